This design comes from an exercise in tuning for small area on the open sky130 flow, not from production work. RTL that was checked went through simulation tests only; none was proved equivalent to the original. The runs stand in the order in which they began. Some may have run side by side, so a run need not build on the results above it, and the first need not be the original design. The series may have gaps, and a smaller design here may also do less where the tests do not look. For runs 2 to 5, 10 and 16, only the layout was checked, not whether the RTL still works. Power is estimated from default activity; no workload was simulated.

==> flow/design.v <==
`default_nettype none
package cps_pkg;
  localparam int unsigned BYTE_W    = 8;
  localparam int unsigned WORD_W    = 32;
  localparam int unsigned OUT_WORDS = 5;
  typedef struct packed {
    logic [WORD_W-1:0] run;
    logic [WORD_W-1:0] tot;
  } sums_t;
endpackage
`default_nettype wire
`default_nettype none
module checksum_packet_sync_top #(
  parameter int unsigned WORDS_PER_PACKET = 6
) (
  input  wire logic                        clk_i,
  input  wire logic                        rst_ni,
  input  wire logic                        in_valid_i,
  output logic                             in_stall_o,
  input  wire logic [cps_pkg::BYTE_W-1:0]  in_byte_i,
  output logic                             out_valid_o,
  input  wire logic                        out_stall_i,
  output logic [cps_pkg::WORD_W-1:0]       word_0_o,
  output logic [cps_pkg::WORD_W-1:0]       word_1_o,
  output logic [cps_pkg::WORD_W-1:0]       word_2_o,
  output logic [cps_pkg::WORD_W-1:0]       word_3_o,
  output logic [cps_pkg::WORD_W-1:0]       word_4_o
);
  localparam int unsigned KEEP = 23;
  logic [KEEP-1:0][7:0] win_q;
  logic                 out_valid_q;
  logic [4:0]           fill_q;       
  logic [3:0]           cc1_q, cc2_q, cc3_q;
  logic                 ok1_q, ok2_q, ok3_q;
  logic                 in_xfer;
  logic [11:0]          p3;           
  logic [11:0]          t;            
  logic [11:0]          u1, u2, u3;
  logic [7:0]           want;
  logic                 full, hit;
  assign in_stall_o  = out_valid_q & out_stall_i;
  assign in_xfer     = in_valid_i & ~in_stall_o;
  assign out_valid_o = out_valid_q;
  always_comb begin
    p3 = {2'b0, win_q[3], 2'b0} + {4'b0, win_q[3]}
       + {2'b0, win_q[7], 2'b0}
       + {3'b0, win_q[11], 1'b0} + {4'b0, win_q[11]}
       + {3'b0, win_q[15], 1'b0}
       + {4'b0, win_q[19]};
    t    = p3 + {4'b0, ~in_byte_i};
    u1   = t + 12'd1;
    u2   = t + {8'b0, cc1_q};
    u3   = t + {8'b0, cc2_q};
    want = p3[7:0] + {4'b0, cc3_q} - 8'd1;
    full = (fill_q == 5'd23);
    hit  = full && ok3_q && (in_byte_i == want);
  end
  always_ff @(posedge clk_i or negedge rst_ni) begin
    if (!rst_ni) begin
      out_valid_q <= 1'b0;
      fill_q      <= '0;
    end else begin
      out_valid_q <= (in_xfer && hit) || in_stall_o;
      if (in_xfer) begin
        if (hit)       fill_q <= '0;
        else if (!full) fill_q <= fill_q + 5'd1;
      end
    end
  end
  always_ff @(posedge clk_i) begin
    if (in_xfer) begin
      cc1_q <= u1[11:8];
      ok1_q <= (u1[7:0] == 8'd0);
      cc2_q <= u2[11:8];
      ok2_q <= ok1_q && (u2[7:0] == 8'd0);
      cc3_q <= u3[11:8];
      ok3_q <= ok2_q && (u3[7:0] == 8'd0);
    end
    if (in_xfer && !hit) begin
      win_q <= {in_byte_i, win_q[KEEP-1:1]};
    end
  end
  assign word_0_o = {win_q[3],  win_q[2],  win_q[1],  win_q[0]};
  assign word_1_o = {win_q[7],  win_q[6],  win_q[5],  win_q[4]};
  assign word_2_o = {win_q[11], win_q[10], win_q[9],  win_q[8]};
  assign word_3_o = {win_q[15], win_q[14], win_q[13], win_q[12]};
  assign word_4_o = {win_q[19], win_q[18], win_q[17], win_q[16]};
endmodule
`default_nettype wire
==> flow/config.mk <==
export PLATFORM = sky130hd
export DESIGN_NAME = checksum_packet_sync_top
export DESIGN_NICKNAME = checksum_packet_sync_top
export VERILOG_FILES = /design/flow/design.v
export SDC_FILE = /design/flow/constraint.sdc
export NUM_CORES = 4
export LEC_CHECK = 0
export CAP_MARGIN = 20
export CORE_MARGIN = 2
export CORE_UTILIZATION = 40
export SLEW_MARGIN = 20
==> flow/constraint.sdc <==
create_clock -name core_clock -period 6.0 [get_ports {clk_i}]
set_input_delay 1.2000 -clock core_clock [delete_from_list [all_inputs] [get_ports {clk_i}]]
set_output_delay 1.2000 -clock core_clock [all_outputs]
set_load 0.01 [all_outputs]
==> flow/run.sh <==
#!/bin/bash
# synth_recipe.tcl (not shown) runs the flow's synth.tcl, then flattens the netlist and writes it again
# the make line also repeats each setting of config.mk as NAME=value (left out here)
make -C /OpenROAD-flow-scripts/flow DESIGN_CONFIG=/design/flow/config.mk WORK_HOME=/design/flow/orfs CLKGATE_MAP_FILE= SYNTH_SCRIPT=/design/flow/synth_recipe.tcl finish
==> notes.md, run 1 <==
status=complete, no violations; fin crit period=5.74 ns; data arrival time of the worst path=5.99 ns; hold_buf cts=0; Post-Syn Instances=751; synthesized flop and latch total=205; die area=27600 sq um; gr ovfl total=0; Layout Cells excl Fill=1166; crit-path cells=buf_4 -> fa_1 -> fa_1 -> fa_1 -> fa_1 -> ha_4 -> fa_2 -> a21o_1 -> a21oi_2 -> xnor2_2 -> ha_4 -> a21boi_4 -> o32ai_2 -> buf_4 -> nand2b_2 -> nor3_2 -> xnor3_2 -> xor2_1; most instantiated cells after synthesis=edfxtp_1, buf_4, inv_1, fa_1, ha_1; largest net degree at the start of global routing=65; share of layout cells above drive strength 1=0.130; Post-synth EDFFs=199; Avg Cell Area, Syn=14.0 sq um; cell area after placement=11700 sq um; TritonCTS Buffers=23; initial antenna violation count=0; clk root buf=clkbuf_16; Critical Path End Type=flop; cell area after layout=12700 sq um; crit path launch type=flop; crit path max fanout=5; Place WS=0.0209 ns; Max Freq=174 MHz; slowest stage cell, crit path=fa_1; clock sinks=205; FF-to-FF path depth=18; initial core utilization=0.405; TritonRoute pass-1 iters=4; slew margin rel.=0.485; Fin. Hold Viols=0; maxcap violations=0; vias in the first global route=5488; top_reg_cell synth=edfxtp_1; Synth area leaders=edfxtp_1, buf_4, fa_1; worst skew pair latency=0.51 ns; Final setup viols=0; Setup Skew=0.0154 ns; CTS tree=built; DRC violations left=0; top-count cell post-synth=edfxtp_1; Total GRT Usage=0.139; Worst-Margin Slew=0.771 ns; final setup margin=0.262 ns; Via density=4.69; port bufs=173; Warnings, synthesis=1; slowest cell delay on critical path=0.55 ns; clock-pin slew on the worst setup and hold paths=0.06 ns; Bufs and invs on worst path=2; Post-synth ARST share=0.0293; worst hold path type=flop to flop; Inst Count DP=1114; first-pass GRT wire length=30.3 mm; DP HPWL=14.5 mm; most numerous cell on the critical path=fa_1; WS Path Type=flop to flop; Synth cell types=61; Final period util=0.956; DRT iter0 DRCs=507; GP Congestion=0.838; RR Startpoint=win_q[91]; die width=166 um; ANT cells=0; hold path depth=0; Antenna Nets Post-Route=0; CP top delay family=adder cells; final WL=19.6 mm; Worst Path Required=6.25 ns; Syn-to-layout area delta=20.4%; number of I/O pins=174; CTS max path bufs=3; sequential share of the synthesized area=0.583; Chip Height=166 um; cell taking the most area after synthesis=edfxtp_1; pins over their slew limit=0; top-area cell type share of the netlist area=0.569; post-layout util=0.488; Placeable Area=25900 sq um; # H-tree levels=1; Post-layout nets=913; reg2reg setup slack=0.26 ns; hold_sp=win_q[175]; Critical R2R Capture=cc3_q[3]; wire per inst=16.8 um; vias=5470; row count=59; endpoint with the worst hold slack=win_q[167]; mapped cell area=10500 sq um
==> per-stage QoR <==
step | hold slack, ns | TNS [ns]
6_report | 0.411 | 0
5_1_grt | 0.427 | -0.00248
4_1_cts | 0.414 | 0
3_5_place_dp | 0.405 | 0
3_3_place_gp | 0.400 | 0
2_1_floorplan | 0.400 | -248.42
==> cell families (layout without fill, tap and decap cells) <==
logic type | after synthesis | count (layout) | share of synthesized area
AOI/OAI and AO/OA | 70 | 70 | 0.0494
xor gates and xnor gates | 42 | 42 | 0.0384
adders and majority gates | 84 | 84 | 0.130
buffers and inverters | 258 | 338 | 0.149
DFF | 205 | 205 | 0.583
muxes | 2 | 2 | 0.00191
and+or+nand+nor | 90 | 90 | 0.0476
==> registers in the layout, summed over array words and instances, names as in the netlist <==
register	count
win_q	184
cc3_q	4
ok3_q	1
out_valid_q	1
cc2_q	4
fill_q	5
ok1_q	1
cc1_q	4
ok2_q	1
==> per-layer routing <==
metal  vias to the layer above  wire (um)  share of wire  GRT usage
met4                         0        315          0.016     0.0321
met3                        22       1290          0.066     0.0296
met2                       163       8810           0.45      0.216
li1                       2571          -              -          -
met5                         -          0              0          0
met1                      2714       9180           0.47      0.202
==> cell type report <==
class | count | area, sq um
multi-input cells | 288 | 3050
flip-flops and latches | 205 | 6130
fillers | 2238 | 13300
well taps | 335 | 419
repair buffers | 202 | 1990
clock buffers | 29 | 598
inverters | 97 | 364
clock inverters | 10 | 104
==> worst reg2reg max path, cell delays in order (launching register included) <==
cell,delay (ns)
edfxtp_1,0.40
buf_4,0.16
fa_1,0.55
fa_1,0.45
fa_1,0.50
fa_1,0.52
ha_4,0.20
fa_2,0.41
a21o_1,0.22
a21oi_2,0.18
xnor2_2,0.11
ha_4,0.32
a21boi_4,0.26
o32ai_2,0.12
buf_4,0.16
nand2b_2,0.21
nor3_2,0.22
xnor3_2,0.32
xor2_1,0.18
==> worst max-delay path by stage <==
stage,start,endpoint,depth (start not counted)
after global routing,win_q[91],cc3_q[3],22
after floorplan,win_q[57],win_q[0],16
after global placement,win_q[91],ok3_q,20
after detailed placement,win_q[91],ok3_q,20
after CTS,win_q[91],ok3_q,20
final,win_q[91],cc3_q[3],18
==> placed cells by master, fill, tap and decap left out, types with 3 or more instances in the layout <==
cell and count:
a21o_1 17, a21oi_1 14, a21oi_2 3, and3_1 3, buf_12 3, buf_4 26, clkbuf_1 6, clkbuf_16 23
clkdlybuf4s50_1 173, clkinv_1 4, dfrtp_1 6, edfxtp_1 199, fa_1 39, fa_2 3, ha_1 34, ha_4 7
inv_1 90, inv_2 7, nand2_1 15, nand2b_1 5, nand3_1 5, nand3b_1 4, nand4_1 7, nor2_1 12
nor2b_1 3, nor3_1 7, nor3_2 3, nor4_1 3, o21ai_0 4, o21ai_1 3, o31ai_1 3, or2_2 3
or3_1 4, xnor2_1 26, xnor2_2 3, xor2_1 9
==> what timing repair did <==
| action | CTS | global route |
|---|---|---|
| endpoints found under the setup margin | 0 | 14 |
| resized for setup | 0 | 27 |
| setup buffers | 0 | 13 |
Power of run 1 is left out: the tool's default activity adds up to more than one toggle a clock period on the data nets, which glitch-free logic cannot reach.
==> inputs of run 2 (changes only) <==
--- a/flow/design.v
+++ b/flow/design.v
@@ -30,13 +30,12 @@
   logic [KEEP-1:0][7:0] win_q;
   logic                 out_valid_q;
   logic [4:0]           fill_q;       
-  logic [3:0]           cc1_q, cc2_q, cc3_q;
+  logic [3:0]           k1_q, k2_q, k3_q;
   logic                 ok1_q, ok2_q, ok3_q;
   logic                 in_xfer;
   logic [11:0]          p3;           
-  logic [11:0]          t;            
-  logic [11:0]          u1, u2, u3;
-  logic [7:0]           want;
+  logic [11:0]          s2, s3;
+  logic [7:0]           s4;
   logic                 full, hit;
   assign in_stall_o  = out_valid_q & out_stall_i;
   assign in_xfer     = in_valid_i & ~in_stall_o;
@@ -47,13 +46,11 @@
        + {3'b0, win_q[11], 1'b0} + {4'b0, win_q[11]}
        + {3'b0, win_q[15], 1'b0}
        + {4'b0, win_q[19]};
-    t    = p3 + {4'b0, ~in_byte_i};
-    u1   = t + 12'd1;
-    u2   = t + {8'b0, cc1_q};
-    u3   = t + {8'b0, cc2_q};
-    want = p3[7:0] + {4'b0, cc3_q} - 8'd1;
+    s2   = p3 + {8'b0, k1_q};
+    s3   = p3 + {8'b0, k2_q};
+    s4   = p3[7:0] + {4'b0, k3_q};
     full = (fill_q == 5'd23);
-    hit  = full && ok3_q && (in_byte_i == want);
+    hit  = full && ok3_q && (s4 == in_byte_i);
   end
   always_ff @(posedge clk_i or negedge rst_ni) begin
     if (!rst_ni) begin
@@ -62,19 +59,19 @@
     end else begin
       out_valid_q <= (in_xfer && hit) || in_stall_o;
       if (in_xfer) begin
-        if (hit)       fill_q <= '0;
+        if (hit)        fill_q <= '0;
         else if (!full) fill_q <= fill_q + 5'd1;
       end
     end
   end
   always_ff @(posedge clk_i) begin
     if (in_xfer) begin
-      cc1_q <= u1[11:8];
-      ok1_q <= (u1[7:0] == 8'd0);
-      cc2_q <= u2[11:8];
-      ok2_q <= ok1_q && (u2[7:0] == 8'd0);
-      cc3_q <= u3[11:8];
-      ok3_q <= ok2_q && (u3[7:0] == 8'd0);
+      k1_q  <= p3[11:8];
+      ok1_q <= (p3[7:0] == in_byte_i);
+      k2_q  <= s2[11:8];
+      ok2_q <= ok1_q && (s2[7:0] == in_byte_i);
+      k3_q  <= s3[11:8];
+      ok3_q <= ok2_q && (s3[7:0] == in_byte_i);
     end
     if (in_xfer && !hit) begin
       win_q <= {in_byte_i, win_q[KEEP-1:1]};
--- a/flow/config.mk
+++ b/flow/config.mk
@@ -5,7 +5,9 @@
 export SDC_FILE = /design/flow/constraint.sdc
 export NUM_CORES = 4
 export LEC_CHECK = 0
+export ABC_AREA = 0
 export CAP_MARGIN = 20
 export CORE_MARGIN = 2
-export CORE_UTILIZATION = 40
+export CORE_UTILIZATION = 55
+export CTS_BUF_LIST = sky130_fd_sc_hd__clkbuf_8
 export SLEW_MARGIN = 20
==> notes.md, run 2 <==
status=complete, no violations; max FFs per register=184 (unchanged); FF-to-FF path depth=18 (unchanged); row count=49 (-17%); Critical R2R Capture=win_q[139]; cell area after placement=11000 sq um (-5.9%); slew margin rel.=0.519 (+0.0341); pins over their slew limit=0 (unchanged); registers with the most flip-flops=win_q: 184 flops, fill_q: 5 flops; Biggest register=win_q; Avg Cell Area, Syn=14.8 sq um (+5.9%); initial core utilization=0.561 (+0.156); Post-synth ARST share=0.0293 (unchanged); hold_buf cts=0 (unchanged); sequential share of the synthesized area=0.608 (+0.0248); Worst Path Required=6.17 ns (-0.08 ns); synthesized flop and latch total=205 (unchanged); Antenna Nets Post-Route=0 (unchanged); mapped cell area=10100 sq um (-4.1%); setup TNS=0 ns (unchanged); number of I/O pins=174 (unchanged); Worst-Margin Slew=0.720 ns (-0.0511 ns); crit path max fanout=40 (+35); Syn-to-layout area delta=15.9%; worst hold path type=flop to flop; ANT cells=0 (unchanged); maxcap violations=0 (unchanged); CTS max path bufs=3 (unchanged); wire per inst=18.1 um (+7.8%); gr ovfl total=0 (unchanged); Hold WS=0.413 ns (+0.00211 ns); # H-tree levels=2 (+1); port bufs=173 (unchanged); Synth area leaders=edfxtp_1, buf_4, fa_1; WS Path Type=flop to flop; RSZ-0062 raised after global routing=no; fillers=1313 (-41%); worst skew pair latency=0.50 ns (about the same); fin crit period=5.47 ns (-0.263 ns); Chip Height=139 um (-16%); data arrival time of the worst path=5.64 ns (-0.35 ns); largest net degree at the start of global routing=45 (-31%); Max Freq=183 MHz (+4.8%); Fin. Hold Viols=0 (unchanged); Peak VDD IR=0.297 mV; most frequent cells in the layout=edfxtp_1, clkdlybuf4s50_1, inv_1; first-pass GRT wire length=28.4 mm (-6.4%); post-layout util=0.650 (+0.162); Tot Pwr=6.00 mW; share of layout cells above drive strength 1=0.104 (-0.0259); Synth cell types=56 (-8.2%); TritonCTS Buffers=35 (+52%); commonest non-fill, non-tap cell in the layout=edfxtp_1; top_reg_cell synth=edfxtp_1; final WL=17.9 mm (-8.7%); Resize count post-CTS=0 (unchanged); vias in the first global route=5127 (-6.6%); initial antenna violation count=0 (unchanged); die area=19400 sq um (-30%); crit path from=win_q[27]; DP HPWL=13.1 mm (-9.6%); cell area after layout=11700 sq um (-7.7%); Post-CTS Setup Inserts=0 (unchanged); clk root buf=clkbuf_8; Total GRT Usage=0.186 (+0.0472); top-count cell post-synth=edfxtp_1; clock sinks=205 (unchanged); RR Startpoint=win_q[27]; top-area cell type share of the netlist area=0.593 (+0.0242); Post-synth EDFFs=199 (unchanged); crit path launch type=flop; P_leak=4.44 nW; cell taking the most area after synthesis=edfxtp_1; Placeable Area=18000 sq um (-31%); PwrDens=514 nW/um^2; DRC violations left=0 (unchanged); vias=5030 (-8.0%); reg2reg setup slack=0.53 ns (+0.26 ns); DRT iter0 DRCs=254 (-50%); clock-pin slew on the worst setup and hold paths=0.06 ns (about the same); Setup Skew=0.0129 ns (-0.00244 ns); Via density=5.09 (+8.5%); Final setup viols=0 (unchanged); Post-layout nets=815 (-11%); GP Congestion=0.824 (-1.6%); TritonRoute pass-1 iters=5 (+1); CP endpoint=win_q[139]; Critical Path End Type=flop; die width=139 um (-16%); Warnings, synthesis=1 (unchanged); Final period util=0.912 (-0.0439); most instantiated cells after synthesis=edfxtp_1, buf_4, inv_1, fa_1, ha_1; CTS tree=built; Post-Syn Instances=680 (-9.5%)
run 2: cell count changes after synthesis, sizes merged, moves of 4 or more:
cell,before,now
inv,97,64
a21oi,19,11
ha,42,28
xnor2,29,25
and3,4,8
nor4,5,1
a21o,17,7
o21ai,7,15
xor2,11,16
o31ai,4,0
run 2: worst max-delay path, stage by stage, from the launching register on:
cell	delay [ns]
edfxtp_1	0.43
inv_1	0.18
fa_1	0.44
inv_1	0.08
fa_1	0.43
fa_1	0.50
inv_1	0.05
fa_1	0.47
inv_1	0.04
ha_2	0.19
fa_2	0.59
and3_1	0.23
a221o_1	0.32
xor2_1	0.16
o2111ai_2	0.14
nor2_2	0.11
a21oi_4	0.17
buf_12	0.27
buf_4	0.33
run 2: worst min path at each step:
stage,depth (start not counted),start,slack [ns],endpoint
6_report,0,win_q[178],0.41,win_q[170]
5_1_grt,0,win_q[174],0.43,win_q[166]
4_1_cts,0,win_q[174],0.41,win_q[166]
3_5_place_dp,0,win_q[174],0.40,win_q[166]
3_3_place_gp,0,win_q[167],0.40,win_q[159]
2_1_floorplan,0,win_q[160],0.40,win_q[152]
run 2: routing by layer:
| metal | track usage | vias up | wire length, um |
|---|---|---|---|
| met1 | 0.270 | 2494 | 7950 |
| met5 | 0 | - | 0 |
| met4 | 0.0505 | 0 | 312 |
| met2 | 0.284 | 186 | 8370 |
| met3 | 0.0478 | 28 | 1260 |
| li1 | - | 2322 | - |
run 2: final cells by class:
cell class	instances	area (sq um)	area share
Clock inverter	26	181	0.0155
Sequential cell	205	6130	0.524
Tap cell	229	287	0.0245
Timing Repair Buffer	179	1830	0.156
Inverter	64	240	0.0206
Clock buffer	36	495	0.0424
Multi-Input combinational cell	249	2530	0.216
run 2: where the power goes:
part / total (mW) / switching (mW) / internal (mW)
logic: 2.92 / 1.71 / 1.21
registers: 1.86 / 0.0801 / 1.78
clock network: 1.22 / 0.530 / 0.685
total: 6.00 / 2.32 / 3.68
run 2: metrics by stage:
step,setup WS (ns),instances
CTS,0.492,988
global route,0.257,988
floorplan,-1.63,680
global placement,0.633,926
detailed placement,0.553,926
finish,0.526,988
run 2: kinds of logic (layout without fill, tap and decap cells):
family | after synthesis | count (layout) | share of synthesized area
compound gates | 53 | 53 | 0.0373
xor+xnor | 43 | 43 | 0.0436
fa+ha+maj | 69 | 69 | 0.116
flops | 205 | 205 | 0.608
buf+inv | 226 | 305 | 0.144
simple gates | 84 | 84 | 0.0508
==> inputs of run 3 (changes only) <==
--- a/flow/config.mk
+++ b/flow/config.mk
@@ -5,9 +5,9 @@
 export SDC_FILE = /design/flow/constraint.sdc
 export NUM_CORES = 4
 export LEC_CHECK = 0
-export ABC_AREA = 0
+export ABC_AREA = 1
 export CAP_MARGIN = 20
 export CORE_MARGIN = 2
-export CORE_UTILIZATION = 55
-export CTS_BUF_LIST = sky130_fd_sc_hd__clkbuf_8
+export CORE_UTILIZATION = 70
+export CTS_BUF_LIST = sky130_fd_sc_hd__clkbuf_4 sky130_fd_sc_hd__clkbuf_2
 export SLEW_MARGIN = 20
==> notes.md, run 3 <==
status=complete, no violations; Post-synth EDFFs=199 (unchanged); initial antenna violation count=1 (+1); TritonRoute pass-1 iters=5 (unchanged); Net Sw Power=2.21 mW (-4.9%); worst hold path type=flop to flop; P_leak=4.70 nW (+5.7%); cell taking the most area after synthesis=edfxtp_1; clk root buf=clkbuf_4; Fin. Hold Viols=0 (unchanged); fillers=780 (-41%); Post-Syn Instances=762 (+12%); Chip Height=124 um (-11%); clock-pin slew on the worst setup and hold paths=0.08 ns (+0.02 ns); GP Congestion=0.851 (+3.3%); Placeable Area=14000 sq um (-22%); Setup Skew=0.0430 ns (+0.0301 ns); Resize count post-CTS=0 (unchanged); Critical Path End Type=flop; CTS tree=built; share of layout cells above drive strength 1=0.120 (+0.0161); Cell Int Power=3.31 mW (-10%); Via density=5.19 (+1.9%); cell area after placement=10900 sq um (-1.1%); slew margin rel.=0.666 (+0.147); Register Area=6130 sq um (unchanged); slowest cell delay on critical path=0.52 ns (-0.07 ns); Syn-to-layout area delta=14.6%; clock sinks=205 (unchanged); CP top delay family=adder cells; Bufs and invs on worst path=7 (+1); worst skew pair latency=0.67 ns (+0.17 ns); PwrDens=478 nW/um^2 (-6.9%); registers with the most flip-flops=win_q: 184 flops, fill_q: 5 flops; vias in the first global route=5411 (+5.5%); hold_buf cts=0 (unchanged); largest net degree at the start of global routing=94 (+110%); data arrival time of the worst path=5.68 ns (+0.04 ns); CP endpoint=win_q[178]; synthesized flop and latch total=205 (unchanged); TritonCTS Buffers=50 (+43%); DP HPWL=13.1 mm (about the same); hold_sp=win_q[181]; wire per inst=17.7 um (-2.3%); FF-to-FF path depth=22 (+4); Tot Pwr=5.52 mW (-8.1%); fin crit period=5.40 ns (-0.0751 ns); maxcap violations=0 (unchanged); cell area after layout=11500 sq um (-1.3%); max FFs per register=184 (unchanged); # H-tree levels=2 (unchanged); top-area cell type share of the netlist area=0.594 (about the same); post-layout util=0.825 (+0.174); crit path from=win_q[27]; most instantiated cells after synthesis=edfxtp_1, buf_4, inv_1, nand2_1, fa_1; Max Freq=185 MHz (+1.4%); top-count cell post-synth=edfxtp_1; RSZ-0062 raised after global routing=no; Biggest register=win_q; final WL=18.5 mm (+3.4%); commonest non-fill, non-tap cell in the layout=edfxtp_1; DRT iter0 DRCs=344 (+35%); initial core utilization=0.720 (+0.159); Layout Cells excl Fill=1046 (+5.9%); Synth cell types=31 (-45%); CTS max path bufs=3 (unchanged); Synth area leaders=edfxtp_1, buf_4, fa_1; first-pass GRT wire length=27.7 mm (-2.5%); Antenna Nets Post-Route=0 (unchanged); Post-layout nets=909 (+12%); vias=5426 (+7.9%); mapped cell area=10100 sq um (about the same); row count=43 (-12%); Seq pwr share=0.336 (+0.026); WS Path Type=flop to flop; most numerous cell on the critical path=inv_1; Peak VDD IR=0.408 mV (+37%); Warnings, synthesis=1 (unchanged); die area=15400 sq um (-21%); gr ovfl total=0 (unchanged); Post-CTS Setup Inserts=0 (unchanged); Final period util=0.900 (-0.0125); combinational share of power=0.452 (-0.035); sequential share of the synthesized area=0.609 (about the same); critical path depth=22 (+4); crit path launch type=flop; Worst Path Required=6.28 ns (+0.11 ns); Worst-Margin Slew=0.500 ns (-0.220 ns); crit-path cells=inv_1 -> fa_1 -> inv_1 -> fa_1 -> fa_1 -> inv_1 -> fa_1 -> inv_1 -> ha_2 -> fa_1 -> nand2_1 -> nand2_2 -> inv_1 -> nand2_1 -> a21oi_1 -> inv_1 -> nand3_1 -> nand2_1 -> nand2_1 -> nor2_4 -> nor2_4 -> buf_12; Post-synth ARST share=0.0293 (unchanged); Clk network pwr share=0.213 (+0.010); DRC violations left=0 (unchanged); Total GRT Usage=0.244 (+0.0582); Hold WS=0.411 ns (-0.00156 ns); Sw Ratio=0.400 (+0.0134); final setup margin=0.601 ns (+0.0751 ns); pins over their slew limit=0 (unchanged); Multi-input gate area=2350 sq um (-6.9%); Final setup viols=0 (unchanged); RR Startpoint=win_q[27]; Critical R2R Capture=win_q[178]; Avg Cell Area, Syn=13.2 sq um (-11%); number of I/O pins=174 (unchanged); setup TNS=0 ns (unchanged); port bufs=173 (unchanged); most frequent cells in the layout=edfxtp_1, clkdlybuf4s50_1, inv_1; die width=124 um (-11%); crit path max fanout=93 (+130%); top_reg_cell synth=edfxtp_1; reg2reg setup slack=0.60 ns (+0.08 ns); Place WS=0.774 ns (+0.222 ns); Inst Count DP=956 (+3.2%); slowest stage cell, crit path=fa_1
==> run 3: power by group through the flow <==
stage | clock network [mW] | registers (mW) | logic, mW
after floorplan | 0 | 1.85 | 1.93
after CTS | 1.20 | 1.85 | 2.48
final | 1.17 | 1.85 | 2.49
after global routing | 1.27 | 1.86 | 2.80
after detailed placement | 0 | 1.88 | 2.45
after global placement | 0 | 1.87 | 2.40
==> run 3: how the worst min path moves through the flow <==
stage                 endpoint  slack, ns  depth (start not counted)
floorplan           win_q[152]       0.40                          0
global route        win_q[173]       0.41                          0
detailed placement  win_q[169]       0.40                          0
global placement    win_q[152]       0.40                          0
CTS                 win_q[170]       0.41                          0
finish              win_q[173]       0.41                          0
==> run 3: layout make-up <==
cell class	instances	share of cell area
repair buffers	176	0.154
inverters	106	0.0345
clock buffers	76	0.0495
well taps	180	0.0195
clock inverters	13	0.00705
multi-input cells	289	0.204
flip-flops and latches	205	0.531
diodes	1	0.000217
==> run 3: kinds of logic (layout without fill, tap and decap cells) <==
family | Yosys count | count (layout) | share of synthesized area
DFF | 205 | 205 | 0.609
xor gates and xnor gates | 33 | 33 | 0.0302
AOI/OAI and AO/OA | 21 | 21 | 0.0134
and+or+nand+nor | 166 | 166 | 0.0718
other | 0 | 1 | 0
buffers and inverters | 268 | 371 | 0.160
adders and majority gates | 69 | 69 | 0.116
==> run 3: metal layers <==
layer | vias up | global-route usage | share of wire
li1 | 2521 | - | -
met1 | 2659 | 0.313 | 0.40
met2 | 222 | 0.408 | 0.50
met3 | 24 | 0.0627 | 0.079
met4 | 0 | 0.0913 | 0.017
met5 | - | 0 | 0
==> run 3: worst reg2reg max path: stages, from the launching register on <==
cell and delay (ns):
edfxtp_1 0.43, inv_1 0.19, fa_1 0.46, inv_1 0.10
fa_1 0.43, fa_1 0.52, inv_1 0.07, fa_1 0.49
inv_1 0.05, ha_2 0.18, fa_1 0.43, nand2_1 0.10
nand2_2 0.09, inv_1 0.11, nand2_1 0.10, a21oi_1 0.20
inv_1 0.06, nand3_1 0.07, nand2_1 0.08, nand2_1 0.13
nor2_4 0.08, nor2_4 0.16, buf_12 0.39
==> inputs of run 4 (changes only) <==
--- a/flow/design.v
+++ b/flow/design.v
@@ -30,27 +30,41 @@
   logic [KEEP-1:0][7:0] win_q;
   logic                 out_valid_q;
   logic [4:0]           fill_q;       
-  logic [3:0]           k1_q, k2_q, k3_q;
+  logic [3:0]           k_q;
   logic                 ok1_q, ok2_q, ok3_q;
   logic                 in_xfer;
   logic [11:0]          p3;           
-  logic [11:0]          s2, s3;
-  logic [7:0]           s4;
-  logic                 full, hit;
+  logic [8:0]           d;            
+  logic [3:0]           k_d;
+  logic                 zero, match, full, hit;
+  logic [11:0]          sm1, sm2, sm3, sm4, sm5, cy1, cy2, cy3, cy4, cy5;
+  logic                 rc;
+  function automatic logic [23:0] csa(input logic [11:0] x, input logic [11:0] y,
+                                      input logic [11:0] z);
+    logic [11:0] maj;
+    maj = (x & y) | (z & (x ^ y));
+    csa = {maj[10:0], 1'b0, x ^ y ^ z};
+  endfunction
   assign in_stall_o  = out_valid_q & out_stall_i;
   assign in_xfer     = in_valid_i & ~in_stall_o;
   assign out_valid_o = out_valid_q;
   always_comb begin
-    p3 = {2'b0, win_q[3], 2'b0} + {4'b0, win_q[3]}
-       + {2'b0, win_q[7], 2'b0}
-       + {3'b0, win_q[11], 1'b0} + {4'b0, win_q[11]}
-       + {3'b0, win_q[15], 1'b0}
-       + {4'b0, win_q[19]};
-    s2   = p3 + {8'b0, k1_q};
-    s3   = p3 + {8'b0, k2_q};
-    s4   = p3[7:0] + {4'b0, k3_q};
-    full = (fill_q == 5'd23);
-    hit  = full && ok3_q && (s4 == in_byte_i);
+    {cy1, sm1} = csa({4'b0, win_q[3]}, {2'b0, win_q[3], 2'b0}, {2'b0, win_q[7], 2'b0});
+    {cy2, sm2} = csa({4'b0, win_q[11]}, {3'b0, win_q[11], 1'b0}, {3'b0, win_q[15], 1'b0});
+    {cy3, sm3} = csa(sm1, cy1, sm2);
+    {cy4, sm4} = csa(sm3, cy3, cy2);
+    {cy5, sm5} = csa(sm4, cy4, {4'b0, win_q[19]});
+    rc = 1'b0;
+    for (int i = 0; i < 12; i++) begin
+      p3[i] = sm5[i] ^ cy5[i] ^ rc;
+      rc    = (sm5[i] & cy5[i]) | (rc & (sm5[i] ^ cy5[i]));
+    end
+    d     = {1'b0, in_byte_i} - {1'b0, p3[7:0]};
+    k_d   = p3[11:8] + {3'b0, d[8]};
+    zero  = (d[7:0] == 8'd0);
+    match = (d[7:0] == {4'b0, k_q});
+    full  = (fill_q == 5'd23);
+    hit   = full && ok3_q && match;
   end
   always_ff @(posedge clk_i or negedge rst_ni) begin
     if (!rst_ni) begin
@@ -66,12 +80,10 @@
   end
   always_ff @(posedge clk_i) begin
     if (in_xfer) begin
-      k1_q  <= p3[11:8];
-      ok1_q <= (p3[7:0] == in_byte_i);
-      k2_q  <= s2[11:8];
-      ok2_q <= ok1_q && (s2[7:0] == in_byte_i);
-      k3_q  <= s3[11:8];
-      ok3_q <= ok2_q && (s3[7:0] == in_byte_i);
+      k_q   <= k_d;
+      ok1_q <= zero;
+      ok2_q <= ok1_q && match;
+      ok3_q <= ok2_q && match;
     end
     if (in_xfer && !hit) begin
       win_q <= {in_byte_i, win_q[KEEP-1:1]};
==> flow/flow/run.sh (new file) <==
#!/bin/bash
# The standard layout, with the port buffers made from the smallest buffer cell.
set -euo pipefail
bash standard.sh BUFFER_PORTS_ARGS="-buffer_cell sky130_fd_sc_hd__buf_1" finish > layout.log 2>&1
==> flow/standard.sh (new file) <==
#!/bin/bash
# synth_recipe.tcl (not shown) runs the flow's synth.tcl, then flattens the netlist and writes it again
# the make line also repeats each setting of config.mk as NAME=value (left out here)
make -C /OpenROAD-flow-scripts/flow DESIGN_CONFIG=/design/flow/config.mk WORK_HOME=/design/flow/orfs CLKGATE_MAP_FILE= SYNTH_SCRIPT=/design/flow/synth_recipe.tcl "${@:-finish}"
--- a/flow/config.mk
+++ b/flow/config.mk
@@ -9,5 +9,7 @@
 export CAP_MARGIN = 20
 export CORE_MARGIN = 2
 export CORE_UTILIZATION = 70
-export CTS_BUF_LIST = sky130_fd_sc_hd__clkbuf_4 sky130_fd_sc_hd__clkbuf_2
+export CTS_BUF_LIST = sky130_fd_sc_hd__clkbuf_16
+export CTS_CLUSTER_DIAMETER = 80
+export CTS_CLUSTER_SIZE = 30
 export SLEW_MARGIN = 20
removed: flow/run.sh
==> notes.md, run 4 <==
Critical Path End Type=flop; Post-layout nets=799 (-12%); synthesized flop and latch total=197 (-3.9%); top_reg_cell synth=edfxtp_1; wire per inst=20.3 um (+15%); ANT cells=0 (-1); DRC violations left=0 (unchanged); worst skew pair latency=0.44 ns (-0.23 ns); Worst-Margin Slew=1.03 ns (+0.531 ns); DP HPWL=10.7 mm (-19%); Synth cell types=26 (-16%); gr ovfl total=0 (unchanged); clock-pin slew on the worst setup and hold paths=0.07 ns (about the same); worst hold path type=flop to flop; simple-gate share of the synthesized area=0.0456 (-0.0263); Fin. Hold Viols=0 (unchanged); Placeable Area=12700 sq um (-9.4%); XOR/XNOR share of the synthesized area=0.00479 (-0.0254); top-area cell type share of the netlist area=0.627 (+0.0338); maxcap violations=0 (unchanged); crit path max fanout=5 (-95%); cell taking the most area after synthesis=edfxtp_1; Chip Height=118 um (-4.6%); hold_buf cts=0 (unchanged); final setup margin=-0.348 ns (-0.949 ns); Final period util=1.06 (+0.158); TritonRoute pass-1 iters=4 (-1); initial core utilization=0.721 (+0.00176); Max Freq=158 MHz (-15%); Hold WS=0.418 ns (+0.00667 ns); CTS max path bufs=2 (-1); P_leak=4.20 nW (-11%); Post-synth EDFFs=191 (-4.0%); row count=41 (-4.7%); top-count cell post-synth=edfxtp_1; Tot Pwr=5.12 mW (-7.1%); largest net degree at the start of global routing=21 (-78%); most frequent cells in the layout=edfxtp_1, buf_1, inv_1; TritonCTS Buffers=17 (-66%); share of layout cells above drive strength 1=0.196 (+0.0754); Setup Skew=0.0126 ns (-0.0304 ns); post-layout util=0.835 (+0.0103); fin crit period=6.35 ns (+0.949 ns); slew margin rel.=0.310 (-0.357); status=complete, but fails checks; crit path launch type=flop; hold path depth=0 (unchanged); multiplexer area fraction after synthesis=0 (unchanged); FF-to-FF path depth=22 (unchanged); largest family of logic cells by synthesized area=buffers and inverters; final WL=18.3 mm (-1.0%); pins over their slew limit=0 (unchanged); clock sinks=197 (-3.9%); clk root buf=clkbuf_16; Total GRT Usage=0.253 (+0.00826); CTS tree=built; Peak VDD IR=0.482 mV (+18%); post-synthesis compound-gate area fraction=0.00602 (-0.00740); Post-synth ARST share=0.0305 (+0.00119); DRT iter0 DRCs=376 (+9.3%); die width=118 um (-4.6%); RSZ-0062 raised after global routing=yes; slowest cell delay on critical path=0.58 ns (+0.06 ns); max FFs per register=184 (unchanged); Warnings, synthesis=1 (unchanged); sequential share of the synthesized area=0.644 (+0.0354); Syn-to-layout area delta=15.7%; port bufs=173 (unchanged); slowest stage cell, crit path=fa_1; vias=4726 (-13%); mapped cell area=9140 sq um (-9.2%); number of I/O pins=174 (unchanged); registers with the most flip-flops=win_q: 184 flops, fill_q: 5 flops, k_q: 4 flops; most instantiated cells after synthesis=edfxtp_1, buf_4, inv_1, fa_1, nand2_1; commonest non-fill, non-tap cell in the layout=edfxtp_1; GP Congestion=0.801 (-6.0%); # H-tree levels=4 (+2); Post-Syn Instances=617 (-19%); Worst Path Required=6.16 ns (-0.12 ns); crit-path cells=fa_1 -> inv_2 -> fa_1 -> fa_1 -> inv_2 -> fa_1 -> inv_2 -> fa_2 -> fa_2 -> fa_2 -> fa_2 -> fa_1 -> ha_4 -> inv_4 -> nor2_4 -> nor2_2 -> and2_4 -> a31oi_4 -> buf_6 -> buf_12 -> buf_12 -> clkbuf_16; Avg Cell Area, Syn=14.8 sq um (+12%); initial antenna violation count=0 (-1); WS Path Type=flop to flop; Synth area leaders=edfxtp_1, buf_4, fa_1; vias in the first global route=4647 (-14%); most numerous cell on the critical path=fa_1; Via density=5.23 (+0.89%); first-pass GRT wire length=25.7 mm (-7.0%); SO Faults=negative setup slack; PwrDens=484 nW/um^2 (+1.3%); data arrival time of the worst path=6.51 ns (+0.83 ns); die area=14000 sq um (-8.9%); Biggest register=win_q; adder-cell share of the synthesized area=0.131 (+0.0151); Final setup viols=189 (+189); Antenna Nets Post-Route=0 (unchanged)
-- run 4: changes by cell type after synthesis, sizes merged, moves of 2 or more --
cell,before,now
edfxtp,199,191
nor3,4,0
a211oi,2,0
nand4,7,3
a21oi,11,6
nand2,99,47
fa,41,45
xnor2,6,3
ha,28,24
xor2,27,2
inv,105,90
clkbuf,2,0
nand3,34,14
-- run 4: kinds of logic after synthesis --
family                   count (synthesis)
AND/OR/NAND/NOR                         86
flip-flops                             197
XOR/XNOR                                 5
buffers and inverters                  250
AO/OA/AOI/OAI                           10
adder cells (fa/ha/maj)                 69
-- run 4: layout make-up --
cell class                 count  area, sq um
sequential                   197         5890
fill                         642         2090
multi-input combinational    170         1850
timing repair buffer         242         1690
clock buffer                  17          425
inverter                      90          340
tap                          172          215
clock inverter                15          178
-- run 4: path summary, 6_finish.rpt --
check                      slack, ns    endpoint       start
min in group asynchronous       0.64   fill_q[2]      rst_ni
min                             0.42  win_q[152]  win_q[160]
max reg2reg                    -0.35    win_q[4]   win_q[57]
min reg2reg                     0.42  win_q[152]  win_q[160]
max in group asynchronous       5.11   fill_q[1]      rst_ni
max                            -0.35    win_q[4]   win_q[57]
-- run 4: worst max-delay path, delay by kind of cell (launching register included) --
| kind | cells | cell delay, ns |
|---|---|---|
| AO/OA/AOI/OAI | 1 | 0.18 |
| adder cells (fa/ha/maj) | 10 | 4.39 |
| buffers and inverters | 8 | 0.72 |
| AND/OR/NAND/NOR | 3 | 0.31 |
| flip-flops | 1 | 0.45 |
-- run 4: power by group --
group / internal [mW] / switching (mW) / leakage (nW)
logic: 0.986 / 1.22 / 1.95
registers: 1.67 / 0.0724 / 1.95
clock network: 0.660 / 0.513 / 0.294
total: 3.31 / 1.81 / 4.20
-- run 4: repair_timing --
| item | 4_1_cts | 5_1_grt |
|---|---|---|
| pin swaps | 12 | 7 |
| setup buffers | 20 | 9 |
| gates cloned | 8 | 12 |
| endpoints found under the setup margin | 189 | 193 |
| gates resized for setup | 29 | 36 |
-- run 4: metal layers --
metal,up-vias,global-route usage,share of wire
li1,2076,-,-
met1,2379,0.333,0.38
met5,-,0,0
met3,29,0.0555,0.072
met4,0,0.110,0.022
met2,242,0.411,0.52
-- run 4: per-stage QoR --
stage | worst slack, ns | instance area (sq um) | std cells | TNS (ns)
6_report | -0.348 | 10600 | 903 | -51.33
5_1_grt | -0.488 | 10600 | 903 | -77.80
4_1_cts | -0.289 | 10300 | 893 | -41.96
3_5_place_dp | -0.370 | 9180 | 833 | -63.11
3_3_place_gp | -0.247 | 9180 | 833 | -41.94
2_1_floorplan | -2.88 | 9190 | 617 | -530.80
==> inputs of run 5 (changes only) <==
--- a/flow/config.mk
+++ b/flow/config.mk
@@ -9,7 +9,7 @@
 export CAP_MARGIN = 20
 export CORE_MARGIN = 2
 export CORE_UTILIZATION = 70
-export CTS_BUF_LIST = sky130_fd_sc_hd__clkbuf_16
-export CTS_CLUSTER_DIAMETER = 80
-export CTS_CLUSTER_SIZE = 30
+export CTS_BUF_LIST = sky130_fd_sc_hd__clkbuf_8
+export CTS_CLUSTER_DIAMETER = 60
+export CTS_CLUSTER_SIZE = 20
 export SLEW_MARGIN = 20
==> notes.md, run 5 <==
status=complete, but fails checks; SO Faults=negative setup slack; top-area cell type share of the netlist area=0.627 (unchanged); commonest non-fill, non-tap cell in the layout=edfxtp_1; max FFs per register=184 (unchanged); cell area after placement=9180 sq um (unchanged); Warnings, synthesis=1 (unchanged); port bufs=173 (unchanged); final WL=16.8 mm (-8.3%); pins over their slew limit=0 (unchanged); top-count cell post-synth=edfxtp_1; Synth area leaders=edfxtp_1, buf_4, fa_1; clk root buf=clkbuf_8; Antenna Nets Post-Route=0 (unchanged); Total GRT Usage=0.226 (-0.0268); P_leak=4.02 nW (-4.1%); Worst-Margin Slew=0.990 ns (-0.0423 ns); slowest stage cell, crit path=fa_1; die area=14000 sq um (unchanged); cell area after layout=10200 sq um (-3.4%); TritonCTS Buffers=17 (unchanged); die width=118 um (unchanged); top_reg_cell synth=edfxtp_1; PwrDens=458 nW/um^2 (-5.5%); most instantiated cells after synthesis=edfxtp_1, buf_4, inv_1, fa_1, nand2_1; Setup Skew=0.0200 ns (+0.00738 ns); mapped cell area=9140 sq um (unchanged); worst skew pair latency=0.48 ns (+0.04 ns); Avg Cell Area, Syn=14.8 sq um (unchanged); vias in the first global route=4370 (-6.0%); clock-pin slew on the worst setup and hold paths=0.10 ns (+0.03 ns); Post-synth ARST share=0.0305 (unchanged); TritonRoute pass-1 iters=4 (unchanged); DP HPWL=10.7 mm (unchanged); first-pass GRT wire length=23.5 mm (-8.9%); cell taking the most area after synthesis=edfxtp_1; share of layout cells above drive strength 1=0.175 (-0.0211); initial core utilization=0.721 (unchanged); Fin. Hold Viols=0 (unchanged); hold_buf cts=0 (unchanged); crit-path cells=buf_6 -> fa_1 -> ha_2 -> inv_2 -> fa_1 -> inv_1 -> fa_1 -> inv_1 -> fa_2 -> fa_2 -> fa_2 -> fa_2 -> fa_2 -> fa_1 -> ha_4 -> inv_4 -> nor2_2 -> nor2_2 -> and2_4 -> a31oi_4 -> buf_6 -> buf_12 -> clkbuf_16; worst hold path type=flop to flop; Final setup viols=187 (-1.1%); reg2reg setup slack=-0.26 ns (+0.08 ns); Max Freq=160 MHz (+1.3%); slew margin rel.=0.338 (+0.0283); Tot Pwr=4.68 mW (-8.7%); CTS max path bufs=2 (unchanged); Biggest register=win_q; Post-layout nets=790 (-1.1%); fillers=728 (+13%); # H-tree levels=4 (unchanged); slowest cell delay on critical path=0.53 ns (-0.05 ns); maxcap violations=0 (unchanged); Placeable Area=12700 sq um (unchanged); DRT iter0 DRCs=279 (-26%); most frequent cells in the layout=edfxtp_1, buf_1, inv_1; Worst Path Required=6.19 ns (+0.03 ns); Post-synth EDFFs=191 (unchanged); Synth cell types=26 (unchanged); ANT cells=0 (unchanged); number of I/O pins=174 (unchanged); Final period util=1.04 (-0.0138); Via density=5.10 (-2.6%); synthesized flop and latch total=197 (unchanged); vias=4558 (-3.6%); Chip Height=118 um (unchanged); wire per inst=18.8 um (-7.3%); registers with the most flip-flops=win_q: 184 flops, fill_q: 5 flops, k_q: 4 flops; WS Path Type=flop to flop; Peak VDD IR=0.409 mV (-15%); RSZ-0062 raised after global routing=yes; final setup margin=-0.265 ns (+0.0830 ns); Post-Syn Instances=617 (unchanged); DRC violations left=0 (unchanged); sequential share of the synthesized area=0.644 (unchanged); row count=41 (unchanged); initial antenna violation count=0 (unchanged); largest net degree at the start of global routing=22 (+4.8%); CTS tree=built; clock sinks=197 (unchanged); crit path max fanout=9 (+4); data arrival time of the worst path=6.45 ns (-0.06 ns); Critical Path End Type=flop; post-layout util=0.806 (-0.0285); most numerous cell on the critical path=fa_2; Place WS=-0.370 ns (unchanged); Syn-to-layout area delta=11.8%; Hold WS=0.421 ns (+0.00334 ns); gr ovfl total=0 (unchanged); GP Congestion=0.801 (unchanged); fin crit period=6.26 ns (-0.0830 ns); crit path launch type=flop
## run 5: critical path, delay by kind of cell, from the launching register on
family | cells | cell delay (ns)
simple gates | 3 | 0.30
fa+ha+maj | 11 | 4.16
flops | 1 | 0.47
buf+inv | 8 | 0.83
compound gates | 1 | 0.20
## run 5: layout make-up
| type | count | area (sq um) | area share |
|---|---|---|---|
| sequential | 197 | 5890 | 0.576 |
| multi-input combinational | 170 | 1800 | 0.177 |
| timing repair buffer | 233 | 1560 | 0.153 |
| inverter | 90 | 340 | 0.0333 |
| clock buffer | 17 | 234 | 0.0229 |
| tap | 172 | 215 | 0.0211 |
| clock inverter | 15 | 178 | 0.0174 |
## run 5: logic make-up after synthesis
family | Yosys count | share of synthesized area
flops | 197 | 0.644
compound gates | 10 | 0.00602
fa+ha+maj | 69 | 0.131
buf+inv | 250 | 0.168
simple gates | 86 | 0.0456
xor+xnor | 5 | 0.00479
## run 5: final timing paths
kind / startpoint / endpoint / cells past startpoint
worst min register to register: win_q[160] / win_q[152] / 0
max in group asynchronous: rst_ni / fill_q[1] / 1
worst min-delay path: win_q[160] / win_q[152] / 0
min in group asynchronous: rst_ni / fill_q[0] / 1
worst max-delay path: win_q[89] / win_q[173] / 23
worst max register to register: win_q[89] / win_q[173] / 23
## run 5: layer usage
layer,GRT usage,share of wire,vias up
met5,0,0,-
li1,-,-,2057
met4,0.0595,0.013,0
met2,0.364,0.51,186
met1,0.312,0.40,2296
met3,0.0598,0.068,19
## run 5: metrics by stage
stage | TNS [ns] | std cells
finish | -40.31 | 894
global route | -77.11 | 894
CTS | -44.58 | 879
detailed placement | -63.11 | 833
global placement | -41.94 | 833
floorplan | -530.80 | 617
## run 5: repair_timing
item,4_1_cts,5_1_grt
setup buffers,12,3
cloned,3,15
gates resized for setup,25,19
hold endpoints to repair,0,0
endpoints found under the setup margin,191,193
pin swaps,8,6
## run 5: where the power goes
| part | switching [mW] | internal, mW |
|---|---|---|
| combinational | 1.13 | 0.923 |
| clock | 0.468 | 0.416 |
| sequential | 0.0681 | 1.67 |
| total | 1.67 | 3.01 |
==> inputs of run 6 (changes only) <==
--- a/flow/design.v
+++ b/flow/design.v
@@ -33,17 +33,25 @@
   logic [3:0]           k_q;
   logic                 ok1_q, ok2_q, ok3_q;
   logic                 in_xfer;
-  logic [11:0]          p3;           
-  logic [8:0]           d;            
-  logic [3:0]           k_d;
+  logic [11:0]          sm1, sm2, sm3, sm4, sm5, cy1, cy2, cy3, cy4, cy5;
+  logic [11:0]          na, nb;       
+  logic [7:0]           want;         
+  logic [8:0]           t_zero, t_want;
+  logic [3:0]           n_hi, k_d;
   logic                 zero, match, full, hit;
-  logic [11:0]          sm1, sm2, sm3, sm4, sm5, cy1, cy2, cy3, cy4, cy5;
-  logic                 rc;
   function automatic logic [23:0] csa(input logic [11:0] x, input logic [11:0] y,
                                       input logic [11:0] z);
     logic [11:0] maj;
     maj = (x & y) | (z & (x ^ y));
     csa = {maj[10:0], 1'b0, x ^ y ^ z};
+  endfunction
+  function automatic logic [8:0] low_is(input logic [7:0] a, input logic [7:0] b,
+                                        input logic [7:0] t);
+    logic [7:0] kill;   
+    logic [7:0] bad;
+    kill   = (a & b) | ((a | b) & ~t);
+    bad    = a ^ b ^ t ^ {kill[6:0], 1'b1};
+    low_is = {kill[7], bad};
   endfunction
   assign in_stall_o  = out_valid_q & out_stall_i;
   assign in_xfer     = in_valid_i & ~in_stall_o;
@@ -52,19 +60,18 @@
     {cy1, sm1} = csa({4'b0, win_q[3]}, {2'b0, win_q[3], 2'b0}, {2'b0, win_q[7], 2'b0});
     {cy2, sm2} = csa({4'b0, win_q[11]}, {3'b0, win_q[11], 1'b0}, {3'b0, win_q[15], 1'b0});
     {cy3, sm3} = csa(sm1, cy1, sm2);
-    {cy4, sm4} = csa(sm3, cy3, cy2);
-    {cy5, sm5} = csa(sm4, cy4, {4'b0, win_q[19]});
-    rc = 1'b0;
-    for (int i = 0; i < 12; i++) begin
-      p3[i] = sm5[i] ^ cy5[i] ^ rc;
-      rc    = (sm5[i] & cy5[i]) | (rc & (sm5[i] ^ cy5[i]));
-    end
-    d     = {1'b0, in_byte_i} - {1'b0, p3[7:0]};
-    k_d   = p3[11:8] + {3'b0, d[8]};
-    zero  = (d[7:0] == 8'd0);
-    match = (d[7:0] == {4'b0, k_q});
-    full  = (fill_q == 5'd23);
-    hit   = full && ok3_q && match;
+    {cy4, sm4} = csa(cy2, {4'b0, win_q[19]}, {4'b0, ~in_byte_i});
+    {cy5, sm5} = csa(sm3, cy3, sm4);
+    {nb, na}   = csa(sm5, cy5, cy4);
+    want   = 8'd0 - {4'b0, k_q};
+    t_zero = low_is(na[7:0], nb[7:0], 8'd0);
+    t_want = low_is(na[7:0], nb[7:0], want);
+    zero   = (t_zero[7:0] == 8'd0);
+    match  = (t_want[7:0] == 8'd0);
+    n_hi   = na[11:8] + nb[11:8] + {3'b0, zero ? t_zero[8] : t_want[8]};
+    k_d    = n_hi - {3'b0, zero};
+    full   = (fill_q == 5'd23);
+    hit    = full && ok3_q && match;
   end
   always_ff @(posedge clk_i or negedge rst_ni) begin
     if (!rst_ni) begin
--- a/flow/config.mk
+++ b/flow/config.mk
@@ -9,7 +9,7 @@
 export CAP_MARGIN = 20
 export CORE_MARGIN = 2
 export CORE_UTILIZATION = 70
-export CTS_BUF_LIST = sky130_fd_sc_hd__clkbuf_8
-export CTS_CLUSTER_DIAMETER = 60
-export CTS_CLUSTER_SIZE = 20
+export CTS_BUF_LIST = sky130_fd_sc_hd__clkbuf_16
+export CTS_CLUSTER_DIAMETER = 80
+export CTS_CLUSTER_SIZE = 30
 export SLEW_MARGIN = 20
==> notes.md, run 6 <==
Multi-input gate area=1890 sq um (+4.8%); Chip Height=120 um (+1.2%); Post-synth ARST share=0.0305 (unchanged); Synth area leaders=edfxtp_1, buf_4, fa_1; RSZ-0062 raised after global routing=no; Register Area=5890 sq um (unchanged); DRC violations left=0 (unchanged); GP Congestion=0.861 (+7.5%); DP HPWL=9.86 mm (-7.7%); Warnings, synthesis=1 (unchanged); die width=120 um (+1.2%); PwrDens=423 nW/um^2 (-7.7%); P_leak=3.85 nW (-4.3%); final setup margin=0.746 ns (+1.01 ns); maxcap violations=0 (unchanged); post-layout util=0.744 (-0.0623); initial antenna violation count=0 (unchanged); vias=4321 (-5.2%); Antenna Nets Post-Route=0 (unchanged); Critical Path End Type=flop; Total GRT Usage=0.209 (-0.0166); gr ovfl total=0 (unchanged); Place WS=0.595 ns (+0.964 ns); Post-Syn Instances=638 (+3.4%); top_reg_cell synth=edfxtp_1; Final setup viols=0 (-100%); Synth cell types=22 (-15%); WS Path Type=flop to flop; status=complete, no violations; top-count cell post-synth=edfxtp_1; cell area after layout=9780 sq um (-4.3%); most instantiated cells after synthesis=edfxtp_1, buf_4, inv_1, fa_1, nand2_1; Placeable Area=13100 sq um (+3.7%); Post-layout nets=775 (-1.9%); clock sinks=197 (unchanged); sequential share of the synthesized area=0.629 (-0.0151); wire per inst=16.0 um (-15%); Avg Cell Area, Syn=14.7 sq um (-0.96%); max FFs per register=184 (unchanged); cell taking the most area after synthesis=edfxtp_1; synthesized flop and latch total=197 (unchanged); Peak VDD IR=0.254 mV (-38%); CTS tree=built; data arrival time of the worst path=5.45 ns (-1.00 ns); top-area cell type share of the netlist area=0.613 (-0.0148); row count=42 (+2.4%); port bufs=173 (unchanged); # H-tree levels=4 (unchanged); Post-synth EDFFs=191 (unchanged); registers with the most flip-flops=win_q: 184 flops, fill_q: 5 flops, k_q: 4 flops; hold_buf cts=0 (unchanged); Fin. Hold Viols=0 (unchanged); crit path max fanout=4 (-5); Via density=4.98 (-2.4%); commonest non-fill, non-tap cell in the layout=edfxtp_1; worst hold path type=flop to flop; hold path depth=0 (unchanged); slew margin rel.=0.676 (+0.338); vias in the first global route=4201 (-3.9%); fillers=847 (+16%); number of I/O pins=174 (unchanged); Resize count post-CTS=0 (-100%); TritonCTS Buffers=17 (unchanged); Hold WS=0.420 ns (-0.00130 ns); DRT iter0 DRCs=217 (-22%); Max Freq=190 MHz (+19%); ANT cells=0 (unchanged); Final period util=0.876 (-0.168); share of layout cells above drive strength 1=0.0723 (-0.102); worst skew pair latency=0.44 ns (-0.04 ns); die area=14300 sq um (+2.3%); FF-to-FF path depth=15 (-35%); Syn-to-layout area delta=4.44%; Biggest register=win_q; initial core utilization=0.713 (-0.00887); largest net degree at the start of global routing=35 (+59%); crit path launch type=flop; pins over their slew limit=0 (unchanged); Post-CTS Setup Inserts=0 (-12); clock-pin slew on the worst setup and hold paths=0.07 ns (-0.03 ns); CTS max path bufs=2 (unchanged); clk root buf=clkbuf_16; most frequent cells in the layout=edfxtp_1, buf_1, inv_1; final WL=13.9 mm (-17%); fin crit period=5.25 ns (-1.01 ns); Worst-Margin Slew=0.485 ns (-0.505 ns); cell area after placement=9200 sq um (+0.18%); mapped cell area=9360 sq um (+2.4%); Worst Path Required=6.20 ns (about the same); first-pass GRT wire length=22.0 mm (-6.2%); Setup Skew=0.0130 ns (-0.00694 ns); Tot Pwr=4.13 mW (-12%); TritonRoute pass-1 iters=4 (unchanged)
run 6: through the flow:
| step | instances | setup TNS (ns) |
|---|---|---|
| global placement | 836 | 0 |
| CTS | 868 | 0 |
| detailed placement | 836 | 0 |
| global route | 868 | 0 |
| finish | 868 | 0 |
| floorplan | 638 | -181.15 |
run 6: kinds of logic after synthesis:
kind of cell / count (synthesis) / synth area share
adders and majority gates: 84 / 0.154
xor gates and xnor gates: 6 / 0.00561
AOI/OAI and AO/OA: 10 / 0.00655
and+or+nand+nor: 78 / 0.0356
DFF: 197 / 0.629
buffers and inverters: 263 / 0.170
run 6: worst paths after layout:
check	startpoint	endpoint	slack, ns
worst max-delay path	win_q[28]	k_q[1]	0.75
worst min-delay path	win_q[176]	win_q[168]	0.42
worst max register to register	win_q[28]	k_q[1]	0.75
worst min register to register	win_q[176]	win_q[168]	0.42
max in group asynchronous	rst_ni	fill_q[0]	5.12
min in group asynchronous	rst_ni	fill_q[3]	0.63
run 6: worst max-delay path, cell delays in order (launching register included):
cell	delay [ns]
edfxtp_1	0.54
fa_1	0.60
inv_1	0.06
fa_1	0.51
fa_1	0.52
fa_1	0.65
inv_1	0.07
ha_1	0.31
o21ai_0	0.21
nor2_1	0.07
nand3_1	0.10
inv_1	0.08
ha_1	0.31
fa_1	0.47
fa_1	0.49
inv_1	0.04
run 6: final cells by class:
| cell class | instances | area share |
|---|---|---|
| sequential | 197 | 0.602 |
| multi-input combinational | 178 | 0.193 |
| clock inverter | 15 | 0.0156 |
| timing repair buffer | 182 | 0.0823 |
| tap | 176 | 0.0225 |
| inverter | 103 | 0.0407 |
| clock buffer | 17 | 0.0435 |
run 6: where the power goes:
group | switching (mW) | internal (mW)
sequential | 0.0636 | 1.65
clock | 0.516 | 0.584
combinational | 0.777 | 0.543
run 6: metal layers:
| metal | wire, um | global-route usage |
|---|---|---|
| met5 | 0 | 0 |
| met4 | 193 | 0.0750 |
| met3 | 898 | 0.0542 |
| met2 | 6470 | 0.305 |
| met1 | 6340 | 0.313 |
==> inputs of run 7 (changes only) <==
--- a/flow/config.mk
+++ b/flow/config.mk
@@ -9,7 +9,7 @@
 export CAP_MARGIN = 20
 export CORE_MARGIN = 2
 export CORE_UTILIZATION = 70
-export CTS_BUF_LIST = sky130_fd_sc_hd__clkbuf_16
-export CTS_CLUSTER_DIAMETER = 80
-export CTS_CLUSTER_SIZE = 30
+export CTS_BUF_LIST = sky130_fd_sc_hd__clkbuf_8
+export CTS_CLUSTER_DIAMETER = 60
+export CTS_CLUSTER_SIZE = 20
 export SLEW_MARGIN = 20
==> notes.md, run 7 <==
pins over their slew limit=0 (unchanged); post-layout util=0.730 (-0.0146); Fin. Hold Viols=0 (unchanged); Post-CTS Setup Inserts=0 (unchanged); commonest non-fill, non-tap cell in the layout=edfxtp_1; wire per inst=15.4 um (-4.1%); Warnings, synthesis=1 (unchanged); adder-cell share of the synthesized area=0.154 (unchanged); slew margin rel.=0.681 (+0.00446); data arrival time of the worst path=5.47 ns (+0.02 ns); Post-synth ARST share=0.0305 (unchanged); max FFs per register=184 (unchanged); Post-synth EDFFs=191 (unchanged); top-area cell type share of the netlist area=0.613 (unchanged); hold_buf cts=0 (unchanged); RR Startpoint=win_q[28]; Setup Skew=0.0109 ns (-0.00215 ns); Inst Count DP=836 (unchanged); synthesized flop and latch total=197 (unchanged); Worst-Margin Slew=0.478 ns (-0.00667 ns); Antenna Nets Post-Route=0 (unchanged); GP Congestion=0.861 (unchanged); gr ovfl total=0 (unchanged); DP HPWL=9.86 mm (unchanged); worst hold path type=flop to flop; TritonCTS Buffers=17 (unchanged); slowest stage cell, crit path=fa_1; most numerous cell on the critical path=fa_1; multiplexer area fraction after synthesis=0 (unchanged); slowest cell delay on critical path=0.65 ns (about the same); vias=4273 (-1.1%); Placeable Area=13100 sq um (unchanged); crit path from=win_q[28]; status=complete, no violations; die area=14300 sq um (unchanged); port bufs=173 (unchanged); worst skew pair latency=0.46 ns (+0.02 ns); Max Freq=191 MHz (+0.24%); maxcap violations=0 (unchanged); Biggest register=win_q; Hold WS=0.419 ns (-0.00118 ns); crit path max fanout=4 (unchanged); clk root buf=clkbuf_8; Sw Ratio=0.342 (+0.0132); XOR/XNOR share of the synthesized area=0.00561 (unchanged); DRT iter0 DRCs=282 (+30%); largest family of logic cells by synthesized area=buffers and inverters; Post-Syn Instances=638 (unchanged); Resize count post-CTS=0 (unchanged); DRC violations left=0 (unchanged); Chip Height=120 um (unchanged); # H-tree levels=4 (unchanged); P_leak=3.76 nW (-2.3%); Cell Int Power=2.53 mW (-8.9%); clock-pin slew on the worst setup and hold paths=0.10 ns (+0.03 ns); combinational share of power=0.342 (+0.023); sequential share of the synthesized area=0.629 (unchanged); top_reg_cell synth=edfxtp_1; Worst Path Required=6.23 ns (+0.03 ns); most frequent cells in the layout=edfxtp_1, buf_1, inv_1; row count=42 (unchanged); registers with the most flip-flops=win_q: 184 flops, fill_q: 5 flops, k_q: 4 flops; Syn-to-layout area delta=2.39%; post-synthesis compound-gate area fraction=0.00655 (unchanged); crit-path cells=fa_1 -> inv_1 -> fa_1 -> fa_1 -> fa_1 -> inv_1 -> ha_1 -> o21ai_0 -> nor2_1 -> nand3_1 -> inv_1 -> ha_1 -> fa_1 -> fa_1 -> inv_1; ANT cells=0 (unchanged); Via density=4.92 (-1.1%); Synth cell types=22 (unchanged); largest net degree at the start of global routing=35 (unchanged); initial core utilization=0.713 (unchanged); final WL=13.3 mm (-4.1%); TritonRoute pass-1 iters=4 (unchanged); number of I/O pins=174 (unchanged); share of layout cells above drive strength 1=0.0723 (unchanged); first-pass GRT wire length=21.1 mm (-4.1%); CTS tree=built; Net Sw Power=1.31 mW (-3.4%); mapped cell area=9360 sq um (unchanged); Final period util=0.874 (-0.00212); hold_sp=win_q[176]; PwrDens=400 nW/um^2 (-5.3%); CTS max path bufs=2 (unchanged); Layout Cells excl Fill=868 (unchanged); final setup margin=0.758 ns (+0.0127 ns); fin crit period=5.24 ns (-0.0127 ns); die width=120 um (unchanged); cell taking the most area after synthesis=edfxtp_1; Tot Pwr=3.84 mW (-7.1%); most instantiated cells after synthesis=edfxtp_1, buf_4, inv_1, fa_1, nand2_1; Final setup viols=0 (unchanged); Clk network pwr share=0.213 (-0.053); Peak VDD IR=0.297 mV (+17%); reg2reg setup slack=0.76 ns (about the same); Post-layout nets=775 (unchanged); WS Path Type=flop to flop; Place WS=0.595 ns (unchanged); simple-gate share of the synthesized area=0.0356 (unchanged); top-count cell post-synth=edfxtp_1; clock sinks=197 (unchanged); Total GRT Usage=0.198 (-0.0110); vias in the first global route=4126 (-1.8%); Critical Path End Type=flop; initial antenna violation count=0 (unchanged); Synth area leaders=edfxtp_1, buf_4, fa_1; crit path launch type=flop; RSZ-0062 raised after global routing=no; Avg Cell Area, Syn=14.7 sq um (unchanged); Seq pwr share=0.445 (+0.031)
==> run 7: cell types whose count changed in the layout (fill, tap and decap cells not counted) <==
cell	previous run	this run
clkbuf_8	0	17
clkbuf_16	17	0
==> run 7: area by class of cell <==
class	count	area, sq um
timing repair buffer	182	805
fill	896	3550
tap	176	220
multi-input combinational	178	1890
inverter	103	398
clock buffer	17	234
clock inverter	15	153
sequential	197	5890
==> run 7: metal layers <==
layer / GRT usage / part of all wire / up-vias
met2: 0.288 / 0.46 / 138
met5: 0 / 0 / -
met3: 0.0513 / 0.060 / 8
li1: - / - / 1998
met1: 0.300 / 0.47 / 2129
met4: 0.0669 / 0.0081 / 0
==> run 7: worst max-delay path: cells and delay by family (launching register included) <==
family	cells	cell delay, ns
adder cells (fa/ha/maj)	8	3.85
flip-flops	1	0.55
buffers and inverters	4	0.25
AO/OA/AOI/OAI	1	0.21
AND/OR/NAND/NOR	2	0.17
==> run 7: final timing paths <==
check | cells after the start | end
min reg2reg | 0 | win_q[168]
max reg2reg | 15 | k_q[1]
min | 0 | win_q[168]
max in group asynchronous | 1 | fill_q[0]
min in group asynchronous | 1 | fill_q[2]
max | 15 | k_q[1]
==> run 7: cells by family (layout without fill, tap and decap cells) <==
logic type | after synthesis | count (layout)
fa+ha+maj | 84 | 84
compound gates | 10 | 10
buf+inv | 263 | 317
flops | 197 | 197
xor+xnor | 6 | 6
simple gates | 78 | 78
==> run 7: metrics by stage <==
step	setup TNS (ns)	instance area, sq um
detailed placement	0	9200
global placement	0	9200
global route	0	9590
CTS	0	9590
floorplan	-181.15	9380
finish	0	9590
==> run 7: power groups by stage <==
stage | Sequential (mW) | Combinational (mW) | Clock [mW]
finish | 1.71 | 1.31 | 0.815
global placement | 1.74 | 1.26 | 0
CTS | 1.71 | 1.32 | 0.838
global route | 1.72 | 1.54 | 0.885
floorplan | 1.72 | 1.08 | 0
detailed placement | 1.74 | 1.31 | 0
==> inputs of run 8 (changes only) <==
--- a/flow/config.mk
+++ b/flow/config.mk
@@ -6,10 +6,10 @@
 export NUM_CORES = 4
 export LEC_CHECK = 0
 export ABC_AREA = 1
-export CAP_MARGIN = 20
+export CAP_MARGIN = 0
 export CORE_MARGIN = 2
-export CORE_UTILIZATION = 70
+export CORE_UTILIZATION = 85
 export CTS_BUF_LIST = sky130_fd_sc_hd__clkbuf_8
 export CTS_CLUSTER_DIAMETER = 60
 export CTS_CLUSTER_SIZE = 20
-export SLEW_MARGIN = 20
+export SLEW_MARGIN = 0
==> notes.md, run 8 <==
status=complete, no violations; die width=109 um (-8.9%); Antenna Nets Post-Route=0 (unchanged); max FFs per register=184 (unchanged); # H-tree levels=4 (unchanged); fin crit period=5.63 ns (+0.387 ns); RSZ-0062 raised after global routing=no; Final period util=0.938 (+0.0645); Critical Path End Type=flop; row count=38 (-9.5%); crit path max fanout=4 (unchanged); most frequent cells in the layout=edfxtp_1, buf_1, inv_1; Warnings, synthesis=1 (unchanged); top_reg_cell synth=edfxtp_1; largest net degree at the start of global routing=59 (+69%); Register Area=5890 sq um (unchanged); ANT cells=0 (unchanged); final WL=18.8 mm (+41%); Post-layout nets=773 (-0.26%); Via density=5.82 (+18%); Post-synth EDFFs=191 (unchanged); crit path launch type=flop; final setup margin=0.372 ns (-0.387 ns); Layout Cells excl Fill=830 (-4.4%); CTS tree=built; top-area cell type share of the netlist area=0.613 (unchanged); hold_buf cts=0 (unchanged); Inst Count DP=798 (-4.5%); gr ovfl total=0 (unchanged); P_leak=3.74 nW (-0.71%); mapped cell area=9360 sq um (unchanged); registers with the most flip-flops=win_q: 184 flops, fill_q: 5 flops, k_q: 4 flops; CP endpoint=k_q[2]; port bufs=173 (unchanged); vias=4827 (+13%); number of I/O pins=174 (unchanged); Max Freq=178 MHz (-6.9%); setup TNS=0 ns (unchanged); Fin. Hold Viols=0 (unchanged); reg2reg setup slack=0.37 ns (-0.39 ns); FF-to-FF path depth=16 (+1); cell area after layout=9470 sq um (-1.2%); share of layout cells above drive strength 1=0.0652 (-0.00704); data arrival time of the worst path=5.86 ns (+0.39 ns); first-pass GRT wire length=27.6 mm (+31%); GP Congestion=0.823 (-4.4%); initial core utilization=0.867 (+0.155); fillers=430 (-52%); Multi-input gate area=1890 sq um (unchanged); RR Startpoint=win_q[28]; Critical R2R Capture=k_q[2]; Placeable Area=10800 sq um (-18%); clk root buf=clkbuf_8; TritonRoute pass-1 iters=6 (+2); cell taking the most area after synthesis=edfxtp_1; Worst-Margin Slew=0.437 ns (-0.0415 ns); most instantiated cells after synthesis=edfxtp_1, buf_4, inv_1, fa_1, nand2_1; Syn-to-layout area delta=1.14%; clock-pin slew on the worst setup and hold paths=0.09 ns (about the same); synthesized flop and latch total=197 (unchanged); TritonCTS Buffers=17 (unchanged); Synth area leaders=edfxtp_1, buf_4, fa_1; pins over their slew limit=0 (unchanged); Final setup viols=0 (unchanged); initial antenna violation count=0 (unchanged); Setup Skew=0.0232 ns (+0.0124 ns); clock sinks=197 (unchanged); DP HPWL=11.9 mm (+21%); Synth cell types=22 (unchanged); Biggest register=win_q; worst hold path type=flop to flop; vias in the first global route=4787 (+16%); commonest non-fill, non-tap cell in the layout=edfxtp_1; Resize count post-CTS=0 (unchanged); Worst Path Required=6.23 ns (about the same); Peak VDD IR=0.501 mV (+69%); top-count cell post-synth=edfxtp_1; cell area after placement=9080 sq um (-1.3%); worst skew pair latency=0.49 ns (+0.03 ns); sequential share of the synthesized area=0.629 (unchanged); Place WS=0.401 ns (-0.194 ns); Post-Syn Instances=638 (unchanged); DRC violations left=0 (unchanged); Post-CTS Setup Inserts=0 (unchanged); Post-synth ARST share=0.0305 (unchanged); Chip Height=109 um (-8.9%); maxcap violations=0 (unchanged); Total GRT Usage=0.337 (+0.138); DRT iter0 DRCs=625 (+120%); Avg Cell Area, Syn=14.7 sq um (unchanged); slew margin rel.=0.708 (+0.0277); PwrDens=437 nW/um^2 (+9.1%); post-layout util=0.877 (+0.148); Tot Pwr=4.14 mW (+7.8%); Hold WS=0.428 ns (+0.00888 ns); crit path from=win_q[28]; CTS max path bufs=2 (unchanged); die area=11900 sq um (-17%); WS Path Type=flop to flop; wire per inst=22.7 um (+48%)
run 8: cell types whose count changed in the layout (fill, tap and decap cells not counted):
cell / change
buf_12: -5
buf_4: +3
clkinv_1: +2
clkinv_2: -2
bufinv_16: +1
clkinv_4: +1
clkinv_8: -1
clkinvlp_4: -1
inv_1: +1
inv_8: -1
run 8: how the worst min path moves through the flow:
stage,start,end,slack (ns),cells past startpoint
floorplan,win_q[160],win_q[152],0.40,0
global placement,win_q[164],win_q[156],0.40,0
detailed placement,win_q[162],win_q[154],0.41,0
CTS,win_q[162],win_q[154],0.43,0
global route,win_q[179],win_q[171],0.43,0
finish,win_q[161],win_q[153],0.43,0
run 8: layer usage:
layer,vias to the layer above,wire (um),track usage
met1,2387,6620,0.426
met2,368,9500,0.548
met5,-,0,0
met3,75,1830,0.0843
li1,1997,-,-
met4,0,885,0.173
run 8: where the power goes:
group          internal (mW)  switching, mW  leakage, nW  total, mW
clock network          0.374          0.483        0.198      0.857
registers               1.65         0.0749         1.95       1.72
logic                  0.571          0.986         1.59       1.56
total                   2.59           1.54         3.74       4.14
run 8: final cells by class:
type                       instances  area share
inverter                         103      0.0420
clock inverter                    15      0.0167
tap                              140      0.0185
timing repair buffer             180      0.0768
sequential                       197       0.622
clock buffer                      17      0.0247
multi-input combinational        178       0.200
run 8: logic make-up (layout without fill, tap and decap cells):
group	count (synthesis)	after routing	synth area share
AO/OA/AOI/OAI	10	10	0.00655
XOR/XNOR	6	6	0.00561
adder cells (fa/ha/maj)	84	84	0.154
buffers and inverters	263	315	0.170
flip-flops	197	197	0.629
AND/OR/NAND/NOR	78	78	0.0356
run 8: worst max-delay path: stages, from the launching register on:
cell      delay [ns]
edfxtp_1        0.55
fa_1            0.60
inv_1           0.07
fa_1            0.57
fa_1            0.49
fa_1            0.62
inv_1           0.09
ha_1            0.34
nand2_1         0.11
nand2_1         0.09
a211oi_1        0.27
nand3_1         0.17
inv_1           0.15
ha_1            0.27
fa_1            0.47
fa_1            0.41
xnor2_1         0.14
==> inputs of run 9 (changes only) <==
==> flow/flow/run.sh (replaced) <==
#!/bin/bash
# The standard layout after the standard synthesis, with the port buffers made from the
# smallest buffer cell and the largest buffers and inverters kept out of repair.
set -euo pipefail
bash standard.sh synth > synth.log 2>&1
export DONT_USE_CELLS="sky130_fd_sc_hd__buf_12 sky130_fd_sc_hd__buf_16 sky130_fd_sc_hd__bufinv_8 sky130_fd_sc_hd__bufinv_16 sky130_fd_sc_hd__inv_8 sky130_fd_sc_hd__inv_12 sky130_fd_sc_hd__inv_16 sky130_fd_sc_hd__clkinv_8 sky130_fd_sc_hd__clkinv_16 sky130_fd_sc_hd__clkbuf_16 sky130_fd_sc_hd__buf_8 sky130_fd_sc_hd__buf_6 sky130_fd_sc_hd__inv_6"
bash standard.sh BUFFER_PORTS_ARGS="-buffer_cell sky130_fd_sc_hd__buf_1" finish > layout.log 2>&1
--- a/flow/config.mk
+++ b/flow/config.mk
@@ -8,7 +8,7 @@
 export ABC_AREA = 1
 export CAP_MARGIN = 0
 export CORE_MARGIN = 2
-export CORE_UTILIZATION = 85
+export CORE_UTILIZATION = 70
 export CTS_BUF_LIST = sky130_fd_sc_hd__clkbuf_8
 export CTS_CLUSTER_DIAMETER = 60
 export CTS_CLUSTER_SIZE = 20
==> notes.md, run 9 <==
status=complete, no violations; final WL=13.3 mm (-29%); clk root buf=clkbuf_8; number of I/O pins=174 (unchanged); Layout Cells excl Fill=868 (+4.6%); hold_buf cts=0 (unchanged); Inst Count DP=836 (+4.8%); Max Freq=191 MHz (+7.4%); top_reg_cell synth=edfxtp_1; post-layout util=0.730 (-0.148); Worst-Margin Slew=0.478 ns (+0.0415 ns); die area=14300 sq um (+21%); TritonCTS Buffers=17 (unchanged); P_leak=3.76 nW (+0.72%); cell area after placement=9200 sq um (+1.4%); Resize count post-CTS=0 (unchanged); Worst Path Required=6.23 ns (about the same); DP HPWL=9.86 mm (-17%); maxcap violations=0 (unchanged); Biggest register=win_q; ANT cells=0 (unchanged); Synth area leaders=edfxtp_1, buf_4, fa_1; GP Congestion=0.861 (+4.6%); Post-synth EDFFs=191 (unchanged); vias in the first global route=4126 (-14%); Post-CTS Setup Inserts=0 (unchanged); share of layout cells above drive strength 1=0.0723 (+0.00704); sequential share of the synthesized area=0.629 (unchanged); Critical Path End Type=flop; cell taking the most area after synthesis=edfxtp_1; registers with the most flip-flops=win_q: 184 flops, fill_q: 5 flops, k_q: 4 flops; pins over their slew limit=0 (unchanged); initial antenna violation count=0 (unchanged); Fin. Hold Viols=0 (unchanged); CTS tree=built; row count=42 (+11%); Antenna Nets Post-Route=0 (unchanged); die width=120 um (+9.8%); Total GRT Usage=0.198 (-0.138); vias=4273 (-11%); # H-tree levels=4 (unchanged); Final setup viols=0 (unchanged); PwrDens=400 nW/um^2 (-8.4%); Syn-to-layout area delta=2.39%; worst hold path type=flop to flop; largest net degree at the start of global routing=35 (-41%); slew margin rel.=0.681 (-0.0277); Warnings, synthesis=1 (unchanged); wire per inst=15.4 um (-32%); CTS max path bufs=2 (unchanged); synthesized flop and latch total=197 (unchanged); gr ovfl total=0 (unchanged); Post-Syn Instances=638 (unchanged); DRC violations left=0 (unchanged); Post-synth ARST share=0.0305 (unchanged); top-count cell post-synth=edfxtp_1; initial core utilization=0.713 (-0.155); RSZ-0062 raised after global routing=no; data arrival time of the worst path=5.47 ns (-0.39 ns); Avg Cell Area, Syn=14.7 sq um (unchanged); DRT iter0 DRCs=282 (-55%); port bufs=173 (unchanged); Peak VDD IR=0.297 mV (-41%); clock sinks=197 (unchanged); cell area after layout=9590 sq um (+1.2%); max FFs per register=184 (unchanged); first-pass GRT wire length=21.1 mm (-24%); crit path max fanout=4 (unchanged); Setup Skew=0.0109 ns (-0.0124 ns); Via density=4.92 (-15%); top-area cell type share of the netlist area=0.613 (unchanged); most instantiated cells after synthesis=edfxtp_1, buf_4, inv_1, fa_1, nand2_1; WS Path Type=flop to flop; most frequent cells in the layout=edfxtp_1, buf_1, inv_1; crit path launch type=flop; TritonRoute pass-1 iters=4 (-2); commonest non-fill, non-tap cell in the layout=edfxtp_1; fin crit period=5.24 ns (-0.387 ns); clock-pin slew on the worst setup and hold paths=0.10 ns (about the same); Placeable Area=13100 sq um (+22%); Post-layout nets=775 (+0.26%); Hold WS=0.419 ns (-0.00888 ns); Synth cell types=22 (unchanged); Final period util=0.874 (-0.0645); worst skew pair latency=0.46 ns (-0.03 ns); Chip Height=120 um (+9.8%); mapped cell area=9360 sq um (unchanged)
-- run 9: changes by cell type in the layout (fill, tap and decap cells not counted), sizes merged --
cell      previous run  this run
bufinv               2         1
buf                180       182
clkinvlp             2         3
-- run 9: cell families (layout without fill, tap and decap cells) --
kind of cell / Yosys count / count (layout) / synth area share
flip-flops: 197 / 197 / 0.629
AO/OA/AOI/OAI: 10 / 10 / 0.00655
AND/OR/NAND/NOR: 78 / 78 / 0.0356
adder cells (fa/ha/maj): 84 / 84 / 0.154
buffers and inverters: 263 / 317 / 0.170
XOR/XNOR: 6 / 6 / 0.00561
-- run 9: worst max-delay path: stages (launching register included) --
cell and delay, ns:
edfxtp_1 0.55, fa_1 0.60, inv_1 0.06, fa_1 0.51
fa_1 0.52, fa_1 0.65, inv_1 0.07, ha_1 0.31
o21ai_0 0.21, nor2_1 0.07, nand3_1 0.10, inv_1 0.08
ha_1 0.32, fa_1 0.45, fa_1 0.49, inv_1 0.04
-- run 9: report_power, final --
group          switching (mW)  leakage [nW]  internal, mW  total [mW]
clock                   0.475         0.192         0.340       0.815
combinational           0.773          1.62         0.540        1.31
sequential             0.0623          1.95          1.65        1.71
total                    1.31          3.76          2.53        3.84
-- run 9: final timing paths --
check / from / end / slack (ns) / depth (start not counted)
max reg2reg: win_q[28] / k_q[1] / 0.76 / 15
min in group asynchronous: rst_ni / fill_q[2] / 0.60 / 1
max: win_q[28] / k_q[1] / 0.76 / 15
min reg2reg: win_q[176] / win_q[168] / 0.42 / 0
max in group asynchronous: rst_ni / fill_q[0] / 5.15 / 1
min: win_q[176] / win_q[168] / 0.42 / 0
-- run 9: final cells by class --
class                           instances  area, sq um
Sequential cell                       197         5890
Fill cell                             896         3550
Multi-Input combinational cell        178         1890
Timing Repair Buffer                  182          805
Inverter                              103          398
Clock buffer                           17          234
Tap cell                              176          220
Clock inverter                         15          153
-- run 9: through the flow --
stage	power [mW]	worst slack [ns]	TNS, ns
CTS	3.87	0.750	0
finish	3.84	0.758	0
floorplan	2.81	-0.978	-181.15
detailed placement	3.05	0.595	0
global placement	3.00	0.685	0
global route	4.15	0.470	0
-- run 9: metal layers --
layer,part of all wire,track usage,wire length [um],vias up
li1,-,-,-,1998
met1,0.47,0.300,6250,2129
met2,0.46,0.288,6170,138
met3,0.060,0.0513,806,8
met4,0.0081,0.0669,108,0
met5,0,0,0,-
==> inputs of run 10 (changes only) <==
--- a/flow/design.v
+++ b/flow/design.v
@@ -57,12 +57,9 @@
   assign in_xfer     = in_valid_i & ~in_stall_o;
   assign out_valid_o = out_valid_q;
   always_comb begin
-    {cy1, sm1} = csa({4'b0, win_q[3]}, {2'b0, win_q[3], 2'b0}, {2'b0, win_q[7], 2'b0});
-    {cy2, sm2} = csa({4'b0, win_q[11]}, {3'b0, win_q[11], 1'b0}, {3'b0, win_q[15], 1'b0});
-    {cy3, sm3} = csa(sm1, cy1, sm2);
-    {cy4, sm4} = csa(cy2, {4'b0, win_q[19]}, {4'b0, ~in_byte_i});
-    {cy5, sm5} = csa(sm3, cy3, sm4);
-    {nb, na}   = csa(sm5, cy5, cy4);
+    {nb, na} = {12'b0, {4'b0, win_q[3]} + {2'b0, win_q[3], 2'b0} + {2'b0, win_q[7], 2'b0}
+             + {4'b0, win_q[11]} + {3'b0, win_q[11], 1'b0} + {3'b0, win_q[15], 1'b0}
+             + {4'b0, win_q[19]} + {4'b0, ~in_byte_i}};
     want   = 8'd0 - {4'b0, k_q};
     t_zero = low_is(na[7:0], nb[7:0], 8'd0);
     t_want = low_is(na[7:0], nb[7:0], want);
==> flow/flow/run.sh (replaced) <==
#!/bin/bash
# The standard synthesis, then the standard layout steps with three changes:
#  - port buffers made from the smallest buffer cell (every port still gets one);
#  - the largest buffers and inverters kept out of placement and timing repair;
#  - clock tree synthesis without dummy loads.
# Each step's output goes to a log of its own here; ORFS's own logs are under orfs/logs.
set -euo pipefail
bash standard.sh synth > synth.log 2>&1
plat=$(sed -n '/^export DONT_USE_CELLS/,/^#/p' "$FLOW_HOME/platforms/sky130hd/config.mk" \
  | grep -o 'sky130_fd_sc_hd__[a-z0-9_]*' | tr '\n' ' ')
big="sky130_fd_sc_hd__buf_12 sky130_fd_sc_hd__buf_16 sky130_fd_sc_hd__buf_8 sky130_fd_sc_hd__buf_6
  sky130_fd_sc_hd__bufinv_8 sky130_fd_sc_hd__bufinv_16 sky130_fd_sc_hd__inv_6 sky130_fd_sc_hd__inv_8
  sky130_fd_sc_hd__inv_12 sky130_fd_sc_hd__inv_16 sky130_fd_sc_hd__clkinv_8 sky130_fd_sc_hd__clkinv_16
  sky130_fd_sc_hd__clkbuf_16"
cts="-sink_clustering_enable -repair_clock_nets -sink_clustering_size 20"
cts="$cts -sink_clustering_max_diameter 60 -buf_list sky130_fd_sc_hd__clkbuf_8 -dont_use_dummy_load"
bash standard.sh "DONT_USE_CELLS=$plat $(echo $big)" \
  BUFFER_PORTS_ARGS="-buffer_cell sky130_fd_sc_hd__buf_1" CTS_ARGS="$cts" finish > layout.log 2>&1
--- a/flow/config.mk
+++ b/flow/config.mk
@@ -6,10 +6,10 @@
 export NUM_CORES = 4
 export LEC_CHECK = 0
 export ABC_AREA = 1
-export CAP_MARGIN = 0
+export CAP_MARGIN = 20
 export CORE_MARGIN = 2
-export CORE_UTILIZATION = 70
+export CORE_UTILIZATION = 85
 export CTS_BUF_LIST = sky130_fd_sc_hd__clkbuf_8
 export CTS_CLUSTER_DIAMETER = 60
 export CTS_CLUSTER_SIZE = 20
-export SLEW_MARGIN = 0
+export SLEW_MARGIN = 20
==> notes.md, run 10 <==
ANT cells=0 (unchanged); maxcap violations=0 (unchanged); combinational share of power=0.451 (+0.109); vias in the first global route=4779 (+16%); crit path max fanout=55 (+51); DRT iter0 DRCs=459 (+63%); initial antenna violation count=0 (unchanged); hold_buf cts=0 (unchanged); Synth area leaders=edfxtp_1, buf_4, fa_1; P_leak=3.74 nW (-0.58%); die width=109 um (-8.9%); clock-pin slew on the worst setup and hold paths=0.09 ns (about the same); hold path depth=0 (unchanged); Final setup viols=0 (unchanged); TritonCTS Buffers=17 (unchanged); top-count cell post-synth=edfxtp_1; WS Path Type=flop to flop; Avg Cell Area, Syn=14.1 sq um (-4.1%); post-synthesis compound-gate area fraction=0.00828 (+0.00173); fillers=446 (-50%); RR Startpoint=win_q[25]; status=complete, no violations; # H-tree levels=4 (unchanged); Net Sw Power=1.67 mW (+28%); sequential share of the synthesized area=0.628 (about the same); Critical R2R Capture=win_q[93]; wire per inst=20.7 um (+35%); Fin. Hold Viols=0 (unchanged); Post-synth ARST share=0.0305 (unchanged); adder-cell share of the synthesized area=0.138 (-0.0161); registers with the most flip-flops=win_q: 184 flops, fill_q: 5 flops, k_q: 4 flops; CTS max path bufs=2 (unchanged); Synth cell types=23 (+4.5%); vias=4807 (+12%); PwrDens=463 nW/um^2 (+16%); simple-gate share of the synthesized area=0.0466 (+0.0111); final WL=17.5 mm (+31%); most frequent cells in the layout=edfxtp_1, buf_1, inv_1; gr ovfl total=0 (unchanged); Final period util=0.955 (+0.0810); endpoint with the worst hold slack=win_q[171]; die area=11900 sq um (-17%); worst hold path type=flop to flop; Cell Int Power=2.66 mW (+5.4%); Total GRT Usage=0.315 (+0.116); pins over their slew limit=0 (unchanged); number of I/O pins=174 (unchanged); cell taking the most area after synthesis=edfxtp_1; commonest non-fill, non-tap cell in the layout=edfxtp_1; crit path launch type=flop; Tot Pwr=4.34 mW (+13%); Hold WS=0.416 ns (-0.00244 ns); hold_sp=win_q[179]; Via density=5.71 (+16%); XOR/XNOR share of the synthesized area=0.0103 (+0.00467); share of layout cells above drive strength 1=0.0484 (-0.0238); Biggest register=win_q; top-area cell type share of the netlist area=0.612 (about the same); Post-synth EDFFs=191 (unchanged); data arrival time of the worst path=5.90 ns (+0.43 ns); Warnings, synthesis=1 (unchanged); Syn-to-layout area delta=-0.107%; reg2reg setup slack=0.27 ns (-0.49 ns); Chip Height=109 um (-8.9%); DRC violations left=0 (unchanged); Max Freq=175 MHz (-8.5%); Peak VDD IR=0.342 mV (+15%); Post-Syn Instances=666 (+4.4%); Clk network pwr share=0.147 (-0.066); Antenna Nets Post-Route=0 (unchanged); FF-to-FF path depth=23 (+8); fin crit period=5.73 ns (+0.486 ns); Critical Path End Type=flop; first-pass GRT wire length=26.1 mm (+24%); worst skew pair latency=0.49 ns (+0.03 ns); Sw Ratio=0.385 (+0.0440); largest family of logic cells by synthesized area=buffers and inverters; CTS tree=built; max FFs per register=184 (unchanged); port bufs=173 (unchanged); clk root buf=clkbuf_8; mapped cell area=9370 sq um (about the same); Post-layout nets=791 (+2.1%); row count=38 (-9.5%); Seq pwr share=0.402 (-0.043); clock sinks=197 (unchanged); initial core utilization=0.868 (+0.155); DP HPWL=12.1 mm (+23%); top_reg_cell synth=edfxtp_1; TritonRoute pass-1 iters=5 (+1); largest net degree at the start of global routing=58 (+66%); most instantiated cells after synthesis=edfxtp_1, buf_4, inv_1, nand2_1, fa_1; Setup Skew=0.0455 ns (+0.0346 ns); RSZ-0062 raised after global routing=no; Placeable Area=10800 sq um (-18%); GP Congestion=0.915 (+6.4%); Worst Path Required=6.18 ns (-0.05 ns); multiplexer area fraction after synthesis=0 (unchanged); synthesized flop and latch total=197 (unchanged)
## run 10: cell types whose count changed after synthesis, sizes merged, moves of 3 or more
cell	before	now
inv	103	100
nand2	43	65
nand3	7	12
ha	32	28
nor2	21	26
fa	52	47
xor2	3	7
## run 10: worst max-delay path: stages (launching register included)
cell,delay [ns]
edfxtp_1,0.56
fa_1,0.63
inv_1,0.07
fa_1,0.52
fa_1,0.55
fa_1,0.52
inv_1,0.08
ha_2,0.21
inv_2,0.05
fa_2,0.37
inv_2,0.07
nand3_2,0.05
nand2_2,0.11
xor2_1,0.21
ha_1,0.28
nand2_1,0.08
inv_1,0.05
nor2_1,0.08
nand2_1,0.06
nor2_1,0.08
nand3_1,0.13
nand2_1,0.13
clkinvlp_4,0.16
bufbuf_16,0.36
## run 10: layer usage
metal | share of wire | GRT usage | vias up
met3 | 0.092 | 0.0819 | 55
met1 | 0.37 | 0.414 | 2356
met2 | 0.50 | 0.508 | 326
met5 | 0 | 0 | -
met4 | 0.035 | 0.136 | 0
li1 | - | - | 2070
## run 10: cell families after synthesis
kind of cell | Yosys count
compound gates | 14
flops | 197
other cells | 1
simple gates | 108
buf+inv | 260
xor+xnor | 11
fa+ha+maj | 75
## run 10: area by class of cell
type / count / area (sq um) / share of cell area
clock buffer: 17 / 234 / 0.0250
inverter: 100 / 382 / 0.0408
multi-input combinational: 210 / 1920 / 0.206
sequential: 197 / 5890 / 0.629
tap: 140 / 175 / 0.0187
timing repair buffer: 178 / 757 / 0.0809
## run 10: how the worst max path moves through the flow
stage / startpoint / end / slack [ns] / cells past startpoint
finish: win_q[25] / win_q[93] / 0.27 / 23
global route: win_q[25] / win_q[85] / 0.02 / 22
CTS: win_q[25] / win_q[94] / 0.23 / 22
detailed placement: in_byte_i[1] / win_q[125] / -0.04 / 24
global placement: in_byte_i[1] / win_q[6] / 0.14 / 24
floorplan: in_byte_i[1] / win_q[0] / -1.77 / 23
## run 10: through the flow
step / cells / instance area, sq um / worst slack (ns) / TNS, ns / util
after floorplan: 667 / 9390 / -1.77 / -324.88 / -
after global placement: 825 / 9110 / 0.139 / 0 / 0.844
after detailed placement: 825 / 9110 / -0.0383 / -2.03 / 0.844
after CTS: 842 / 9350 / 0.229 / 0 / 0.866
after global routing: 842 / 9360 / 0.0229 / 0 / 0.867
final: 842 / 9360 / 0.273 / 0 / 0.867
## run 10: timing repair
action | in CTS | in global routing
setup endpoints to repair | 0 | 57
gates resized for setup | 0 | 2
setup buffers | 0 | 0
## run 10: power by group through the flow
| stage | combinational [mW] | clock (mW) | sequential (mW) |
|---|---|---|---|
| global route | 2.22 | 0.685 | 1.75 |
| floorplan | 1.50 | 0 | 1.74 |
| detailed placement | 1.85 | 0 | 1.77 |
| CTS | 1.91 | 0.647 | 1.74 |
| global placement | 1.71 | 0 | 1.76 |
| finish | 1.96 | 0.639 | 1.74 |
==> inputs of run 11 (changes only) <==
--- a/flow/design.v
+++ b/flow/design.v
@@ -57,9 +57,12 @@
   assign in_xfer     = in_valid_i & ~in_stall_o;
   assign out_valid_o = out_valid_q;
   always_comb begin
-    {nb, na} = {12'b0, {4'b0, win_q[3]} + {2'b0, win_q[3], 2'b0} + {2'b0, win_q[7], 2'b0}
-             + {4'b0, win_q[11]} + {3'b0, win_q[11], 1'b0} + {3'b0, win_q[15], 1'b0}
-             + {4'b0, win_q[19]} + {4'b0, ~in_byte_i}};
+    {cy1, sm1} = csa({4'b0, win_q[3]}, {2'b0, win_q[3], 2'b0}, {2'b0, win_q[7], 2'b0});
+    {cy2, sm2} = csa({4'b0, win_q[11]}, {3'b0, win_q[11], 1'b0}, {3'b0, win_q[15], 1'b0});
+    {cy3, sm3} = csa(sm1, cy1, sm2);
+    {cy4, sm4} = csa(cy2, {4'b0, win_q[19]}, {4'b0, ~in_byte_i});
+    {cy5, sm5} = csa(sm3, cy3, sm4);
+    {nb, na}   = csa(sm5, cy5, cy4);
     want   = 8'd0 - {4'b0, k_q};
     t_zero = low_is(na[7:0], nb[7:0], 8'd0);
     t_want = low_is(na[7:0], nb[7:0], want);
==> notes.md, run 11 <==
Worst Path Required=6.21 ns (+0.03 ns); GP Congestion=0.873 (-4.6%); Total GRT Usage=0.284 (-0.0305); Via density=5.54 (-3.0%); # H-tree levels=4 (unchanged); largest family of logic cells by synthesized area=buffers and inverters; Antenna Nets Post-Route=0 (unchanged); worst skew pair latency=0.46 ns (-0.03 ns); P_leak=3.68 nW (-1.6%); registers with the most flip-flops=win_q: 184 flops, fill_q: 5 flops, k_q: 4 flops; share of layout cells above drive strength 1=0.0475 (-0.000885); Final period util=0.912 (-0.0429); Post-synth ARST share=0.0305 (unchanged); top-area cell type share of the netlist area=0.613 (about the same); Register Area=5890 sq um (unchanged); worst hold path type=flop to flop; Cell Int Power=2.46 mW (-7.5%); Resize count post-CTS=0 (unchanged); Sw Ratio=0.353 (-0.0327); simple-gate share of the synthesized area=0.0356 (-0.0111); Post-synth EDFFs=191 (unchanged); Post-Syn Instances=638 (-4.2%); max FFs per register=184 (unchanged); slew margin rel.=0.375; Syn-to-layout area delta=-0.281%; multiplexer area fraction after synthesis=0 (unchanged); DRC violations left=0 (unchanged); largest net degree at the start of global routing=59 (+1.7%); cell area after layout=9340 sq um (-0.24%); mapped cell area=9360 sq um (about the same); Max Freq=183 MHz (+4.7%); Seq pwr share=0.451 (+0.049); clock-pin slew on the worst setup and hold paths=0.09 ns (about the same); row count=38 (unchanged); most instantiated cells after synthesis=edfxtp_1, buf_4, inv_1, fa_1, nand2_1; Multi-input gate area=1890 sq um (-1.8%); Clk network pwr share=0.163 (+0.016); die area=11900 sq um (about the same); Final setup viols=0 (unchanged); fin crit period=5.47 ns (-0.258 ns); top-count cell post-synth=edfxtp_1; XOR/XNOR share of the synthesized area=0.00561 (-0.00467); final WL=15.7 mm (-10%); WS Path Type=flop to flop; vias in the first global route=4508 (-5.7%); commonest non-fill, non-tap cell in the layout=edfxtp_1; cell area after placement=9100 sq um (-0.14%); die width=109 um (about the same); pins over their slew limit=0 (unchanged); Critical Path End Type=flop; Peak VDD IR=0.286 mV (-16%); DRT iter0 DRCs=463 (+0.87%); hold_buf cts=0 (unchanged); Net Sw Power=1.34 mW (-20%); TritonCTS Buffers=17 (unchanged); Warnings, synthesis=1 (unchanged); clk root buf=clkbuf_8; vias=4504 (-6.3%); Synth area leaders=edfxtp_1, buf_4, fa_1; clock sinks=197 (unchanged); CTS tree=built; RSZ-0062 raised after global routing=no; port bufs=173 (unchanged); combinational share of power=0.386 (-0.065); top_reg_cell synth=edfxtp_1; data arrival time of the worst path=5.68 ns (-0.22 ns); TritonRoute pass-1 iters=5 (unchanged); wire per inst=19.3 um (-6.9%); maxcap violations=0 (unchanged); ANT cells=0 (unchanged); Post-layout nets=771 (-2.5%); sequential share of the synthesized area=0.629 (about the same); Fin. Hold Viols=0 (unchanged); PwrDens=408 nW/um^2 (-12%); Avg Cell Area, Syn=14.7 sq um (+4.3%); Biggest register=win_q; cell taking the most area after synthesis=edfxtp_1; DP HPWL=11.9 mm (-2.0%); synthesized flop and latch total=197 (unchanged); gr ovfl total=0 (unchanged); Chip Height=109 um (about the same); crit path launch type=flop; Placeable Area=10800 sq um (unchanged); Synth cell types=22 (-4.3%); initial antenna violation count=0 (unchanged); adder-cell share of the synthesized area=0.154 (+0.0161); status=complete, no violations; number of I/O pins=174 (unchanged); Post-CTS Setup Inserts=0 (unchanged); CTS max path bufs=2 (unchanged); most frequent cells in the layout=edfxtp_1, buf_1, inv_1; Setup Skew=0.0276 ns (-0.0179 ns); crit path max fanout=4 (-93%); fillers=450 (+0.90%); initial core utilization=0.867 (about the same); Worst-Margin Slew=0.934 ns; post-synthesis compound-gate area fraction=0.00655 (-0.00173); first-pass GRT wire length=23.8 mm (-8.5%); setup TNS=0 ns (unchanged)
run 11: changes by cell type after synthesis, sizes merged, moves of 2 or more:
cell   delta
o21ai     -2
nor2      -5
fa        +5
a21oi     -2
nand3     -5
xor2      -4
ha        +4
inv       +3
nand2    -22
run 11: stage by stage:
stage	utilization	hold slack, ns	instances	setup WS [ns]	total power, mW
5_1_grt	0.865	0.404	813	0.357	4.04
3_3_place_gp	0.843	0.403	796	0.701	2.98
6_report	0.865	0.417	813	0.530	3.81
2_1_floorplan	-	0.400	638	-0.980	2.81
3_5_place_dp	0.843	0.405	796	0.424	3.14
4_1_cts	0.865	0.411	813	0.573	3.78
run 11: cell type report:
cell class,count,share of cell area
Clock buffer,17,0.0251
Tap cell,140,0.0188
Sequential cell,197,0.630
Multi-Input combinational cell,178,0.203
Timing Repair Buffer,178,0.0811
Inverter,103,0.0421
run 11: path summary, 6_finish.rpt:
path                             from    endpoint  slack (ns)  cells past startpoint
max                         win_q[92]      k_q[1]        0.53                     16
min                        win_q[171]  win_q[163]        0.42                      0
max reg2reg                 win_q[92]      k_q[1]        0.53                     16
min reg2reg                win_q[171]  win_q[163]        0.42                      0
max in group asynchronous      rst_ni   fill_q[0]        5.09                      1
min in group asynchronous      rst_ni   fill_q[3]        0.62                      1
run 11: cells by family (layout without fill, tap and decap cells):
logic type / after synthesis / count (layout)
fa+ha+maj: 84 / 84
simple gates: 78 / 78
buf+inv: 263 / 298
compound gates: 10 / 10
xor+xnor: 6 / 6
flops: 197 / 197
run 11: critical path: stages, from the launching register on:
cell	delay (ns)
edfxtp_1	0.53
fa_1	0.61
inv_1	0.07
fa_1	0.52
fa_1	0.53
fa_1	0.63
inv_1	0.09
ha_1	0.33
nand2_1	0.08
nand2_1	0.05
a211oi_1	0.21
nand3_1	0.15
inv_1	0.14
ha_1	0.26
fa_1	0.47
fa_1	0.50
inv_1	0.05
run 11: power groups by stage:
stage / Sequential, mW / Clock, mW / Combinational, mW
final: 1.72 / 0.621 / 1.47
after global placement: 1.73 / 0 / 1.25
after detailed placement: 1.75 / 0 / 1.40
after global routing: 1.73 / 0.671 / 1.64
after CTS: 1.72 / 0.632 / 1.44
after floorplan: 1.72 / 0 / 1.08
run 11: layer usage:
layer / vias up / routed length [um] / global-route usage
met3: 30 / 1290 / 0.0765
li1: 1978 / - / -
met2: 270 / 7770 / 0.448
met5: - / 0 / 0
met4: 0 / 345 / 0.118
met1: 2226 / 6290 / 0.386
==> inputs of run 12 (changes only) <==
--- a/flow/flow/run.sh
+++ b/flow/flow/run.sh
@@ -11,8 +11,8 @@
 big="sky130_fd_sc_hd__buf_12 sky130_fd_sc_hd__buf_16 sky130_fd_sc_hd__buf_8 sky130_fd_sc_hd__buf_6
   sky130_fd_sc_hd__bufinv_8 sky130_fd_sc_hd__bufinv_16 sky130_fd_sc_hd__inv_6 sky130_fd_sc_hd__inv_8
   sky130_fd_sc_hd__inv_12 sky130_fd_sc_hd__inv_16 sky130_fd_sc_hd__clkinv_8 sky130_fd_sc_hd__clkinv_16
-  sky130_fd_sc_hd__clkbuf_16"
-cts="-sink_clustering_enable -repair_clock_nets -sink_clustering_size 20"
-cts="$cts -sink_clustering_max_diameter 60 -buf_list sky130_fd_sc_hd__clkbuf_8 -dont_use_dummy_load"
+  sky130_fd_sc_hd__clkbuf_16 sky130_fd_sc_hd__bufbuf_8 sky130_fd_sc_hd__bufbuf_16"
+cts="-sink_clustering_enable -repair_clock_nets -sink_clustering_size 25"
+cts="$cts -sink_clustering_max_diameter 80 -buf_list sky130_fd_sc_hd__clkbuf_8 -dont_use_dummy_load"
 bash standard.sh "DONT_USE_CELLS=$plat $(echo $big)" \
   BUFFER_PORTS_ARGS="-buffer_cell sky130_fd_sc_hd__buf_1" CTS_ARGS="$cts" finish > layout.log 2>&1
==> notes.md, run 12 <==
status=aborted with a tool error; Stop stage=detailed placement (3_5_place_dp); error msg=[ERROR DPL-0033] detailed placement checks failed during check placement.; cell taking the most area after synthesis=edfxtp_1; top-count cell post-synth=edfxtp_1; number of I/O pins=174 (unchanged); top_reg_cell synth=edfxtp_1; Synth cell types=22 (unchanged); synthesized flop and latch total=197 (unchanged); Synth area leaders=edfxtp_1, buf_4, fa_1; port bufs=173 (unchanged); Warnings, synthesis=1 (unchanged); Avg Cell Area, Syn=14.7 sq um (unchanged); Post-Syn Instances=638 (unchanged); GP Congestion=0.828 (-5.1%); Post-synth ARST share=0.0305 (unchanged); most instantiated cells after synthesis=edfxtp_1, buf_4, inv_1, fa_1, nand2_1; sequential share of the synthesized area=0.629 (unchanged); initial core utilization=0.867 (unchanged); Chip Height=109 um (unchanged); mapped cell area=9360 sq um (unchanged); top-area cell type share of the netlist area=0.613 (unchanged); DP HPWL=12.1 mm (+2.0%); Post-synth EDFFs=191 (unchanged); die width=109 um (unchanged); row count=38 (unchanged)
==> run 12: cell counts after synthesis <==
Identical to the previous run, type by type.
==> run 12: kinds of logic after synthesis <==
kind of cell             Yosys count  synth area share
XOR/XNOR                           6           0.00561
adder cells (fa/ha/maj)           84             0.154
flip-flops                       197             0.629
buffers and inverters            263             0.170
AND/OR/NAND/NOR                   78            0.0356
AO/OA/AOI/OAI                     10           0.00655
==> run 12: per-stage QoR <==
step              hold slack, ns  setup WS, ns
floorplan                  0.400        -0.980
global placement           0.401         0.690
==> run 12: worst min-delay path by stage <==
stage / start / end / slack [ns] / cells after the start
floorplan: win_q[160] / win_q[152] / 0.40 / 0
global placement: win_q[174] / win_q[166] / 0.40 / 0
==> inputs of run 13 (changes only) <==
--- a/flow/flow/run.sh
+++ b/flow/flow/run.sh
@@ -12,7 +12,7 @@
   sky130_fd_sc_hd__bufinv_8 sky130_fd_sc_hd__bufinv_16 sky130_fd_sc_hd__inv_6 sky130_fd_sc_hd__inv_8
   sky130_fd_sc_hd__inv_12 sky130_fd_sc_hd__inv_16 sky130_fd_sc_hd__clkinv_8 sky130_fd_sc_hd__clkinv_16
   sky130_fd_sc_hd__clkbuf_16 sky130_fd_sc_hd__bufbuf_8 sky130_fd_sc_hd__bufbuf_16"
-cts="-sink_clustering_enable -repair_clock_nets -sink_clustering_size 25"
-cts="$cts -sink_clustering_max_diameter 80 -buf_list sky130_fd_sc_hd__clkbuf_8 -dont_use_dummy_load"
+cts="-sink_clustering_enable -repair_clock_nets -sink_clustering_size 20"
+cts="$cts -sink_clustering_max_diameter 60 -buf_list {sky130_fd_sc_hd__clkbuf_4 sky130_fd_sc_hd__clkbuf_8} -dont_use_dummy_load"
 bash standard.sh "DONT_USE_CELLS=$plat $(echo $big)" \
   BUFFER_PORTS_ARGS="-buffer_cell sky130_fd_sc_hd__buf_1" CTS_ARGS="$cts" finish > layout.log 2>&1
==> notes.md, run 13 <==
Post-Syn Instances=638 (unchanged); status=aborted with a tool error; port bufs=173 (unchanged); Stop stage=detailed placement (3_5_place_dp); Synth cell types=22 (unchanged); Synth area leaders=edfxtp_1, buf_4, fa_1; number of I/O pins=174 (unchanged); synthesized flop and latch total=197 (unchanged); DP HPWL=12.1 mm (unchanged); GP Congestion=0.828 (unchanged); Post-synth ARST share=0.0305 (unchanged); Post-synth EDFFs=191 (unchanged); Chip Height=109 um (unchanged); Warnings, synthesis=1 (unchanged); cell taking the most area after synthesis=edfxtp_1; mapped cell area=9360 sq um (unchanged); initial core utilization=0.867 (unchanged); row count=38 (unchanged); top-count cell post-synth=edfxtp_1; top_reg_cell synth=edfxtp_1; most instantiated cells after synthesis=edfxtp_1, buf_4, inv_1, fa_1, nand2_1; sequential share of the synthesized area=0.629 (unchanged); top-area cell type share of the netlist area=0.613 (unchanged); Avg Cell Area, Syn=14.7 sq um (unchanged); die width=109 um (unchanged); error msg=[ERROR DPL-0033] detailed placement checks failed during check placement.
run 13: cell counts after synthesis:
No cell type changed its count.
run 13: cell families after synthesis:
family / Yosys count / share of synthesized area
AO/OA/AOI/OAI: 10 / 0.00655
adder cells (fa/ha/maj): 84 / 0.154
XOR/XNOR: 6 / 0.00561
buffers and inverters: 263 / 0.170
flip-flops: 197 / 0.629
AND/OR/NAND/NOR: 78 / 0.0356
run 13: worst min-delay path by stage:
stage	endpoint	slack (ns)
floorplan	win_q[152]	0.40
global placement	win_q[166]	0.40
run 13: metrics by stage:
step	cells	setup TNS [ns]	hold slack [ns]	area (sq um)
2_1_floorplan	638	-181.50	0.400	9370
3_3_place_gp	795	0	0.401	9020
==> inputs of run 14 (changes only) <==
--- a/flow/flow/run.sh
+++ b/flow/flow/run.sh
@@ -12,7 +12,7 @@
   sky130_fd_sc_hd__bufinv_8 sky130_fd_sc_hd__bufinv_16 sky130_fd_sc_hd__inv_6 sky130_fd_sc_hd__inv_8
   sky130_fd_sc_hd__inv_12 sky130_fd_sc_hd__inv_16 sky130_fd_sc_hd__clkinv_8 sky130_fd_sc_hd__clkinv_16
   sky130_fd_sc_hd__clkbuf_16 sky130_fd_sc_hd__bufbuf_8 sky130_fd_sc_hd__bufbuf_16"
-cts="-sink_clustering_enable -repair_clock_nets -sink_clustering_size 20"
-cts="$cts -sink_clustering_max_diameter 60 -buf_list {sky130_fd_sc_hd__clkbuf_4 sky130_fd_sc_hd__clkbuf_8} -dont_use_dummy_load"
+cts="-sink_clustering_enable -repair_clock_nets -sink_clustering_size 25"
+cts="$cts -sink_clustering_max_diameter 80 -buf_list sky130_fd_sc_hd__clkbuf_8 -dont_use_dummy_load"
 bash standard.sh "DONT_USE_CELLS=$plat $(echo $big)" \
   BUFFER_PORTS_ARGS="-buffer_cell sky130_fd_sc_hd__buf_1" CTS_ARGS="$cts" finish > layout.log 2>&1
--- a/flow/config.mk
+++ b/flow/config.mk
@@ -8,7 +8,7 @@
 export ABC_AREA = 1
 export CAP_MARGIN = 20
 export CORE_MARGIN = 2
-export CORE_UTILIZATION = 85
+export CORE_UTILIZATION = 80
 export CTS_BUF_LIST = sky130_fd_sc_hd__clkbuf_8
 export CTS_CLUSTER_DIAMETER = 60
 export CTS_CLUSTER_SIZE = 20
==> notes.md, run 14 <==
ANT cells=0; gr ovfl total=0; clock sinks=197; TritonCTS Buffers=17; Setup Skew=0.0319 ns; # H-tree levels=4; DRT iter0 DRCs=329; Post-synth ARST share=0.0305 (unchanged); maxcap violations=0; Antenna Nets Post-Route=0; DP HPWL=10.5 mm (-13%); Final period util=0.873; Final setup viols=0; vias in the first global route=4449; crit-path cells=fa_1 -> inv_1 -> fa_1 -> fa_1 -> fa_1 -> inv_1 -> ha_1 -> nand2_1 -> nand2_1 -> a211oi_1 -> nand3_1 -> inv_1 -> ha_1 -> fa_1 -> fa_1 -> inv_1; Critical Path End Type=flop; number of I/O pins=174 (unchanged); share of layout cells above drive strength 1=0.0475; port bufs=173 (unchanged); largest net degree at the start of global routing=44; crit path max fanout=4; slowest stage cell, crit path=fa_1; pins over their slew limit=0; P_leak=3.64 nW; worst skew pair latency=0.46 ns; GR Util met2=0.367; mapped cell area=9360 sq um (unchanged); top-count cell post-synth=edfxtp_1; Syn-to-layout area delta=-0.949%; DRC violations left=0; most frequent cells in the layout=edfxtp_1, buf_1, inv_1; vias=4300; initial core utilization=0.820 (-0.0475); Layout Cells excl Fill=817; met1 usage=0.338; slowest cell delay on critical path=0.63 ns; GP Congestion=0.872 (+5.2%); first-pass GRT wire length=22.3 mm; CTS max path bufs=2; Place WS=0.587 ns; RSZ-0062 raised after global routing=no; Worst Path Required=6.20 ns; top_reg_cell synth=edfxtp_1; most instantiated cells after synthesis=edfxtp_1, buf_4, inv_1, fa_1, nand2_1; hold_sp=win_q[105]; clk root buf=clkbuf_8; Biggest register=win_q; CP top delay family=adder cells; worst hold path type=flop to flop; Resize count post-CTS=0; Total GRT Usage=0.237; top-area cell type share of the netlist area=0.613 (unchanged); Placeable Area=11400 sq um; initial antenna violation count=0; Inst Count DP=800; die width=112 um (+3.0%); Peak VDD IR=0.279 mV; status=complete, no violations; Post-CTS Setup Inserts=0; Max Freq=191 MHz; registers with the most flip-flops=win_q: 184 flops, fill_q: 5 flops, k_q: 4 flops; Synth area leaders=edfxtp_1, buf_4, fa_1; die area=12600 sq um; Warnings, synthesis=1 (unchanged); RR Startpoint=win_q[29]; PwrDens=396 nW/um^2; WS Path Type=flop to flop; Chip Height=112 um (+3.0%); most numerous cell on the critical path=fa_1; Synth cell types=22 (unchanged); synthesized flop and latch total=197 (unchanged); Via density=5.26; hold_buf cts=0; data arrival time of the worst path=5.44 ns; row count=39 (+2.6%); Avg Cell Area, Syn=14.7 sq um (unchanged); Fin. Hold Viols=0; cell taking the most area after synthesis=edfxtp_1; final setup margin=0.761 ns; setup TNS=0 ns; fin crit period=5.24 ns; Post-Syn Instances=638 (unchanged); TritonRoute pass-1 iters=4; met3 usage=0.0675; max FFs per register=184; Worst-Margin Slew=0.646 ns; Bufs and invs on worst path=4; commonest non-fill, non-tap cell in the layout=edfxtp_1; crit path launch type=flop; Post-synth EDFFs=191 (unchanged); final WL=14.0 mm; clock-pin slew on the worst setup and hold paths=0.10 ns; slew margin rel.=0.570; crit path from=win_q[29]; sequential share of the synthesized area=0.629 (unchanged); grt peak-use layer=met2; Post-layout nets=772; wire per inst=17.2 um; CTS tree=built
[run 14: cell counts after synthesis]
No cell type changed its count.
[run 14: stage by stage]
step           instance area [sq um]  hold slack [ns]   util  total power [mW]
2_1_floorplan                   9370            0.400      -              2.81
3_3_place_gp                    9040            0.404  0.792              2.98
3_5_place_dp                    9040            0.405  0.792              3.06
4_1_cts                         9270            0.416  0.812              3.68
5_1_grt                         9270            0.416  0.812              3.94
6_report                        9270            0.417  0.812              3.67
[run 14: path summary, 6_finish.rpt]
check / to / slack (ns) / cells after the start
max: k_q[1] / 0.76 / 16
min: win_q[97] / 0.42 / 0
max reg2reg: k_q[1] / 0.76 / 16
min reg2reg: win_q[97] / 0.42 / 0
max in group asynchronous: fill_q[0] / 5.12 / 1
min in group asynchronous: fill_q[3] / 0.62 / 1
[run 14: logic make-up after synthesis]
family / synth area share
buf+inv: 0.170
flops: 0.629
xor+xnor: 0.00561
simple gates: 0.0356
fa+ha+maj: 0.154
compound gates: 0.00655
[run 14: cell type report]
type                            count  area, sq um
Clock buffer                       17          234
Fill cell                         617         2150
Inverter                          103          393
Multi-Input combinational cell    178         1890
Sequential cell                   197         5890
Tap cell                          143          179
Timing Repair Buffer              179          691
[run 14: power breakdown]
| group | leakage, nW | switching (mW) | internal (mW) |
|---|---|---|---|
| logic | 1.57 | 0.790 | 0.541 |
| clock network | 0.122 | 0.374 | 0.251 |
| registers | 1.95 | 0.0651 | 1.65 |
| total | 3.64 | 1.23 | 2.44 |
[run 14: per-layer routing]
layer	up-vias	share of wire
met4	0	0.016
met2	172	0.49
met3	19	0.066
li1	1969	-
met5	-	0
met1	2140	0.43
==> inputs of run 15 (changes only) <==
--- a/flow/flow/run.sh
+++ b/flow/flow/run.sh
@@ -12,7 +12,7 @@
   sky130_fd_sc_hd__bufinv_8 sky130_fd_sc_hd__bufinv_16 sky130_fd_sc_hd__inv_6 sky130_fd_sc_hd__inv_8
   sky130_fd_sc_hd__inv_12 sky130_fd_sc_hd__inv_16 sky130_fd_sc_hd__clkinv_8 sky130_fd_sc_hd__clkinv_16
   sky130_fd_sc_hd__clkbuf_16 sky130_fd_sc_hd__bufbuf_8 sky130_fd_sc_hd__bufbuf_16"
-cts="-sink_clustering_enable -repair_clock_nets -sink_clustering_size 25"
-cts="$cts -sink_clustering_max_diameter 80 -buf_list sky130_fd_sc_hd__clkbuf_8 -dont_use_dummy_load"
+cts="-sink_clustering_enable -repair_clock_nets -sink_clustering_size 20"
+cts="$cts -sink_clustering_max_diameter 60 -buf_list {sky130_fd_sc_hd__clkbuf_4 sky130_fd_sc_hd__clkbuf_8} -dont_use_dummy_load"
 bash standard.sh "DONT_USE_CELLS=$plat $(echo $big)" \
   BUFFER_PORTS_ARGS="-buffer_cell sky130_fd_sc_hd__buf_1" CTS_ARGS="$cts" finish > layout.log 2>&1
==> notes.md, run 15 <==
Hold WS=0.417 ns (unchanged); top-count cell post-synth=edfxtp_1; port bufs=173 (unchanged); die width=112 um (unchanged); top-area cell type share of the netlist area=0.613 (unchanged); synthesized flop and latch total=197 (unchanged); number of I/O pins=174 (unchanged); max FFs per register=184 (unchanged); first-pass GRT wire length=22.3 mm (unchanged); Placeable Area=11400 sq um (unchanged); Biggest register=win_q; Max Freq=191 MHz (unchanged); Peak VDD IR=0.279 mV (unchanged); vias=4300 (unchanged); Syn-to-layout area delta=-0.949% (unchanged); cell taking the most area after synthesis=edfxtp_1; Post-layout nets=772 (unchanged); slew margin rel.=0.570 (unchanged); initial core utilization=0.820 (unchanged); Chip Height=112 um (unchanged); TritonCTS Buffers=17 (unchanged); ANT cells=0 (unchanged); commonest non-fill, non-tap cell in the layout=edfxtp_1; Synth cell types=22 (unchanged); Setup Skew=0.0319 ns (unchanged); slowest stage cell, crit path=fa_1; Critical Path End Type=flop; Bufs and invs on worst path=4 (unchanged); Worst-Margin Slew=0.646 ns (unchanged); data arrival time of the worst path=5.44 ns (about the same); Multi-input gate area=1890 sq um (unchanged); clock sinks=197 (unchanged); maxcap violations=0 (unchanged); slowest cell delay on critical path=0.63 ns (about the same); sequential share of the synthesized area=0.629 (unchanged); most instantiated cells after synthesis=edfxtp_1, buf_4, inv_1, fa_1, nand2_1; CTS tree=built; fillers=617 (unchanged); DP HPWL=10.5 mm (unchanged); Post-synth ARST share=0.0305 (unchanged); gr ovfl total=0 (unchanged); crit path max fanout=4 (unchanged); top_reg_cell synth=edfxtp_1; pins over their slew limit=0 (unchanged); Register Area=5890 sq um (unchanged); DRC violations left=0 (unchanged); crit path launch type=flop; mapped cell area=9360 sq um (unchanged); reg2reg setup slack=0.76 ns (about the same); wire per inst=17.2 um (unchanged); final WL=14.0 mm (unchanged); Post-Syn Instances=638 (unchanged); Warnings, synthesis=1 (unchanged); Post-synth EDFFs=191 (unchanged); Synth area leaders=edfxtp_1, buf_4, fa_1; Via density=5.26 (unchanged); PwrDens=396 nW/um^2 (unchanged); initial antenna violation count=0 (unchanged); GP Congestion=0.872 (unchanged); CTS max path bufs=2 (unchanged); DRT iter0 DRCs=329 (unchanged); worst hold path type=flop to flop; Tot Pwr=3.67 mW (unchanged); Final period util=0.873 (unchanged); # H-tree levels=4 (unchanged); registers with the most flip-flops=win_q: 184 flops, fill_q: 5 flops, k_q: 4 flops; worst skew pair latency=0.46 ns (about the same); die area=12600 sq um (unchanged); vias in the first global route=4449 (unchanged); share of layout cells above drive strength 1=0.0475 (unchanged); crit-path cells=fa_1 -> inv_1 -> fa_1 -> fa_1 -> fa_1 -> inv_1 -> ha_1 -> nand2_1 -> nand2_1 -> a211oi_1 -> nand3_1 -> inv_1 -> ha_1 -> fa_1 -> fa_1 -> inv_1; Total GRT Usage=0.237 (unchanged); most numerous cell on the critical path=fa_1; Final setup viols=0 (unchanged); Antenna Nets Post-Route=0 (unchanged); Avg Cell Area, Syn=14.7 sq um (unchanged); P_leak=3.64 nW (unchanged); Worst Path Required=6.20 ns (about the same); Post-CTS Setup Inserts=0 (unchanged); Resize count post-CTS=0 (unchanged); RSZ-0062 raised after global routing=no; hold_buf cts=0 (unchanged); status=complete, no violations; largest net degree at the start of global routing=44 (unchanged); row count=39 (unchanged); WS Path Type=flop to flop; CP top delay family=adder cells; TritonRoute pass-1 iters=4 (unchanged); fin crit period=5.24 ns (unchanged); clock-pin slew on the worst setup and hold paths=0.10 ns (about the same); most frequent cells in the layout=edfxtp_1, buf_1, inv_1; clk root buf=clkbuf_8; Fin. Hold Viols=0 (unchanged)
## run 15: cell counts after synthesis
Identical to the previous run, type by type.
## run 15: area by class of cell
cell class	instances	area share
multi-input combinational	178	0.204
inverter	103	0.0424
clock buffer	17	0.0252
timing repair buffer	179	0.0745
sequential	197	0.635
tap	143	0.0193
## run 15: per-stage QoR
| step | std cells | instance area, sq um | utilization | setup WS, ns | setup TNS, ns |
|---|---|---|---|---|---|
| 2_1_floorplan | 638 | 9370 | - | -0.980 | -181.50 |
| 3_3_place_gp | 800 | 9040 | 0.792 | 0.698 | 0 |
| 3_5_place_dp | 800 | 9040 | 0.792 | 0.587 | 0 |
| 4_1_cts | 817 | 9270 | 0.812 | 0.732 | 0 |
| 5_1_grt | 817 | 9270 | 0.812 | 0.470 | 0 |
| 6_report | 817 | 9270 | 0.812 | 0.761 | 0 |
## run 15: cells by family after synthesis
logic type | count (synthesis) | share of synthesized area
buffers and inverters | 263 | 0.170
DFF | 197 | 0.629
adders and majority gates | 84 | 0.154
and+or+nand+nor | 78 | 0.0356
AOI/OAI and AO/OA | 10 | 0.00655
xor gates and xnor gates | 6 | 0.00561
## run 15: worst reg2reg max path, cell delays in order, from the launching register on
cell and delay (ns):
edfxtp_1 0.51, fa_1 0.58, inv_1 0.06, fa_1 0.51
fa_1 0.52, fa_1 0.63, inv_1 0.06, ha_1 0.31
nand2_1 0.08, nand2_1 0.05, a211oi_1 0.16, nand3_1 0.13
inv_1 0.11, ha_1 0.26, fa_1 0.46, fa_1 0.50
inv_1 0.04
## run 15: power breakdown
part,internal (mW),total (mW),switching [mW]
logic,0.541,1.33,0.790
clock network,0.251,0.624,0.374
registers,1.65,1.71,0.0651
## run 15: metal layers
layer | up-vias | global-route usage | part of all wire
met5 | - | 0 | 0
met2 | 172 | 0.367 | 0.49
met4 | 0 | 0.0780 | 0.016
met3 | 19 | 0.0675 | 0.066
met1 | 2140 | 0.338 | 0.43
li1 | 1969 | - | -
## run 15: final timing paths
kind | startpoint | endpoint | depth (start not counted)
max in group asynchronous | rst_ni | fill_q[0] | 1
min in group asynchronous | rst_ni | fill_q[3] | 1
worst min-delay path | win_q[105] | win_q[97] | 0
worst max register to register | win_q[29] | k_q[1] | 16
worst max-delay path | win_q[29] | k_q[1] | 16
worst min register to register | win_q[105] | win_q[97] | 0
==> inputs of run 16 (changes only) <==
--- a/flow/design.v
+++ b/flow/design.v
@@ -33,45 +33,23 @@
   logic [3:0]           k_q;
   logic                 ok1_q, ok2_q, ok3_q;
   logic                 in_xfer;
-  logic [11:0]          sm1, sm2, sm3, sm4, sm5, cy1, cy2, cy3, cy4, cy5;
-  logic [11:0]          na, nb;       
+  logic [11:0]          n;            
   logic [7:0]           want;         
-  logic [8:0]           t_zero, t_want;
-  logic [3:0]           n_hi, k_d;
+  logic [3:0]           k_d;
   logic                 zero, match, full, hit;
-  function automatic logic [23:0] csa(input logic [11:0] x, input logic [11:0] y,
-                                      input logic [11:0] z);
-    logic [11:0] maj;
-    maj = (x & y) | (z & (x ^ y));
-    csa = {maj[10:0], 1'b0, x ^ y ^ z};
-  endfunction
-  function automatic logic [8:0] low_is(input logic [7:0] a, input logic [7:0] b,
-                                        input logic [7:0] t);
-    logic [7:0] kill;   
-    logic [7:0] bad;
-    kill   = (a & b) | ((a | b) & ~t);
-    bad    = a ^ b ^ t ^ {kill[6:0], 1'b1};
-    low_is = {kill[7], bad};
-  endfunction
   assign in_stall_o  = out_valid_q & out_stall_i;
   assign in_xfer     = in_valid_i & ~in_stall_o;
   assign out_valid_o = out_valid_q;
   always_comb begin
-    {cy1, sm1} = csa({4'b0, win_q[3]}, {2'b0, win_q[3], 2'b0}, {2'b0, win_q[7], 2'b0});
-    {cy2, sm2} = csa({4'b0, win_q[11]}, {3'b0, win_q[11], 1'b0}, {3'b0, win_q[15], 1'b0});
-    {cy3, sm3} = csa(sm1, cy1, sm2);
-    {cy4, sm4} = csa(cy2, {4'b0, win_q[19]}, {4'b0, ~in_byte_i});
-    {cy5, sm5} = csa(sm3, cy3, sm4);
-    {nb, na}   = csa(sm5, cy5, cy4);
-    want   = 8'd0 - {4'b0, k_q};
-    t_zero = low_is(na[7:0], nb[7:0], 8'd0);
-    t_want = low_is(na[7:0], nb[7:0], want);
-    zero   = (t_zero[7:0] == 8'd0);
-    match  = (t_want[7:0] == 8'd0);
-    n_hi   = na[11:8] + nb[11:8] + {3'b0, zero ? t_zero[8] : t_want[8]};
-    k_d    = n_hi - {3'b0, zero};
-    full   = (fill_q == 5'd23);
-    hit    = full && ok3_q && match;
+    n     = {4'b0, win_q[3]} + {2'b0, win_q[3], 2'b0} + {2'b0, win_q[7], 2'b0}
+          + {4'b0, win_q[11]} + {3'b0, win_q[11], 1'b0} + {3'b0, win_q[15], 1'b0}
+          + {4'b0, win_q[19]} + {4'b0, ~in_byte_i} + 12'd1;
+    want  = 8'd0 - {4'b0, k_q};
+    zero  = (n[7:0] == 8'd0);
+    match = (n[7:0] == want);
+    k_d   = n[11:8] - {3'b0, zero};
+    full  = (fill_q == 5'd23);
+    hit   = full && ok3_q && match;
   end
   always_ff @(posedge clk_i or negedge rst_ni) begin
     if (!rst_ni) begin
--- a/flow/flow/run.sh
+++ b/flow/flow/run.sh
@@ -12,7 +12,7 @@
   sky130_fd_sc_hd__bufinv_8 sky130_fd_sc_hd__bufinv_16 sky130_fd_sc_hd__inv_6 sky130_fd_sc_hd__inv_8
   sky130_fd_sc_hd__inv_12 sky130_fd_sc_hd__inv_16 sky130_fd_sc_hd__clkinv_8 sky130_fd_sc_hd__clkinv_16
   sky130_fd_sc_hd__clkbuf_16 sky130_fd_sc_hd__bufbuf_8 sky130_fd_sc_hd__bufbuf_16"
-cts="-sink_clustering_enable -repair_clock_nets -sink_clustering_size 20"
-cts="$cts -sink_clustering_max_diameter 60 -buf_list {sky130_fd_sc_hd__clkbuf_4 sky130_fd_sc_hd__clkbuf_8} -dont_use_dummy_load"
+cts="-sink_clustering_enable -repair_clock_nets -sink_clustering_size 25"
+cts="$cts -sink_clustering_max_diameter 80 -buf_list sky130_fd_sc_hd__clkbuf_8 -dont_use_dummy_load"
 bash standard.sh "DONT_USE_CELLS=$plat $(echo $big)" \
   BUFFER_PORTS_ARGS="-buffer_cell sky130_fd_sc_hd__buf_1" CTS_ARGS="$cts" finish > layout.log 2>&1
--- a/flow/config.mk
+++ b/flow/config.mk
@@ -5,7 +5,7 @@
 export SDC_FILE = /design/flow/constraint.sdc
 export NUM_CORES = 4
 export LEC_CHECK = 0
-export ABC_AREA = 1
+export ABC_AREA = 0
 export CAP_MARGIN = 20
 export CORE_MARGIN = 2
 export CORE_UTILIZATION = 80
==> notes.md, run 16 <==
Via density=5.34 (+1.4%); clk root buf=clkbuf_8; row count=39 (unchanged); met1 usage=0.318 (-0.0201); WS Path Type=flop to flop; commonest non-fill, non-tap cell in the layout=edfxtp_1; mapped cell area=9290 sq um (-0.74%); top-count cell post-synth=edfxtp_1; Inst Count DP=797 (-0.38%); PwrDens=404 nW/um^2 (+2.1%); most numerous cell on the critical path=fa_1; slowest stage cell, crit path=fa_1; initial antenna violation count=0 (unchanged); die width=112 um (-0.36%); cell taking the most area after synthesis=edfxtp_1; top-area cell type share of the netlist area=0.617 (+0.00454); P_leak=3.62 nW (-0.63%); slew margin rel.=0.735 (+0.166); slowest cell delay on critical path=0.59 ns (-0.04 ns); TritonRoute pass-1 iters=5 (+1); Syn-to-layout area delta=0.579%; Antenna Nets Post-Route=0 (unchanged); Peak VDD IR=0.289 mV (+3.7%); Final setup viols=0 (unchanged); wire per inst=17.4 um (+1.1%); most instantiated cells after synthesis=edfxtp_1, buf_4, inv_1, fa_1, ha_1; port bufs=173 (unchanged); Post-synth ARST share=0.0305 (unchanged); grt peak-use layer=met2; die area=12500 sq um (-0.71%); Synth cell types=44 (+100%); crit path launch type=flop; registers with the most flip-flops=win_q: 184 flops, fill_q: 5 flops, k_q: 4 flops; clock sinks=197 (unchanged); cell area after layout=9350 sq um (+0.80%); first-pass GRT wire length=22.1 mm (-0.65%); status=complete, no violations; Post-synth EDFFs=191 (unchanged); gr ovfl total=0 (unchanged); RSZ-0062 raised after global routing=no; Layout Cells excl Fill=820 (+0.37%); Cell Int Power=2.52 mW (+3.2%); sequential share of the synthesized area=0.633 (+0.00466); vias=4375 (+1.7%); Critical Path End Type=flop; initial core utilization=0.817 (-0.00253); fillers=613 (-0.65%); Setup Skew=0.0230 ns (-0.00884 ns); DRT iter0 DRCs=403 (+22%); Final period util=0.956 (+0.0824); Post-Syn Instances=620 (-2.8%); Warnings, synthesis=1 (unchanged); GP Congestion=0.815 (-6.5%); Total GRT Usage=0.238 (+0.000556); Worst Path Required=6.31 ns (+0.11 ns); Biggest register=win_q; vias in the first global route=4394 (-1.2%); combinational share of power=0.381 (+0.018); fin crit period=5.73 ns (+0.495 ns); met3 usage=0.0838 (+0.0163); Placeable Area=11400 sq um (-0.43%); data arrival time of the worst path=6.04 ns (+0.60 ns); Seq pwr share=0.455 (-0.012); Post-layout nets=757 (-1.9%); # H-tree levels=4 (unchanged); Chip Height=112 um (-0.36%); CTS max path bufs=2 (unchanged); Fin. Hold Viols=0 (unchanged); Max Freq=174 MHz (-8.6%); largest net degree at the start of global routing=32 (-27%); maxcap violations=0 (unchanged); TritonCTS Buffers=17 (unchanged); pins over their slew limit=0 (unchanged); most frequent cells in the layout=edfxtp_1, buf_1, inv_1; crit path max fanout=4 (unchanged); final WL=14.2 mm (+1.5%); Clk network pwr share=0.164 (-0.006); Avg Cell Area, Syn=15.0 sq um (+2.1%); GR Util met2=0.382 (+0.0143); Worst-Margin Slew=0.397 ns (-0.248 ns); ANT cells=0 (unchanged); share of layout cells above drive strength 1=0.0886 (+0.0411); max FFs per register=184 (unchanged); Sw Ratio=0.333 (-0.00198); number of I/O pins=174 (unchanged); synthesized flop and latch total=197 (unchanged); worst skew pair latency=0.46 ns (about the same); Net Sw Power=1.26 mW (+2.3%); clock-pin slew on the worst setup and hold paths=0.08 ns (-0.02 ns); DP HPWL=11.0 mm (+4.4%); hold_buf cts=0 (unchanged); CTS tree=built; top_reg_cell synth=edfxtp_1; DRC violations left=0 (unchanged); worst hold path type=flop to flop; crit-path cells=inv_1 -> fa_1 -> inv_1 -> fa_1 -> fa_1 -> fa_1 -> ha_2 -> fa_2 -> a211oi_4 -> or2_1 -> a221oi_2 -> and4b_1 -> ha_2 -> and4_1 -> a311oi_2 -> o211ai_1 -> a22oi_1 -> mux2_2 -> nand3_1; cell area after placement=9060 sq um (+0.24%); Synth area leaders=edfxtp_1, buf_4, fa_1
run 16: changes by cell type in the layout (fill, tap and decap cells not counted), moves of 4 or more:
cell,before,now
nor3b_1,0,4
nor2_1,19,10
o21ai_0,3,7
a21o_1,0,4
buf_1,174,185
buf_2,0,8
fa_2,0,4
nand2_1,40,8
xnor2_1,3,7
fa_1,52,42
ha_1,32,17
run 16: per-layer routing:
metal	vias to the layer above	part of all wire
met4	0	0.012
met3	13	0.072
met1	2192	0.41
li1	2009	-
met2	161	0.51
met5	-	0
run 16: layout make-up:
class                   instances  area [sq um]  share of cell area
clock buffers                  17           234              0.0250
inverters                     102           385              0.0412
multi-input cells             160          1870               0.200
flip-flops and latches        197          5890               0.630
well taps                     143           179              0.0191
repair buffers                201           795              0.0850
run 16: worst paths after layout:
kind / start / endpoint / slack, ns / cells past startpoint
worst max-delay path: win_q[25] / k_q[3] / 0.27 / 19
worst min-delay path: win_q[174] / win_q[166] / 0.41 / 0
worst max register to register: win_q[25] / k_q[3] / 0.27 / 19
worst min register to register: win_q[174] / win_q[166] / 0.41 / 0
max in group asynchronous: rst_ni / out_valid_q / 5.16 / 1
min in group asynchronous: rst_ni / fill_q[4] / 0.59 / 1
run 16: critical path: cells and delay by family (launching register included):
family | cells | cell delay [ns]
AO/OA/AOI/OAI | 5 | 0.98
adder cells (fa/ha/maj) | 7 | 2.95
buffers and inverters | 2 | 0.19
flip-flops | 1 | 0.39
multiplexers | 1 | 0.35
AND/OR/NAND/NOR | 4 | 0.72
run 16: metrics by stage:
step	worst slack, ns	hold slack (ns)	util	power [mW]	setup TNS, ns
finish	0.267	0.411	0.822	3.77	0
global route	0.0260	0.429	0.822	4.01	0
CTS	0.117	0.412	0.817	3.72	0
detailed placement	-0.209	0.405	0.797	3.10	-0.209
global placement	-0.000612	0.404	0.797	3.01	-0.000612
floorplan	-1.92	0.400	-	2.83	-353.43
run 16: power groups by stage:
| stage | sequential [mW] | clock [mW] | combinational [mW] |
|---|---|---|---|
| after floorplan | 1.73 | 0 | 1.11 |
| after global placement | 1.74 | 0 | 1.27 |
| after detailed placement | 1.75 | 0 | 1.36 |
| after CTS | 1.72 | 0.636 | 1.37 |
| after global routing | 1.73 | 0.680 | 1.60 |
| final | 1.72 | 0.620 | 1.44 |
run 16: what timing repair did:
| item | 4_1_cts | 5_1_grt |
|---|---|---|
| endpoints found under the setup margin | 0 | 1 |
| setup buffers | 0 | 6 |
| gates resized for setup | 0 | 5 |
run 16: cell families (layout without fill, tap and decap cells):
family | Yosys count | count (layout) | synth area share
buffers and inverters | 263 | 320 | 0.171
DFF | 197 | 197 | 0.633
adders and majority gates | 66 | 66 | 0.126
and+or+nand+nor | 49 | 49 | 0.0312
AOI/OAI and AO/OA | 32 | 32 | 0.0257
xor gates and xnor gates | 11 | 11 | 0.0104
muxes | 2 | 2 | 0.00242
==> inputs of run 17 (changes only) <==
==> flow/design.v: back to that of run 6 <==
==> notes.md, run 17 <==
clk root buf=clkbuf_8; mapped cell area=9260 sq um (-0.35%); Net Sw Power=1.19 mW (-5.4%); Worst Path Required=6.20 ns (-0.11 ns); Placeable Area=11400 sq um (unchanged); grt peak-use layer=met2; Max Freq=181 MHz (+3.8%); Synth cell types=29 (-34%); reg2reg setup slack=0.48 ns (+0.21 ns); combinational share of power=0.354 (-0.027); crit path launch type=flop; slowest stage cell, crit path=fa_1; Register Area=5890 sq um (unchanged); Final setup viols=0 (unchanged); crit path max fanout=4 (unchanged); P_leak=3.50 nW (-3.2%); Clk network pwr share=0.171 (+0.007); Seq pwr share=0.475 (+0.020); Post-layout nets=718 (-5.2%); top-area cell type share of the netlist area=0.619 (+0.00217); top_reg_cell synth=edfxtp_1; die width=112 um (-0.17%); Multi-input gate area=1870 sq um (about the same); PwrDens=400 nW/um^2 (-0.96%); first-pass GRT wire length=22.1 mm (-0.25%); Bufs and invs on worst path=2 (unchanged); ANT cells=0 (unchanged); die area=12500 sq um (-0.34%); fin crit period=5.52 ns (-0.209 ns); Cell Int Power=2.48 mW (-1.5%); most instantiated cells after synthesis=edfxtp_1, buf_4, inv_1, fa_1, ha_1; Avg Cell Area, Syn=15.8 sq um (+5.6%); GR Util met2=0.383 (+0.00111); initial core utilization=0.814 (-0.00286); commonest non-fill, non-tap cell in the layout=edfxtp_1; worst hold path type=flop to flop; TritonCTS Buffers=17 (unchanged); most numerous cell on the critical path=fa_1; Final period util=0.921 (-0.0349); DRC violations left=0 (unchanged); initial antenna violation count=0 (unchanged); Critical Path End Type=flop; gr ovfl total=0 (unchanged); CTS tree=built; port bufs=173 (unchanged); TritonRoute pass-1 iters=6 (+1); hold_buf cts=0 (unchanged); DRT iter0 DRCs=337 (-16%); CTS max path bufs=2 (unchanged); Critical R2R Capture=k_q[2]; fillers=632 (+3.1%); pins over their slew limit=0 (unchanged); Inst Count DP=746 (-6.4%); data arrival time of the worst path=5.73 ns (-0.31 ns); Post-synth EDFFs=191 (unchanged); Worst-Margin Slew=0.983 ns (+0.586 ns); endpoint with the worst hold slack=win_q[155]; Total GRT Usage=0.241 (+0.00282); max FFs per register=184 (unchanged); # H-tree levels=4 (unchanged); Synth area leaders=edfxtp_1, buf_4, fa_1; Via density=5.32 (-0.22%); Fin. Hold Viols=0 (unchanged); Warnings, synthesis=1 (unchanged); largest net degree at the start of global routing=43 (+34%); hold path depth=0 (unchanged); WS Path Type=flop to flop; share of layout cells above drive strength 1=0.0500 (-0.0386); most frequent cells in the layout=edfxtp_1, buf_1, inv_1; vias=4062 (-7.2%); top-count cell post-synth=edfxtp_1; RSZ-0062 raised after global routing=no; Setup Skew=0.0213 ns (-0.00177 ns); Syn-to-layout area delta=-0.905%; crit-path cells=fa_1 -> inv_1 -> fa_1 -> fa_1 -> fa_1 -> inv_1 -> ha_1 -> xor2_1 -> nand4_1 -> nor3_1 -> mux2_2 -> fa_1 -> fa_1 -> xnor2_1; post-layout util=0.807 (-0.0150); Post-synth ARST share=0.0305 (unchanged); clock sinks=197 (unchanged); Antenna Nets Post-Route=0 (unchanged); registers with the most flip-flops=win_q: 184 flops, fill_q: 5 flops, k_q: 4 flops; met3 usage=0.0729 (-0.0109); number of I/O pins=174 (unchanged); sequential share of the synthesized area=0.636 (+0.00223); slowest cell delay on critical path=0.63 ns (+0.04 ns); Chip Height=112 um (-0.17%); Post-Syn Instances=585 (-5.6%); hold_sp=win_q[163]; Sw Ratio=0.324 (-0.00890); synthesized flop and latch total=197 (unchanged); GP Congestion=0.799 (-2.0%); FF-to-FF path depth=14 (-5); final WL=13.5 mm (-4.9%); Layout Cells excl Fill=763 (-7.0%); met1 usage=0.327 (+0.00947); worst skew pair latency=0.46 ns (about the same); Peak VDD IR=0.284 mV (-1.9%); clock-pin slew on the worst setup and hold paths=0.09 ns (about the same); crit path from=win_q[28]; row count=39 (unchanged); slew margin rel.=0.343 (-0.392); wire per inst=17.8 um (+2.2%); Biggest register=win_q; Resize count post-CTS=0 (unchanged); CP top delay family=adder cells; DP HPWL=9.93 mm (-9.4%); Post-CTS Setup Inserts=0 (unchanged); RR Startpoint=win_q[28]; status=complete, no violations; vias in the first global route=4255 (-3.2%); maxcap violations=0 (unchanged); cell taking the most area after synthesis=edfxtp_1
==> run 17: per-layer routing <==
layer | part of all wire | routed length, um | up-vias
met4 | 0.019 | 259 | 0
li1 | - | - | 1829
met3 | 0.066 | 894 | 26
met5 | 0 | 0 | -
met1 | 0.41 | 5610 | 2052
met2 | 0.50 | 6780 | 155
==> run 17: worst max path at each step <==
stage | slack (ns) | depth (start not counted) | end
after floorplan | -1.10 | 11 | win_q[0]
after global routing | 0.12 | 14 | k_q[2]
final | 0.48 | 14 | k_q[2]
after CTS | 0.45 | 11 | win_q[164]
after detailed placement | 0.31 | 13 | win_q[34]
after global placement | 0.45 | 13 | win_q[66]
==> run 17: area by class of cell <==
class / instances / area share
repair buffers: 179 / 0.0754
flip-flops and latches: 197 / 0.641
multi-input cells: 142 / 0.203
inverters: 85 / 0.0348
clock buffers: 17 / 0.0255
well taps: 143 / 0.0195
==> run 17: per-stage QoR <==
stage / instance area [sq um] / setup TNS, ns / worst slack, ns / hold slack [ns] / power [mW]
after global placement: 8940 / 0 / 0.454 / 0.401 / 3.00
after CTS: 9180 / 0 / 0.449 / 0.420 / 3.71
after global routing: 9180 / 0 / 0.122 / 0.420 / 3.96
after floorplan: 9280 / -201.61 / -1.10 / 0.400 / 2.84
after detailed placement: 8940 / 0 / 0.313 / 0.406 / 3.07
final: 9180 / 0 / 0.476 / 0.416 / 3.67
==> run 17: cells by family after synthesis <==
group,share of synthesized area
buf+inv,0.165
compound gates,0.00824
flops,0.636
simple gates,0.0154
fa+ha+maj,0.156
xor+xnor,0.0170
mux,0.00351
==> run 17: worst register-to-register path: stages (launching register included) <==
cell and delay, ns:
edfxtp_1 0.54, fa_1 0.59, inv_1 0.07, fa_1 0.52
fa_1 0.53, fa_1 0.63, inv_1 0.06, ha_1 0.30
xor2_1 0.17, nand4_1 0.11, nor3_1 0.34, mux2_2 0.40
fa_1 0.45, fa_1 0.40, xnor2_1 0.14
==> run 17: power by group through the flow <==
stage | Sequential, mW | Combinational (mW) | Clock, mW
3_5_place_dp | 1.77 | 1.30 | 0
3_3_place_gp | 1.76 | 1.24 | 0
5_1_grt | 1.76 | 1.50 | 0.695
6_report | 1.74 | 1.30 | 0.628
2_1_floorplan | 1.75 | 1.09 | 0
4_1_cts | 1.74 | 1.32 | 0.644
==> inputs of run 18 (changes only) <==
==> flow/flow/run.sh (replaced) <==
#!/bin/bash
# The standard synthesis, then the standard layout steps with these changes:
#  - inverters moved across full adders (flow/polarity.py), which removes about half of
#    the inverters that synthesis leaves between adders; a Yosys equivalence proof with
#    the registers paired by name must pass, or the standard netlist is kept;
#  - port buffers made from the smallest buffer cell (every port still gets one);
#  - the largest buffers and inverters kept out of placement and timing repair;
#  - clock tree synthesis without dummy loads.
# Each step's output goes to a log of its own here; ORFS's own logs are under orfs/logs.
set -euo pipefail
bash standard.sh synth > synth.log 2>&1

res=orfs/results/sky130hd/checksum_packet_sync_top/base
lib="$FLOW_HOME/platforms/sky130hd/lib/sky130_fd_sc_hd__tt_025C_1v80.lib"
cp "$res/1_2_yosys.v" synth_standard.v
if python3 flow/polarity.py synth_standard.v synth_polarity.v > polarity.log 2>&1; then
  cat > equiv.ys <<EOY
read_liberty -ignore_miss_func $lib
read_verilog synth_standard.v
rename $FLOW_TOP gold
read_verilog synth_polarity.v
rename $FLOW_TOP gate
flatten
async2sync
rename -hide w:*.*
rename -hide w:_*_
rename -hide w:_pol*
opt_clean
equiv_make gold gate eq
hierarchy -top eq
equiv_simple
equiv_induct
equiv_status -assert
EOY
  yosys_bin="$FLOW_HOME/../tools/install/yosys/bin/yosys"
  [[ -x "$yosys_bin" ]] || yosys_bin=yosys
  if "$yosys_bin" -q -l equiv.log equiv.ys > equiv.out 2>&1; then
    cp synth_polarity.v "$res/1_2_yosys.v"
    rm -f "$res/1_synth.odb" "$res/1_synth.sdc"
    echo "using the netlist with moved inverters" >> polarity.log
  else
    echo "equivalence not proven: keeping the standard netlist" >> polarity.log
  fi
fi

plat=$(sed -n '/^export DONT_USE_CELLS/,/^#/p' "$FLOW_HOME/platforms/sky130hd/config.mk" \
  | grep -o 'sky130_fd_sc_hd__[a-z0-9_]*' | tr '\n' ' ')
big="sky130_fd_sc_hd__buf_12 sky130_fd_sc_hd__buf_16 sky130_fd_sc_hd__buf_8 sky130_fd_sc_hd__buf_6
  sky130_fd_sc_hd__bufinv_8 sky130_fd_sc_hd__bufinv_16 sky130_fd_sc_hd__inv_6 sky130_fd_sc_hd__inv_8
  sky130_fd_sc_hd__inv_12 sky130_fd_sc_hd__inv_16 sky130_fd_sc_hd__clkinv_8 sky130_fd_sc_hd__clkinv_16
  sky130_fd_sc_hd__clkbuf_16 sky130_fd_sc_hd__bufbuf_8 sky130_fd_sc_hd__bufbuf_16"
cts="-sink_clustering_enable -repair_clock_nets -sink_clustering_size 20"
cts="$cts -sink_clustering_max_diameter 60 -buf_list sky130_fd_sc_hd__clkbuf_8 -dont_use_dummy_load"
bash standard.sh "DONT_USE_CELLS=$plat $(echo $big)" \
  BUFFER_PORTS_ARGS="-buffer_cell sky130_fd_sc_hd__buf_1" CTS_ARGS="$cts" finish > layout.log 2>&1
==> flow/flow/polarity.py (new file) <==
#!/usr/bin/env python3
"""Move inverters across full adders in a flat Yosys netlist.

A full adder is self-dual: FA(~a, ~b, ~c) = (~sum, ~cout). So any full adder may be
"flipped": fed the complement of each input, it gives the complement of each output.
This script chooses which full adders to flip so that the fewest inverters are needed,
then rebuilds the inverters. The registers and every other cell stay as they are.

usage: polarity.py IN.v OUT.v
"""
import random
import re
import sys

INV = re.compile(r"sky130_fd_sc_hd__(inv|clkinv)_\d+$")
FA = re.compile(r"sky130_fd_sc_hd__fa_\d+$")
OUT_PINS = {"X", "Y", "Q", "Q_N", "SUM", "COUT", "GCLK", "HI", "LO"}

src = open(sys.argv[1]).read()
head, body = src.split(");", 1)  # module header ends at the first ");"
head += ");"
inst_re = re.compile(r"^  (sky130_fd_sc_hd__\w+) (\S+ ?)\s*\(\n(.*?)\n  \);\n", re.S | re.M)
pin_re = re.compile(r"^\s*\.(\w+)\((.*)\),?$")

cells = []  # [type, name, [(pin, net)], start, end]
for m in inst_re.finditer(body):
    pins = []
    for line in m.group(3).split("\n"):
        pm = pin_re.match(line)
        assert pm, line
        pins.append([pm.group(1), pm.group(2)])
    cells.append([m.group(1), m.group(2), pins, m.start(), m.end()])
rest = inst_re.sub("", body)
assert "assign" not in rest, "netlist has assign statements"

ports = set()
for decl in re.findall(r"^\s*(?:input|output)\s+(?:\[[^\]]*\]\s*)?(\S+);", head + body, re.M):
    ports.add(decl)

def is_port(net):
    base = net.split("[")[0].strip()
    return base in ports or net.strip() in ports

driver = {}
for i, c in enumerate(cells):
    for p, n in c[2]:
        if p in OUT_PINS:
            driver[n] = (i, p)

# inverters we may rebuild: output net not a port, input not constant
inv_ids = set()
for i, c in enumerate(cells):
    if INV.match(c[0]):
        pins = dict(c[2])
        if not is_port(pins["Y"]) and pins["A"] not in ("1'h0", "1'h1"):
            inv_ids.add(i)

def base_of(net):
    """(base net, polarity) following rebuildable inverters back."""
    pol = 0
    while net in driver and driver[net][0] in inv_ids:
        net = dict(cells[driver[net][0]][2])["A"]
        pol ^= 1
    return net, pol

fa_ids = [i for i, c in enumerate(cells) if FA.match(c[0])]
fa_index = {i: k for k, i in enumerate(fa_ids)}
# an adder driving a port net directly must not flip
fixed = set()
for i in fa_ids:
    for p, n in cells[i][2]:
        if p in OUT_PINS and is_port(n):
            fixed.add(i)

# loads: every input pin of a non-inverter cell (inverters are rebuilt)
loads = []  # (cell, pin index, base, pol)
for i, c in enumerate(cells):
    if i in inv_ids:
        continue
    for k, (p, n) in enumerate(c[2]):
        if p in OUT_PINS:
            continue
        b, pol = base_of(n)
        loads.append((i, k, b, pol))
for n in driver:
    if is_port(n) and driver[n][0] in inv_ids:
        sys.exit("port driven by a rebuilt inverter")

def base_flip(b, f):
    if b in driver:
        i = driver[b][0]
        if i in fa_index:
            return f[fa_index[i]]
    return 0

def cost(f):
    need = set()
    for i, k, b, pol in loads:
        fi = f[fa_index[i]] if i in fa_index else 0
        if pol ^ fi ^ base_flip(b, f):
            need.add(b)
    return len(need)

n = len(fa_ids)
best = [0] * n
best_c = cost(best)
orig_c = len(inv_ids)
rng = random.Random(1)
for restart in range(30):
    f = best[:] if restart == 0 else [rng.randint(0, 1) if fa_ids[j] not in fixed else 0 for j in range(n)]
    c = cost(f)
    improved = True
    while improved:
        improved = False
        for j in rng.sample(range(n), n):
            if fa_ids[j] in fixed:
                continue
            f[j] ^= 1
            c2 = cost(f)
            if c2 < c or (c2 == c and rng.random() < 0.1):
                if c2 < c:
                    improved = True
                c = c2
            else:
                f[j] ^= 1
    if c < best_c:
        best, best_c = f[:], c
print(f"inverters: {orig_c} before, {best_c} after; {sum(best)} of {n} full adders flipped",
      file=sys.stderr)

# rebuild
new_insts = []
new_wires = []
inv_net = {}
def inverted(b):
    if b not in inv_net:
        k = len(inv_net)
        name = f"_pol_n{k}_"
        inv_net[b] = name
        new_wires.append(f"  wire {name};\n")
        new_insts.append(
            f"  sky130_fd_sc_hd__inv_1 _pol_i{k}_ (\n    .A({b}),\n    .Y({name})\n  );\n")
    return inv_net[b]

for i, k, b, pol in loads:
    fi = best[fa_index[i]] if i in fa_index else 0
    cells[i][2][k][1] = inverted(b) if pol ^ fi ^ base_flip(b, best) else b

out = []
pos = 0
for i, c in enumerate(cells):
    out.append(body[pos:c[3]])
    pos = c[4]
    if i in inv_ids:
        continue
    pins = ",\n".join(f"    .{p}({nn})" for p, nn in c[2])
    out.append(f"  {c[0]} {c[1]}(\n{pins}\n  );\n")
tail = body[pos:]
idx = tail.rindex("endmodule")
text = head + "".join(out) + tail[:idx] + "".join(new_wires) + "".join(new_insts) + tail[idx:]
open(sys.argv[2], "w").write(text)
==> notes.md, run 18 <==
status=complete, no violations; initial core utilization=0.828 (+0.0136); maxcap violations=0 (unchanged); PwrDens=403 nW/um^2 (+0.82%); Worst-Margin Slew=0.662 ns (-0.321 ns); Final setup viols=0 (unchanged); Worst Path Required=6.19 ns (about the same); ANT cells=0 (unchanged); max FFs per register=184 (unchanged); TritonCTS Buffers=17 (unchanged); most frequent cells in the layout=edfxtp_1, buf_1, fa_1; crit path max fanout=4 (unchanged); wire per inst=18.7 um (+5.4%); Antenna Nets Post-Route=0 (unchanged); DRT iter0 DRCs=306 (-9.2%); largest net degree at the start of global routing=34 (-21%); data arrival time of the worst path=5.39 ns (-0.34 ns); Fin. Hold Viols=0 (unchanged); Total GRT Usage=0.235 (-0.00586); crit path launch type=flop; port bufs=173 (unchanged); fin crit period=5.20 ns (-0.327 ns); DP HPWL=10.2 mm (+2.5%); TritonRoute pass-1 iters=4 (-2); Resize count post-CTS=0 (unchanged); pins over their slew limit=0 (unchanged); clock sinks=197 (unchanged); most numerous cell on the critical path=fa_1; die area=12200 sq um (-1.7%); slowest stage cell, crit path=fa_1; Critical Path End Type=flop; number of I/O pins=174 (unchanged); Post-layout nets=681 (-5.2%); die width=111 um (-0.86%); Peak VDD IR=0.270 mV (-4.8%); vias in the first global route=4067 (-4.4%); Via density=5.44 (+2.1%); RSZ-0062 raised after global routing=no; Chip Height=111 um (-0.86%); final WL=13.5 mm (-0.10%); Setup Skew=0.0198 ns (-0.00145 ns); worst skew pair latency=0.45 ns (about the same); slowest cell delay on critical path=0.58 ns (-0.05 ns); Post-CTS Setup Inserts=0 (unchanged); clk root buf=clkbuf_8; DRC violations left=0 (unchanged); Warnings, synthesis=1 (unchanged); vias=3930 (-3.2%); Max Freq=192 MHz (+6.3%); Post-Syn Instances=541 (-7.5%); Biggest register=win_q; registers with the most flip-flops=win_q: 184 flops, fill_q: 5 flops, k_q: 4 flops; Inst Count DP=706 (-5.4%); Tot Pwr=3.65 mW (-0.50%); P_leak=3.32 nW (-5.3%); commonest non-fill, non-tap cell in the layout=edfxtp_1; WS Path Type=flop to flop; # H-tree levels=4 (unchanged); initial antenna violation count=0 (unchanged); clock-pin slew on the worst setup and hold paths=0.08 ns (about the same); share of layout cells above drive strength 1=0.0669 (+0.0169); Placeable Area=11000 sq um (-3.4%); mapped cell area=9090 sq um (-1.8%); slew margin rel.=0.558 (+0.215); gr ovfl total=0 (unchanged); Layout Cells excl Fill=723 (-5.2%); row count=38 (-2.6%); hold_buf cts=0 (unchanged); Final period util=0.866 (-0.0545); GP Congestion=0.814 (+1.9%); crit-path cells=fa_1 -> fa_1 -> fa_1 -> fa_1 -> ha_1 -> xor2_1 -> nand4_1 -> nor3_1 -> ha_1 -> inv_1 -> fa_1 -> fa_1 -> inv_1 -> xnor2_1; worst hold path type=flop to flop; CTS tree=built; first-pass GRT wire length=21.4 mm (-2.9%); Syn-to-layout area delta=-0.426%; Avg Cell Area, Syn=16.8 sq um (+6.2%); CTS max path bufs=2 (unchanged); fillers=558 (-12%)
==> run 18: worst paths after layout <==
kind                       startpoint    endpoint  slack (ns)  depth (start not counted)
max                         win_q[28]      k_q[2]        0.80                         14
min                        win_q[174]  win_q[166]        0.40                          0
max reg2reg                 win_q[28]      k_q[2]        0.80                         14
min reg2reg                win_q[174]  win_q[166]        0.40                          0
max in group asynchronous      rst_ni   fill_q[2]        5.12                          1
min in group asynchronous      rst_ni   fill_q[4]        0.62                          1
==> run 18: through the flow <==
| stage | cell area [sq um] | setup TNS [ns] | hold slack [ns] | setup WS, ns | util |
|---|---|---|---|---|---|
| 4_1_cts | 9060 | 0 | 0.401 | 0.793 | 0.825 |
| 3_3_place_gp | 8820 | 0 | 0.401 | 0.795 | 0.803 |
| 5_1_grt | 9060 | 0 | 0.400 | 0.560 | 0.825 |
| 6_report | 9060 | 0 | 0.403 | 0.803 | 0.825 |
| 2_1_floorplan | 9130 | -199.01 | 0.400 | -1.08 | - |
| 3_5_place_dp | 8820 | 0 | 0.405 | 0.621 | 0.803 |
==> run 18: cell type report <==
type                       count  area, sq um  share of cell area
tap                          140          175              0.0193
multi-input combinational    142         1880               0.207
sequential                   197         5890               0.650
clock buffer                  17          234              0.0258
inverter                      41          156              0.0173
timing repair buffer         186          727              0.0803
==> run 18: report_power, final <==
group / switching (mW) / internal, mW
clock network: 0.367 / 0.251
logic: 0.729 / 0.559
registers: 0.0837 / 1.66
==> run 18: metal layers <==
layer	track usage	vias up	part of all wire
met2	0.372	169	0.50
met1	0.330	1989	0.42
li1	-	1759	-
met3	0.0719	13	0.065
met4	0.0592	0	0.011
met5	0	-	0
==> run 18: critical path: cells and delay by family (launching register included) <==
family,cells,cell delay (ns)
buf+inv,2,0.13
fa+ha+maj,8,3.49
xor+xnor,2,0.22
flops,1,0.57
simple gates,2,0.50
==> inputs of run 19 (changes only) <==
--- a/flow/flow/run.sh
+++ b/flow/flow/run.sh
@@ -1,6 +1,6 @@
 #!/bin/bash
 # The standard synthesis, then the standard layout steps with these changes:
-#  - inverters moved across full adders (flow/polarity.py), which removes about half of
+#  - inverters moved across full adders and XOR gates (flow/polarity.py), which removes about half of
 #    the inverters that synthesis leaves between adders; a Yosys equivalence proof with
 #    the registers paired by name must pass, or the standard netlist is kept;
 #  - port buffers made from the smallest buffer cell (every port still gets one);
--- a/flow/flow/polarity.py
+++ b/flow/flow/polarity.py
@@ -1,10 +1,12 @@
 #!/usr/bin/env python3
-"""Move inverters across full adders in a flat Yosys netlist.
+"""Move inverters across full adders and XOR gates in a flat Yosys netlist.
 
 A full adder is self-dual: FA(~a, ~b, ~c) = (~sum, ~cout). So any full adder may be
 "flipped": fed the complement of each input, it gives the complement of each output.
-This script chooses which full adders to flip so that the fewest inverters are needed,
-then rebuilds the inverters. The registers and every other cell stay as they are.
+A two-input XOR gate absorbs an inverted input or output by becoming an XNOR gate of the
+same size, and the reverse. This script chooses which full adders and XOR/XNOR gates to
+flip so that the fewest inverters are needed, then rebuilds the inverters. The registers
+and every other cell stay as they are.
 
 usage: polarity.py IN.v OUT.v
 """
@@ -14,6 +16,7 @@
 
 INV = re.compile(r"sky130_fd_sc_hd__(inv|clkinv)_\d+$")
 FA = re.compile(r"sky130_fd_sc_hd__fa_\d+$")
+XOR = re.compile(r"sky130_fd_sc_hd__(xor2|xnor2)_(\d+)$")
 OUT_PINS = {"X", "Y", "Q", "Q_N", "SUM", "COUT", "GCLK", "HI", "LO"}
 
 src = open(sys.argv[1]).read()
@@ -63,7 +66,8 @@
         pol ^= 1
     return net, pol
 
-fa_ids = [i for i, c in enumerate(cells) if FA.match(c[0])]
+fa_ids = [i for i, c in enumerate(cells) if FA.match(c[0]) or XOR.match(c[0])]
+xor_ids = set(i for i in fa_ids if XOR.match(cells[i][0]))
 fa_index = {i: k for k, i in enumerate(fa_ids)}
 # an adder driving a port net directly must not flip
 fixed = set()
@@ -96,6 +100,8 @@
 def cost(f):
     need = set()
     for i, k, b, pol in loads:
+        if i in xor_ids:
+            continue
         fi = f[fa_index[i]] if i in fa_index else 0
         if pol ^ fi ^ base_flip(b, f):
             need.add(b)
@@ -125,7 +131,7 @@
                 f[j] ^= 1
     if c < best_c:
         best, best_c = f[:], c
-print(f"inverters: {orig_c} before, {best_c} after; {sum(best)} of {n} full adders flipped",
+print(f"inverters: {orig_c} before, {best_c} after; {sum(best)} of {n} full adders and XOR gates flipped",
       file=sys.stderr)
 
 # rebuild
@@ -142,9 +148,23 @@
             f"  sky130_fd_sc_hd__inv_1 _pol_i{k}_ (\n    .A({b}),\n    .Y({name})\n  );\n")
     return inv_net[b]
 
+parity = {i: best[fa_index[i]] for i in xor_ids}
 for i, k, b, pol in loads:
+    if i in xor_ids:
+        parity[i] ^= pol ^ base_flip(b, best)
+        cells[i][2][k][1] = b
+        continue
     fi = best[fa_index[i]] if i in fa_index else 0
     cells[i][2][k][1] = inverted(b) if pol ^ fi ^ base_flip(b, best) else b
+for i, par in parity.items():
+    if par:
+        m = XOR.match(cells[i][0])
+        kind = "xnor2" if m.group(1) == "xor2" else "xor2"
+        cells[i][0] = f"sky130_fd_sc_hd__{kind}_{m.group(2)}"
+        out_pin = "Y" if kind == "xnor2" else "X"
+        for pin in cells[i][2]:
+            if pin[0] in ("X", "Y"):
+                pin[0] = out_pin
 
 out = []
 pos = 0
==> notes.md, run 19 <==
Worst-Margin Slew=0.595 ns (-0.0666 ns); vias=3890 (-1.0%); met2 wire len=6.58 mm (-2.7%); Final setup viols=0 (unchanged); DRT iter0 DRCs=309 (+0.98%); worst skew pair latency=0.45 ns (about the same); Net Sw Power=1.18 mW (-0.15%); die width=111 um (about the same); fin crit period=5.27 ns (+0.0681 ns); Antenna Nets Post-Route=0 (unchanged); met3 wire length=903 um (+2.3%); Clk network pwr share=0.170 (about the same); Biggest register=win_q; combinational share of power=0.352 (about the same); CTS tree=built; DRC violations left=0 (unchanged); Critical Path End Type=flop; hold_buf cts=0 (unchanged); max FFs per register=184 (unchanged); gr ovfl total=0 (unchanged); GP Congestion=0.788 (-3.2%); port bufs=173 (unchanged); Setup Skew=0.0255 ns (+0.00565 ns); status=complete, no violations; # H-tree levels=4 (unchanged); wire per inst=18.6 um (-0.47%); Via density=5.44 (about the same); TritonCTS Buffers=17 (unchanged); Warnings, synthesis=1 (unchanged); clock sinks=197 (unchanged); most frequent cells in the layout=edfxtp_1, buf_1, fa_1; slew margin rel.=0.602 (+0.0445); Cell Int Power=2.48 mW (+0.15%); registers with the most flip-flops=win_q: 184 flops, fill_q: 5 flops, k_q: 4 flops; Max Freq=190 MHz (-1.3%); Chip Height=111 um (about the same); die area=12200 sq um (-0.12%); Placeable Area=11000 sq um (unchanged); maxcap violations=0 (unchanged); number of I/O pins=174 (unchanged); Seq pwr share=0.478 (about the same); crit path launch type=flop; Post-CTS Setup Inserts=0 (unchanged); CTS max path bufs=2 (unchanged); uppermost layer routed=met4; commonest non-fill, non-tap cell in the layout=edfxtp_1; PwrDens=405 nW/um^2 (+0.51%); vias in the first global route=3966 (-2.5%); clk root buf=clkbuf_8; Hold WS=0.405 ns (+0.00268 ns); Peak VDD IR=0.337 mV (+25%); P_leak=3.27 nW (-1.4%); largest net degree at the start of global routing=33 (-2.9%); WS Path Type=flop to flop; clock-pin slew on the worst setup and hold paths=0.09 ns (about the same); crit path max fanout=4 (unchanged); Resize count post-CTS=0 (unchanged); row count=38 (unchanged); Tot Pwr=3.65 mW (about the same); DP HPWL=9.95 mm (-2.1%); Sw Ratio=0.323 (-0.000639); final WL=13.3 mm (-1.6%); Syn-to-layout area delta=-0.758%; initial antenna violation count=0 (unchanged); Final period util=0.878 (+0.0113); initial core utilization=0.827 (-0.00103); ANT cells=0 (unchanged); first-pass GRT wire length=21.0 mm (-1.9%); RSZ-0062 raised after global routing=no; Worst Path Required=6.19 ns (about the same); Post-Syn Instances=538 (-0.55%); Fin. Hold Viols=0 (unchanged); Metal-1 WL=5.73 mm (-0.21%); Post-layout nets=673 (-1.2%); worst hold path type=flop to flop; Total GRT Usage=0.232 (-0.00300); mapped cell area=9080 sq um (-0.12%); pins over their slew limit=0 (unchanged); TritonRoute pass-1 iters=4 (unchanged); Avg Cell Area, Syn=16.9 sq um (+0.43%); share of layout cells above drive strength 1=0.0713 (+0.00441); data arrival time of the worst path=5.46 ns (+0.07 ns)
run 19: stage by stage:
step	util	setup TNS (ns)	area [sq um]	instances	worst slack [ns]
after global placement	0.799	0	8780	698	0.747
after CTS	0.821	0	9010	715	0.699
after global routing	0.821	0	9010	715	0.486
final	0.821	0	9010	715	0.735
after detailed placement	0.799	0	8780	698	0.578
after floorplan	-	-200.39	9120	538	-1.09
run 19: area by class of cell:
type                    instances  area, sq um
repair buffers                181          694
multi-input cells             142         1880
inverters                      38          145
well taps                     140          175
fillers                       554         1970
clock buffers                  17          234
flip-flops and latches        197         5890
run 19: worst paths after layout:
path,from,endpoint,slack [ns],cells after the start
max reg2reg,win_q[28],k_q[2],0.73,13
min in group asynchronous,rst_ni,fill_q[3],0.62,1
max,win_q[28],k_q[2],0.73,13
min,win_q[171],win_q[163],0.41,0
min reg2reg,win_q[171],win_q[163],0.41,0
max in group asynchronous,rst_ni,out_valid_q,5.12,1
run 19: power groups by stage:
stage          sequential, mW  combinational, mW  clock, mW
2_1_floorplan            1.75               1.09          0
5_1_grt                  1.76               1.48      0.688
3_3_place_gp             1.76               1.24          0
3_5_place_dp             1.78               1.29          0
6_report                 1.75               1.29      0.622
4_1_cts                  1.75               1.31      0.635
run 19: routing by layer:
| layer | GRT usage | up-vias |
|---|---|---|
| met3 | 0.0779 | 10 |
| met5 | 0 | - |
| met1 | 0.328 | 1978 |
| li1 | - | 1744 |
| met4 | 0.0550 | 0 |
| met2 | 0.362 | 158 |
run 19: worst max-delay path, cell delays in order, from the launching register on:
cell and delay (ns):
edfxtp_1 0.54, fa_1 0.57, fa_1 0.55, fa_1 0.57
fa_1 0.45, ha_1 0.33, xor2_1 0.19, nand4_1 0.11
nor3_1 0.42, ha_1 0.22, inv_1 0.06, fa_1 0.45
fa_1 0.39, xor2_1 0.15
==> inputs of run 20 (changes only) <==
--- a/flow/design.v
+++ b/flow/design.v
@@ -33,18 +33,12 @@
   logic [3:0]           k_q;
   logic                 ok1_q, ok2_q, ok3_q;
   logic                 in_xfer;
-  logic [11:0]          sm1, sm2, sm3, sm4, sm5, cy1, cy2, cy3, cy4, cy5;
+  logic [7:0]           nx;
   logic [11:0]          na, nb;       
   logic [7:0]           want;         
   logic [8:0]           t_zero, t_want;
   logic [3:0]           n_hi, k_d;
   logic                 zero, match, full, hit;
-  function automatic logic [23:0] csa(input logic [11:0] x, input logic [11:0] y,
-                                      input logic [11:0] z);
-    logic [11:0] maj;
-    maj = (x & y) | (z & (x ^ y));
-    csa = {maj[10:0], 1'b0, x ^ y ^ z};
-  endfunction
   function automatic logic [8:0] low_is(input logic [7:0] a, input logic [7:0] b,
                                         input logic [7:0] t);
     logic [7:0] kill;   
@@ -56,13 +50,128 @@
   assign in_stall_o  = out_valid_q & out_stall_i;
   assign in_xfer     = in_valid_i & ~in_stall_o;
   assign out_valid_o = out_valid_q;
+  assign nx = ~in_byte_i;
+  logic [41:0] ts, tc;
+  logic [3:0] hs, hc;
   always_comb begin
-    {cy1, sm1} = csa({4'b0, win_q[3]}, {2'b0, win_q[3], 2'b0}, {2'b0, win_q[7], 2'b0});
-    {cy2, sm2} = csa({4'b0, win_q[11]}, {3'b0, win_q[11], 1'b0}, {3'b0, win_q[15], 1'b0});
-    {cy3, sm3} = csa(sm1, cy1, sm2);
-    {cy4, sm4} = csa(cy2, {4'b0, win_q[19]}, {4'b0, ~in_byte_i});
-    {cy5, sm5} = csa(sm3, cy3, sm4);
-    {nb, na}   = csa(sm5, cy5, cy4);
+    ts[0] = win_q[3][2] ^ win_q[3][0] ^ win_q[7][0];
+    tc[0] = (win_q[3][2] & win_q[3][0]) | (win_q[7][0] & (win_q[3][2] ^ win_q[3][0]));
+    ts[1] = win_q[3][3] ^ win_q[3][1] ^ win_q[7][1];
+    tc[1] = (win_q[3][3] & win_q[3][1]) | (win_q[7][1] & (win_q[3][3] ^ win_q[3][1]));
+    hs[0] = win_q[11][3] ^ win_q[11][2];
+    hc[0] = win_q[11][3] & win_q[11][2];
+    ts[2] = win_q[3][4] ^ win_q[3][2] ^ win_q[7][2];
+    tc[2] = (win_q[3][4] & win_q[3][2]) | (win_q[7][2] & (win_q[3][4] ^ win_q[3][2]));
+    ts[3] = win_q[11][4] ^ win_q[11][3] ^ win_q[15][3];
+    tc[3] = (win_q[11][4] & win_q[11][3]) | (win_q[15][3] & (win_q[11][4] ^ win_q[11][3]));
+    ts[4] = win_q[3][5] ^ win_q[3][3] ^ win_q[7][3];
+    tc[4] = (win_q[3][5] & win_q[3][3]) | (win_q[7][3] & (win_q[3][5] ^ win_q[3][3]));
+    ts[5] = win_q[11][5] ^ win_q[11][4] ^ win_q[15][4];
+    tc[5] = (win_q[11][5] & win_q[11][4]) | (win_q[15][4] & (win_q[11][5] ^ win_q[11][4]));
+    ts[6] = win_q[3][6] ^ win_q[3][4] ^ win_q[7][4];
+    tc[6] = (win_q[3][6] & win_q[3][4]) | (win_q[7][4] & (win_q[3][6] ^ win_q[3][4]));
+    ts[7] = win_q[11][6] ^ win_q[11][5] ^ win_q[15][5];
+    tc[7] = (win_q[11][6] & win_q[11][5]) | (win_q[15][5] & (win_q[11][6] ^ win_q[11][5]));
+    ts[8] = win_q[3][7] ^ win_q[3][5] ^ win_q[7][5];
+    tc[8] = (win_q[3][7] & win_q[3][5]) | (win_q[7][5] & (win_q[3][7] ^ win_q[3][5]));
+    ts[9] = win_q[11][7] ^ win_q[11][6] ^ win_q[15][6];
+    tc[9] = (win_q[11][7] & win_q[11][6]) | (win_q[15][6] & (win_q[11][7] ^ win_q[11][6]));
+    ts[10] = win_q[3][1] ^ win_q[11][1] ^ win_q[11][0];
+    tc[10] = (win_q[3][1] & win_q[11][1]) | (win_q[11][0] & (win_q[3][1] ^ win_q[11][1]));
+    ts[11] = win_q[11][2] ^ win_q[11][1] ^ win_q[15][1];
+    tc[11] = (win_q[11][2] & win_q[11][1]) | (win_q[15][1] & (win_q[11][2] ^ win_q[11][1]));
+    hs[1] = win_q[19][2] ^ nx[2];
+    hc[1] = win_q[19][2] & nx[2];
+    ts[12] = win_q[15][2] ^ win_q[19][3] ^ nx[3];
+    tc[12] = (win_q[15][2] & win_q[19][3]) | (nx[3] & (win_q[15][2] ^ win_q[19][3]));
+    ts[13] = ts[1] ^ hs[0] ^ tc[0];
+    tc[13] = (ts[1] & hs[0]) | (tc[0] & (ts[1] ^ hs[0]));
+    ts[14] = win_q[19][4] ^ nx[4] ^ ts[2];
+    tc[14] = (win_q[19][4] & nx[4]) | (ts[2] & (win_q[19][4] ^ nx[4]));
+    ts[15] = ts[3] ^ tc[1] ^ hc[0];
+    tc[15] = (ts[3] & tc[1]) | (hc[0] & (ts[3] ^ tc[1]));
+    ts[16] = win_q[19][5] ^ nx[5] ^ ts[4];
+    tc[16] = (win_q[19][5] & nx[5]) | (ts[4] & (win_q[19][5] ^ nx[5]));
+    ts[17] = ts[5] ^ tc[2] ^ tc[3];
+    tc[17] = (ts[5] & tc[2]) | (tc[3] & (ts[5] ^ tc[2]));
+    ts[18] = win_q[19][6] ^ nx[6] ^ ts[6];
+    tc[18] = (win_q[19][6] & nx[6]) | (ts[6] & (win_q[19][6] ^ nx[6]));
+    ts[19] = ts[7] ^ tc[4] ^ tc[5];
+    tc[19] = (ts[7] & tc[4]) | (tc[5] & (ts[7] ^ tc[4]));
+    ts[20] = win_q[19][7] ^ nx[7] ^ ts[8];
+    tc[20] = (win_q[19][7] & nx[7]) | (ts[8] & (win_q[19][7] ^ nx[7]));
+    ts[21] = ts[9] ^ tc[6] ^ tc[7];
+    tc[21] = (ts[9] & tc[6]) | (tc[7] & (ts[9] ^ tc[6]));
+    ts[22] = win_q[3][6] ^ win_q[7][6] ^ win_q[11][7];
+    tc[22] = (win_q[3][6] & win_q[7][6]) | (win_q[11][7] & (win_q[3][6] ^ win_q[7][6]));
+    ts[23] = win_q[15][7] ^ tc[8] ^ tc[9];
+    tc[23] = (win_q[15][7] & tc[8]) | (tc[9] & (win_q[15][7] ^ tc[8]));
+    hs[2] = win_q[3][0] ^ win_q[11][0];
+    hc[2] = win_q[3][0] & win_q[11][0];
+    ts[24] = win_q[15][0] ^ win_q[19][1] ^ nx[1];
+    tc[24] = (win_q[15][0] & win_q[19][1]) | (nx[1] & (win_q[15][0] ^ win_q[19][1]));
+    ts[25] = ts[0] ^ ts[11] ^ hs[1];
+    tc[25] = (ts[0] & ts[11]) | (hs[1] & (ts[0] ^ ts[11]));
+    ts[26] = ts[12] ^ ts[13] ^ tc[11];
+    tc[26] = (ts[12] & ts[13]) | (tc[11] & (ts[12] ^ ts[13]));
+    ts[27] = ts[14] ^ ts[15] ^ tc[12];
+    tc[27] = (ts[14] & ts[15]) | (tc[12] & (ts[14] ^ ts[15]));
+    ts[28] = ts[16] ^ ts[17] ^ tc[14];
+    tc[28] = (ts[16] & ts[17]) | (tc[14] & (ts[16] ^ ts[17]));
+    ts[29] = ts[18] ^ ts[19] ^ tc[16];
+    tc[29] = (ts[18] & ts[19]) | (tc[16] & (ts[18] ^ ts[19]));
+    ts[30] = ts[20] ^ ts[21] ^ tc[18];
+    tc[30] = (ts[20] & ts[21]) | (tc[18] & (ts[20] ^ ts[21]));
+    ts[31] = ts[22] ^ ts[23] ^ tc[20];
+    tc[31] = (ts[22] & ts[23]) | (tc[20] & (ts[22] ^ ts[23]));
+    ts[32] = win_q[3][7] ^ win_q[7][7] ^ tc[22];
+    tc[32] = (win_q[3][7] & win_q[7][7]) | (tc[22] & (win_q[3][7] ^ win_q[7][7]));
+    hs[3] = win_q[19][0] ^ nx[0];
+    hc[3] = win_q[19][0] & nx[0];
+    ts[33] = ts[10] ^ ts[24] ^ hc[2];
+    tc[33] = (ts[10] & ts[24]) | (hc[2] & (ts[10] ^ ts[24]));
+    ts[34] = tc[10] ^ ts[25] ^ tc[24];
+    tc[34] = (tc[10] & ts[25]) | (tc[24] & (tc[10] ^ ts[25]));
+    ts[35] = hc[1] ^ ts[26] ^ tc[25];
+    tc[35] = (hc[1] & ts[26]) | (tc[25] & (hc[1] ^ ts[26]));
+    ts[36] = tc[13] ^ ts[27] ^ tc[26];
+    tc[36] = (tc[13] & ts[27]) | (tc[26] & (tc[13] ^ ts[27]));
+    ts[37] = tc[15] ^ ts[28] ^ tc[27];
+    tc[37] = (tc[15] & ts[28]) | (tc[27] & (tc[15] ^ ts[28]));
+    ts[38] = tc[17] ^ ts[29] ^ tc[28];
+    tc[38] = (tc[17] & ts[29]) | (tc[28] & (tc[17] ^ ts[29]));
+    ts[39] = tc[19] ^ ts[30] ^ tc[29];
+    tc[39] = (tc[19] & ts[30]) | (tc[29] & (tc[19] ^ ts[30]));
+    ts[40] = tc[21] ^ ts[31] ^ tc[30];
+    tc[40] = (tc[21] & ts[31]) | (tc[30] & (tc[21] ^ ts[31]));
+    ts[41] = tc[23] ^ ts[32] ^ tc[31];
+    tc[41] = (tc[23] & ts[32]) | (tc[31] & (tc[23] ^ ts[32]));
+    na[0] = hs[2];
+    nb[0] = hs[3];
+    na[1] = ts[33];
+    nb[1] = hc[3];
+    na[2] = ts[34];
+    nb[2] = tc[33];
+    na[3] = ts[35];
+    nb[3] = tc[34];
+    na[4] = ts[36];
+    nb[4] = tc[35];
+    na[5] = ts[37];
+    nb[5] = tc[36];
+    na[6] = ts[38];
+    nb[6] = tc[37];
+    na[7] = ts[39];
+    nb[7] = tc[38];
+    na[8] = ts[40];
+    nb[8] = tc[39];
+    na[9] = ts[41];
+    nb[9] = tc[40];
+    na[10] = tc[32];
+    nb[10] = tc[41];
+    na[11] = 1'b0;
+    nb[11] = 1'b0;
+  end
+  always_comb begin
     want   = 8'd0 - {4'b0, k_q};
     t_zero = low_is(na[7:0], nb[7:0], 8'd0);
     t_want = low_is(na[7:0], nb[7:0], want);
==> notes.md, run 20 <==
largest net degree at the start of global routing=32 (-3.0%); worst skew pair latency=0.46 ns (about the same); clock-pin slew on the worst setup and hold paths=0.08 ns (about the same); setup TNS=0 ns (unchanged); DRC violations left=0 (unchanged); TritonRoute pass-1 iters=5 (+1); pins over their slew limit=0 (unchanged); vias in the first global route=3905 (-1.5%); clock sinks=197 (unchanged); Total GRT Usage=0.236 (+0.00398); die width=110 um (-0.19%); endpoint with the worst hold slack=win_q[155]; hold path depth=0 (unchanged); worst hold path type=flop to flop; Placeable Area=10900 sq um (-0.43%); Worst Path Required=6.21 ns (+0.02 ns); DP HPWL=10.2 mm (+2.1%); GP Congestion=0.751 (-4.7%); Multi-input gate area=1820 sq um (-3.1%); row count=38 (unchanged); fin crit period=5.10 ns (-0.161 ns); Setup Skew=0.0282 ns (+0.00270 ns); CTS tree=built; initial antenna violation count=0 (unchanged); Antenna Nets Post-Route=0 (unchanged); Syn-to-layout area delta=-0.705% (about the same); number of I/O pins=174 (unchanged); Fin. Hold Viols=0 (unchanged); commonest non-fill, non-tap cell in the layout=edfxtp_1; DRT iter0 DRCs=349 (+13%); P_leak=3.25 nW (-0.77%); Post-CTS Setup Inserts=0 (unchanged); registers with the most flip-flops=win_q: 184 flops, fill_q: 5 flops, k_q: 4 flops; PwrDens=391 nW/um^2 (-3.6%); Chip Height=110 um (-0.19%); clk root buf=clkbuf_8; Peak VDD IR=0.261 mV (-22%); Final period util=0.851 (-0.0269); CTS max path bufs=2 (unchanged); Critical R2R Capture=k_q[2]; Via density=5.44 (about the same); WS Path Type=flop to flop; Critical Path End Type=flop; Resize count post-CTS=0 (unchanged); data arrival time of the worst path=5.31 ns (-0.15 ns); RSZ-0062 raised after global routing=no; met3 usage=0.0694 (-0.00857); vias=3903 (+0.33%); port bufs=173 (unchanged); die area=12200 sq um (-0.39%); hold_sp=win_q[163]; Worst-Margin Slew=0.602 ns (+0.00624 ns); Post-layout nets=671 (-0.30%); Post-Syn Instances=537 (-0.19%); Final setup viols=0 (unchanged); Max Freq=196 MHz (+3.2%); most frequent cells in the layout=edfxtp_1, buf_1, fa_1; ANT cells=0 (unchanged); maxcap violations=0 (unchanged); GR Util met2=0.371 (+0.00879); crit path max fanout=4 (unchanged); fillers=563 (+1.6%); max FFs per register=184 (unchanged); cell area after layout=8980 sq um (-0.35%); initial core utilization=0.827 (about the same); met1 usage=0.328 (+0.000878); crit path launch type=flop; RR Startpoint=win_q[94]; final WL=13.5 mm (+1.6%); Warnings, synthesis=1 (unchanged); Tot Pwr=3.51 mW (-3.9%); share of layout cells above drive strength 1=0.0692 (-0.00210); status=complete, no violations; hold_buf cts=0 (unchanged); Avg Cell Area, Syn=16.8 sq um (-0.21%); reg2reg setup slack=0.90 ns (+0.16 ns); # H-tree levels=4 (unchanged); mapped cell area=9050 sq um (-0.40%); Register Area=5890 sq um (unchanged); slew margin rel.=0.598 (-0.00417); grt peak-use layer=met2; cell area after placement=8750 sq um (-0.36%); FF-to-FF path depth=13 (unchanged); wire per inst=18.9 um (+1.2%); first-pass GRT wire length=20.1 mm (-4.3%); gr ovfl total=0 (unchanged); Biggest register=win_q; TritonCTS Buffers=17 (unchanged)
## run 20: layout make-up
type	count	share of cell area
Timing Repair Buffer	185	0.0792
Sequential cell	197	0.655
Tap cell	140	0.0195
Clock buffer	17	0.0260
Inverter	40	0.0173
Multi-Input combinational cell	139	0.203
## run 20: worst max path at each step
| stage | startpoint | to | slack, ns | cells past startpoint |
|---|---|---|---|---|
| after floorplan | in_byte_i[5] | win_q[0] | -1.14 | 10 |
| final | win_q[94] | k_q[2] | 0.90 | 13 |
| after global routing | win_q[25] | win_q[147] | 0.69 | 11 |
| after CTS | win_q[94] | k_q[2] | 0.87 | 13 |
| after detailed placement | in_byte_i[6] | k_q[2] | 0.66 | 14 |
| after global placement | in_byte_i[6] | k_q[2] | 0.77 | 14 |
## run 20: metrics by stage
step | setup WS, ns | utilization | hold WS, ns | std cells
after global routing | 0.695 | 0.822 | 0.415 | 718
final | 0.896 | 0.822 | 0.404 | 718
after detailed placement | 0.663 | 0.800 | 0.405 | 701
after global placement | 0.773 | 0.800 | 0.402 | 701
after floorplan | -1.14 | - | 0.400 | 537
after CTS | 0.875 | 0.822 | 0.408 | 718
## run 20: power by group
| group | internal (mW) | leakage [nW] | switching [mW] |
|---|---|---|---|
| clock network | 0.251 | 0.122 | 0.375 |
| registers | 1.66 | 1.94 | 0.0865 |
| logic | 0.510 | 1.18 | 0.631 |
## run 20: worst max-delay path, cell delays in order, from the launching register on
cell and delay, ns:
edfxtp_1 0.54, fa_1 0.54, fa_1 0.54, fa_2 0.56, fa_1 0.45, ha_1 0.32, xor2_1 0.22, nand4_1 0.12
nor2_1 0.31, ha_1 0.20, inv_1 0.06, fa_1 0.46, fa_1 0.39, xor2_1 0.15
## run 20: metal layers
metal	up-vias	wire length, um
met1	1976	5680
met3	12	994
met2	180	6720
met5	-	0
met4	0	141
li1	1735	-
==> inputs of run 21 (changes only) <==
--- a/flow/config.mk
+++ b/flow/config.mk
@@ -12,4 +12,5 @@
 export CTS_BUF_LIST = sky130_fd_sc_hd__clkbuf_8
 export CTS_CLUSTER_DIAMETER = 60
 export CTS_CLUSTER_SIZE = 20
+export GPL_TIMING_DRIVEN = 0
 export SLEW_MARGIN = 20
==> notes.md, run 21 <==
Chip Height=110 um (unchanged); Warnings, synthesis=1 (unchanged); port bufs=173 (unchanged); Resize count post-CTS=0 (unchanged); Peak VDD IR=0.259 mV (-0.90%); most frequent cells in the layout=edfxtp_1, buf_1, buf_4; Antenna Nets Post-Route=0 (unchanged); fin crit period=5.67 ns (+0.569 ns); pins over their slew limit=0 (unchanged); CTS tree=built; # H-tree levels=4 (unchanged); Place WS=0.232 ns (-0.431 ns); clk root buf=clkbuf_8; clock-pin slew on the worst setup and hold paths=0.10 ns (+0.02 ns); GP Congestion=0.801 (+6.7%); vias in the first global route=5041 (+29%); Critical R2R Capture=win_q[42]; combinational share of power=0.366 (+0.041); Worst-Margin Slew=0.478 ns (-0.123 ns); hold_sp=win_q[168]; Setup Skew=0.0267 ns (-0.00146 ns); wire per inst=21.4 um (+13%); Hold WS=0.420 ns (+0.0156 ns); Critical Path End Type=flop; ANT cells=0 (unchanged); Inst Count DP=858 (+22%); post-layout util=0.932 (+0.110); max FFs per register=184 (unchanged); Max Freq=176 MHz (-10%); initial antenna violation count=0 (unchanged); final setup margin=0.326 ns (-0.569 ns); Post-CTS Setup Inserts=0 (unchanged); final WL=18.7 mm (+38%); share of layout cells above drive strength 1=0.273 (+0.204); die area=12200 sq um (unchanged); Total GRT Usage=0.329 (+0.0932); slowest stage cell, crit path=fa_1; FF-to-FF path depth=13 (unchanged); P_leak=4.02 nW (+24%); worst hold path type=flop to flop; crit path max fanout=25 (+21); vias=4854 (+24%); initial core utilization=0.827 (unchanged); endpoint with the worst hold slack=win_q[160]; Syn-to-layout area delta=12.6%; TritonCTS Buffers=17 (unchanged); number of I/O pins=174 (unchanged); Placeable Area=10900 sq um (unchanged); die width=110 um (unchanged); first-pass GRT wire length=27.5 mm (+37%); WS Path Type=flop to flop; CTS max path bufs=2 (unchanged); crit-path cells=fa_1 -> fa_1 -> fa_1 -> fa_1 -> inv_2 -> fa_1 -> xnor2_1 -> nor3b_1 -> and4_4 -> a21oi_4 -> buf_4 -> buf_4 -> buf_4; PwrDens=371 nW/um^2 (-5.2%); Biggest register=win_q; slew margin rel.=0.680 (+0.0824); RR Startpoint=win_q[29]; data arrival time of the worst path=5.82 ns (+0.51 ns); gr ovfl total=0 (unchanged); mapped cell area=9050 sq um (unchanged); crit path launch type=flop; DRC violations left=0 (unchanged); Post-layout nets=828 (+23%); Final period util=0.946 (+0.0949); row count=38 (unchanged); Tot Pwr=3.78 mW (+7.5%); hold path depth=0 (unchanged); commonest non-fill, non-tap cell in the layout=edfxtp_1; slowest cell delay on critical path=0.61 ns (+0.05 ns); reg2reg setup slack=0.33 ns (-0.57 ns); Via density=5.55 (+2.1%); Fin. Hold Viols=0 (unchanged); status=complete, no violations; Seq pwr share=0.465 (-0.032); DRT iter0 DRCs=513 (+47%); worst skew pair latency=0.48 ns (+0.02 ns); most numerous cell on the critical path=fa_1; setup TNS=0 ns (unchanged); TritonRoute pass-1 iters=5 (unchanged); Avg Cell Area, Syn=16.8 sq um (unchanged); hold_buf cts=0 (unchanged); RSZ-0062 raised after global routing=no; Sw Ratio=0.331 (+0.0199); Net Sw Power=1.25 mW (+14%); Cell Int Power=2.53 mW (+4.4%); Final setup viols=0 (unchanged); DP HPWL=12.2 mm (+20%); clock sinks=197 (unchanged); Worst Path Required=6.15 ns (-0.06 ns); largest net degree at the start of global routing=28 (-13%); cell area after placement=9950 sq um (+14%); Layout Cells excl Fill=875 (+22%); registers with the most flip-flops=win_q: 184 flops, fill_q: 5 flops, k_q: 4 flops; Post-Syn Instances=537 (unchanged); Clk network pwr share=0.170 (-0.008); maxcap violations=0 (unchanged); cell area after layout=10200 sq um (+13%)
[run 21: cell type report]
type	instances	area, sq um
tap	140	175
inverter	40	155
clock buffer	17	234
timing repair buffer	181	709
fill	333	748
multi-input combinational	139	1820
buffer	161	1210
sequential	197	5890
[run 21: worst max-delay path, delay by kind of cell (launching register included)]
kind,cells,cell delay [ns]
AO/OA/AOI/OAI,1,0.41
XOR/XNOR,1,0.22
adder cells (fa/ha/maj),5,2.70
buffers and inverters,4,1.18
flip-flops,1,0.53
AND/OR/NAND/NOR,2,0.29
[run 21: power by group through the flow]
stage	Sequential [mW]	Clock, mW	Combinational [mW]
floorplan	1.75	0	0.984
global placement	1.77	0	1.19
detailed placement	1.77	0	1.29
CTS	1.75	0.653	1.37
global route	1.77	0.694	1.51
finish	1.75	0.640	1.38
[run 21: worst max path at each step]
stage	from	to	slack, ns	depth (start not counted)
4_1_cts	win_q[29]	win_q[42]	0.35	13
5_1_grt	win_q[29]	win_q[107]	0.1	13
6_report	win_q[29]	win_q[42]	0.33	13
3_5_place_dp	in_byte_i[5]	win_q[91]	0.23	14
3_3_place_gp	in_byte_i[5]	win_q[3]	-2.33	11
2_1_floorplan	in_byte_i[5]	win_q[0]	-1.14	10
[run 21: layer usage]
| metal | routed length (um) | part of all wire | global-route usage | vias to the layer above |
|---|---|---|---|---|
| li1 | - | - | - | 2047 |
| met1 | 6410 | 0.34 | 0.389 | 2447 |
| met2 | 10200 | 0.54 | 0.572 | 305 |
| met3 | 1500 | 0.080 | 0.0852 | 55 |
| met4 | 647 | 0.035 | 0.148 | 0 |
| met5 | 0 | 0 | 0 | - |
==> inputs of run 22 (changes only) <==
--- a/flow/config.mk
+++ b/flow/config.mk
@@ -8,9 +8,8 @@
 export ABC_AREA = 0
 export CAP_MARGIN = 20
 export CORE_MARGIN = 2
-export CORE_UTILIZATION = 80
+export CORE_UTILIZATION = 85
 export CTS_BUF_LIST = sky130_fd_sc_hd__clkbuf_8
 export CTS_CLUSTER_DIAMETER = 60
 export CTS_CLUSTER_SIZE = 20
-export GPL_TIMING_DRIVEN = 0
 export SLEW_MARGIN = 20
==> notes.md, run 22 <==
vias in the first global route=3982 (-21%); Syn-to-layout area delta=-0.609%; Post-layout nets=671 (-19%); Inst Count DP=697 (-19%); Chip Height=107 um (-2.9%); Total GRT Usage=0.261 (-0.0683); Avg Cell Area, Syn=16.8 sq um (unchanged); TritonRoute pass-1 iters=5 (unchanged); Setup Skew=0.0226 ns (-0.00410 ns); worst skew pair latency=0.46 ns (-0.02 ns); gr ovfl total=0 (unchanged); vias=3935 (-19%); Resize count post-CTS=0 (unchanged); WS Path Type=flop to flop; Layout Cells excl Fill=714 (-18%); slew margin rel.=0.600 (-0.0800); met3 usage=0.0772 (-0.00804); status=complete, no violations; DRC violations left=0 (unchanged); final WL=14.0 mm (-25%); most numerous cell on the critical path=fa_1; slowest cell delay on critical path=0.60 ns (about the same); cell area after placement=8760 sq um (-12%); Antenna Nets Post-Route=0 (unchanged); CP top delay family=adder cells; wire per inst=19.5 um (-8.6%); Place WS=0.746 ns (+0.514 ns); post-layout util=0.871 (-0.0605); number of I/O pins=174 (unchanged); cell area after layout=8990 sq um (-12%); Final period util=0.838 (-0.108); mapped cell area=9050 sq um (unchanged); grt peak-use layer=met2; Bufs and invs on worst path=1 (-3); first-pass GRT wire length=21.2 mm (-23%); P_leak=3.25 nW (-19%); Final setup viols=0 (unchanged); clk root buf=clkbuf_8; # H-tree levels=4 (unchanged); GP Congestion=0.782 (-2.4%); fin crit period=5.03 ns (-0.647 ns); most frequent cells in the layout=edfxtp_1, buf_1, fa_1; Peak VDD IR=0.258 mV (-0.58%); commonest non-fill, non-tap cell in the layout=edfxtp_1; Worst-Margin Slew=0.599 ns (+0.121 ns); met1 usage=0.369 (-0.0194); CTS tree=built; maxcap violations=0 (unchanged); crit path max fanout=4 (-84%); pins over their slew limit=0 (unchanged); PwrDens=394 nW/um^2 (+6.3%); crit-path cells=fa_1 -> fa_1 -> fa_1 -> fa_1 -> ha_1 -> xor2_1 -> nand4_1 -> nor2_1 -> ha_1 -> inv_1 -> fa_1 -> fa_1 -> xor2_1; row count=37 (-2.6%); die width=107 um (-2.9%); Max Freq=199 MHz (+13%); port bufs=173 (unchanged); initial antenna violation count=0 (unchanged); RSZ-0062 raised after global routing=no; DP HPWL=10.6 mm (-13%); slowest stage cell, crit path=fa_1; DRT iter0 DRCs=268 (-48%); Placeable Area=10300 sq um (-5.6%); GR Util met2=0.409 (-0.163); clock sinks=197 (unchanged); data arrival time of the worst path=5.24 ns (-0.58 ns); clock-pin slew on the worst setup and hold paths=0.09 ns (about the same); hold_buf cts=0 (unchanged); Post-CTS Setup Inserts=0 (unchanged); ANT cells=0 (unchanged); final setup margin=0.973 ns (+0.647 ns); largest net degree at the start of global routing=49 (+75%); Fin. Hold Viols=0 (unchanged); die area=11500 sq um (-5.7%); crit path launch type=flop; share of layout cells above drive strength 1=0.0709 (-0.203); registers with the most flip-flops=win_q: 184 flops, fill_q: 5 flops, k_q: 4 flops; Warnings, synthesis=1 (unchanged); TritonCTS Buffers=17 (unchanged); Biggest register=win_q; Post-Syn Instances=537 (unchanged); initial core utilization=0.876 (+0.0490); CTS max path bufs=2 (unchanged); Critical Path End Type=flop; worst hold path type=flop to flop; Worst Path Required=6.22 ns (+0.07 ns); Via density=5.51 (-0.65%); max FFs per register=184 (unchanged)
## run 22: metrics by stage
stage	total power, mW	TNS [ns]	hold WS (ns)
6_report	3.54	0	0.423
5_1_grt	3.78	0	0.428
4_1_cts	3.57	0	0.424
3_5_place_dp	2.95	0	0.406
3_3_place_gp	2.87	0	0.402
2_1_floorplan	2.73	-209.64	0.400
## run 22: layer usage
metal / wire, um / part of all wire
met1: 5620 / 0.40
met2: 7120 / 0.51
met3: 1020 / 0.073
met4: 206 / 0.015
met5: 0 / 0
## run 22: final timing paths
| path | start | end | slack (ns) | depth (start not counted) |
|---|---|---|---|---|
| worst max-delay path | win_q[25] | k_q[2] | 0.97 | 13 |
| worst min-delay path | win_q[169] | win_q[161] | 0.42 | 0 |
| worst max register to register | win_q[25] | k_q[2] | 0.97 | 13 |
| worst min register to register | win_q[169] | win_q[161] | 0.42 | 0 |
| max in group asynchronous | rst_ni | fill_q[0] | 5.14 | 1 |
| min in group asynchronous | rst_ni | fill_q[4] | 0.60 | 1 |
## run 22: area by class of cell
| type | instances | area, sq um |
|---|---|---|
| flip-flops and latches | 197 | 5890 |
| multi-input cells | 139 | 1820 |
| fillers | 420 | 1330 |
| repair buffers | 185 | 726 |
| clock buffers | 17 | 234 |
| well taps | 136 | 170 |
| inverters | 40 | 155 |
## run 22: power breakdown
group | internal, mW | total (mW) | switching, mW | leakage (nW)
clock network | 0.251 | 0.617 | 0.366 | 0.122
registers | 1.66 | 1.74 | 0.0864 | 1.94
logic | 0.523 | 1.18 | 0.659 | 1.19
==> inputs of run 23 (changes only) <==
--- a/flow/flow/run.sh
+++ b/flow/flow/run.sh
@@ -1,6 +1,6 @@
 #!/bin/bash
 # The standard synthesis, then the standard layout steps with these changes:
-#  - inverters moved across full adders and XOR gates (flow/polarity.py), which removes about half of
+#  - inverters moved across full adders, XOR gates and half adders (flow/polarity.py), which removes most of
 #    the inverters that synthesis leaves between adders; a Yosys equivalence proof with
 #    the registers paired by name must pass, or the standard netlist is kept;
 #  - port buffers made from the smallest buffer cell (every port still gets one);
--- a/flow/flow/polarity.py
+++ b/flow/flow/polarity.py
@@ -4,7 +4,8 @@
 A full adder is self-dual: FA(~a, ~b, ~c) = (~sum, ~cout). So any full adder may be
 "flipped": fed the complement of each input, it gives the complement of each output.
 A two-input XOR gate absorbs an inverted input or output by becoming an XNOR gate of the
-same size, and the reverse. This script chooses which full adders and XOR/XNOR gates to
+same size, and the reverse. A half adder fed two inverted inputs becomes an XOR gate
+and a NOR gate of the same total area: HA(~a, ~b) = (a ^ b, ~(a | b)). This script chooses which full adders and XOR/XNOR gates to
 flip so that the fewest inverters are needed, then rebuilds the inverters. The registers
 and every other cell stay as they are.
 
@@ -16,6 +17,7 @@
 
 INV = re.compile(r"sky130_fd_sc_hd__(inv|clkinv)_\d+$")
 FA = re.compile(r"sky130_fd_sc_hd__fa_\d+$")
+HA = re.compile(r"sky130_fd_sc_hd__ha_1$")
 XOR = re.compile(r"sky130_fd_sc_hd__(xor2|xnor2)_(\d+)$")
 OUT_PINS = {"X", "Y", "Q", "Q_N", "SUM", "COUT", "GCLK", "HI", "LO"}
 
@@ -97,10 +99,25 @@
             return f[fa_index[i]]
     return 0
 
+ha_ids = set(i for i, c in enumerate(cells) if HA.match(c[0]))
+ha_loads = {}
+for li, (i, k, b, pol) in enumerate(loads):
+    if i in ha_ids:
+        ha_loads.setdefault(i, []).append(li)
+
+def ha_dual(f):
+    """half adders whose inputs both want inverting"""
+    out = set()
+    for i, lis in ha_loads.items():
+        if len(lis) == 2 and all(loads[li][3] ^ base_flip(loads[li][2], f) for li in lis):
+            out.add(i)
+    return out
+
 def cost(f):
     need = set()
+    dual = ha_dual(f)
     for i, k, b, pol in loads:
-        if i in xor_ids:
+        if i in xor_ids or i in dual:
             continue
         fi = f[fa_index[i]] if i in fa_index else 0
         if pol ^ fi ^ base_flip(b, f):
@@ -131,7 +148,7 @@
                 f[j] ^= 1
     if c < best_c:
         best, best_c = f[:], c
-print(f"inverters: {orig_c} before, {best_c} after; {sum(best)} of {n} full adders and XOR gates flipped",
+print(f"inverters: {orig_c} before, {best_c} after; {sum(best)} of {n} full adders and XOR gates flipped, {len(ha_dual(best))} half adders split",
       file=sys.stderr)
 
 # rebuild
@@ -149,7 +166,11 @@
     return inv_net[b]
 
 parity = {i: best[fa_index[i]] for i in xor_ids}
+dual = ha_dual(best)
 for i, k, b, pol in loads:
+    if i in dual:
+        cells[i][2][k][1] = b
+        continue
     if i in xor_ids:
         parity[i] ^= pol ^ base_flip(b, best)
         cells[i][2][k][1] = b
@@ -173,6 +194,17 @@
     pos = c[4]
     if i in inv_ids:
         continue
+    if i in dual:
+        p = dict(c[2])
+        nm = c[1].strip()
+        esc = nm.startswith("\\")
+        def sub(tag):
+            return (nm + "_" + tag + " ") if esc else (nm + "_" + tag)
+        out.append(f"  sky130_fd_sc_hd__xor2_1 {sub('hx')} (\n    .A({p['A']}),\n    .B({p['B']}),\n"
+                   f"    .X({p['SUM']})\n  );\n")
+        out.append(f"  sky130_fd_sc_hd__nor2_1 {sub('hn')} (\n    .A({p['A']}),\n    .B({p['B']}),\n"
+                   f"    .Y({p['COUT']})\n  );\n")
+        continue
     pins = ",\n".join(f"    .{p}({nn})" for p, nn in c[2])
     out.append(f"  {c[0]} {c[1]}(\n{pins}\n  );\n")
 tail = body[pos:]
--- a/flow/config.mk
+++ b/flow/config.mk
@@ -8,7 +8,7 @@
 export ABC_AREA = 0
 export CAP_MARGIN = 20
 export CORE_MARGIN = 2
-export CORE_UTILIZATION = 85
+export CORE_UTILIZATION = 80
 export CTS_BUF_LIST = sky130_fd_sc_hd__clkbuf_8
 export CTS_CLUSTER_DIAMETER = 60
 export CTS_CLUSTER_SIZE = 20
==> notes.md, run 23 <==
largest net degree at the start of global routing=58 (+18%); RSZ-0062 raised after global routing=no; WS Path Type=flop to flop; vias=3867 (-1.7%); setup TNS=0 ns (unchanged); status=complete, no violations; CP top delay family=adder cells; Chip Height=109 um (+2.2%); Post-CTS Setup Inserts=0 (unchanged); Final setup viols=0 (unchanged); crit path launch type=flop; Post-layout nets=641 (-4.5%); Biggest register=win_q; TritonRoute pass-1 iters=5 (unchanged); # H-tree levels=4 (unchanged); hold_sp=win_q[173]; data arrival time of the worst path=5.19 ns (-0.05 ns); PwrDens=399 nW/um^2 (+1.3%); Total GRT Usage=0.242 (-0.0190); wire per inst=19.8 um (+1.3%); first-pass GRT wire length=20.5 mm (-3.6%); TritonCTS Buffers=17 (unchanged); Peak VDD IR=0.259 mV (+0.70%); maxcap violations=0 (unchanged); Avg Cell Area, Syn=17.1 sq um (+1.2%); row count=38 (+2.7%); Final period util=0.833 (-0.00461); slew margin rel.=0.504 (-0.0961); RR Startpoint=win_q[27]; number of I/O pins=174 (unchanged); hold path depth=0 (unchanged); Antenna Nets Post-Route=0 (unchanged); DRC violations left=0 (unchanged); Fin. Hold Viols=0 (unchanged); crit-path cells=fa_1 -> fa_1 -> fa_2 -> fa_1 -> ha_1 -> xor2_1 -> nand4_1 -> nor2_1 -> ha_1 -> inv_1 -> fa_1 -> fa_1 -> xor2_1; Inst Count DP=684 (-1.9%); clock sinks=197 (unchanged); vias in the first global route=3784 (-5.0%); FF-to-FF path depth=13 (unchanged); initial core utilization=0.821 (-0.0552); slowest cell delay on critical path=0.60 ns (about the same); DRT iter0 DRCs=300 (+12%); Resize count post-CTS=0 (unchanged); pins over their slew limit=0 (unchanged); ANT cells=0 (unchanged); Worst Path Required=6.19 ns (-0.03 ns); reg2reg setup slack=1.00 ns (+0.03 ns); Max Freq=200 MHz (+0.55%); commonest non-fill, non-tap cell in the layout=edfxtp_1; Warnings, synthesis=1 (unchanged); endpoint with the worst hold slack=win_q[165]; most frequent cells in the layout=edfxtp_1, buf_1, fa_1; Post-Syn Instances=522 (-2.8%); hold_buf cts=0 (unchanged); Critical Path End Type=flop; crit path max fanout=4 (unchanged); registers with the most flip-flops=win_q: 184 flops, fill_q: 5 flops, k_q: 4 flops; P_leak=3.12 nW (-4.2%); port bufs=173 (unchanged); Setup Skew=0.0230 ns (+0.000386 ns); die area=12000 sq um (+4.4%); GP Congestion=0.768 (-1.7%); worst hold path type=flop to flop; DP HPWL=10.5 mm (-1.2%); clock-pin slew on the worst setup and hold paths=0.09 ns (about the same); Place WS=0.747 ns (+0.00159 ns); mapped cell area=8900 sq um (-1.6%); crit path from=win_q[27]; final setup margin=1.00 ns (+0.0277 ns); CTS tree=built; Bufs and invs on worst path=1 (unchanged); initial antenna violation count=0 (unchanged); clk root buf=clkbuf_8; fin crit period=5.00 ns (-0.0277 ns); Critical R2R Capture=k_q[2]; max FFs per register=184 (unchanged); most numerous cell on the critical path=fa_1; share of layout cells above drive strength 1=0.0570 (-0.0139); Placeable Area=10800 sq um (+5.0%); Via density=5.52 (about the same); CTS max path bufs=2 (unchanged); worst skew pair latency=0.45 ns (about the same); Layout Cells excl Fill=701 (-1.8%); die width=109 um (+2.2%); gr ovfl total=0 (unchanged); slowest stage cell, crit path=fa_2; Syn-to-layout area delta=-0.843%; final WL=13.9 mm (-0.57%); Worst-Margin Slew=0.744 ns (+0.144 ns)
-- run 23: worst max path at each step --
| stage | end | slack, ns | cells after the start |
|---|---|---|---|
| 6_report | k_q[2] | 1.00 | 13 |
| 5_1_grt | win_q[129] | 0.78 | 10 |
| 4_1_cts | k_q[2] | 0.94 | 13 |
| 3_5_place_dp | k_q[2] | 0.75 | 14 |
| 3_3_place_gp | k_q[2] | 0.88 | 14 |
| 2_1_floorplan | win_q[0] | -1.12 | 9 |
-- run 23: where the power goes --
| group | switching, mW | leakage (nW) | total (mW) | internal [mW] |
|---|---|---|---|---|
| clock network | 0.365 | 0.122 | 0.616 | 0.251 |
| registers | 0.0905 | 1.94 | 1.75 | 1.66 |
| logic | 0.635 | 1.06 | 1.16 | 0.522 |
-- run 23: layout make-up --
cell class | count | area, sq um
clock buffer | 17 | 234
inverter | 20 | 75.1
tap | 140 | 175
fill | 548 | 2010
sequential | 197 | 5890
timing repair buffer | 183 | 706
multi-input combinational | 144 | 1750
-- run 23: metal layers --
layer	routed length, um	GRT usage	vias up
li1	-	-	1708
met1	5570	0.340	1981
met2	7090	0.379	161
met3	1070	0.0771	17
met4	144	0.0615	0
met5	0	0	-
-- run 23: through the flow --
step	utilization	area [sq um]	hold WS (ns)	power [mW]
final	0.814	8830	0.404	3.52
after global routing	0.814	8830	0.408	3.74
after CTS	0.814	8830	0.406	3.55
after detailed placement	0.793	8590	0.405	2.93
after global placement	0.793	8590	0.403	2.85
after floorplan	-	8920	0.400	2.72
==> inputs of run 24 (changes only) <==
--- a/flow/design.v
+++ b/flow/design.v
@@ -35,18 +35,9 @@
   logic                 in_xfer;
   logic [7:0]           nx;
   logic [11:0]          na, nb;       
-  logic [7:0]           want;         
-  logic [8:0]           t_zero, t_want;
-  logic [3:0]           n_hi, k_d;
+  logic [7:0]           mk, ma, mb;   
+  logic [3:0]           k_d;
   logic                 zero, match, full, hit;
-  function automatic logic [8:0] low_is(input logic [7:0] a, input logic [7:0] b,
-                                        input logic [7:0] t);
-    logic [7:0] kill;   
-    logic [7:0] bad;
-    kill   = (a & b) | ((a | b) & ~t);
-    bad    = a ^ b ^ t ^ {kill[6:0], 1'b1};
-    low_is = {kill[7], bad};
-  endfunction
   assign in_stall_o  = out_valid_q & out_stall_i;
   assign in_xfer     = in_valid_i & ~in_stall_o;
   assign out_valid_o = out_valid_q;
@@ -172,15 +163,14 @@
     nb[11] = 1'b0;
   end
   always_comb begin
-    want   = 8'd0 - {4'b0, k_q};
-    t_zero = low_is(na[7:0], nb[7:0], 8'd0);
-    t_want = low_is(na[7:0], nb[7:0], want);
-    zero   = (t_zero[7:0] == 8'd0);
-    match  = (t_want[7:0] == 8'd0);
-    n_hi   = na[11:8] + nb[11:8] + {3'b0, zero ? t_zero[8] : t_want[8]};
-    k_d    = n_hi - {3'b0, zero};
-    full   = (fill_q == 5'd23);
-    hit    = full && ok3_q && match;
+    zero  = ((na[7:0] ^ nb[7:0]) == 8'hff);
+    mk    = {4'b0, k_q};
+    ma    = na[7:0] ^ nb[7:0] ^ mk;
+    mb    = {(na[6:0] & nb[6:0]) | (mk[6:0] & (na[6:0] ^ nb[6:0])), 1'b0};
+    match = ((ma ^ mb) == 8'hff);
+    k_d   = na[11:8] + nb[11:8] + {3'b0, na[7] & nb[7]};
+    full  = (fill_q == 5'd23);
+    hit   = full && ok3_q && match;
   end
   always_ff @(posedge clk_i or negedge rst_ni) begin
     if (!rst_ni) begin
==> notes.md, run 24 <==
status=complete, no violations; met3 usage=0.0630 (-0.0141); cell area after placement=8330 sq um (-3.0%); GP Congestion=0.779 (+1.4%); Inst Count DP=648 (-5.3%); crit path launch type=flop; ANT cells=0 (unchanged); initial antenna violation count=0 (unchanged); worst hold path type=flop to flop; Avg Cell Area, Syn=17.9 sq um (+5.2%); mapped cell area=8600 sq um (-3.4%); FF-to-FF path depth=11 (-2); wire per inst=19.9 um (+0.58%); Register Area=5890 sq um (unchanged); Final period util=0.827 (-0.00661); Post-Syn Instances=479 (-8.2%); vias in the first global route=3697 (-2.3%); Setup Skew=0.0238 ns (+0.000857 ns); Antenna Nets Post-Route=0 (unchanged); Post-layout nets=606 (-5.5%); die area=11600 sq um (-3.3%); pins over their slew limit=0 (unchanged); crit path from=win_q[27]; PwrDens=351 nW/um^2 (-12%); clock sinks=197 (unchanged); Critical R2R Capture=win_q[3]; Layout Cells excl Fill=665 (-5.1%); Critical Path End Type=flop; Worst-Margin Slew=0.772 ns (+0.0281 ns); share of layout cells above drive strength 1=0.0737 (+0.0167); largest net degree at the start of global routing=28 (-52%); vias=3685 (-4.7%); Worst Path Required=6.12 ns (-0.07 ns); Via density=5.54 (+0.45%); most frequent cells in the layout=edfxtp_1, buf_1, fa_1; final setup margin=1.04 ns (+0.0397 ns); Place WS=0.815 ns (+0.0679 ns); worst skew pair latency=0.45 ns (about the same); number of I/O pins=174 (unchanged); Biggest register=win_q; gr ovfl total=0 (unchanged); TritonRoute pass-1 iters=5 (unchanged); Hold WS=0.421 ns (+0.0173 ns); clock-pin slew on the worst setup and hold paths=0.09 ns (about the same); setup TNS=0 ns (unchanged); clk root buf=clkbuf_8; Resize count post-CTS=0 (unchanged); Tot Pwr=3.00 mW (-15%); die width=108 um (-1.7%); Multi-input gate area=1470 sq um (-16%); grt peak-use layer=met2; final WL=13.2 mm (-4.6%); commonest non-fill, non-tap cell in the layout=edfxtp_1; registers with the most flip-flops=win_q: 184 flops, fill_q: 5 flops, k_q: 4 flops; initial core utilization=0.829 (+0.00782); maxcap violations=0 (unchanged); Total GRT Usage=0.243 (+0.00168); Peak VDD IR=0.251 mV (-3.2%); max FFs per register=184 (unchanged); data arrival time of the worst path=5.08 ns (-0.11 ns); Warnings, synthesis=1 (unchanged); row count=37 (-2.6%); Fin. Hold Viols=0 (unchanged); crit path max fanout=27 (+23); slew margin rel.=0.484 (-0.0199); GR Util met2=0.374 (-0.00497); P_leak=3.00 nW (-3.7%); CP endpoint=win_q[3]; Syn-to-layout area delta=-0.364%; DRC violations left=0 (unchanged); DRT iter0 DRCs=191 (-36%); Post-CTS Setup Inserts=0 (unchanged); fin crit period=4.96 ns (-0.0397 ns); CTS max path bufs=2 (unchanged); RR Startpoint=win_q[27]; # H-tree levels=4 (unchanged); met1 usage=0.348 (+0.00865); TritonCTS Buffers=17 (unchanged); Placeable Area=10400 sq um (-4.3%); DP HPWL=9.98 mm (-4.9%); cell area after layout=8570 sq um (-3.0%); CTS tree=built; Final setup viols=0 (unchanged); post-layout util=0.826 (+0.0117); Chip Height=108 um (-1.7%); hold_buf cts=0 (unchanged); fillers=519 (-5.3%); port bufs=173 (unchanged); reg2reg setup slack=1.04 ns (+0.04 ns); RSZ-0062 raised after global routing=no; Max Freq=202 MHz (+0.80%); WS Path Type=flop to flop; first-pass GRT wire length=19.9 mm (-2.7%)
==> run 24: area by class of cell <==
| cell class | count | area share |
|---|---|---|
| multi-input cells | 107 | 0.171 |
| well taps | 136 | 0.0199 |
| repair buffers | 193 | 0.0878 |
| clock buffers | 17 | 0.0273 |
| inverters | 15 | 0.00687 |
| flip-flops and latches | 197 | 0.687 |
==> run 24: layer usage <==
layer,vias to the layer above,part of all wire,wire length [um]
met5,-,0,0
met4,0,0.012,160
met3,10,0.079,1040
met2,173,0.50,6590
met1,1894,0.41,5450
li1,1608,-,-
==> run 24: worst max-delay path, stage by stage, from the launching register on <==
cell      delay [ns]
edfxtp_1        0.55
fa_1            0.56
fa_1            0.52
fa_1            0.55
fa_1            0.46
fa_1            0.51
inv_1           0.07
o21ai_1         0.12
nand4b_1        0.17
nor2_2          0.09
a21oi_4         0.63
buf_2           0.41
==> run 24: worst min path at each step <==
stage | to | slack, ns | start | cells past startpoint
floorplan | win_q[152] | 0.40 | win_q[160] | 0
global route | win_q[174] | 0.41 | win_q[182] | 0
detailed placement | win_q[172] | 0.40 | win_q[180] | 0
CTS | win_q[174] | 0.42 | win_q[182] | 0
finish | win_q[174] | 0.42 | win_q[182] | 0
global placement | win_q[174] | 0.40 | win_q[182] | 0
==> run 24: power by group <==
| part | total (mW) | switching [mW] | internal, mW |
|---|---|---|---|
| logic | 0.666 | 0.383 | 0.284 |
| clock network | 0.617 | 0.366 | 0.251 |
| registers | 1.72 | 0.0792 | 1.64 |
==> inputs of run 25 (changes only) <==
--- a/flow/flow/run.sh
+++ b/flow/flow/run.sh
@@ -49,7 +49,7 @@
   sky130_fd_sc_hd__bufinv_8 sky130_fd_sc_hd__bufinv_16 sky130_fd_sc_hd__inv_6 sky130_fd_sc_hd__inv_8
   sky130_fd_sc_hd__inv_12 sky130_fd_sc_hd__inv_16 sky130_fd_sc_hd__clkinv_8 sky130_fd_sc_hd__clkinv_16
   sky130_fd_sc_hd__clkbuf_16 sky130_fd_sc_hd__bufbuf_8 sky130_fd_sc_hd__bufbuf_16"
-cts="-sink_clustering_enable -repair_clock_nets -sink_clustering_size 20"
-cts="$cts -sink_clustering_max_diameter 60 -buf_list sky130_fd_sc_hd__clkbuf_8 -dont_use_dummy_load"
+cts="-sink_clustering_enable -repair_clock_nets -sink_clustering_size 30"
+cts="$cts -sink_clustering_max_diameter 50 -buf_list sky130_fd_sc_hd__clkbuf_8 -dont_use_dummy_load"
 bash standard.sh "DONT_USE_CELLS=$plat $(echo $big)" \
   BUFFER_PORTS_ARGS="-buffer_cell sky130_fd_sc_hd__buf_1" CTS_ARGS="$cts" finish > layout.log 2>&1
==> notes.md, run 25 <==
status=complete, no violations; Max Freq=202 MHz (unchanged); slowest stage cell, crit path=a21oi_4; port bufs=173 (unchanged); P_leak=3.00 nW (unchanged); Via density=5.54 (unchanged); FF-to-FF path depth=11 (unchanged); data arrival time of the worst path=5.08 ns (about the same); Post-layout nets=606 (unchanged); pins over their slew limit=0 (unchanged); RSZ-0062 raised after global routing=no; Critical Path End Type=flop; Post-CTS Setup Inserts=0 (unchanged); Warnings, synthesis=1 (unchanged); Peak VDD IR=0.251 mV (unchanged); final WL=13.2 mm (unchanged); critical path depth=11 (unchanged); clock-pin slew on the worst setup and hold paths=0.09 ns (about the same); initial antenna violation count=0 (unchanged); slew margin rel.=0.484 (unchanged); clock sinks=197 (unchanged); post-layout util=0.826 (unchanged); Worst-Margin Slew=0.772 ns (unchanged); Post-Syn Instances=479 (unchanged); crit path launch type=flop; most frequent cells in the layout=edfxtp_1, buf_1, fa_1; die area=11600 sq um (unchanged); clk root buf=clkbuf_8; fillers=519 (unchanged); PwrDens=351 nW/um^2 (unchanged); DP HPWL=9.98 mm (unchanged); Final setup viols=0 (unchanged); worst hold path type=flop to flop; Layout Cells excl Fill=665 (unchanged); Chip Height=108 um (unchanged); Total GRT Usage=0.243 (unchanged); initial core utilization=0.829 (unchanged); Final period util=0.827 (unchanged); Resize count post-CTS=0 (unchanged); wire per inst=19.9 um (unchanged); ANT cells=0 (unchanged); DRT iter0 DRCs=191 (unchanged); TritonCTS Buffers=17 (unchanged); Biggest register=win_q; maxcap violations=0 (unchanged); fin crit period=4.96 ns (unchanged); Syn-to-layout area delta=-0.364% (unchanged); slowest cell delay on critical path=0.63 ns (about the same); worst skew pair latency=0.45 ns (about the same); Worst Path Required=6.12 ns (about the same); DRC violations left=0 (unchanged); Avg Cell Area, Syn=17.9 sq um (unchanged); Antenna Nets Post-Route=0 (unchanged); Setup Skew=0.0238 ns (unchanged); crit path max fanout=27 (unchanged); mapped cell area=8600 sq um (unchanged); TritonRoute pass-1 iters=5 (unchanged); vias in the first global route=3697 (unchanged); most numerous cell on the critical path=fa_1; first-pass GRT wire length=19.9 mm (unchanged); gr ovfl total=0 (unchanged); Fin. Hold Viols=0 (unchanged); CP top delay family=adder cells; CTS tree=built; setup TNS=0 ns (unchanged); WS Path Type=flop to flop; max FFs per register=184 (unchanged); # H-tree levels=4 (unchanged); vias=3685 (unchanged); CTS max path bufs=2 (unchanged); largest net degree at the start of global routing=28 (unchanged); Placeable Area=10400 sq um (unchanged); share of layout cells above drive strength 1=0.0737 (unchanged); number of I/O pins=174 (unchanged); GP Congestion=0.779 (unchanged); Inst Count DP=648 (unchanged); Bufs and invs on worst path=2 (unchanged); die width=108 um (unchanged); registers with the most flip-flops=win_q: 184 flops, fill_q: 5 flops, k_q: 4 flops; crit-path cells=fa_1 -> fa_1 -> fa_1 -> fa_1 -> fa_1 -> inv_1 -> o21ai_1 -> nand4b_1 -> nor2_2 -> a21oi_4 -> buf_2; hold_buf cts=0 (unchanged); commonest non-fill, non-tap cell in the layout=edfxtp_1; hold path depth=0 (unchanged); row count=37 (unchanged)
==> run 25: power by group <==
part	total [mW]	switching, mW	internal [mW]
sequential	1.72	0.0792	1.64
clock	0.617	0.366	0.251
combinational	0.666	0.383	0.284
total	3.00	0.828	2.18
==> run 25: worst paths after layout <==
check                                 from         end  slack, ns
worst min-delay path            win_q[182]  win_q[174]       0.42
min in group asynchronous           rst_ni   fill_q[1]       0.62
worst max register to register   win_q[27]    win_q[3]       1.04
worst min register to register  win_q[182]  win_q[174]       0.42
worst max-delay path             win_q[27]    win_q[3]       1.04
max in group asynchronous           rst_ni   fill_q[2]       5.13
==> run 25: area by class of cell <==
type | instances | area, sq um | share of cell area
multi-input combinational | 107 | 1470 | 0.171
sequential | 197 | 5890 | 0.687
inverter | 15 | 58.8 | 0.00687
clock buffer | 17 | 234 | 0.0273
timing repair buffer | 193 | 752 | 0.0878
tap | 136 | 170 | 0.0199
==> run 25: per-stage QoR <==
stage / hold slack (ns) / total power [mW] / setup WS, ns / area, sq um
2_1_floorplan: 0.400 / 2.28 / -0.999 / 8610
3_3_place_gp: 0.400 / 2.37 / 0.899 / 8330
3_5_place_dp: 0.405 / 2.42 / 0.815 / 8330
4_1_cts: 0.419 / 3.03 / 0.994 / 8570
5_1_grt: 0.413 / 3.18 / 0.786 / 8570
6_report: 0.421 / 3.00 / 1.04 / 8570
==> run 25: routing by layer <==
layer / routed length (um) / global-route usage
met1: 5450 / 0.348
met2: 6590 / 0.374
met3: 1040 / 0.0630
met4: 160 / 0.0907
met5: 0 / 0
==> run 25: worst reg2reg max path, cell delays in order (launching register included) <==
cell and delay (ns):
edfxtp_1 0.55, fa_1 0.56, fa_1 0.52, fa_1 0.55, fa_1 0.46, fa_1 0.51
inv_1 0.07, o21ai_1 0.12, nand4b_1 0.17, nor2_2 0.09, a21oi_4 0.63, buf_2 0.42
==> inputs of run 26 (changes only) <==
--- a/flow/flow/run.sh
+++ b/flow/flow/run.sh
@@ -49,7 +49,7 @@
   sky130_fd_sc_hd__bufinv_8 sky130_fd_sc_hd__bufinv_16 sky130_fd_sc_hd__inv_6 sky130_fd_sc_hd__inv_8
   sky130_fd_sc_hd__inv_12 sky130_fd_sc_hd__inv_16 sky130_fd_sc_hd__clkinv_8 sky130_fd_sc_hd__clkinv_16
   sky130_fd_sc_hd__clkbuf_16 sky130_fd_sc_hd__bufbuf_8 sky130_fd_sc_hd__bufbuf_16"
-cts="-sink_clustering_enable -repair_clock_nets -sink_clustering_size 30"
-cts="$cts -sink_clustering_max_diameter 50 -buf_list sky130_fd_sc_hd__clkbuf_8 -dont_use_dummy_load"
+cts="-sink_clustering_enable -repair_clock_nets -sink_clustering_size 20"
+cts="$cts -sink_clustering_max_diameter 60 -buf_list sky130_fd_sc_hd__clkbuf_8 -dont_use_dummy_load"
 bash standard.sh "DONT_USE_CELLS=$plat $(echo $big)" \
   BUFFER_PORTS_ARGS="-buffer_cell sky130_fd_sc_hd__buf_1" CTS_ARGS="$cts" finish > layout.log 2>&1
--- a/flow/config.mk
+++ b/flow/config.mk
@@ -8,7 +8,7 @@
 export ABC_AREA = 0
 export CAP_MARGIN = 20
 export CORE_MARGIN = 2
-export CORE_UTILIZATION = 80
+export CORE_UTILIZATION = 88
 export CTS_BUF_LIST = sky130_fd_sc_hd__clkbuf_8
 export CTS_CLUSTER_DIAMETER = 60
 export CTS_CLUSTER_SIZE = 20
==> notes.md, run 26 <==
reg2reg setup slack=1.24 ns (+0.20 ns); vias=3662 (-0.62%); clock-pin slew on the worst setup and hold paths=0.08 ns (about the same); Layout Cells excl Fill=647 (-2.7%); first-pass GRT wire length=19.9 mm (+0.21%); crit-path cells=fa_1 -> fa_1 -> fa_1 -> fa_1 -> fa_1 -> inv_1 -> o21ai_1 -> nand4b_1 -> nor2_2 -> a21oi_4 -> buf_2; # H-tree levels=4 (unchanged); slowest stage cell, crit path=fa_1; max FFs per register=184 (unchanged); GP Congestion=0.741 (-4.9%); DRT iter0 DRCs=188 (-1.6%); Peak VDD IR=0.237 mV (-5.6%); Net Sw Power=852 uW (+2.9%); Critical R2R Capture=win_q[133]; Max Freq=210 MHz (+4.1%); RR Startpoint=win_q[27]; number of I/O pins=174 (unchanged); Worst Path Required=6.06 ns (-0.06 ns); maxcap violations=0 (unchanged); final WL=14.0 mm (+5.8%); die area=10600 sq um (-8.8%); slowest cell delay on critical path=0.62 ns (about the same); WS Path Type=flop to flop; Warnings, synthesis=1 (unchanged); DP HPWL=10.0 mm (+0.63%); setup TNS=0 ns (unchanged); PwrDens=357 nW/um^2 (+1.9%); Worst-Margin Slew=0.643 ns (-0.129 ns); CP top delay family=adder cells; Resize count post-CTS=0 (unchanged); Chip Height=103 um (-4.5%); slew margin rel.=0.572 (+0.0871); critical path depth=11 (unchanged); pins over their slew limit=0 (unchanged); die width=103 um (-4.5%); worst skew pair latency=0.45 ns (about the same); most frequent cells in the layout=edfxtp_1, buf_1, fa_1; row count=36 (-2.7%); data arrival time of the worst path=4.82 ns (-0.26 ns); fin crit period=4.76 ns (-0.197 ns); Sw Ratio=0.281 (+0.00506); largest net degree at the start of global routing=48 (+71%); Post-Syn Instances=479 (unchanged); Tot Pwr=3.03 mW (+1.0%); Placeable Area=9640 sq um (-7.0%); Final setup viols=0 (unchanged); Post-CTS Setup Inserts=0 (unchanged); worst hold path type=flop to flop; Avg Cell Area, Syn=17.9 sq um (unchanged); P_leak=2.96 nW (-1.6%); crit path launch type=flop; post-layout util=0.881 (+0.0552); initial core utilization=0.892 (+0.0628); ANT cells=0 (unchanged); Total GRT Usage=0.278 (+0.0342); DRC violations left=0 (unchanged); hold path depth=0 (unchanged); FF-to-FF path depth=11 (unchanged); most numerous cell on the critical path=fa_1; CTS tree=built; Biggest register=win_q; Cell Int Power=2.18 mW (+0.34%); RSZ-0062 raised after global routing=no; crit path max fanout=29 (+7.4%); CP endpoint=win_q[133]; vias in the first global route=3611 (-2.3%); initial antenna violation count=0 (unchanged); combinational share of power=0.227 (+0.005); crit path from=win_q[27]; Bufs and invs on worst path=2 (unchanged); Via density=5.66 (+2.1%); Seq pwr share=0.567 (-0.006); Clk network pwr share=0.206 (about the same); Inst Count DP=630 (-2.8%); mapped cell area=8600 sq um (unchanged); Final period util=0.794 (-0.0329); port bufs=173 (unchanged); Critical Path End Type=flop; TritonCTS Buffers=17 (unchanged); gr ovfl total=0 (unchanged); share of layout cells above drive strength 1=0.0545 (-0.0192); wire per inst=21.7 um (+8.8%); clk root buf=clkbuf_8; registers with the most flip-flops=win_q: 184 flops, fill_q: 5 flops, k_q: 4 flops; commonest non-fill, non-tap cell in the layout=edfxtp_1; Setup Skew=0.0226 ns (-0.00121 ns); Antenna Nets Post-Route=0 (unchanged); status=complete, no violations; Post-layout nets=591 (-2.5%); clock sinks=197 (unchanged); Syn-to-layout area delta=-1.19%; Fin. Hold Viols=0 (unchanged); CTS max path bufs=2 (unchanged); hold_buf cts=0 (unchanged); TritonRoute pass-1 iters=5 (unchanged)
[run 26: cell count changes in the layout (fill, tap and decap cells not counted), sizes merged]
cell  change
buf      -15
[run 26: power groups by stage]
stage,Sequential [mW],Combinational (mW),Clock [mW]
2_1_floorplan,1.72,0.555,0
5_1_grt,1.73,0.771,0.679
6_report,1.72,0.688,0.625
3_5_place_dp,1.75,0.678,0
3_3_place_gp,1.74,0.645,0
4_1_cts,1.72,0.698,0.637
[run 26: how the worst min path moves through the flow]
stage                from    endpoint  slack (ns)
3_3_place_gp   win_q[182]  win_q[174]        0.40
4_1_cts        win_q[182]  win_q[174]        0.42
3_5_place_dp   win_q[183]  win_q[175]        0.41
5_1_grt        win_q[167]  win_q[159]        0.42
6_report       win_q[182]  win_q[174]        0.42
2_1_floorplan  win_q[160]  win_q[152]        0.40
[run 26: final cells by class]
class                      instances  area (sq um)
clock buffer                      17           234
fill                             372          1140
inverter                          15          58.8
multi-input combinational        107          1470
sequential                       197          5890
tap                              133           166
timing repair buffer             178           684
[run 26: per-layer routing]
| metal | share of wire | track usage |
|---|---|---|
| met3 | 0.073 | 0.0895 |
| met2 | 0.52 | 0.443 |
| met1 | 0.38 | 0.367 |
| met4 | 0.022 | 0.111 |
| met5 | 0 | 0 |
[run 26: per-stage QoR]
stage | worst slack [ns] | hold WS [ns] | area [sq um]
after global routing | 1.07 | 0.423 | 8490
after CTS | 1.26 | 0.420 | 8490
final | 1.24 | 0.422 | 8490
after global placement | 1.20 | 0.401 | 8260
after floorplan | -0.999 | 0.400 | 8610
after detailed placement | 1.08 | 0.406 | 8260
==> inputs of run 27 (changes only) <==
--- a/flow/config.mk
+++ b/flow/config.mk
@@ -8,7 +8,7 @@
 export ABC_AREA = 0
 export CAP_MARGIN = 20
 export CORE_MARGIN = 2
-export CORE_UTILIZATION = 88
+export CORE_UTILIZATION = 60
 export CTS_BUF_LIST = sky130_fd_sc_hd__clkbuf_8
 export CTS_CLUSTER_DIAMETER = 60
 export CTS_CLUSTER_SIZE = 20
==> notes.md, run 27 <==
Post-Syn Instances=479 (unchanged); crit path max fanout=14 (-52%); Post-layout nets=595 (+0.68%); Final period util=0.824 (+0.0302); reg2reg setup slack=1.06 ns (-0.18 ns); initial core utilization=0.617 (-0.275); # H-tree levels=4 (unchanged); Syn-to-layout area delta=-0.364%; DP HPWL=9.09 mm (-9.4%); Layout Cells excl Fill=698 (+7.9%); CTS max path bufs=2 (unchanged); data arrival time of the worst path=5.00 ns (+0.18 ns); Worst Path Required=6.05 ns (about the same); TritonRoute pass-1 iters=4 (-1); fillers=1062 (+190%); initial antenna violation count=0 (unchanged); P_leak=2.96 nW (+0.13%); row count=43 (+19%); most frequent cells in the layout=edfxtp_1, buf_1, fa_1; Avg Cell Area, Syn=17.9 sq um (unchanged); number of I/O pins=174 (unchanged); Resize count post-CTS=0 (unchanged); Setup Skew=0.0341 ns (+0.0115 ns); Critical Path End Type=flop; hold path depth=0 (unchanged); DRC violations left=0 (unchanged); RSZ-0062 raised after global routing=no; Chip Height=124 um (+20%); crit path from=win_q[27]; vias=3540 (-3.3%); Warnings, synthesis=1 (unchanged); die area=15300 sq um (+45%); Total GRT Usage=0.171 (-0.107); RR Startpoint=win_q[27]; fin crit period=4.94 ns (+0.181 ns); TritonCTS Buffers=17 (unchanged); registers with the most flip-flops=win_q: 184 flops, fill_q: 5 flops, k_q: 4 flops; endpoint with the worst hold slack=win_q[170]; PwrDens=347 nW/um^2 (-2.8%); Final setup viols=0 (unchanged); Hold WS=0.408 ns (-0.0133 ns); pins over their slew limit=0 (unchanged); GP Congestion=0.758 (+2.3%); hold_buf cts=0 (unchanged); slew margin rel.=0.532 (-0.0396); Placeable Area=13900 sq um (+45%); Inst Count DP=681 (+8.1%); status=complete, no violations; maxcap violations=0 (unchanged); crit path launch type=flop; die width=124 um (+20%); FF-to-FF path depth=11 (unchanged); Critical R2R Capture=win_q[178]; Via density=5.07 (-10%); clock-pin slew on the worst setup and hold paths=0.08 ns (about the same); worst hold path type=flop to flop; Peak VDD IR=0.201 mV (-15%); ANT cells=0 (unchanged); commonest non-fill, non-tap cell in the layout=edfxtp_1; vias in the first global route=3441 (-4.7%); clk root buf=clkbuf_8; WS Path Type=flop to flop; CTS tree=built; final WL=12.6 mm (-10%); gr ovfl total=0 (unchanged); Antenna Nets Post-Route=0 (unchanged); Fin. Hold Viols=0 (unchanged); first-pass GRT wire length=18.5 mm (-7.5%); clock sinks=197 (unchanged); largest net degree at the start of global routing=41 (-15%); DRT iter0 DRCs=276 (+47%); setup TNS=0 ns (unchanged); Worst-Margin Slew=0.702 ns (+0.0594 ns); share of layout cells above drive strength 1=0.0541 (-0.000421); port bufs=173 (unchanged); Max Freq=202 MHz (-3.7%); Place WS=0.848 ns (-0.235 ns); Biggest register=win_q; max FFs per register=184 (unchanged); worst skew pair latency=0.45 ns (about the same); mapped cell area=8600 sq um (unchanged); wire per inst=18.0 um (-17%); final setup margin=1.06 ns (-0.181 ns); hold_sp=win_q[178]; Post-CTS Setup Inserts=0 (unchanged)
## run 27: area by class of cell
| cell class | count | area [sq um] | share of cell area |
|---|---|---|---|
| Inverter | 15 | 58.8 | 0.00687 |
| Tap cell | 180 | 225 | 0.0263 |
| Multi-Input combinational cell | 107 | 1470 | 0.171 |
| Sequential cell | 197 | 5890 | 0.687 |
| Clock buffer | 17 | 234 | 0.0273 |
| Timing Repair Buffer | 182 | 697 | 0.0814 |
## run 27: report_power, final
part           switching, mW  internal, mW  leakage [nW]  total (mW)
Clock                  0.373         0.251         0.122       0.624
Sequential            0.0742          1.64          1.94        1.71
Combinational          0.359         0.277         0.895       0.635
## run 27: routing by layer
layer  routed length [um]  track usage  vias up  part of all wire
met1                 5850        0.250     1810              0.46
met2                 5820        0.247      130              0.46
met3                  782       0.0513       15             0.062
met4                  146       0.0625        0             0.012
li1                     -            -     1585                 -
met5                    0            0        -                 0
## run 27: worst max-delay path: stages (launching register included)
cell and delay [ns]:
edfxtp_1 0.55, fa_1 0.55, fa_1 0.52, fa_1 0.56
fa_1 0.46, fa_1 0.50, inv_1 0.06, o21ai_1 0.11
nand4b_1 0.16, nor2_2 0.10, a21oi_4 0.39, buf_1 0.59
## run 27: metrics by stage
step,util,instance area [sq um],total power [mW]
finish,0.615,8570,2.97
global route,0.615,8570,3.17
CTS,0.615,8570,3.02
detailed placement,0.598,8330,2.39
global placement,0.598,8330,2.38
floorplan,-,8610,2.28
## run 27: worst max path at each step
stage                      end  slack [ns]
CTS                 win_q[178]        1.01
detailed placement  win_q[145]        0.85
floorplan             win_q[0]        -1.0
global placement    win_q[145]        0.93
finish              win_q[178]        1.06
global route        win_q[178]        0.75
==> inputs of run 28 (changes only) <==
--- a/flow/config.mk
+++ b/flow/config.mk
@@ -8,7 +8,7 @@
 export ABC_AREA = 0
 export CAP_MARGIN = 20
 export CORE_MARGIN = 2
-export CORE_UTILIZATION = 60
+export CORE_UTILIZATION = 50
 export CTS_BUF_LIST = sky130_fd_sc_hd__clkbuf_8
 export CTS_CLUSTER_DIAMETER = 60
 export CTS_CLUSTER_SIZE = 20
==> notes.md, run 28 <==
most frequent cells in the layout=edfxtp_1, buf_1, fa_1; Placeable Area=16700 sq um (+20%); clock sinks=197 (unchanged); initial antenna violation count=0 (unchanged); first-pass GRT wire length=19.7 mm (+6.7%); met3 usage=0.0405 (-0.0107); CTS tree=built; initial core utilization=0.515 (-0.102); share of layout cells above drive strength 1=0.0562 (+0.00215); clock-pin slew on the worst setup and hold paths=0.09 ns (about the same); mapped cell area=8600 sq um (unchanged); Tot Pwr=2.99 mW (+0.60%); fin crit period=4.88 ns (-0.0590 ns); registers with the most flip-flops=win_q: 184 flops, fill_q: 5 flops, k_q: 4 flops; CP endpoint=win_q[20]; port bufs=173 (unchanged); Fin. Hold Viols=0 (unchanged); die area=18300 sq um (+19%); maxcap violations=0 (unchanged); slew margin rel.=0.624 (+0.0924); reg2reg setup slack=1.12 ns (+0.06 ns); P_leak=2.96 nW (about the same); Register Area=5890 sq um (unchanged); largest net degree at the start of global routing=46 (+12%); GP Congestion=0.779 (+2.7%); Worst Path Required=6.08 ns (+0.03 ns); worst skew pair latency=0.45 ns (about the same); Biggest register=win_q; met1 usage=0.219 (-0.0312); die width=135 um (+9.2%); row count=47 (+9.3%); Worst-Margin Slew=0.564 ns (-0.139 ns); ANT cells=0 (unchanged); Seq pwr share=0.573 (-0.004); Multi-input gate area=1470 sq um (unchanged); Net Sw Power=820 uW (+1.9%); WS Path Type=flop to flop; Post-Syn Instances=479 (unchanged); vias=3513 (-0.76%); RSZ-0062 raised after global routing=no; Post-layout nets=593 (-0.34%); crit path launch type=flop; DRC violations left=0 (unchanged); Setup Skew=0.0296 ns (-0.00446 ns); Resize count post-CTS=0 (unchanged); crit path from=win_q[27]; CTS max path bufs=2 (unchanged); Chip Height=135 um (+9.2%); TritonCTS Buffers=17 (unchanged); gr ovfl total=0 (unchanged); RR Startpoint=win_q[27]; DRT iter0 DRCs=231 (-16%); worst hold path type=flop to flop; PwrDens=347 nW/um^2 (about the same); Max Freq=205 MHz (+1.2%); post-layout util=0.516 (-0.0991); Clk network pwr share=0.212 (+0.002); wire per inst=17.6 um (-2.3%); combinational share of power=0.215 (about the same); pins over their slew limit=0 (unchanged); hold_buf cts=0 (unchanged); clk root buf=clkbuf_8; Warnings, synthesis=1 (unchanged); vias in the first global route=3535 (+2.7%); Final period util=0.814 (-0.00983); grt peak-use layer=met1; number of I/O pins=174 (unchanged); # H-tree levels=4 (unchanged); max FFs per register=184 (unchanged); GR Util met2=0.206 (-0.0408); Avg Cell Area, Syn=17.9 sq um (unchanged); Post-CTS Setup Inserts=0 (unchanged); data arrival time of the worst path=4.97 ns (-0.03 ns); crit path max fanout=45 (+31); Peak VDD IR=0.147 mV (-27%); Final setup viols=0 (unchanged); Sw Ratio=0.274 (+0.00341); hold path depth=0 (unchanged); Critical Path End Type=flop; DP HPWL=9.38 mm (+3.2%); Antenna Nets Post-Route=0 (unchanged); Total GRT Usage=0.147 (-0.0241); Cell Int Power=2.17 mW (+0.13%); FF-to-FF path depth=11 (unchanged); fillers=1432 (+35%); Critical R2R Capture=win_q[20]; TritonRoute pass-1 iters=4 (unchanged); commonest non-fill, non-tap cell in the layout=edfxtp_1; Syn-to-layout area delta=0.175%; final WL=13.0 mm (+3.0%); Via density=4.77 (-5.9%); status=complete, no violations
run 28: worst max-delay path, stage by stage, from the launching register on:
cell      delay, ns
edfxtp_1       0.57
fa_1           0.55
fa_1           0.52
fa_1           0.54
fa_1           0.45
fa_1           0.49
inv_1          0.06
o21ai_1        0.11
nand4b_1       0.16
nor2_2         0.09
a21oi_4        0.38
buf_4          0.56
run 28: layout make-up:
class,count,area share
Sequential cell,197,0.683
Inverter,15,0.00683
Tap cell,220,0.0320
Timing Repair Buffer,180,0.0805
Clock buffer,17,0.0272
Multi-Input combinational cell,107,0.170
run 28: stage by stage:
stage	hold WS, ns	setup TNS [ns]	setup slack [ns]	instances	instance area [sq um]
finish	0.419	0	1.12	736	8610
global route	0.423	0	0.827	736	8610
CTS	0.424	0	1.01	736	8610
detailed placement	0.406	0	0.855	719	8380
global placement	0.402	0	0.914	719	8380
floorplan	0.400	-183.89	-0.999	479	8610
run 28: metal layers:
layer / part of all wire / vias up
met5: 0 / -
met4: 0.020 / 0
met2: 0.46 / 134
met3: 0.067 / 18
met1: 0.46 / 1783
li1: - / 1578
run 28: worst min-delay path by stage:
stage | from | endpoint | slack [ns]
2_1_floorplan | win_q[160] | win_q[152] | 0.40
3_3_place_gp | win_q[183] | win_q[175] | 0.40
3_5_place_dp | win_q[165] | win_q[157] | 0.41
4_1_cts | win_q[173] | win_q[165] | 0.42
5_1_grt | win_q[173] | win_q[165] | 0.42
6_report | win_q[173] | win_q[165] | 0.42
run 28: power by group through the flow:
stage / logic, mW / registers [mW] / clock network (mW)
2_1_floorplan: 0.555 / 1.72 / 0
3_3_place_gp: 0.639 / 1.74 / 0
3_5_place_dp: 0.654 / 1.75 / 0
4_1_cts: 0.663 / 1.72 / 0.660
5_1_grt: 0.752 / 1.73 / 0.704
6_report: 0.643 / 1.71 / 0.634
==> inputs of run 29 (changes only) <==
--- a/flow/config.mk
+++ b/flow/config.mk
@@ -8,7 +8,7 @@
 export ABC_AREA = 0
 export CAP_MARGIN = 20
 export CORE_MARGIN = 2
-export CORE_UTILIZATION = 50
+export CORE_UTILIZATION = 70
 export CTS_BUF_LIST = sky130_fd_sc_hd__clkbuf_8
 export CTS_CLUSTER_DIAMETER = 60
 export CTS_CLUSTER_SIZE = 20
==> notes.md, run 29 <==
maxcap violations=0 (unchanged); GP Congestion=0.792 (+1.7%); clock sinks=197 (unchanged); Worst-Margin Slew=0.722 ns (+0.159 ns); Worst Path Required=6.09 ns (about the same); Layout Cells excl Fill=661 (-10%); Setup Skew=0.0234 ns (-0.00622 ns); CTS max path bufs=2 (unchanged); Max Freq=207 MHz (+0.94%); Avg Cell Area, Syn=17.9 sq um (unchanged); first-pass GRT wire length=18.2 mm (-7.7%); wire per inst=18.1 um (+2.8%); die area=13200 sq um (-28%); DRC violations left=0 (unchanged); CTS tree=built; Clk network pwr share=0.208 (-0.004); Final setup viols=0 (unchanged); slowest stage cell, crit path=buf_4; gr ovfl total=0 (unchanged); fin crit period=4.84 ns (-0.0457 ns); initial antenna violation count=0 (unchanged); slew margin rel.=0.519 (-0.106); Placeable Area=12000 sq um (-28%); Critical Path End Type=flop; P_leak=2.95 nW (-0.30%); Fin. Hold Viols=0 (unchanged); Biggest register=win_q; max FFs per register=184 (unchanged); registers with the most flip-flops=win_q: 184 flops, fill_q: 5 flops, k_q: 4 flops; die width=115 um (-15%); vias in the first global route=3440 (-2.7%); combinational share of power=0.216 (about the same); pins over their slew limit=0 (unchanged); vias=3523 (+0.28%); Peak VDD IR=0.233 mV (+59%); Post-Syn Instances=479 (unchanged); slowest cell delay on critical path=0.62 ns (+0.05 ns); Multi-input gate area=1470 sq um (unchanged); share of layout cells above drive strength 1=0.0525 (-0.00367); Antenna Nets Post-Route=0 (unchanged); clk root buf=clkbuf_8; fillers=802 (-44%); Register Area=5890 sq um (unchanged); mapped cell area=8600 sq um (unchanged); TritonCTS Buffers=17 (unchanged); crit path launch type=flop; largest net degree at the start of global routing=60 (+30%); worst skew pair latency=0.47 ns (+0.02 ns); TritonRoute pass-1 iters=4 (unchanged); row count=40 (-15%); Cell Int Power=2.17 mW (about the same); most frequent cells in the layout=edfxtp_1, buf_1, fa_1; setup TNS=0 ns (unchanged); crit path max fanout=59 (+31%); DP HPWL=8.71 mm (-7.1%); Chip Height=115 um (-15%); Via density=5.33 (+12%); cell area after layout=8510 sq um (-1.2%); Post-layout nets=591 (-0.34%); most numerous cell on the critical path=fa_1; worst hold path type=flop to flop; final WL=12.0 mm (-7.6%); cell area after placement=8270 sq um (-1.2%); Syn-to-layout area delta=-1.03%; RSZ-0062 raised after global routing=no; Resize count post-CTS=0 (unchanged); post-layout util=0.708 (+0.193); WS Path Type=flop to flop; Final period util=0.806 (-0.00762); port bufs=173 (unchanged); # H-tree levels=4 (unchanged); data arrival time of the worst path=4.93 ns (-0.04 ns); initial core utilization=0.716 (+0.201); status=complete, no violations; commonest non-fill, non-tap cell in the layout=edfxtp_1; clock-pin slew on the worst setup and hold paths=0.08 ns (about the same); Seq pwr share=0.576 (+0.003); number of I/O pins=174 (unchanged); Total GRT Usage=0.195 (+0.0484); Warnings, synthesis=1 (unchanged); ANT cells=0 (unchanged); Hold WS=0.407 ns (-0.0120 ns); Inst Count DP=644 (-10%); Sw Ratio=0.271 (-0.00354); crit-path cells=fa_1 -> fa_1 -> fa_1 -> fa_1 -> fa_1 -> inv_1 -> o21ai_1 -> nand4b_1 -> nor2_2 -> a21oi_4 -> buf_4; DRT iter0 DRCs=306 (+32%); hold_buf cts=0 (unchanged); Post-CTS Setup Inserts=0 (unchanged); Net Sw Power=805 uW (-1.9%); PwrDens=350 nW/um^2 (+0.63%)
==> run 29: area by class of cell <==
| class | instances | area share |
|---|---|---|
| flip-flops and latches | 197 | 0.692 |
| multi-input cells | 107 | 0.172 |
| repair buffers | 178 | 0.0800 |
| clock buffers | 17 | 0.0275 |
| well taps | 147 | 0.0216 |
| inverters | 15 | 0.00691 |
==> run 29: power by group through the flow <==
stage	logic (mW)	clock network, mW	registers [mW]
floorplan	0.555	0	1.72
global placement	0.632	0	1.74
detailed placement	0.655	0	1.75
CTS	0.662	0.644	1.72
global route	0.757	0.684	1.73
finish	0.642	0.618	1.71
==> run 29: worst max-delay path, delay by kind of cell, from the launching register on <==
| kind | cells | cell delay, ns |
|---|---|---|
| buf+inv | 2 | 0.68 |
| compound gates | 2 | 0.36 |
| fa+ha+maj | 5 | 2.55 |
| simple gates | 2 | 0.27 |
| flops | 1 | 0.55 |
==> run 29: path summary, 6_finish.rpt <==
| path | depth (start not counted) | endpoint | slack, ns | from |
|---|---|---|---|---|
| setup / recovery | 11 | win_q[85] | 1.16 | win_q[27] |
| hold / removal | 0 | win_q[156] | 0.41 | win_q[164] |
| setup reg to reg | 11 | win_q[85] | 1.16 | win_q[27] |
| hold reg to reg | 0 | win_q[156] | 0.41 | win_q[164] |
| max in group asynchronous | 1 | fill_q[4] | 5.13 | rst_ni |
| min in group asynchronous | 1 | fill_q[0] | 0.61 | rst_ni |
==> run 29: through the flow <==
step           total power [mW]  setup slack [ns]
5_1_grt                    3.17             0.891
4_1_cts                    3.02              1.11
3_3_place_gp               2.37              1.04
2_1_floorplan              2.28            -0.999
3_5_place_dp               2.40             0.921
6_report                   2.97              1.16
==> run 29: routing by layer <==
| metal | wire, um | up-vias | track usage | share of wire |
|---|---|---|---|---|
| li1 | - | 1577 | - | - |
| met1 | 5340 | 1790 | 0.280 | 0.45 |
| met2 | 5690 | 137 | 0.281 | 0.47 |
| met3 | 727 | 19 | 0.0659 | 0.061 |
| met4 | 227 | 0 | 0.0859 | 0.019 |
| met5 | 0 | - | 0 | 0 |

-- port drivers added, routing unchanged --
The results above use ideal ports. As a check the final layouts listed here were re-extracted and re-timed, cells and wires unchanged. Step 1: set_driving_cell puts a clkbuf_16 on clk_i and a buf_2 on each other input, an assumption about the parent block. Step 2 moves the port delays by t, midway between the first and last clock arrival at a register: inputs arrive t later, outputs are due t later. That takes back most of the time a late clock gives input paths. a / b / c = ideal / step 1 / step 2; a / b = the first two.
| run | t, ns | setup WS [ns] | worst data-port slew with drivers (ns) |
|---|---|---|---|
| run 1 | 0.546 | 0.262 / 0.262 / 0.262 | 0.03 |
| run 2 | 0.529 | 0.526 / 0.526 / 0.526 | 0.03 |
| run 3 | 0.684 | 0.601 / 0.601 / 0.601 | 0.04 |
| run 4 | 0.478 | -0.348 / -0.348 / -0.348 | 0.04 |
| run 5 | 0.501 | -0.265 / -0.265 / -0.265 | 0.04 |
| run 6 | 0.471 | 0.746 / 0.746 / 0.573 | 0.04 |
| run 7 | 0.490 | 0.758 / 0.758 / 0.603 | 0.04 |
| run 8 | 0.508 | 0.372 / 0.372 / 0.188 | 0.05 |
| run 9 | 0.490 | 0.758 / 0.758 / 0.603 | 0.04 |
| run 10 | 0.503 | 0.273 / 0.273 / -0.044 | 0.06 |
| run 11 | 0.483 | 0.530 / 0.530 / 0.297 | 0.05 |
| run 14 | 0.483 | 0.761 / 0.761 / 0.566 | 0.05 |
| run 15 | 0.483 | 0.761 / 0.761 / 0.566 | 0.05 |
| run 16 | 0.486 | 0.267 / 0.267 / -0.169 | 0.06 |
| run 17 | 0.485 | 0.476 / 0.476 / 0.268 | 0.05 |
| run 18 | 0.477 | 0.803 / 0.803 / 0.627 | 0.06 |
| run 19 | 0.475 | 0.735 / 0.735 / 0.560 | 0.05 |
| run 20 | 0.482 | 0.896 / 0.896 / 0.656 | 0.06 |
| run 21 | 0.498 | 0.326 / 0.326 / 0.066 | 0.06 |
| run 22 | 0.480 | 0.973 / 0.973 / 0.709 | 0.05 |
| run 23 | 0.480 | 1.001 / 1.001 / 0.743 | 0.05 |
| run 24 | 0.470 | 1.041 / 1.041 / 0.809 | 0.05 |
| run 25 | 0.470 | 1.041 / 1.041 / 0.809 | 0.05 |
| run 26 | 0.471 | 1.238 / 1.238 / 1.017 | 0.05 |
| run 27 | 0.473 | 1.056 / 1.056 / 0.812 | 0.06 |
| run 28 | 0.474 | 1.115 / 1.115 / 0.905 | 0.05 |
| run 29 | 0.489 | 1.161 / 1.161 / 0.920 | 0.05 |
With both steps, setup timing fails in run 10 and run 16, where it was met with ideal ports. The setup slack of run 16, which loses most, moves by 0.000 ns with the drivers and by -0.436 ns with both steps.
